Source: an optimization exercise on an open RTL-to-GDS flow (aim: small area). Production flows keep margins and buffers that such runs may drop.
At most, simulation tests tie the RTL to the original design; equivalence was not proved.
Runs are listed by start time; runs that overlapped did not see each other's results, and the first one shown may already differ from the original design.
Some runs may be left out. An edit can pass the tests and still lose a function that they never use.
For run 1, only the layout was checked, not whether the RTL still works.
Power and IR drop assume default switching activity.

[design/flow/design.v]
package dev_pkg;
    localparam int byte_w         = 8;       
    localparam int upc_baud_div   = 67;      
    localparam int lc_baud_div    = 134;     
    localparam int rm_baud_div    = 67;      
    localparam int pwr_baud_div   = 67;      
    localparam int baud_cnt_w     = 16;      
    localparam int tx_queue_depth = 4;       
    localparam logic [byte_w-1:0] pwr_header = 8'h5A;    
    localparam int pwr_word_w     = 16;      
    localparam int pwr_word_cnt   = 6;       
    localparam int pwr_data_bytes = 12;      
    localparam int meas_w         = 32;      
    typedef logic [pwr_word_cnt-1:0][pwr_word_w-1:0] pwr_words_t;
endpackage
`timescale 1ns/1ps
module uart_rx #(
    parameter int BAUD_DIV     = dev_pkg::upc_baud_div,
    parameter bit CHECK_EN     = 1'b0,
    parameter bit CHECK_FILTER = 1'b0
) (
    input  logic        clk_sys,
    input  logic        rst_n,
    input  logic        rx,                      
    output logic [dev_pkg::byte_w-1:0] stream_data,        
    output logic        stream_valid,            
    output logic        stream_parity_err,       
    output logic        stream_stop_err          
);
    localparam int last_bit = CHECK_EN ? dev_pkg::byte_w + 2 : dev_pkg::byte_w + 1;
    logic [2:0]                     rx_ff;       
    logic                           busy;
    logic [dev_pkg::baud_cnt_w-1:0] baud_cnt;
    logic [3:0]                     bit_idx;
    logic [dev_pkg::byte_w-1:0]     shift_reg;   
    logic                           par_acc;     
    logic start_edge;
    logic mid_pt;
    logic bad_par;
    assign start_edge = rx_ff[2] & ~rx_ff[1];    
    assign mid_pt     = busy && (baud_cnt == dev_pkg::baud_cnt_w'(BAUD_DIV / 2));
    assign bad_par    = CHECK_EN && par_acc;     
    always_ff @(posedge clk_sys) begin
        if (!rst_n) begin
            rx_ff             <= 3'b111;         
            busy              <= 1'b0;
            baud_cnt          <= '0;
            bit_idx           <= '0;
            par_acc           <= 1'b0;
            stream_valid      <= 1'b0;
            stream_parity_err <= 1'b0;
            stream_stop_err   <= 1'b0;
        end else begin
            rx_ff        <= {rx_ff[1:0], rx};
            stream_valid <= 1'b0;                
            if (!busy) begin
                if (start_edge) begin
                    busy     <= 1'b1;
                    baud_cnt <= '0;
                    bit_idx  <= '0;
                    par_acc  <= 1'b0;
                end
            end else begin
                if (baud_cnt == dev_pkg::baud_cnt_w'(BAUD_DIV - 1)) begin
                    baud_cnt <= '0;
                    bit_idx  <= bit_idx + 4'd1;
                end else begin
                    baud_cnt <= baud_cnt + 1'b1;
                end
                if (mid_pt) begin
                    if (bit_idx == 4'd0) begin
                        if (rx_ff[1]) busy <= 1'b0;      
                    end else if (bit_idx == 4'(last_bit)) begin
                        busy              <= 1'b0;       
                        stream_parity_err <= bad_par;
                        stream_stop_err   <= ~rx_ff[1];
                        stream_valid      <= !(CHECK_FILTER && bad_par);
                    end else begin
                        par_acc <= par_acc ^ rx_ff[1];   
                    end
                end
            end
        end
    end
    always_ff @(posedge clk_sys) begin
        if (mid_pt && bit_idx != 4'd0 && bit_idx <= 4'(dev_pkg::byte_w)) begin
            shift_reg <= {rx_ff[1], shift_reg[dev_pkg::byte_w-1:1]};
        end
        if (mid_pt && bit_idx == 4'(last_bit)) begin
            stream_data <= shift_reg;
        end
    end
endmodule
`timescale 1ns/1ps
module uart_tx #(
    parameter int BAUD_DIV = dev_pkg::upc_baud_div,
    parameter bit CHECK_EN = 1'b0
) (
    input  logic                       clk_sys,
    input  logic                       rst_n,
    input  logic                       tx_en,        
    input  logic [dev_pkg::byte_w-1:0] tx_data,
    output logic                       tx            
);
    localparam int frame_bits = CHECK_EN ? dev_pkg::byte_w + 3 : dev_pkg::byte_w + 2;
    localparam int ptr_w      = $clog2(dev_pkg::tx_queue_depth);
    localparam int fill_w     = $clog2(dev_pkg::tx_queue_depth + 1);
    logic [dev_pkg::byte_w-1:0] q_mem [dev_pkg::tx_queue_depth];
    logic [ptr_w-1:0]           wr_ptr;
    logic [ptr_w-1:0]           rd_ptr;
    logic [fill_w-1:0]          fill;            
    logic                       busy;            
    logic [dev_pkg::baud_cnt_w-1:0] baud_cnt;
    logic [3:0]                 bit_cnt;         
    logic [frame_bits-1:0]      shreg;           
    logic [frame_bits-1:0]      frame_next;
    logic baud_wrap, last_bit, push, pop;
    assign baud_wrap = baud_cnt == dev_pkg::baud_cnt_w'(BAUD_DIV - 1);
    assign last_bit  = bit_cnt == 4'(frame_bits - 1);
    assign push = tx_en && (int'(fill) + int'(busy) < dev_pkg::tx_queue_depth);
    assign pop  = (fill != '0) && (!busy || (baud_wrap && last_bit));    
    always_comb begin
        frame_next                     = '1;     
        frame_next[0]                  = 1'b0;   
        frame_next[dev_pkg::byte_w:1]  = q_mem[rd_ptr];
        if (CHECK_EN) frame_next[dev_pkg::byte_w+1] = ^q_mem[rd_ptr];   
    end
    always_ff @(posedge clk_sys) begin
        if (!rst_n) begin
            wr_ptr   <= '0;
            rd_ptr   <= '0;
            fill     <= '0;
            busy     <= 1'b0;
            tx       <= 1'b1;                    
            baud_cnt <= '0;
            bit_cnt  <= '0;
        end else begin
            fill <= fill + fill_w'(push) - fill_w'(pop);
            if (push) wr_ptr <= wr_ptr + 1'b1;
            if (pop)  rd_ptr <= rd_ptr + 1'b1;
            if (pop) begin
                busy     <= 1'b1;
                baud_cnt <= '0;
                bit_cnt  <= '0;
                tx       <= 1'b0;                
            end else if (busy) begin
                if (baud_wrap) begin
                    baud_cnt <= '0;
                    if (last_bit) begin
                        busy <= 1'b0;            
                    end else begin
                        tx      <= shreg[0];
                        bit_cnt <= bit_cnt + 4'd1;
                    end
                end else begin
                    baud_cnt <= baud_cnt + 1'b1;
                end
            end
        end
    end
    always_ff @(posedge clk_sys) begin
        if (push) q_mem[wr_ptr] <= tx_data;
        if (pop) begin
            shreg <= {1'b1, frame_next[frame_bits-1:1]};
        end else if (busy && baud_wrap && !last_bit) begin
            shreg <= {1'b1, shreg[frame_bits-1:1]};
        end
    end
endmodule
`timescale 1ns/1ps
module pwr_monitor (
    input  logic                       clk_sys,
    input  logic                       rst_n,
    input  logic [dev_pkg::byte_w-1:0] stream_data,
    input  logic                       stream_valid,
    input  logic                       stream_parity_err,
    input  logic                       stream_stop_err,
    output logic [dev_pkg::meas_w-1:0] pwr_voltage,
    output logic [dev_pkg::meas_w-1:0] pwr_current,
    output logic [dev_pkg::meas_w-1:0] pwr_power,
    output logic                       pwr_valid      
);
    localparam int idx_w = $clog2(dev_pkg::pwr_data_bytes);
    localparam int ww    = dev_pkg::pwr_word_w;
    typedef enum logic [1:0] {
        st_idle,                                 
        st_payload,                              
        st_check                                 
    } state_t;
    state_t                     state;
    logic [idx_w-1:0]           byte_idx;        
    logic [dev_pkg::byte_w-1:0] sum;             
    logic                       frame_err;       
    logic [dev_pkg::pwr_word_cnt*dev_pkg::pwr_word_w-1:0] words;
    logic last_byte;
    logic frame_ok;
    logic line_err;
    assign last_byte = byte_idx == idx_w'(dev_pkg::pwr_data_bytes - 1);
    assign line_err  = stream_stop_err | stream_parity_err;
    assign frame_ok  = (stream_data == sum) && !frame_err && !line_err;
    always_ff @(posedge clk_sys) begin
        if (!rst_n) begin
            state       <= st_idle;
            byte_idx    <= '0;
            sum         <= '0;
            frame_err   <= 1'b0;
            pwr_valid   <= 1'b0;
            pwr_voltage <= '0;
            pwr_current <= '0;
            pwr_power   <= '0;
        end else begin
            pwr_valid <= 1'b0;
            if (stream_valid) begin
                case (state)
                    st_idle: begin
                        if (stream_data == dev_pkg::pwr_header) begin
                            state     <= st_payload;
                            byte_idx  <= '0;
                            sum       <= '0;
                            frame_err <= line_err;   
                        end
                    end
                    st_payload: begin
                        sum       <= sum + stream_data;
                        frame_err <= frame_err | line_err;
                        if (last_byte) state <= st_check;
                        else           byte_idx <= byte_idx + 1'b1;
                    end
                    st_check: begin
                        state <= st_idle;        
                        if (frame_ok) begin
                            pwr_valid   <= 1'b1;
                            pwr_voltage <= {words[3*ww +: ww], words[0*ww +: ww]};
                            pwr_current <= {words[4*ww +: ww], words[1*ww +: ww]};
                            pwr_power   <= {words[5*ww +: ww], words[2*ww +: ww]};
                        end
                    end
                    default: state <= st_idle;
                endcase
            end
        end
    end
    always_ff @(posedge clk_sys) begin
        if (stream_valid && state == st_payload) begin
            words[{byte_idx[idx_w-1:1], ~byte_idx[0], 3'b000} +: dev_pkg::byte_w] <= stream_data;
        end
    end
endmodule
`timescale 1ns/1ps
module dev_top (
    input  logic                       clk_60m,
    input  logic                       rst_n,
    input  logic                       upc_cfg_uart_rx,
    output logic                       upc_cfg_uart_tx,
    input  logic [dev_pkg::byte_w-1:0] upconvert_cfg_data,
    input  logic                       upconvert_cfg_data_valid,
    output logic [dev_pkg::byte_w-1:0] upconvert_rd_data,
    output logic                       upconvert_rd_data_valid,
    input  logic                       pc_lcuart_rx,
    output logic                       pc_lcuart_tx,
    input  logic                       pc_lctx_en,
    input  logic [dev_pkg::byte_w-1:0] pc_lctx_data,
    output logic [dev_pkg::byte_w-1:0] pc_lcrx_data,
    output logic                       pc_lcrx_data_valid,
    input  logic                       pc_rmuart_rx,
    output logic                       pc_rmuart_tx,
    input  logic                       pc_rmtx_en,
    input  logic [dev_pkg::byte_w-1:0] pc_rmtx_data,
    output logic [dev_pkg::byte_w-1:0] pc_rmrx_data,
    output logic                       pc_rmrx_data_valid,
    input  logic                       pwr_uart_rx,
    output logic [dev_pkg::meas_w-1:0] pwr_voltage,
    output logic [dev_pkg::meas_w-1:0] pwr_current,
    output logic [dev_pkg::meas_w-1:0] pwr_power,
    output logic                       pwr_valid
);
    logic [dev_pkg::byte_w-1:0] upc_rx_data;
    logic upc_rx_valid, upc_rx_parity_err, upc_rx_stop_err;
    logic [dev_pkg::byte_w-1:0] lc_rx_data;
    logic lc_rx_valid, lc_rx_parity_err, lc_rx_stop_err;
    logic [dev_pkg::byte_w-1:0] rm_rx_data;
    logic rm_rx_valid, rm_rx_parity_err, rm_rx_stop_err;
    logic [dev_pkg::byte_w-1:0] pwr_rx_data;
    logic pwr_rx_valid, pwr_rx_parity_err, pwr_rx_stop_err;
    uart_rx #(.BAUD_DIV(dev_pkg::upc_baud_div), .CHECK_EN(1'b0), .CHECK_FILTER(1'b0))
    u1_uart_rx (.clk_sys(clk_60m), .rst_n(rst_n), .rx(upc_cfg_uart_rx),
                .stream_data(upc_rx_data), .stream_valid(upc_rx_valid),
                .stream_parity_err(upc_rx_parity_err), .stream_stop_err(upc_rx_stop_err));
    uart_tx #(.BAUD_DIV(dev_pkg::upc_baud_div), .CHECK_EN(1'b0))
    u1_uart_tx (.clk_sys(clk_60m), .rst_n(rst_n), .tx_en(upconvert_cfg_data_valid),
                .tx_data(upconvert_cfg_data), .tx(upc_cfg_uart_tx));
    uart_rx #(.BAUD_DIV(dev_pkg::lc_baud_div), .CHECK_EN(1'b1), .CHECK_FILTER(1'b1))
    u2_uart_rx (.clk_sys(clk_60m), .rst_n(rst_n), .rx(pc_lcuart_rx),
                .stream_data(lc_rx_data), .stream_valid(lc_rx_valid),
                .stream_parity_err(lc_rx_parity_err), .stream_stop_err(lc_rx_stop_err));
    uart_tx #(.BAUD_DIV(dev_pkg::lc_baud_div), .CHECK_EN(1'b1))
    u2_uart_tx (.clk_sys(clk_60m), .rst_n(rst_n), .tx_en(pc_lctx_en),
                .tx_data(pc_lctx_data), .tx(pc_lcuart_tx));
    uart_rx #(.BAUD_DIV(dev_pkg::rm_baud_div), .CHECK_EN(1'b1), .CHECK_FILTER(1'b1))
    u3_uart_rx (.clk_sys(clk_60m), .rst_n(rst_n), .rx(pc_rmuart_rx),
                .stream_data(rm_rx_data), .stream_valid(rm_rx_valid),
                .stream_parity_err(rm_rx_parity_err), .stream_stop_err(rm_rx_stop_err));
    uart_tx #(.BAUD_DIV(dev_pkg::rm_baud_div), .CHECK_EN(1'b1))
    u3_uart_tx (.clk_sys(clk_60m), .rst_n(rst_n), .tx_en(pc_rmtx_en),
                .tx_data(pc_rmtx_data), .tx(pc_rmuart_tx));
    uart_rx #(.BAUD_DIV(dev_pkg::pwr_baud_div), .CHECK_EN(1'b0), .CHECK_FILTER(1'b0))
    u4_uart_rx (.clk_sys(clk_60m), .rst_n(rst_n), .rx(pwr_uart_rx),
                .stream_data(pwr_rx_data), .stream_valid(pwr_rx_valid),
                .stream_parity_err(pwr_rx_parity_err), .stream_stop_err(pwr_rx_stop_err));
    pwr_monitor u_pwr_monitor (
        .clk_sys     (clk_60m    ),              
        .rst_n       (rst_n      ),              
        .stream_data (pwr_rx_data),              
        .stream_valid(pwr_rx_valid),             
        .stream_parity_err(pwr_rx_parity_err),   
        .stream_stop_err(pwr_rx_stop_err),       
        .pwr_voltage (pwr_voltage),              
        .pwr_current (pwr_current),              
        .pwr_power   (pwr_power  ),              
        .pwr_valid   (pwr_valid  )               
    );
    assign upconvert_rd_data       = upc_rx_data;
    assign upconvert_rd_data_valid = upc_rx_valid;
    assign pc_lcrx_data            = lc_rx_data;
    assign pc_lcrx_data_valid      = lc_rx_valid;
    assign pc_rmrx_data            = rm_rx_data;
    assign pc_rmrx_data_valid      = rm_rx_valid;
endmodule
[design/flow/run.sh]
#!/bin/bash
# synth_recipe.tcl (not shown) runs the flow's synth.tcl, then flattens the netlist and writes it again
# the make line also repeats each setting of config.mk as NAME=value (left out here)
make -C /OpenROAD-flow-scripts/flow DESIGN_CONFIG=/design/flow/config.mk WORK_HOME=/design/flow/orfs CLKGATE_MAP_FILE= SYNTH_SCRIPT=/design/flow/synth_recipe.tcl finish
[design/flow/config.mk]
export PLATFORM = sky130hd
export DESIGN_NAME = dev_top
export DESIGN_NICKNAME = dev_top
export VERILOG_FILES = /design/flow/design.v
export SDC_FILE = /design/flow/constraint.sdc
export NUM_CORES = 4
export LEC_CHECK = 0
export CAP_MARGIN = 20
export CORE_MARGIN = 2
export CORE_UTILIZATION = 40
export SLEW_MARGIN = 20
[design/flow/constraint.sdc]
create_clock -name core_clock -period 10.0 [get_ports {clk_60m}]
set_input_delay 2.0000 -clock core_clock [delete_from_list [all_inputs] [get_ports {clk_60m}]]
set_output_delay 2.0000 -clock core_clock [all_outputs]
set_load 0.01 [all_outputs]
==> results of run 1 <==
[cell families after synthesis]
logic type      Yosys count
buf+inv                 161
flops                   590
simple gates            833
fa+ha+maj                73
mux                      72
compound gates          394
xor+xnor                 94
[cell usage in the layout (no fill, tap or decap), drive strengths merged, types with 50 or more instances in the layout]
cell	n
nand2	312
dfxtp	308
edfxtp	282
nor2	202
a21oi	183
clkdlybuf4s50	158
clkbuf	75
ha	69
a22o	66
inv	65
o21ai	59
nand3	50
[layer usage]
| layer | routed length [µm] | part of all wire | up-vias |
|---|---|---|---|
| li1 | - | - | 8230 |
| met1 | 24000 | 0.46 | 8136 |
| met2 | 24000 | 0.47 | 322 |
| met3 | 2160 | 0.042 | 104 |
| met4 | 1490 | 0.029 | 0 |
| met5 | 0 | 0 | - |
[worst max-delay path by stage]
stage / start / end / slack (ps) / depth (start not counted)
2_1_floorplan: u_pwr_monitor.state[0] / u_pwr_monitor.sum[7] / 5700 / 5
3_3_place_gp: rst_n / u4_uart_rx.busy / 5540 / 5
3_5_place_dp: rst_n / u4_uart_rx.busy / 5440 / 5
4_1_cts: rst_n / u4_uart_rx.busy / 6140 / 5
5_1_grt: u4_uart_rx.stream_data[5] / u_pwr_monitor.pwr_power[13] / 5880 / 6
6_report: u4_uart_rx.stream_data[5] / u_pwr_monitor.pwr_power[2] / 6150 / 6
[worst reg2reg max path, delay by kind of cell (launching register included)]
kind,cells,cell delay (ps)
flip-flops,1,910
buffers and inverters,1,660
adder cells (fa/ha/maj),1,410
AO/OA/AOI/OAI,2,940
AND/OR/NAND/NOR,2,850
[area by class of cell]
| cell class | count | area [µm²] |
|---|---|---|
| clock buffer | 75 | 1630 |
| sequential | 590 | 14600 |
| clock inverter | 41 | 419 |
| fill | 5501 | 32400 |
| inverter | 61 | 234 |
| multi-input combinational | 1466 | 9440 |
| timing repair buffer | 168 | 1650 |
| tap | 790 | 988 |
[metrics by stage]
stage | setup slack (ps) | cells
2_1_floorplan | 5700 | 2217
3_3_place_gp | 5540 | 3075
3_5_place_dp | 5440 | 3075
4_1_cts | 6140 | 3191
5_1_grt | 5880 | 3191
6_report | 6150 | 3191
[where the power goes]
group / internal [mW] / switching (mW)
registers: 2.69 / 0.0967
logic: 0.282 / 0.305
clock network: 1.34 / 0.962
total: 4.32 / 1.36
==> impl_metrics.csv, run 1 <==
group,metric,value,unit
logic_synthesis,ys_types,77,
clock_network,postCtsSetupRepairBufs,0,
global_route,antenna_found_initial,0,
logic_synthesis,synth_mux_area_frac,0.0437,
floorplanning,die_w,252,µm
place,dpl_cell_area,0.0269,mm²
timing,rsz0062_at_grt,"false",
min_path,worstHoldEndpoint,"u2_uart_rx.rx_ff[1]",
global_route,gr-usage-met1,0.219,
logic_synthesis,synth_edf_count,282,
logic_synthesis,netlist.area_leader.share,0.343,
drt,drc_errors,0,
logic_synthesis,synth_fa_ha_area_frac,0.0382,
logic_synthesis,synth.top_cells.by_area,"edfxtp_1 34%, dfxtp_1 25%, nand2_1 4.7%, a21oi_1 3.7%, ha_1 3.5%",
timing,fin_worst_skew,27.7,ps
min_path,holdCritStartpoint,"u2_uart_rx.rx_ff[0]",
setup_path,arrival,4390,ps
timing,worst_pin_slew,1040,ps
setup_path,cp_slowest_cell,"edfxtp_1",
logic_synthesis,synth_top_cell_by_area,"edfxtp_1",
logic_synthesis,synth_flop_cell,"dfxtp_1",
setup_path,critPathLaunchType,"flop",
place,dpl.hpwl,33400,µm
global_route,grt_busiest_layer,"met2",
clock_network,root_buffer,"clkbuf_16",
logic_synthesis,syn_area,0.0247,mm²
cells_and_area,area_growth,17.5,%
drt,detail_route.vias_per_cell,5.26,
setup_path,critPathKind,"reg2reg",
floorplanning,core,0.0614,mm²
clock_network,clockBufferDepth,3,
clock_network,cts_tree,"done",
logic_synthesis,synth_compound_area_frac,0.104,
setup_path,critPathMaxStageDelay,910,ps
timing,slew_viol_final,0,
power,ir_drop,0.144,mV
cells_and_area,drive_gt1_frac,0.0796,
setup_path,r2r_start,"u4_uart_rx.stream_data[5]",
setup_path,cp_max_fo,61,
power,power_density,196,mW/mm²
logic_synthesis,synth_xor_area_frac,0.0334,
logic_synthesis,syn-mean-instance-area,11.1,µm²
logic_synthesis,ys_ff_latch,590,
cells_and_area,antennaDiodeCount,0,
power,leakagePower,9.96,nW
drt,vias,16800,
global_route,track_usage,0.161,
global_route,grt_max_degree,123,
power,p_total,5.68,mW
timing,setup_tns,0,ps
global_route,grt_use_met2,0.261,
min_path,worstHoldPathType,"reg2reg",
global_route,grt_pass1_vias,16400,
timing,hold_viol,0,
clock_network,clk_latency,630,ps
cells_and_area,final_nets,2454,
drt,drtIter0Drc,1030,
logic_synthesis,yosysSeqAreaShare,0.593,
logic_synthesis,synth_warnings,7,
setup_path,r2r_setup_slack,6150,ps
timing,holdWs,405,ps
place,gp_congestion,0.810,
logic_synthesis,syn_nets,2323,
setup_path,rr_endpoint,"u_pwr_monitor.pwr_power[2]",
drt,totalWireLength,51700,µm
run_status,status,"complete, no violations",
timing,relSlewSlack,0.303,
clock_network,postCtsResizedCells,0,
global_route,met3_usage,0.0280,
timing,setup-violations-final,0,
floorplanning,rows,91,
timing,min_period,3850,ps
drt,drt_first_pass_iters,5,
timing,timing.final.crit_share,0.385,
setup_path,critPathCaptureType,"flop",
clock_network,ctsHoldBuffers,0,
timing,max_freq,0.260,GHz
drt,ant_nets,0,
clock_network,path_clk_slew,60,ps
floorplanning,ios,160,
floorplanning,die_h,252,µm
logic_synthesis,yosysMostFrequentCell,"nand2_1",
logic_synthesis,synth_comb_area_leader,"simple AND/OR/NAND/NOR gates",
floorplanning,die_area,0.0637,mm²
setup_path,reg2reg_depth,6,
clock_network,cts_sinks,590,
place,numPortBuffers,159,
cells_and_area,final_core_util,0.473,
min_path,min_path_cells,1,
drt,routedWlPerCell,16.2,µm
global_route,overflow,0,
cells_and_area,fin_area,0.0290,mm²
setup_path,crit_required,10540,ps
logic_synthesis,synthTopCellsByCount,"312 x nand2_1, 308 x dfxtp_1, 282 x edfxtp_1",
clock_network,cts-buffers-inserted,61,
floorplanning,initial_utilization,0.402,
logic_synthesis,synthCells,2217,
setup_path,cpLargestDelayFamily,"compound AO/OA/AOI/OAI gates",
setup_path,cp_num_buf_inv,1,
logic_synthesis,synthArstFlopShare,0,
clock_network,h-tree-depth,2,
cells_and_area,largest_reg_flops,96,
job,drv_cap,0,
global_route,grt_pass1_wl,84500,µm
setup_path,crit_chain,"ha_1, nor4b_1, o2111a_2, buf_4, nand2_1, a21oi_1",
logic_synthesis,synth-simple-area-share,0.161,
==> run 2, diff against run 1 <==
==> design/flow/design.v (replaced) <==
package dev_pkg;
    localparam int byte_w         = 8;       
    localparam int upc_baud_div   = 67;      
    localparam int lc_baud_div    = 134;     
    localparam int rm_baud_div    = 67;      
    localparam int pwr_baud_div   = 67;      
    localparam int baud_cnt_w     = 16;      
    localparam int lfsr7_full     = 7'b1100010;    
    localparam int lfsr7_half     = 7'b1010010;    
    localparam int lfsr7_mask     = 7'b0111001;
    localparam int lfsr8_full     = 8'b11100110;   
    localparam int lfsr8_half     = 8'b10101000;   
    localparam int lfsr8_mask     = 8'b10011101;
    localparam int tx_queue_depth = 4;       
    localparam logic [byte_w-1:0] pwr_header = 8'h5A;    
    localparam int pwr_word_w     = 16;      
    localparam int pwr_word_cnt   = 6;       
    localparam int pwr_data_bytes = 12;      
    localparam int meas_w         = 32;      
    typedef logic [pwr_word_cnt-1:0][pwr_word_w-1:0] pwr_words_t;
endpackage
`timescale 1ns/1ps
module uart_rx #(
    parameter int BAUD_DIV     = dev_pkg::upc_baud_div,
    parameter bit CHECK_EN     = 1'b0,
    parameter bit CHECK_FILTER = 1'b0
) (
    input  logic        clk_sys,
    input  logic        rst_n,
    input  logic        rx,                      
    output logic [dev_pkg::byte_w-1:0] stream_data,        
    output logic        stream_valid,            
    output logic        bit_stb,                 
    output logic        stop_stb,                
    output logic        line_bit                 
);
    localparam int last_bit = CHECK_EN ? dev_pkg::byte_w + 2 : dev_pkg::byte_w + 1;
    localparam int cw = (BAUD_DIV > 127) ? 8 : 7;
    localparam logic [cw-1:0] c_first = (cw == 8) ? cw'(dev_pkg::lfsr8_half) : cw'(dev_pkg::lfsr7_half);
    localparam logic [cw-1:0] c_next  = (cw == 8) ? cw'(dev_pkg::lfsr8_full) : cw'(dev_pkg::lfsr7_full);
    localparam logic [cw-1:0] c_mask  = (cw == 8) ? cw'(dev_pkg::lfsr8_mask) : cw'(dev_pkg::lfsr7_mask);
    logic [2:0]                 rx_ff;       
    logic                       busy;
    logic [cw-1:0]              cnt;
    logic [3:0]                 bit_idx;     
    logic [dev_pkg::byte_w-1:0] shift_reg;   
    logic                       par_acc;     
    logic start_edge, mid_pt, fb;
    assign start_edge = rx_ff[2] & ~rx_ff[1];    
    assign mid_pt     = busy && ((cnt & c_mask) == (cw'(1) & c_mask));
    assign fb         = (cw == 8) ? (cnt[cw-1] ^ cnt[5] ^ cnt[4] ^ cnt[3]) : (cnt[cw-1] ^ cnt[cw-2]);
    assign stream_data  = shift_reg;
    assign stream_valid = !busy && bit_idx == 4'(last_bit + 1) && !(CHECK_FILTER && par_acc);
    assign bit_stb      = mid_pt && bit_idx != 4'd0 && bit_idx <= 4'(dev_pkg::byte_w);
    assign stop_stb     = mid_pt && bit_idx == 4'(last_bit);
    assign line_bit     = rx_ff[1];
    always_ff @(posedge clk_sys) begin
        if (!rst_n) rx_ff <= 3'b111;             
        else        rx_ff <= {rx_ff[1:0], rx};
        if (!rst_n) begin
            busy <= 1'b0;
        end else if (!busy) begin
            busy <= start_edge;
        end else if (mid_pt) begin
            if (bit_idx == 4'd0 && rx_ff[1]) busy <= 1'b0;      
            if (bit_idx == 4'(last_bit))     busy <= 1'b0;      
        end
        if (!busy || !rst_n) begin
            bit_idx <= '0;
            par_acc <= 1'b0;
        end else if (mid_pt) begin
            bit_idx <= bit_idx + 4'd1;
            if (bit_idx != 4'd0 && bit_idx != 4'(last_bit)) par_acc <= par_acc ^ rx_ff[1];
        end
        if (!busy)       cnt <= c_first;
        else if (mid_pt) cnt <= c_next;
        else             cnt <= {cnt[cw-2:0], fb};
        if (bit_stb) shift_reg <= {rx_ff[1], shift_reg[dev_pkg::byte_w-1:1]};
    end
endmodule
`timescale 1ns/1ps
module uart_tx #(
    parameter int BAUD_DIV = dev_pkg::upc_baud_div,
    parameter bit CHECK_EN = 1'b0
) (
    input  logic                       clk_sys,
    input  logic                       rst_n,
    input  logic                       tx_en,        
    input  logic [dev_pkg::byte_w-1:0] tx_data,
    output logic                       tx            
);
    localparam logic [3:0] last_idx = CHECK_EN ? 4'd9 : 4'd8;
    localparam int cw = (BAUD_DIV > 127) ? 8 : 7;
    localparam logic [cw-1:0] c_load = (cw == 8) ? cw'(dev_pkg::lfsr8_full) : cw'(dev_pkg::lfsr7_full);
    localparam logic [cw-1:0] c_mask = (cw == 8) ? cw'(dev_pkg::lfsr8_mask) : cw'(dev_pkg::lfsr7_mask);
    logic [dev_pkg::byte_w-1:0] q_mem [4];
    logic [1:0]                 rd_ptr;          
    logic [1:0]                 fill;            
    logic                       busy;            
    logic [cw-1:0]              cnt;
    logic [3:0]                 bit_idx;
    logic                       par;             
    logic baud_wrap, last_bit, push, pop, fb, cur_bit;
    logic [1:0] wr_ptr, cur_ptr;
    assign fb        = (cw == 8) ? (cnt[cw-1] ^ cnt[5] ^ cnt[4] ^ cnt[3]) : (cnt[cw-1] ^ cnt[cw-2]);
    assign baud_wrap = (cnt & c_mask) == (cw'(1) & c_mask);
    assign last_bit  = bit_idx == last_idx;
    assign push      = tx_en && !(busy && fill == 2'd3);
    assign pop       = (fill != 2'd0) && (!busy || (baud_wrap && last_bit));
    assign wr_ptr    = rd_ptr + fill;
    assign cur_ptr   = rd_ptr - 2'd1;
    always_comb begin
        if (!bit_idx[3])     cur_bit = q_mem[cur_ptr][bit_idx[2:0]];
        else if (bit_idx[2]) cur_bit = 1'b0;                             
        else if (bit_idx[0] || !CHECK_EN) cur_bit = 1'b1;                
        else                 cur_bit = par;                              
    end
    assign tx = !busy || cur_bit;
    always_ff @(posedge clk_sys) begin
        if (!rst_n) begin
            fill <= '0;
            busy <= 1'b0;
        end else begin
            fill <= fill + 2'(push) - 2'(pop);
            if (pop) busy <= 1'b1;
            else if (baud_wrap && last_bit) busy <= 1'b0;
        end
        if (pop) rd_ptr <= rd_ptr + 2'd1;
        if (!busy || baud_wrap) cnt <= c_load;
        else                    cnt <= {cnt[cw-2:0], fb};
        if (!busy || (baud_wrap && last_bit)) bit_idx <= 4'd15;
        else if (baud_wrap)                   bit_idx <= bit_idx + 4'd1;
        if (bit_idx == 4'd15)                  par <= 1'b0;
        else if (baud_wrap && !bit_idx[3])     par <= par ^ cur_bit;
        if (push) q_mem[wr_ptr] <= tx_data;
    end
endmodule
`timescale 1ns/1ps
module pwr_monitor (
    input  logic                       clk_sys,
    input  logic                       rst_n,
    input  logic [dev_pkg::byte_w-1:0] stream_data,
    input  logic                       stream_valid,
    input  logic                       bit_stb,        
    input  logic                       stop_stb,       
    input  logic                       line_bit,       
    output logic [dev_pkg::meas_w-1:0] pwr_voltage,
    output logic [dev_pkg::meas_w-1:0] pwr_current,
    output logic [dev_pkg::meas_w-1:0] pwr_power,
    output logic                       pwr_valid      
);
    localparam int ww = dev_pkg::pwr_word_w;
    localparam int nb = dev_pkg::pwr_data_bytes * dev_pkg::byte_w;
    logic [3:0]                 pos;
    logic [dev_pkg::byte_w-1:0] sum;             
    logic                       frame_err;       
    logic [nb-1:0]              payload;         
    logic [dev_pkg::pwr_word_cnt*ww-1:0] words;  
    logic                       frame_ok;
    for (genvar k = 0; k < dev_pkg::pwr_word_cnt; k++) begin : g_words
        assign words[k*ww +: ww] = {payload[16*k +: 8], payload[16*k+8 +: 8]};
    end
    assign frame_ok = stream_valid && pos == 4'd13 && stream_data == sum && !frame_err;
    always_ff @(posedge clk_sys) begin
        if (bit_stb) payload <= {stream_data[0], payload[nb-1:1]};
        if (stop_stb) frame_err <= ~line_bit | (frame_err && pos != 4'd0);
        if (pos == 4'd0)                       sum <= '0;
        else if (stream_valid && pos != 4'd13) sum <= sum + stream_data;
        if (!rst_n) begin
            pos <= '0;
        end else if (stream_valid) begin
            if (pos == 4'd0) begin
                if (stream_data == dev_pkg::pwr_header) pos <= 4'd1;
            end else if (pos >= 4'd13) begin
                pos <= '0;
            end else begin
                pos <= pos + 4'd1;
            end
        end
        if (!rst_n) begin
            pwr_valid   <= 1'b0;
            pwr_voltage <= '0;
            pwr_current <= '0;
            pwr_power   <= '0;
        end else begin
            pwr_valid <= frame_ok;
            if (frame_ok) begin
                pwr_voltage <= {words[3*ww +: ww], words[0*ww +: ww]};
                pwr_current <= {words[4*ww +: ww], words[1*ww +: ww]};
                pwr_power   <= {words[5*ww +: ww], words[2*ww +: ww]};
            end
        end
    end
endmodule
`timescale 1ns/1ps
module dev_top (
    input  logic                       clk_60m,
    input  logic                       rst_n,
    input  logic                       upc_cfg_uart_rx,
    output logic                       upc_cfg_uart_tx,
    input  logic [dev_pkg::byte_w-1:0] upconvert_cfg_data,
    input  logic                       upconvert_cfg_data_valid,
    output logic [dev_pkg::byte_w-1:0] upconvert_rd_data,
    output logic                       upconvert_rd_data_valid,
    input  logic                       pc_lcuart_rx,
    output logic                       pc_lcuart_tx,
    input  logic                       pc_lctx_en,
    input  logic [dev_pkg::byte_w-1:0] pc_lctx_data,
    output logic [dev_pkg::byte_w-1:0] pc_lcrx_data,
    output logic                       pc_lcrx_data_valid,
    input  logic                       pc_rmuart_rx,
    output logic                       pc_rmuart_tx,
    input  logic                       pc_rmtx_en,
    input  logic [dev_pkg::byte_w-1:0] pc_rmtx_data,
    output logic [dev_pkg::byte_w-1:0] pc_rmrx_data,
    output logic                       pc_rmrx_data_valid,
    input  logic                       pwr_uart_rx,
    output logic [dev_pkg::meas_w-1:0] pwr_voltage,
    output logic [dev_pkg::meas_w-1:0] pwr_current,
    output logic [dev_pkg::meas_w-1:0] pwr_power,
    output logic                       pwr_valid
);
    logic upc_bit_stb, upc_stop_stb, upc_line;
    logic lc_bit_stb, lc_stop_stb, lc_line;
    logic rm_bit_stb, rm_stop_stb, rm_line;
    logic [dev_pkg::byte_w-1:0] pwr_rx_data;
    logic pwr_rx_valid, pwr_bit_stb, pwr_stop_stb, pwr_line;
    uart_rx #(.BAUD_DIV(dev_pkg::upc_baud_div), .CHECK_EN(1'b0), .CHECK_FILTER(1'b0))
    u1_uart_rx (.clk_sys(clk_60m), .rst_n(rst_n), .rx(upc_cfg_uart_rx),
                .stream_data(upconvert_rd_data), .stream_valid(upconvert_rd_data_valid),
                .bit_stb(upc_bit_stb), .stop_stb(upc_stop_stb), .line_bit(upc_line));
    uart_tx #(.BAUD_DIV(dev_pkg::upc_baud_div), .CHECK_EN(1'b0))
    u1_uart_tx (.clk_sys(clk_60m), .rst_n(rst_n), .tx_en(upconvert_cfg_data_valid),
                .tx_data(upconvert_cfg_data), .tx(upc_cfg_uart_tx));
    uart_rx #(.BAUD_DIV(dev_pkg::lc_baud_div), .CHECK_EN(1'b1), .CHECK_FILTER(1'b1))
    u2_uart_rx (.clk_sys(clk_60m), .rst_n(rst_n), .rx(pc_lcuart_rx),
                .stream_data(pc_lcrx_data), .stream_valid(pc_lcrx_data_valid),
                .bit_stb(lc_bit_stb), .stop_stb(lc_stop_stb), .line_bit(lc_line));
    uart_tx #(.BAUD_DIV(dev_pkg::lc_baud_div), .CHECK_EN(1'b1))
    u2_uart_tx (.clk_sys(clk_60m), .rst_n(rst_n), .tx_en(pc_lctx_en),
                .tx_data(pc_lctx_data), .tx(pc_lcuart_tx));
    uart_rx #(.BAUD_DIV(dev_pkg::rm_baud_div), .CHECK_EN(1'b1), .CHECK_FILTER(1'b1))
    u3_uart_rx (.clk_sys(clk_60m), .rst_n(rst_n), .rx(pc_rmuart_rx),
                .stream_data(pc_rmrx_data), .stream_valid(pc_rmrx_data_valid),
                .bit_stb(rm_bit_stb), .stop_stb(rm_stop_stb), .line_bit(rm_line));
    uart_tx #(.BAUD_DIV(dev_pkg::rm_baud_div), .CHECK_EN(1'b1))
    u3_uart_tx (.clk_sys(clk_60m), .rst_n(rst_n), .tx_en(pc_rmtx_en),
                .tx_data(pc_rmtx_data), .tx(pc_rmuart_tx));
    uart_rx #(.BAUD_DIV(dev_pkg::pwr_baud_div), .CHECK_EN(1'b0), .CHECK_FILTER(1'b0))
    u4_uart_rx (.clk_sys(clk_60m), .rst_n(rst_n), .rx(pwr_uart_rx),
                .stream_data(pwr_rx_data), .stream_valid(pwr_rx_valid),
                .bit_stb(pwr_bit_stb), .stop_stb(pwr_stop_stb), .line_bit(pwr_line));
    pwr_monitor u_pwr_monitor (
        .clk_sys     (clk_60m     ),             
        .rst_n       (rst_n       ),             
        .stream_data (pwr_rx_data ),             
        .stream_valid(pwr_rx_valid),             
        .bit_stb     (pwr_bit_stb ),             
        .stop_stb    (pwr_stop_stb),             
        .line_bit    (pwr_line    ),             
        .pwr_voltage (pwr_voltage ),             
        .pwr_current (pwr_current ),             
        .pwr_power   (pwr_power   ),             
        .pwr_valid   (pwr_valid   )              
    );
endmodule
==> run 2 against run 1 <==
Effect of this change:
- via count decreased by 41%
- worst hold slack got worse by 1.2 ps
- critical endpoint is now pc_lcuart_tx
- flip-flop and latch count shrank 142
- total power shrank 22%
- non-clock buffer count is 3 higher
- area after synthesis fell by 32%
- still clean
- fmax is 26% lower
- clock-buffer cell count is 3 lower
- clock skew fell by 15 ps
- sequential share of layout area increased by 4.9 points
- highest routed layer is now met5
==> impl_metrics.csv, run 2 <==
group,metric,value,unit
power,p_int,3.39,mW
setup_path,r2r_start,"u4_uart_rx.shift_reg[1]",
cells_and_area,fin_cells,2057,
clock_network,clockBufferDepth,3,
logic_synthesis,synthTopCellsByCount,"254 x nand2_1, 231 x edfxtp_1, 217 x dfxtp_1",
floorplanning,die_h,209,µm
global_route,overflow,0,
timing,holdWs,404,ps
timing,fin_worst_skew,13.1,ps
global_route,grt_max_degree,111,
timing,hold_viol,0,
timing,setup_tns,0,ps
timing,timing.final.crit_share,0.523,
floorplanning,core,0.0417,mm²
setup_path,crit_required,8000,ps
place,dpl_cell_area,0.0188,mm²
setup_path,cp_max_fo,15,
clock_network,cts_sinks,448,
logic_synthesis,netlist.area_leader.share,0.414,
setup_path,r2r_setup_slack,6990,ps
floorplanning,rows,75,
cells_and_area,fillers,3763,
logic_synthesis,synth_warnings,7,
floorplanning,initial_utilization,0.403,
drt,drt_first_pass_iters,5,
drt,drc_errors,0,
power,ir_drop,0.121,mV
drt,detail_route.vias_per_cell,4.85,
min_path,min_path_cells,1,
power,seq_power_share,0.506,
clock_network,ctsHoldBuffers,0,
drt,routedWlPerCell,15.3,µm
clock_network,postCtsResizedCells,0,
job,drv_cap,0,
cells_and_area,final_nets,1551,
timing,rsz0062_at_grt,"false",
clock_network,path_clk_slew,60,ps
floorplanning,die_area,0.0436,mm²
drt,drtIter0Drc,534,
timing,slew_viol_final,0,
logic_synthesis,synthArstFlopShare,0,
min_path,worstHoldEndpoint,"u2_uart_rx.rx_ff[1]",
cells_and_area,multi_input_area,0.00507,mm²
drt,totalWireLength,31400,µm
power,pwr-share-clk,0.380,
timing,max_freq,0.191,GHz
logic_synthesis,yosysSeqAreaShare,0.673,
power,power.net_switching,1.06,mW
place,gp_congestion,0.767,
min_path,worstHoldPathType,"reg2reg",
clock_network,root_buffer,"clkbuf_16",
floorplanning,die_w,209,µm
cells_and_area,largest_reg_flops,96,
timing,worst_pin_slew,1020,ps
power,power_density,218,mW/mm²
cells_and_area,area_growth,21.6,%
cells_and_area,final-seq-area,0.0113,mm²
clock_network,cts_tree,"done",
logic_synthesis,syn_area,0.0168,mm²
place,placedCellCount,1966,
power,power.share.combinational,0.114,
setup_path,arrival,3230,ps
place,dpl.hpwl,19900,µm
timing,setup-violations-final,0,
timing,relSlewSlack,0.319,
logic_synthesis,syn-mean-instance-area,12.8,µm²
global_route,antenna_found_initial,1,
logic_synthesis,yosysMostFrequentCell,"nand2_1",
logic_synthesis,synthCells,1313,
clock_network,h-tree-depth,2,
clock_network,cts-buffers-inserted,48,
place,numPortBuffers,159,
logic_synthesis,ys_ff_latch,448,
min_path,holdCritStartpoint,"u2_uart_rx.rx_ff[0]",
drt,ant_nets,0,
clock_network,clk_latency,570,ps
logic_synthesis,synth_edf_count,231,
setup_path,reg2reg_depth,7,
cells_and_area,fin_area,0.0204,mm²
global_route,track_usage,0.146,
run_status,status,"complete, no violations",
clock_network,postCtsSetupRepairBufs,0,
cells_and_area,drive_gt1_frac,0.0856,
logic_synthesis,ys_types,56,
logic_synthesis,synth.top_cells.by_area,"edfxtp_1 41%, dfxtp_1 26%, nand2_1 5.7%, mux4_2 3.0%, ha_1 2.9%",
power,p_total,4.45,mW
cells_and_area,mostFrequentLayoutCell,"nand2_1",
logic_synthesis,synth_top_cell_by_area,"edfxtp_1",
cells_and_area,antennaDiodeCount,0,
power,switching_share,0.238,
logic_synthesis,synth_flop_cell,"edfxtp_1",
timing,min_period,5230,ps
floorplanning,ios,160,
setup_path,rr_endpoint,"u_pwr_monitor.pwr_current[8]",
global_route,grt_pass1_wl,51700,µm
logic_synthesis,syn_nets,1386,
drt,vias,9979,
power,leakagePower,6.81,nW
setup_path,critPathCaptureType,"output port",
setup_path,critPathKind,"reg2out",
global_route,grt_pass1_vias,9967,
cells_and_area,final_cell_mix,"254 x nand2_1, 231 x edfxtp_1, 217 x dfxtp_1",
setup_path,critPathLaunchType,"flop",
run 2: kinds of logic (layout without fill, tap and decap cells):
| family | Yosys count | count (layout) | synth area share |
|---|---|---|---|
| muxes | 38 | 38 | 0.0392 |
| xor gates and xnor gates | 53 | 53 | 0.0277 |
| buffers and inverters | 92 | 297 | 0.0257 |
| DFF | 448 | 448 | 0.673 |
| AOI/OAI and AO/OA | 174 | 174 | 0.0724 |
| and+or+nand+nor | 468 | 468 | 0.132 |
| adders and majority gates | 40 | 40 | 0.0303 |
run 2: power groups by stage:
stage / Clock [mW] / Sequential (mW) / Combinational, mW
2_1_floorplan: 0 / 2.21 / 0.444
3_3_place_gp: 0 / 2.29 / 0.504
3_5_place_dp: 0 / 2.30 / 0.520
4_1_cts: 1.76 / 2.26 / 0.521
5_1_grt: 1.82 / 2.28 / 0.569
6_report: 1.69 / 2.25 / 0.507
run 2: how the worst max path moves through the flow:
stage                                     from                      end  slack, ps  cells after the start
after floorplan              u4_uart_rx.cnt[5]  u4_uart_rx.shift_reg[0]       5930                      2
after global placement    u2_uart_tx.rd_ptr[0]             pc_lcuart_tx       5340                      7
after detailed placement  u2_uart_tx.rd_ptr[0]             pc_lcuart_tx       5330                      7
after CTS                 u2_uart_tx.rd_ptr[0]             pc_lcuart_tx       4690                      7
after global routing      u2_uart_tx.rd_ptr[0]             pc_lcuart_tx       4480                      7
final                     u2_uart_tx.rd_ptr[0]             pc_lcuart_tx       4770                      7
run 2: layer usage:
layer	track usage	part of all wire	vias to the layer above
li1	-	-	4939
met1	0.198	0.47	4817
met4	0.0527	0.023	2
met3	0.0323	0.045	53
met2	0.231	0.46	168
met5	0	0.00038	-
run 2: worst max-delay path, cell delays in order, from the launching register on:
cell	delay, ps
edfxtp_1	860
mux4_2	590
mux2_2	280
nand3_1	100
nand4_1	100
o21ai_0	160
nand2_1	80
clkdlybuf4s50_1	490
run 2: area by class of cell:
type | count | area share
tap | 539 | 0.0331
clock inverter | 18 | 0.00681
inverter | 36 | 0.00663
timing repair buffer | 171 | 0.0833
multi-input combinational | 773 | 0.249
clock buffer | 72 | 0.0683
sequential | 448 | 0.553
run 2: stage by stage:
stage	utilization	setup slack (ps)
2_1_floorplan	-	5930
3_3_place_gp	0.452	5340
3_5_place_dp	0.452	5330
4_1_cts	0.489	4690
5_1_grt	0.489	4480
6_report	0.489	4770
==> run 3, diff against run 2 <==
--- a/design/flow/config.mk
+++ b/design/flow/config.mk
@@ -5,7 +5,11 @@
 export SDC_FILE = /design/flow/constraint.sdc
 export NUM_CORES = 4
 export LEC_CHECK = 0
+export ABC_AREA = 1
 export CAP_MARGIN = 20
 export CORE_MARGIN = 2
 export CORE_UTILIZATION = 40
+export CTS_BUF_LIST = sky130_fd_sc_hd__clkbuf_8
+export CTS_CLUSTER_DIAMETER = 60
+export CTS_CLUSTER_SIZE = 16
 export SLEW_MARGIN = 20
==> run 3 against run 2 <==
Effect of this change:
- synthesized cell count is 18% higher
- critical path depth is 2 higher
- still clean on timing, DRC and antenna
- clock power is 37% lower
- global-route usage is 0.46 points higher
- utilization is 1.3 points lower
- die area is 0.91% lower
==> impl_metrics.csv, run 3 <==
group,metric,value,unit
power,switching_share,0.283,
logic_synthesis,synth_flop_cell,"edfxtp_1",
floorplanning,die_h,208,µm
logic_synthesis,synthArstFlopShare,0,
timing,slew_viol_final,0,
logic_synthesis,syn_nets,1623,
logic_synthesis,ys_types,39,
setup_path,cp-startpoint,"u1_uart_tx.rd_ptr[1]",
power,pwr-share-clk,0.276,
job,drv_cap,0,
floorplanning,rows,74,
clock_network,cts_tree,"done",
global_route,grt_pass1_wl,53600,µm
power,power.net_switching,1.09,mW
place,dpl_cell_area,0.0187,mm²
clock_network,cts_sinks,448,
cells_and_area,antennaDiodeCount,0,
logic_synthesis,synth_edf_count,231,
timing,hold_viol,0,
cells_and_area,fillers,3794,
drt,drc_errors,0,
logic_synthesis,yosysSeqAreaShare,0.679,
timing,relSlewSlack,0.306,
clock_network,path_clk_slew,100,ps
timing,fin_worst_skew,21.2,ps
setup_path,crit_required,8000,ps
floorplanning,ios,160,
power,power_density,198,mW/mm²
floorplanning,initial_utilization,0.406,
timing,setup-violations-final,0,
logic_synthesis,syn_area,0.0166,mm²
cells_and_area,largest_reg_flops,96,
floorplanning,die_w,208,µm
cells_and_area,area_growth,17.3,%
cells_and_area,drive_gt1_frac,0.0626,
setup_path,reg2reg_depth,9,
clock_network,clk_latency,600,ps
clock_network,cts-buffers-inserted,39,
global_route,overflow,0,
power,seq_power_share,0.578,
setup_path,r2r_start,"u4_uart_rx.shift_reg[2]",
clock_network,ctsHoldBuffers,0,
place,gp_congestion,0.852,
logic_synthesis,netlist.area_leader.share,0.417,
setup_path,rr_endpoint,"u_pwr_monitor.pwr_power[1]",
floorplanning,die_area,0.0432,mm²
place,numPortBuffers,159,
clock_network,clockBufferDepth,3,
cells_and_area,final_nets,1785,
setup_path,r2r_setup_slack,6280,ps
run_status,status,"complete, no violations",
timing,worst_pin_slew,1030,ps
power,leakagePower,7.41,nW
logic_synthesis,synth_top_cell_by_area,"edfxtp_1",
place,dpl.hpwl,21400,µm
drt,drt_first_pass_iters,5,
logic_synthesis,synthCells,1550,
clock_network,h-tree-depth,2,
drt,totalWireLength,32900,µm
setup_path,arrival,3020,ps
timing,min_period,5020,ps
global_route,grt_pass1_vias,10600,
floorplanning,core,0.0409,mm²
setup_path,crit_path_end,"upc_cfg_uart_tx",
timing,setup_tns,0,ps
logic_synthesis,synthTopCellsByCount,"291 x nor2_1, 231 x edfxtp_1, 225 x nand2_1",
cells_and_area,fin_area,0.0195,mm²
timing,rsz0062_at_grt,"false",
global_route,antenna_found_initial,0,
power,power.share.combinational,0.146,
power,ir_drop,0.132,mV
drt,vias,10800,
timing,max_freq,0.199,GHz
setup_path,critPathKind,"reg2out",
timing,timing.final.crit_share,0.502,
clock_network,postCtsResizedCells,0,
logic_synthesis,yosysMostFrequentCell,"nor2_1",
clock_network,postCtsSetupRepairBufs,0,
global_route,grt_max_degree,100,
clock_network,root_buffer,"clkbuf_8",
cells_and_area,mostFrequentLayoutCell,"nor2_1",
power,p_int,2.77,mW
setup_path,cp_max_fo,12,
min_path,worstHoldPathType,"reg2reg",
setup_path,critPathCaptureType,"output port",
logic_synthesis,syn-mean-instance-area,10.7,µm²
drt,ant_nets,0,
min_path,min_path_cells,1,
global_route,track_usage,0.151,
logic_synthesis,synth.top_cells.by_area,"edfxtp_1 42%, dfxtp_1 26%, nor2_1 6.6%, nand2_1 5.1%, o21ai_0 3.2%",
logic_synthesis,ys_ff_latch,448,
drt,detail_route.vias_per_cell,4.76,
drt,routedWlPerCell,14.5,µm
logic_synthesis,synth_warnings,7,
drt,drtIter0Drc,518,
setup_path,critPathLaunchType,"flop",
cells_and_area,final_cell_mix,"290 x nor2_1, 231 x edfxtp_1, 225 x nand2_1",
[run 3: cell count changes after synthesis, moves of 29 or more]
cell | previous run | this run
nor2_1 | 48 | 291
inv_1 | 36 | 125
o21ai_0 | 17 | 105
nand3_1 | 20 | 58
a21boi_0 | 57 | 2
o21ai_1 | 1 | 31
a21boi_1 | 40 | 1
nand2_1 | 254 | 225
[run 3: per-layer routing]
layer / part of all wire / vias to the layer above / global-route usage
li1: - / 5492 / -
met1: 0.48 / 5152 / 0.205
met2: 0.46 / 147 / 0.242
met3: 0.036 / 44 / 0.0328
met4: 0.019 / 0 / 0.0450
met5: 0 / - / 0
[run 3: layout make-up]
class | instances | area (µm²) | share of cell area
Clock inverter | 28 | 195 | 0.0100
Sequential cell | 448 | 11300 | 0.579
Multi-Input combinational cell | 925 | 4620 | 0.237
Tap cell | 532 | 666 | 0.0342
Timing Repair Buffer | 163 | 1620 | 0.0831
Clock buffer | 43 | 592 | 0.0304
Inverter | 135 | 507 | 0.0260
[run 3: worst min-delay path by stage]
stage          slack, ps                 to       startpoint
5_1_grt              410  u1_uart_tx.cnt[1]  u1_uart_tx.busy
3_5_place_dp         370  u1_uart_tx.cnt[1]  u1_uart_tx.busy
2_1_floorplan        370  u1_uart_tx.cnt[1]  u1_uart_tx.busy
4_1_cts              400  u1_uart_tx.cnt[1]  u1_uart_tx.busy
6_report             390  u1_uart_tx.cnt[1]  u1_uart_tx.busy
3_3_place_gp         370  u1_uart_tx.cnt[1]  u1_uart_tx.busy
[run 3: worst max-delay path, stage by stage (launching register included)]
cell	delay, ps
edfxtp_1	500
inv_2	110
nor2_1	520
or2_2	280
nor2_1	50
o211ai_1	200
nand3b_1	120
nand3_1	90
nand2_1	60
clkdlybuf4s50_1	480
[run 3: logic make-up after synthesis]
kind of cell,Yosys count,synth area share
compound gates,218,0.0709
xor+xnor,27,0.0142
fa+ha+maj,40,0.0306
buf+inv,177,0.0438
flops,448,0.679
simple gates,640,0.162
[run 3: through the flow]
| stage | hold slack [ps] | util | worst slack, ps | std cells | power (mW) |
|---|---|---|---|---|---|
| 4_1_cts | 395 | 0.476 | 4970 | 2274 | 3.92 |
| 5_1_grt | 406 | 0.476 | 4650 | 2274 | 4.08 |
| 3_5_place_dp | 369 | 0.457 | 5650 | 2203 | 2.84 |
| 3_3_place_gp | 373 | 0.457 | 5650 | 2203 | 2.83 |
| 2_1_floorplan | 365 | - | 3990 | 1550 | 2.68 |
| 6_report | 392 | 0.476 | 4980 | 2274 | 3.86 |
[run 3: power by group through the flow]
stage | logic, mW | clock network [mW] | registers, mW
after global placement | 0.550 | 0 | 2.27
after global routing | 0.649 | 1.18 | 2.25
final | 0.561 | 1.06 | 2.23
after detailed placement | 0.564 | 0 | 2.27
after floorplan | 0.453 | 0 | 2.22
after CTS | 0.568 | 1.12 | 2.23
==> run 4, diff against run 3 <==
--- a/design/flow/config.mk
+++ b/design/flow/config.mk
@@ -9,7 +9,7 @@
 export CAP_MARGIN = 20
 export CORE_MARGIN = 2
 export CORE_UTILIZATION = 40
-export CTS_BUF_LIST = sky130_fd_sc_hd__clkbuf_8
-export CTS_CLUSTER_DIAMETER = 60
-export CTS_CLUSTER_SIZE = 16
+export CTS_BUF_LIST = sky130_fd_sc_hd__clkbuf_16
+export CTS_CLUSTER_DIAMETER = 80
+export CTS_CLUSTER_SIZE = 30
 export SLEW_MARGIN = 20
==> run 4 against run 3 <==
Effect of this change:
- register-to-register slack better by 20 ps
- non-clock buffer count unchanged
- combinational power about the same
- via count down 0.93%
- utilization up 0.25 points
- wire length down 1.5%
- critical path type unchanged
- largest cell class unchanged
- highest routed layer unchanged
==> impl_metrics.csv, run 4 <==
group,metric,value,unit
clock_network,clockBufferDepth,3,
power,p_total,3.97,mW
setup_path,r2r_setup_slack,6300,ps
cells_and_area,mostFrequentLayoutCell,"nor2_1",
clock_network,clk_latency,580,ps
place,gp_congestion,0.852,
clock_network,postCtsResizedCells,0,
logic_synthesis,syn-mean-instance-area,10.7,µm²
floorplanning,initial_utilization,0.406,
logic_synthesis,netlist.area_leader.share,0.417,
logic_synthesis,syn_nets,1623,
clock_network,cts-buffers-inserted,25,
timing,worst_pin_slew,1030,ps
drt,top_layer,"met4",
global_route,antenna_found_initial,0,
min_path,holdCritStartpoint,"u3_uart_tx.cnt[2]",
setup_path,crit_required,8000,ps
power,ir_drop,0.134,mV
timing,relSlewSlack,0.304,
clock_network,root_buffer,"clkbuf_16",
power,leakagePower,7.41,nW
setup_path,critPathLaunchType,"flop",
cells_and_area,antennaDiodeCount,0,
drt,drc_errors,0,
setup_path,reg2reg_depth,9,
cells_and_area,area_growth,17.9,%
clock_network,cts_sinks,448,
global_route,grt_max_degree,100,
drt,drt_first_pass_iters,5,
setup_path,cp_max_fo,12,
drt,routedWlPerCell,14.4,µm
timing,hold_viol,0,
logic_synthesis,synth_warnings,7,
clock_network,h-tree-depth,1,
logic_synthesis,synthCells,1550,
global_route,track_usage,0.148,
timing,min_period,4970,ps
clock_network,postCtsSetupRepairBufs,0,
floorplanning,ios,160,
cells_and_area,final_cell_mix,"290 x nor2_1, 231 x edfxtp_1, 225 x nand2_1",
timing,setup_tns,0,ps
setup_path,critPathCaptureType,"output port",
drt,drtIter0Drc,574,
logic_synthesis,ys_types,39,
floorplanning,rows,74,
logic_synthesis,yosysSeqAreaShare,0.679,
global_route,grt_pass1_vias,10400,
timing,setup-violations-final,0,
cells_and_area,largest_reg_flops,96,
drt,drt-met1-wl,15600,µm
floorplanning,core,0.0409,mm²
setup_path,rr_endpoint,"u_pwr_monitor.pwr_voltage[31]",
logic_synthesis,ys_ff_latch,448,
logic_synthesis,synth_flop_cell,"edfxtp_1",
floorplanning,die_h,208,µm
cells_and_area,final_core_util,0.479,
clock_network,cts_tree,"done",
setup_path,r2r_start,"u4_uart_rx.shift_reg[2]",
drt,wl_met2,15200,µm
job,drv_cap,0,
drt,vias,10700,
cells_and_area,drive_gt1_frac,0.0548,
clock_network,path_clk_slew,100,ps
place,dpl_cell_area,0.0187,mm²
logic_synthesis,synth_edf_count,231,
drt,ant_nets,0,
place,dpl.hpwl,21400,µm
cells_and_area,fin_area,0.0196,mm²
min_path,worstHoldPathType,"reg2reg",
logic_synthesis,synthArstFlopShare,0,
global_route,overflow,0,
logic_synthesis,synth.top_cells.by_area,"edfxtp_1 42%, dfxtp_1 26%, nor2_1 6.6%, nand2_1 5.1%, o21ai_0 3.2%",
logic_synthesis,syn_area,0.0166,mm²
min_path,worstHoldEndpoint,"u3_uart_tx.cnt[3]",
clock_network,ctsHoldBuffers,0,
logic_synthesis,synth_top_cell_by_area,"edfxtp_1",
timing,timing.final.crit_share,0.497,
timing,holdWs,393,ps
timing,fin_worst_skew,34.0,ps
power,power_density,203,mW/mm²
drt,totalWireLength,32500,µm
timing,slew_viol_final,0,
min_path,min_path_cells,2,
setup_path,critPathKind,"reg2out",
timing,rsz0062_at_grt,"false",
global_route,grt_pass1_wl,53300,µm
cells_and_area,final_nets,1771,
floorplanning,die_w,208,µm
drt,wl_met3,1120,µm
drt,detail_route.vias_per_cell,4.77,
logic_synthesis,synthTopCellsByCount,"291 x nor2_1, 231 x edfxtp_1, 225 x nand2_1",
floorplanning,die_area,0.0432,mm²
cells_and_area,fillers,3765,
logic_synthesis,yosysMostFrequentCell,"nor2_1",
setup_path,arrival,2970,ps
run_status,status,"complete, no violations",
timing,max_freq,0.201,GHz
place,numPortBuffers,159,
## run 4: cell count changes in the layout (fill, tap and decap cells not counted), moves of 3 or more
cell and delta:
clkbuf_8 -43, clkinv_4 -3, clkinvlp_4 -3, inv_1 -9
clkbuf_16 +25, clkinv_8 +4
## run 4: layout make-up
| class | instances | area [µm²] | area share |
|---|---|---|---|
| clock inverter | 20 | 265 | 0.0135 |
| tap | 532 | 666 | 0.0340 |
| clock buffer | 25 | 626 | 0.0319 |
| inverter | 135 | 507 | 0.0259 |
| multi-input combinational | 925 | 4620 | 0.236 |
| timing repair buffer | 163 | 1620 | 0.0827 |
| sequential | 448 | 11300 | 0.576 |
## run 4: worst max path at each step
stage,startpoint,endpoint
after floorplan,u4_uart_rx.cnt[5],u4_uart_rx.shift_reg[0]
after global placement,u3_uart_tx.rd_ptr[0],pc_rmuart_tx
after detailed placement,u3_uart_tx.rd_ptr[0],pc_rmuart_tx
after CTS,u3_uart_tx.rd_ptr[0],pc_rmuart_tx
after global routing,u3_uart_tx.rd_ptr[0],pc_rmuart_tx
final,u1_uart_tx.rd_ptr[1],upc_cfg_uart_tx
## run 4: per-layer routing
layer	vias up	track usage
met2	148	0.245
met3	31	0.0245
met5	-	0
li1	5457	-
met1	5098	0.205
met4	0	0.0306
## run 4: where the power goes
part           internal (mW)  total, mW  switching (mW)
clock network          0.508       1.18           0.670
logic                  0.189      0.558           0.368
registers               2.14       2.23          0.0950
total                   2.83       3.97            1.13
## run 4: cells by family (layout without fill, tap and decap cells)
family          after synthesis  in the layout  share of synthesized area
fa+ha+maj                    40             40                     0.0306
buf+inv                     177            343                     0.0438
xor+xnor                     27             27                     0.0142
simple gates                640            640                      0.162
compound gates              218            218                     0.0709
flops                       448            448                      0.679
## run 4: critical path: stages (launching register included)
cell	delay, ps
edfxtp_1	500
inv_2	110
nor2_1	520
or2_2	280
nor2_1	50
o211ai_1	200
nand3b_1	110
nand3_1	90
nand2_1	50
clkdlybuf4s50_1	480
## run 4: per-stage QoR
| step | cells | worst slack (ps) |
|---|---|---|
| floorplan | 1550 | 3990 |
| global placement | 2203 | 5650 |
| detailed placement | 2203 | 5650 |
| CTS | 2248 | 5010 |
| global route | 2248 | 4680 |
| finish | 2248 | 5030 |
==> run 5, diff against run 4 <==
==> design/flow/flow/run.sh (new file) <==
#!/bin/bash
# The standard layout (standard.sh) with two changes:
#  - ports are buffered with sky130_fd_sc_hd__buf_1 instead of the cell buffer_ports picks
#    by itself (a 10 um2 delay buffer)
#  - the clock tree is built without dummy loads
# every tool's output goes to logs under this folder (make's to standard.log, ORFS's own
# per-step logs to orfs/logs/)
set -euo pipefail
export BUFFER_PORTS_ARGS="-buffer_cell sky130_fd_sc_hd__buf_1"
export CTS_ARGS="-sink_clustering_enable -repair_clock_nets -dont_use_dummy_load -buf_list sky130_fd_sc_hd__clkbuf_8 -sink_clustering_size 16 -sink_clustering_max_diameter 60"
bash standard.sh > standard.log 2>&1
==> design/flow/standard.sh (new file) <==
#!/bin/bash
# synth_recipe.tcl (not shown) runs the flow's synth.tcl, then flattens the netlist and writes it again
# the make line also repeats each setting of config.mk as NAME=value (left out here)
make -C /OpenROAD-flow-scripts/flow DESIGN_CONFIG=/design/flow/config.mk WORK_HOME=/design/flow/orfs CLKGATE_MAP_FILE= SYNTH_SCRIPT=/design/flow/synth_recipe.tcl "${@:-finish}"
--- a/design/flow/config.mk
+++ b/design/flow/config.mk
@@ -9,7 +9,7 @@
 export CAP_MARGIN = 20
 export CORE_MARGIN = 2
 export CORE_UTILIZATION = 40
-export CTS_BUF_LIST = sky130_fd_sc_hd__clkbuf_16
-export CTS_CLUSTER_DIAMETER = 80
-export CTS_CLUSTER_SIZE = 30
+export CTS_BUF_LIST = sky130_fd_sc_hd__clkbuf_8
+export CTS_CLUSTER_DIAMETER = 60
+export CTS_CLUSTER_SIZE = 16
 export SLEW_MARGIN = 20
removed: design/flow/run.sh
==> run 5 against run 4 <==
Effect of this change:
- via count down 0.53%
- clock power down 24%
- non-clock buffer count up 2
- first-iteration DRC count up 12%
- total power down 7.7%
- worst hold slack worse by 32 ps
- global-route usage down 0.12 points
- flip-flop and latch count unchanged
- largest power group unchanged
==> impl_metrics.csv, run 5 <==
group,metric,value,unit
logic_synthesis,synth_edf_count,231,
floorplanning,die_area,0.0432,mm²
timing,relSlewSlack,0.320,
global_route,antenna_found_initial,0,
cells_and_area,mostFrequentLayoutCell,"nor2_1",
logic_synthesis,yosysSeqAreaShare,0.679,
logic_synthesis,synth.top_cells.by_area,"edfxtp_1 42%, dfxtp_1 26%, nor2_1 6.6%, nand2_1 5.1%, o21ai_0 3.2%",
setup_path,critPathCaptureType,"output port",
setup_path,cp-startpoint,"u3_uart_tx.rd_ptr[0]",
run_status,status,"complete, no violations",
drt,vias,10700,
clock_network,cts_sinks,448,
floorplanning,rows,74,
cells_and_area,area_growth,9.78,%
place,gp_congestion,0.848,
min_path,worstHoldPathType,"reg2reg",
global_route,grt_max_degree,96,
cells_and_area,drive_gt1_frac,0.0532,
logic_synthesis,netlist.area_leader.share,0.417,
drt,drt-met1-wl,15500,µm
setup_path,rr_endpoint,"u_pwr_monitor.payload[0]",
clock_network,h-tree-depth,2,
clock_network,root_buffer,"clkbuf_8",
logic_synthesis,syn_area,0.0166,mm²
logic_synthesis,synth_warnings,7,
cells_and_area,fin_area,0.0182,mm²
cells_and_area,final_nets,1786,
drt,wl_met3,1130,µm
setup_path,reg2reg_depth,7,
cells_and_area,final_cell_mix,"290 x nor2_1, 231 x edfxtp_1, 225 x nand2_1",
drt,drtIter0Drc,643,
power,ir_drop,0.141,mV
cells_and_area,antennaDiodeCount,0,
place,dpl_cell_area,0.0177,mm²
floorplanning,ios,160,
setup_path,crit_path_end,"pc_rmuart_tx",
cells_and_area,largest_reg_flops,96,
global_route,track_usage,0.147,
setup_path,cp_max_fo,19,
power,leakagePower,6.87,nW
floorplanning,die_w,208,µm
clock_network,postCtsResizedCells,0,
cells_and_area,final_core_util,0.446,
job,drv_cap,0,
floorplanning,core,0.0409,mm²
timing,max_freq,0.216,GHz
timing,min_period,4640,ps
power,power_density,201,mW/mm²
clock_network,cts_tree,"done",
drt,top_layer,"met4",
setup_path,r2r_start,"u4_uart_rx.cnt[5]",
setup_path,arrival,2640,ps
timing,slew_viol_final,0,
clock_network,clk_latency,610,ps
logic_synthesis,synthArstFlopShare,0,
clock_network,cts-buffers-inserted,38,
clock_network,path_clk_slew,90,ps
logic_synthesis,ys_ff_latch,448,
logic_synthesis,synthCells,1550,
drt,totalWireLength,32000,µm
logic_synthesis,synthTopCellsByCount,"291 x nor2_1, 231 x edfxtp_1, 225 x nand2_1",
logic_synthesis,syn-mean-instance-area,10.7,µm²
logic_synthesis,synth_top_cell_by_area,"edfxtp_1",
global_route,grt_pass1_wl,52100,µm
timing,worst_pin_slew,1010,ps
clock_network,clockBufferDepth,3,
timing,timing.final.crit_share,0.464,
logic_synthesis,yosysMostFrequentCell,"nor2_1",
drt,routedWlPerCell,14.3,µm
global_route,overflow,0,
setup_path,crit_required,8000,ps
floorplanning,initial_utilization,0.406,
timing,setup_tns,0,ps
drt,detail_route.vias_per_cell,4.76,
floorplanning,die_h,208,µm
timing,rsz0062_at_grt,"false",
logic_synthesis,ys_types,39,
logic_synthesis,synth_flop_cell,"edfxtp_1",
place,numPortBuffers,159,
global_route,grt_pass1_vias,10100,
setup_path,r2r_setup_slack,6930,ps
logic_synthesis,syn_nets,1623,
timing,setup-violations-final,0,
clock_network,ctsHoldBuffers,0,
timing,hold_viol,0,
timing,fin_worst_skew,60.3,ps
setup_path,critPathKind,"reg2out",
setup_path,critPathLaunchType,"flop",
drt,wl_met2,14700,µm
drt,drt_first_pass_iters,5,
drt,drc_errors,0,
clock_network,postCtsSetupRepairBufs,0,
drt,ant_nets,0,
place,dpl.hpwl,20900,µm
run 5: final cells by class:
class,count,area (µm²)
Clock buffer,38,523
Fill cell,3894,22700
Inverter,135,507
Multi-Input combinational cell,925,4620
Sequential cell,448,11300
Tap cell,532,666
Timing Repair Buffer,165,646
run 5: worst max-delay path, stage by stage, from the launching register on:
cell	delay (ps)
edfxtp_1	740
clkinv_1	410
nand2_1	160
nand2_2	80
nand2_1	70
nand2_1	50
nand2_1	50
nand2_1	40
nor2_1	80
nand2_1	60
nand3_1	100
nand3_1	80
buf_1	140
run 5: worst min-delay path by stage:
stage,from,end,depth (start not counted)
3_5_place_dp,u1_uart_tx.busy,u1_uart_tx.cnt[1],1
4_1_cts,u1_uart_tx.busy,u1_uart_tx.cnt[1],1
5_1_grt,u1_uart_tx.busy,u1_uart_tx.cnt[1],1
3_3_place_gp,u1_uart_tx.busy,u1_uart_tx.cnt[1],1
2_1_floorplan,u1_uart_tx.busy,u1_uart_tx.cnt[1],1
6_report,u1_uart_tx.busy,u1_uart_tx.cnt[1],1
run 5: kinds of logic (layout without fill, tap and decap cells):
| group | count (synthesis) | after routing | synth area share |
|---|---|---|---|
| AOI/OAI and AO/OA | 218 | 218 | 0.0709 |
| DFF | 448 | 448 | 0.679 |
| buffers and inverters | 177 | 338 | 0.0438 |
| and+or+nand+nor | 640 | 640 | 0.162 |
| adders and majority gates | 40 | 40 | 0.0306 |
| xor gates and xnor gates | 27 | 27 | 0.0142 |
run 5: through the flow:
stage          hold WS [ps]  total power [mW]  setup WS, ps  cells
3_3_place_gp            373              2.81          6010   2205
2_1_floorplan           365              2.68          3990   1550
4_1_cts                 371              3.73          5300   2243
5_1_grt                 377              3.88          5010   2243
6_report                361              3.66          5360   2243
3_5_place_dp            374              2.82          5970   2205
run 5: power breakdown:
group          total [mW]  internal, mW  leakage [nW]  switching [mW]
clock               0.893         0.341         0.273           0.551
combinational       0.541         0.176          2.93           0.365
sequential           2.23          2.14          3.67          0.0934
run 5: routing by layer:
layer / vias up / global-route usage
li1: 5450 / -
met1: 5051 / 0.203
met2: 137 / 0.234
met4: 0 / 0.0426
met3: 39 / 0.0303
met5: - / 0
==> run 6, diff against run 5 <==
--- a/design/flow/design.v
+++ b/design/flow/design.v
@@ -40,17 +40,18 @@
     localparam logic [cw-1:0] c_next  = (cw == 8) ? cw'(dev_pkg::lfsr8_full) : cw'(dev_pkg::lfsr7_full);
     localparam logic [cw-1:0] c_mask  = (cw == 8) ? cw'(dev_pkg::lfsr8_mask) : cw'(dev_pkg::lfsr7_mask);
     logic [2:0]                 rx_ff;       
-    logic                       busy;
+    logic                       busy;        
     logic [cw-1:0]              cnt;
-    logic [3:0]                 bit_idx;     
+    logic [3:0]                 bit_idx;
     logic [dev_pkg::byte_w-1:0] shift_reg;   
     logic                       par_acc;     
     logic start_edge, mid_pt, fb;
     assign start_edge = rx_ff[2] & ~rx_ff[1];    
+    assign busy       = bit_idx <= 4'(last_bit);
     assign mid_pt     = busy && ((cnt & c_mask) == (cw'(1) & c_mask));
     assign fb         = (cw == 8) ? (cnt[cw-1] ^ cnt[5] ^ cnt[4] ^ cnt[3]) : (cnt[cw-1] ^ cnt[cw-2]);
     assign stream_data  = shift_reg;
-    assign stream_valid = !busy && bit_idx == 4'(last_bit + 1) && !(CHECK_FILTER && par_acc);
+    assign stream_valid = bit_idx == 4'(last_bit + 1) && !(CHECK_FILTER && par_acc);
     assign bit_stb      = mid_pt && bit_idx != 4'd0 && bit_idx <= 4'(dev_pkg::byte_w);
     assign stop_stb     = mid_pt && bit_idx == 4'(last_bit);
     assign line_bit     = rx_ff[1];
@@ -58,19 +59,17 @@
         if (!rst_n) rx_ff <= 3'b111;             
         else        rx_ff <= {rx_ff[1:0], rx};
         if (!rst_n) begin
-            busy <= 1'b0;
+            bit_idx <= 4'd15;
         end else if (!busy) begin
-            busy <= start_edge;
+            bit_idx <= start_edge ? 4'd0 : 4'd15;
         end else if (mid_pt) begin
-            if (bit_idx == 4'd0 && rx_ff[1]) busy <= 1'b0;      
-            if (bit_idx == 4'(last_bit))     busy <= 1'b0;      
-        end
-        if (!busy || !rst_n) begin
-            bit_idx <= '0;
+            if (bit_idx == 4'd0 && rx_ff[1]) bit_idx <= 4'd15;      
+            else                             bit_idx <= bit_idx + 4'd1;
+        end
+        if (!busy) begin
             par_acc <= 1'b0;
-        end else if (mid_pt) begin
-            bit_idx <= bit_idx + 4'd1;
-            if (bit_idx != 4'd0 && bit_idx != 4'(last_bit)) par_acc <= par_acc ^ rx_ff[1];
+        end else if (mid_pt && bit_idx != 4'd0 && bit_idx != 4'(last_bit)) begin
+            par_acc <= par_acc ^ rx_ff[1];
         end
         if (!busy)       cnt <= c_first;
         else if (mid_pt) cnt <= c_next;
@@ -160,6 +159,7 @@
     for (genvar k = 0; k < dev_pkg::pwr_word_cnt; k++) begin : g_words
         assign words[k*ww +: ww] = {payload[16*k +: 8], payload[16*k+8 +: 8]};
     end
+    assign pwr_valid = pos == 4'd14;
     assign frame_ok = stream_valid && pos == 4'd13 && stream_data == sum && !frame_err;
     always_ff @(posedge clk_sys) begin
         if (bit_stb) payload <= {stream_data[0], payload[nb-1:1]};
@@ -168,22 +168,22 @@
         else if (stream_valid && pos != 4'd13) sum <= sum + stream_data;
         if (!rst_n) begin
             pos <= '0;
+        end else if (pos >= 4'd14) begin
+            pos <= '0;
         end else if (stream_valid) begin
             if (pos == 4'd0) begin
                 if (stream_data == dev_pkg::pwr_header) pos <= 4'd1;
-            end else if (pos >= 4'd13) begin
-                pos <= '0;
+            end else if (pos == 4'd13) begin
+                pos <= frame_ok ? 4'd14 : 4'd0;
             end else begin
                 pos <= pos + 4'd1;
             end
         end
         if (!rst_n) begin
-            pwr_valid   <= 1'b0;
             pwr_voltage <= '0;
             pwr_current <= '0;
             pwr_power   <= '0;
         end else begin
-            pwr_valid <= frame_ok;
             if (frame_ok) begin
                 pwr_voltage <= {words[3*ww +: ww], words[0*ww +: ww]};
                 pwr_current <= {words[4*ww +: ww], words[1*ww +: ww]};
==> run 6 against run 5 <==
Effect of this change:
- largest power group unchanged
- utilization barely moved
- largest cell class unchanged
- synthesized cell count rose by 0.26%
- via count rose by 2.4%
- cell area fell by 0.27%
- still clean on timing, DRC and antenna
- critical path depth fell by 2
- total power rose by 9.2%
- flip-flop and latch count fell by 5
- highest routed layer unchanged
- register-to-register slack improved by 280 ps
==> impl_metrics.csv, run 6 <==
group,metric,value,unit
run_status,status,"complete, no violations",
timing,slew_viol_final,0,
clock_network,cts-buffers-inserted,40,
logic_synthesis,synth_top_cell_by_area,"edfxtp_1",
timing,setup-violations-final,0,
global_route,antenna_found_initial,0,
setup_path,r2r_start,"u4_uart_rx.cnt[0]",
logic_synthesis,synth_warnings,7,
floorplanning,ios,160,
timing,fin_worst_skew,39.8,ps
timing,max_freq,0.211,GHz
place,numPortBuffers,159,
logic_synthesis,synth_flop_cell,"edfxtp_1",
timing,setup_tns,0,ps
logic_synthesis,ys_ff_latch,443,
timing,setup_ws,5260,ps
setup_path,cp_max_fo,12,
logic_synthesis,yosysMostFrequentCell,"nor2_1",
timing,min_period,4740,ps
timing,worst_pin_slew,1090,ps
logic_synthesis,synth.top_cells.by_area,"edfxtp_1 42%, dfxtp_1 26%, nor2_1 6.6%, nand2_1 4.7%, o21ai_0 4.6%",
global_route,track_usage,0.154,
job,drv_cap,0,
logic_synthesis,synthArstFlopShare,0,
cells_and_area,final_core_util,0.446,
timing,timing.final.crit_share,0.474,
cells_and_area,largest_reg_flops,96,
clock_network,ctsHoldBuffers,0,
cells_and_area,drive_gt1_frac,0.0536,
clock_network,path_clk_slew,80,ps
place,dpl_cell_area,0.0176,mm²
logic_synthesis,synthTopCellsByCount,"292 x nor2_1, 231 x edfxtp_1, 212 x dfxtp_1",
setup_path,cp_slowest_cell,"nor2_1",
logic_synthesis,syn_nets,1627,
clock_network,postCtsSetupRepairBufs,0,
drt,drt_first_pass_iters,5,
setup_path,arrival,2740,ps
setup_path,r2r_setup_slack,7210,ps
logic_synthesis,ys_types,39,
floorplanning,die_h,207,µm
power,switching_share,0.301,
place,place_ws,5850,ps
place,dpl.hpwl,21800,µm
floorplanning,rows,74,
floorplanning,initial_utilization,0.405,
power,power_density,220,mW/mm²
setup_path,critPathLaunchType,"flop",
global_route,grt_max_degree,101,
drt,vias,10900,
setup_path,critPathKind,"reg2out",
power,power.net_switching,1.20,mW
setup_path,critPathCaptureType,"output port",
logic_synthesis,netlist.area_leader.share,0.419,
clock_network,clk_latency,590,ps
setup_path,crit_path_end,"upc_cfg_uart_tx",
clock_network,cts_sinks,443,
clock_network,root_buffer,"clkbuf_8",
logic_synthesis,yosysSeqAreaShare,0.675,
clock_network,cts_tree,"done",
setup_path,critPathMaxStageDelay,580,ps
power,p_int,2.80,mW
min_path,min_path_cells,2,
floorplanning,core,0.0408,mm²
place,gp_congestion,0.866,
drt,drtIter0Drc,822,
power,pwr-share-clk,0.227,
min_path,worstHoldPathType,"reg2reg",
global_route,grt_pass1_vias,10500,
cells_and_area,fin_area,0.0182,mm²
cells_and_area,antennaDiodeCount,0,
global_route,overflow,0,
floorplanning,die_area,0.0430,mm²
timing,relSlewSlack,0.275,
clock_network,h-tree-depth,2,
timing,rsz0062_at_grt,"false",
setup_path,cpLargestDelayFamily,"simple AND/OR/NAND/NOR gates",
timing,hold_viol,0,
cells_and_area,final_nets,1791,
setup_path,crit_cells,10,
logic_synthesis,syn-mean-instance-area,10.7,µm²
floorplanning,die_w,207,µm
timing,holdWs,396,ps
power,ir_drop,0.131,mV
power,leakagePower,6.95,nW
power,seq_power_share,0.576,
global_route,grt_pass1_wl,54600,µm
drt,drc_errors,0,
setup_path,reg2reg_depth,6,
clock_network,clockBufferDepth,3,
drt,totalWireLength,33300,µm
setup_path,cp-startpoint,"u1_uart_tx.rd_ptr[1]",
drt,ant_nets,0,
logic_synthesis,synthCells,1554,
setup_path,rr_endpoint,"u_pwr_monitor.payload[62]",
drt,routedWlPerCell,14.8,µm
logic_synthesis,synth_edf_count,231,
setup_path,crit_chain,"inv_1, nor2_1, inv_1, nand2_1, o2111ai_1, nand3_1, nand3_1, nand3_1, nand2_1, buf_1",
power,power.share.combinational,0.197,
setup_path,cp_common_cell,"nand3_1",
clock_network,postCtsResizedCells,0,
cells_and_area,area_growth,9.90,%
logic_synthesis,syn_area,0.0166,mm²
cells_and_area,mostFrequentLayoutCell,"nor2_1",
setup_path,crit_required,8000,ps
setup_path,cp_num_buf_inv,3,
cells_and_area,final_cell_mix,"292 x nor2_1, 231 x edfxtp_1, 212 x dfxtp_1",
drt,detail_route.vias_per_cell,4.86,
==> run 6: kinds of logic after synthesis <==
| family | count (synthesis) | synth area share |
|---|---|---|
| xor gates and xnor gates | 30 | 0.0159 |
| and+or+nand+nor | 624 | 0.155 |
| AOI/OAI and AO/OA | 240 | 0.0785 |
| adders and majority gates | 40 | 0.0307 |
| DFF | 443 | 0.675 |
| buffers and inverters | 177 | 0.0442 |
==> run 6: routing by layer <==
metal | track usage | part of all wire | vias to the layer above
met5 | 0 | 0 | -
met4 | 0.0530 | 0.024 | 0
met3 | 0.0284 | 0.040 | 49
met2 | 0.246 | 0.46 | 196
met1 | 0.210 | 0.47 | 5196
li1 | - | - | 5488
==> run 6: worst min path at each step <==
stage	from	end	slack, ps
2_1_floorplan	u1_uart_tx.busy	u1_uart_tx.cnt[1]	370
3_3_place_gp	u3_uart_tx.cnt[2]	u3_uart_tx.cnt[3]	400
3_5_place_dp	u1_uart_tx.busy	u1_uart_tx.cnt[1]	400
4_1_cts	u3_uart_rx.cnt[1]	u3_uart_rx.cnt[2]	400
5_1_grt	u3_uart_rx.cnt[1]	u3_uart_rx.cnt[2]	420
6_report	u3_uart_rx.cnt[1]	u3_uart_rx.cnt[2]	400
==> run 6: worst register-to-register path: cells and delay by family (launching register included) <==
kind | cells | cell delay, ps
buffers and inverters | 4 | 1410
AND/OR/NAND/NOR | 2 | 580
flip-flops | 1 | 310
==> run 6: area by class of cell <==
type / instances / area (µm²)
Fill cell: 3862 / 22600
Multi-Input combinational cell: 934 / 4650
Tap cell: 532 / 666
Timing Repair Buffer: 165 / 646
Sequential cell: 443 / 11200
Inverter: 134 / 503
Clock buffer: 40 / 551
==> run 6: through the flow <==
step,power (mW),cells
after floorplan,2.92,1554
after global placement,3.11,2208
after detailed placement,3.14,2208
after CTS,4.06,2248
after global routing,4.27,2248
final,4.00,2248
==> run 6: power groups by stage <==
stage	sequential [mW]	clock, mW	combinational [mW]
after global placement	2.34	0	0.770
after CTS	2.31	0.961	0.797
after floorplan	2.29	0	0.638
after detailed placement	2.35	0	0.792
final	2.30	0.907	0.788
after global routing	2.33	1.02	0.918
==> run 7, diff against run 6 <==
--- a/design/flow/flow/run.sh
+++ b/design/flow/flow/run.sh
@@ -7,5 +7,5 @@
 # per-step logs to orfs/logs/)
 set -euo pipefail
 export BUFFER_PORTS_ARGS="-buffer_cell sky130_fd_sc_hd__buf_1"
-export CTS_ARGS="-sink_clustering_enable -repair_clock_nets -dont_use_dummy_load -buf_list sky130_fd_sc_hd__clkbuf_8 -sink_clustering_size 16 -sink_clustering_max_diameter 60"
+export CTS_ARGS="-sink_clustering_enable -repair_clock_nets -dont_use_dummy_load -buf_list sky130_fd_sc_hd__clkbuf_8 -sink_clustering_size 20 -sink_clustering_max_diameter 80"
 bash standard.sh > standard.log 2>&1
==> run 7 against run 6 <==
Effect of this change:
- critical path type unchanged
- largest cell class unchanged
- via count decreased by 0.27%
- wire length decreased by 0.83%
- still clean on timing, DRC and antenna
- largest power group unchanged
- critical endpoint is now pc_lcuart_tx
- cell area decreased by 0.83%
==> impl_metrics.csv, run 7 <==
group,metric,value,unit
run_status,status,"complete, no violations",
global_route,grt_pass1_vias,10400,
clock_network,postCtsSetupRepairBufs,0,
global_route,track_usage,0.151,
logic_synthesis,ys_ff_latch,443,
timing,setup_tns,0,ps
setup_path,cp_max_fo,19,
logic_synthesis,yosysSeqAreaShare,0.675,
cells_and_area,area_growth,8.99,%
timing,setup_ws,5220,ps
cells_and_area,largest_reg_flops,96,
logic_synthesis,synthTopCellsByCount,"292 x nor2_1, 231 x edfxtp_1, 212 x dfxtp_1",
global_route,grt_pass1_wl,54300,µm
clock_network,postCtsResizedCells,0,
global_route,antenna_found_initial,0,
floorplanning,die_w,207,µm
cells_and_area,mostFrequentLayoutCell,"nor2_1",
cells_and_area,fillers,3871,
cells_and_area,multi_input_area,0.00465,mm²
logic_synthesis,synth.top_cells.by_area,"edfxtp_1 42%, dfxtp_1 26%, nor2_1 6.6%, nand2_1 4.7%, o21ai_0 4.6%",
floorplanning,rows,74,
drt,routedWlPerCell,14.8,µm
cells_and_area,antennaDiodeCount,0,
power,ir_drop,0.111,mV
setup_path,crit_required,8000,ps
place,numPortBuffers,159,
drt,drtIter0Drc,824,
floorplanning,die_h,207,µm
logic_synthesis,synthArstFlopShare,0,
logic_synthesis,synth_warnings,7,
place,gp_congestion,0.866,
cells_and_area,final_nets,1780,
floorplanning,core,0.0408,mm²
drt,ant_nets,0,
setup_path,arrival,2780,ps
timing,hold_viol,0,
clock_network,root_buffer,"clkbuf_8",
drt,drt_first_pass_iters,5,
drt,drc_errors,0,
logic_synthesis,synth_flop_cell,"edfxtp_1",
place,dpl.hpwl,21800,µm
cells_and_area,fin_cells,2237,
clock_network,h-tree-depth,1,
timing,relSlewSlack,0.271,
cells_and_area,final_cell_mix,"292 x nor2_1, 231 x edfxtp_1, 212 x dfxtp_1",
job,drv_cap,0,
clock_network,cts_tree,"done",
cells_and_area,drive_gt1_frac,0.0475,
logic_synthesis,ys_types,39,
clock_network,cts-buffers-inserted,29,
power,power_density,215,mW/mm²
logic_synthesis,syn_nets,1627,
timing,timing.final.crit_share,0.478,
place,placedCellCount,2208,
cells_and_area,fin_area,0.0180,mm²
timing,holdWs,354,ps
power,leakagePower,6.87,nW
drt,totalWireLength,33000,µm
global_route,grt_max_degree,101,
setup_path,critPathCaptureType,"output port",
logic_synthesis,netlist.area_leader.share,0.419,
floorplanning,die_area,0.0430,mm²
clock_network,clockBufferDepth,3,
setup_path,critPathKind,"reg2out",
clock_network,path_clk_slew,110,ps
timing,max_freq,0.209,GHz
timing,worst_pin_slew,1090,ps
logic_synthesis,synth_edf_count,231,
cells_and_area,final_core_util,0.442,
place,place_ws,5850,ps
timing,min_period,4780,ps
floorplanning,initial_utilization,0.405,
logic_synthesis,yosysMostFrequentCell,"nor2_1",
timing,rsz0062_at_grt,"false",
logic_synthesis,synth_top_cell_by_area,"edfxtp_1",
min_path,worstHoldPathType,"reg2reg",
logic_synthesis,syn_area,0.0166,mm²
timing,fin_worst_skew,77.0,ps
global_route,overflow,0,
logic_synthesis,syn-mean-instance-area,10.7,µm²
clock_network,ctsHoldBuffers,0,
place,dpl_cell_area,0.0176,mm²
drt,vias,10900,
logic_synthesis,synthCells,1554,
floorplanning,ios,160,
setup_path,critPathLaunchType,"flop",
timing,setup-violations-final,0,
timing,slew_viol_final,0,
drt,detail_route.vias_per_cell,4.87,
power,p_total,3.87,mW
clock_network,clk_latency,640,ps
cells_and_area,final-seq-area,0.0112,mm²
clock_network,cts_sinks,443,
run 7: report_power, final:
| part | total, mW | switching [mW] | internal [mW] |
|---|---|---|---|
| registers | 2.30 | 0.133 | 2.17 |
| logic | 0.786 | 0.519 | 0.267 |
| clock network | 0.786 | 0.526 | 0.260 |
| total | 3.87 | 1.18 | 2.70 |
run 7: final timing paths:
| path | depth (start not counted) | slack (ps) | endpoint | startpoint |
|---|---|---|---|---|
| worst max-delay path | 10 | 5220 | pc_lcuart_tx | u2_uart_tx.rd_ptr[0] |
| worst min-delay path | 2 | 350 | u1_uart_rx.cnt[3] | u1_uart_rx.cnt[2] |
| worst max register to register | 6 | 7250 | u_pwr_monitor.payload[49] | u4_uart_rx.cnt[0] |
| worst min register to register | 2 | 350 | u1_uart_rx.cnt[3] | u1_uart_rx.cnt[2] |
run 7: final cells by class:
type                            instances  share of cell area
Sequential cell                       443               0.620
Multi-Input combinational cell        934               0.258
Tap cell                              532              0.0369
Inverter                              134              0.0279
Clock buffer                           29              0.0221
Timing Repair Buffer                  165              0.0358
run 7: routing by layer:
| metal | up-vias | routed length (µm) | track usage |
|---|---|---|---|
| li1 | 5463 | - | - |
| met1 | 5211 | 15800 | 0.212 |
| met2 | 181 | 15300 | 0.245 |
| met5 | - | 0 | 0 |
| met3 | 44 | 1250 | 0.0201 |
| met4 | 0 | 704 | 0.0414 |
run 7: worst max-delay path, cell delays in order (launching register included):
cell	delay [ps]
edfxtp_1	770
clkinv_1	450
nand2_1	170
nand2_2	120
nand2_1	90
nand3_1	80
nand3_1	110
nand3_1	70
nand3_1	120
nand3_1	80
buf_1	130
run 7: cell families (layout without fill, tap and decap cells):
kind of cell               count (synthesis)  after routing  share of synthesized area
and+or+nand+nor                          624            624                      0.155
DFF                                      443            443                      0.675
AOI/OAI and AO/OA                        240            240                     0.0785
buffers and inverters                    177            328                     0.0442
adders and majority gates                 40             40                     0.0307
xor gates and xnor gates                  30             30                     0.0159
==> run 8, diff against run 7 <==
==> design/flow/flow/run.sh (replaced) <==
#!/bin/bash
# The standard layout (standard.sh) with three changes:
#  - synthesis maps the logic with an area-oriented ABC script (flow/area.abc) in place of
#    ORFS's; everything else in synthesis, the registers included, is synth_recipe.tcl as given
#  - ports are buffered with sky130_fd_sc_hd__buf_1 instead of the cell buffer_ports picks
#    by itself (a 10 um2 delay buffer)
#  - the clock tree is built without dummy loads
# make's output goes to standard.log, ORFS's per-step logs to orfs/logs/
set -euo pipefail
W=$(pwd)
cat > "$W/synth_area.tcl" <<EOF
# synth_recipe.tcl with ABC's script replaced by flow/area.abc
proc abc {args} {
  set i [lsearch -exact \$args -script]
  if {\$i >= 0} { set args [lreplace \$args [expr {\$i + 1}] [expr {\$i + 1}] {$W/flow/area.abc}] }
  yosys abc {*}\$args
}
source {$W/synth_recipe.tcl}
EOF
sed "s|SYNTH_SCRIPT=[^ ]*|SYNTH_SCRIPT=$W/synth_area.tcl|" standard.sh > standard_area.sh
grep -q "SYNTH_SCRIPT=$W/synth_area.tcl" standard_area.sh
export BUFFER_PORTS_ARGS="-buffer_cell sky130_fd_sc_hd__buf_1"
export CTS_ARGS="-sink_clustering_enable -repair_clock_nets -dont_use_dummy_load -buf_list sky130_fd_sc_hd__clkbuf_8 -sink_clustering_size 16 -sink_clustering_max_diameter 60"
bash standard_area.sh > standard.log 2>&1
==> design/flow/flow/area.abc (new file) <==
strash
balance
rewrite
refactor
balance
rewrite
rewrite -z
balance
refactor -z
rewrite -z
balance
dch -f
amap
topo
dnsize -c
==> run 8 against run 7 <==
Effect of this change:
- sequential share of layout area up 1.5 points
- highest routed layer unchanged
- setup slack worse by 630 ps
- wire length fell by 7.0%
- critical path type unchanged
- total power fell by 5.9%
- fmax fell by 12%
- via count shrank 9.6%
- clock power is 11% higher
- critical endpoint is now upc_cfg_uart_tx
==> impl_metrics.csv, run 8 <==
group,metric,value,unit
place,dpl.hpwl,20000,µm
logic_synthesis,syn_nets,1234,
power,ir_drop,0.145,mV
clock_network,cts_sinks,443,
timing,setup_ws,4590,ps
place,placedCellCount,1842,
floorplanning,rows,72,
logic_synthesis,synthCells,1161,
clock_network,cts-buffers-inserted,38,
clock_network,root_buffer,"clkbuf_8",
timing,setup_tns,0,ps
setup_path,critPathCaptureType,"output port",
global_route,overflow,0,
timing,min_period,5410,ps
power,switching_share,0.273,
power,seq_power_share,0.611,
floorplanning,initial_utilization,0.407,
clock_network,h-tree-depth,2,
global_route,track_usage,0.148,
setup_path,critPathKind,"reg2out",
timing,setup-violations-final,0,
floorplanning,ios,160,
drt,detail_route.vias_per_cell,5.24,
clock_network,cts_tree,"done",
drt,ant_nets,0,
cells_and_area,drive_gt1_frac,0.0345,
power,p_int,2.65,mW
logic_synthesis,synth.top_cells.by_area,"edfxtp_1 44%, dfxtp_1 27%, o221a_1 7.3%, ha_1 3.1%, nor2_1 3.0%",
drt,drtIter0Drc,540,
cells_and_area,final_nets,1437,
cells_and_area,final_cell_mix,"231 x edfxtp_1, 212 x dfxtp_1, 158 x buf_1",
setup_path,cp_max_fo,14,
place,gp_congestion,0.821,
logic_synthesis,yosysMostFrequentCell,"edfxtp_1",
floorplanning,die_h,203,µm
cells_and_area,area_growth,11.6,%
clock_network,path_clk_slew,100,ps
clock_network,clk_latency,570,ps
timing,holdWs,376,ps
global_route,grt_pass1_wl,49800,µm
logic_synthesis,synthTopCellsByCount,"231 x edfxtp_1, 212 x dfxtp_1, 128 x nor2_1",
place,place_ws,5190,ps
timing,hold_viol,0,
logic_synthesis,synthArstFlopShare,0,
logic_synthesis,syn-mean-instance-area,13.6,µm²
power,power_density,207,mW/mm²
job,drv_cap,0,
cells_and_area,fin_cells,1881,
setup_path,critPathLaunchType,"flop",
clock_network,postCtsSetupRepairBufs,0,
place,numPortBuffers,159,
clock_network,postCtsResizedCells,0,
floorplanning,die_w,203,µm
run_status,status,"complete, no violations",
timing,rsz0062_at_grt,"false",
power,power.net_switching,997,µW
timing,worst_pin_slew,1130,ps
timing,relSlewSlack,0.245,
setup_path,crit_required,8000,ps
logic_synthesis,syn_area,0.0158,mm²
power,p_total,3.65,mW
global_route,antenna_found_initial,0,
cells_and_area,mostFrequentLayoutCell,"edfxtp_1",
logic_synthesis,synth_flop_cell,"edfxtp_1",
logic_synthesis,yosysSeqAreaShare,0.708,
power,power.share.combinational,0.151,
power,leakagePower,5.62,nW
timing,slew_viol_final,0,
drt,routedWlPerCell,16.3,µm
global_route,grt_max_degree,99,
min_path,worstHoldPathType,"reg2reg",
logic_synthesis,synth_top_cell_by_area,"edfxtp_1",
drt,drc_errors,0,
logic_synthesis,ys_ff_latch,443,
clock_network,clockBufferDepth,3,
timing,fin_worst_skew,51.9,ps
power,pwr-share-clk,0.239,
drt,vias,9855,
logic_synthesis,netlist.area_leader.share,0.439,
timing,timing.final.crit_share,0.541,
setup_path,arrival,3410,ps
drt,drt_first_pass_iters,4,
drt,totalWireLength,30700,µm
logic_synthesis,synth_warnings,7,
timing,max_freq,0.185,GHz
floorplanning,core,0.0388,mm²
clock_network,ctsHoldBuffers,0,
logic_synthesis,synth_edf_count,231,
floorplanning,die_area,0.0411,mm²
cells_and_area,largest_reg_flops,96,
logic_synthesis,ys_types,43,
global_route,grt_pass1_vias,9481,
run 8: changes by cell type after synthesis, sizes merged, moves of 26 or more:
cell,previous run,this run
clkbuf,26,0
nand2,214,43
o21ai,153,38
inv,131,0
nor2,297,128
nand3,62,11
o221a,0,103
o22ai,5,35
clkinv,3,106
run 8: path summary, 6_finish.rpt:
path | slack [ps] | depth (start not counted) | startpoint | end
hold / removal | 380 | 1 | u4_uart_rx.rx_ff[0] | u4_uart_rx.rx_ff[1]
setup / recovery | 4590 | 11 | u1_uart_tx.rd_ptr[0] | upc_cfg_uart_tx
hold reg to reg | 380 | 1 | u4_uart_rx.rx_ff[0] | u4_uart_rx.rx_ff[1]
setup reg to reg | 6190 | 8 | u4_uart_rx.shift_reg[1] | u_pwr_monitor.pwr_current[21]
run 8: power by group through the flow:
stage,clock [mW],sequential (mW),combinational (mW)
floorplan,0,2.23,0.418
global placement,0,2.27,0.542
detailed placement,0,2.27,0.556
CTS,0.924,2.23,0.556
global route,0.988,2.25,0.639
finish,0.871,2.23,0.550
run 8: cells by family (layout without fill, tap and decap cells):
logic type               Yosys count  in the layout  share of synthesized area
other                              0              1                          0
flip-flops                       443            443                      0.708
AO/OA/AOI/OAI                    295            295                      0.154
buffers and inverters            106            307                     0.0252
AND/OR/NAND/NOR                  277            277                     0.0803
adder cells (fa/ha/maj)           40             40                     0.0322
run 8: area by class of cell:
type / count / area [µm²]
clock buffers: 38 / 523
inverters: 106 / 398
repair buffers: 163 / 634
diodes: 1 / 2.50
fillers: 3533 / 21200
well taps: 518 / 648
flip-flops and latches: 443 / 11200
multi-input cells: 612 / 4230
run 8: layer usage:
metal	global-route usage	wire, µm	vias to the layer above
met3	0.0287	1450	38
li1	-	-	4838
met4	0.0404	514	0
met5	0	0	-
met1	0.212	15300	4767
met2	0.229	13500	212
run 8: worst max-delay path, stage by stage (launching register included):
cell and delay, ps:
edfxtp_1 640, clkinv_1 420, nor2_1 440, nor2_1 200, clkinv_1 150, o21ai_0 100, a21oi_1 140, nor3_1 70
nor3_1 170, a311oi_1 60, or3_1 310, buf_1 140
run 8: per-stage QoR:
| stage | area [µm²] | util |
|---|---|---|
| after CTS | 17600 | 0.454 |
| final | 17600 | 0.454 |
| after floorplan | 15800 | - |
| after detailed placement | 17100 | 0.440 |
| after global routing | 17600 | 0.454 |
| after global placement | 17100 | 0.440 |
==> run 9, diff against run 8 <==
--- a/design/flow/design.v
+++ b/design/flow/design.v
@@ -96,6 +96,7 @@
     logic [1:0]                 rd_ptr;          
     logic [1:0]                 fill;            
     logic                       busy;            
+    localparam logic [3:0] idle_idx = 4'd11;
     logic [cw-1:0]              cnt;
     logic [3:0]                 bit_idx;
     logic                       par;             
@@ -108,27 +109,23 @@
     assign pop       = (fill != 2'd0) && (!busy || (baud_wrap && last_bit));
     assign wr_ptr    = rd_ptr + fill;
     assign cur_ptr   = rd_ptr - 2'd1;
+    assign busy      = bit_idx != idle_idx;
     always_comb begin
         if (!bit_idx[3])     cur_bit = q_mem[cur_ptr][bit_idx[2:0]];
         else if (bit_idx[2]) cur_bit = 1'b0;                             
         else if (bit_idx[0] || !CHECK_EN) cur_bit = 1'b1;                
         else                 cur_bit = par;                              
     end
-    assign tx = !busy || cur_bit;
+    assign tx = cur_bit;                         
     always_ff @(posedge clk_sys) begin
-        if (!rst_n) begin
-            fill <= '0;
-            busy <= 1'b0;
-        end else begin
-            fill <= fill + 2'(push) - 2'(pop);
-            if (pop) busy <= 1'b1;
-            else if (baud_wrap && last_bit) busy <= 1'b0;
-        end
+        if (!rst_n) fill <= '0;
+        else        fill <= fill + 2'(push) - 2'(pop);
         if (pop) rd_ptr <= rd_ptr + 2'd1;
         if (!busy || baud_wrap) cnt <= c_load;
         else                    cnt <= {cnt[cw-2:0], fb};
-        if (!busy || (baud_wrap && last_bit)) bit_idx <= 4'd15;
-        else if (baud_wrap)                   bit_idx <= bit_idx + 4'd1;
+        if (!rst_n)                                bit_idx <= idle_idx;
+        else if (!busy || (baud_wrap && last_bit)) bit_idx <= pop ? 4'd15 : idle_idx;
+        else if (baud_wrap)                        bit_idx <= bit_idx + 4'd1;
         if (bit_idx == 4'd15)                  par <= 1'b0;
         else if (baud_wrap && !bit_idx[3])     par <= par ^ cur_bit;
         if (push) q_mem[wr_ptr] <= tx_data;
--- a/design/flow/flow/run.sh
+++ b/design/flow/flow/run.sh
@@ -20,5 +20,5 @@
 sed "s|SYNTH_SCRIPT=[^ ]*|SYNTH_SCRIPT=$W/synth_area.tcl|" standard.sh > standard_area.sh
 grep -q "SYNTH_SCRIPT=$W/synth_area.tcl" standard_area.sh
 export BUFFER_PORTS_ARGS="-buffer_cell sky130_fd_sc_hd__buf_1"
-export CTS_ARGS="-sink_clustering_enable -repair_clock_nets -dont_use_dummy_load -buf_list sky130_fd_sc_hd__clkbuf_8 -sink_clustering_size 16 -sink_clustering_max_diameter 60"
+export CTS_ARGS="-sink_clustering_enable -repair_clock_nets -dont_use_dummy_load -buf_list sky130_fd_sc_hd__clkbuf_8 -sink_clustering_size 20 -sink_clustering_max_diameter 80"
 bash standard_area.sh > standard.log 2>&1
--- a/design/flow/config.mk
+++ b/design/flow/config.mk
@@ -9,7 +9,4 @@
 export CAP_MARGIN = 20
 export CORE_MARGIN = 2
 export CORE_UTILIZATION = 40
-export CTS_BUF_LIST = sky130_fd_sc_hd__clkbuf_8
-export CTS_CLUSTER_DIAMETER = 60
-export CTS_CLUSTER_SIZE = 16
 export SLEW_MARGIN = 20
==> run 9 against run 8 <==
Effect of this change:
- still clean
- cell area decreased by 0.80%
- clock skew is 45 ps higher
- total power up 1.3%
- clock power down 12%
==> impl_metrics.csv, run 9 <==
group,metric,value,unit
clock_network,cts-buffers-inserted,28,
setup_path,arrival,3260,ps
power,pwr-share-clk,0.207,
clock_network,h-tree-depth,1,
clock_network,cts_tree,"done",
logic_synthesis,ys_types,42,
drt,routedWlPerCell,16.6,µm
floorplanning,die_h,203,µm
cells_and_area,final_cell_mix,"231 x edfxtp_1, 209 x dfxtp_1, 158 x buf_1",
timing,setup-violations-final,0,
drt,ant_nets,0,
power,p_int,2.61,mW
logic_synthesis,syn-mean-instance-area,13.6,µm²
clock_network,root_buffer,"clkbuf_8",
logic_synthesis,synth_mux_area_frac,0,
power,seq_power_share,0.605,
floorplanning,ios,160,
place,placedCellCount,1844,
setup_path,crit_required,8000,ps
floorplanning,rows,72,
timing,timing.final.crit_share,0.526,
setup_path,cp_slowest_cell,"edfxtp_1",
clock_network,clk_latency,650,ps
setup_path,cpLargestDelayFamily,"simple AND/OR/NAND/NOR gates",
global_route,track_usage,0.150,
timing,max_freq,0.190,GHz
logic_synthesis,yosysMostFrequentCell,"edfxtp_1",
drt,detail_route.vias_per_cell,5.28,
logic_synthesis,synthCells,1160,
cells_and_area,fin_cells,1872,
drt,drt_first_pass_iters,5,
setup_path,critPathLaunchType,"flop",
floorplanning,die_area,0.0410,mm²
logic_synthesis,synth-simple-area-share,0.0813,
place,dpl_cell_area,0.0171,mm²
power,ir_drop,0.145,mV
floorplanning,core,0.0387,mm²
floorplanning,die_w,203,µm
place,numPortBuffers,159,
cells_and_area,antennaDiodeCount,0,
job,drv_cap,0,
cells_and_area,largest_reg_flops,96,
logic_synthesis,syn_area,0.0158,mm²
global_route,grt_pass1_wl,50800,µm
clock_network,postCtsResizedCells,0,
timing,worst_pin_slew,1100,ps
logic_synthesis,synthTopCellsByCount,"231 x edfxtp_1, 209 x dfxtp_1, 128 x nor2_1",
cells_and_area,final_nets,1430,
logic_synthesis,synth_fa_ha_area_frac,0.0330,
power,power_density,211,mW/mm²
drt,vias,9885,
cells_and_area,final_core_util,0.451,
drt,drc_errors,0,
setup_path,cp_common_cell,"nor2_1",
global_route,antenna_found_initial,0,
timing,slew_viol_final,0,
clock_network,cts_sinks,440,
timing,hold_viol,0,
logic_synthesis,yosysSeqAreaShare,0.706,
clock_network,postCtsSetupRepairBufs,0,
timing,fin_worst_skew,96.6,ps
cells_and_area,mostFrequentLayoutCell,"edfxtp_1",
floorplanning,initial_utilization,0.407,
setup_path,cp_num_buf_inv,2,
place,dpl.hpwl,20000,µm
power,power.net_switching,1.08,mW
global_route,overflow,0,
setup_path,crit_chain,"clkinv_1, nor2_1, nor2_1, o22ai_1, nor2_1, o311ai_0, a32o_1, buf_1",
cells_and_area,area_growth,10.9,%
place,gp_congestion,0.860,
logic_synthesis,synth_flop_cell,"edfxtp_1",
logic_synthesis,synth_comb_area_leader,"compound AO/OA/AOI/OAI gates",
clock_network,path_clk_slew,120,ps
power,p_total,3.70,mW
timing,min_period,5260,ps
timing,setup_tns,0,ps
timing,rsz0062_at_grt,"false",
logic_synthesis,synth_warnings,7,
clock_network,clockBufferDepth,3,
drt,totalWireLength,31000,µm
logic_synthesis,ys_ff_latch,440,
drt,drtIter0Drc,724,
global_route,grt_pass1_vias,9450,
run_status,status,"complete, no violations",
setup_path,cp_max_fo,12,
logic_synthesis,netlist.area_leader.share,0.440,
logic_synthesis,synth_compound_area_frac,0.156,
cells_and_area,drive_gt1_frac,0.0288,
power,leakagePower,5.55,nW
logic_synthesis,synthArstFlopShare,0,
logic_synthesis,synth_top_cell_by_area,"edfxtp_1",
power,switching_share,0.292,
min_path,worstHoldPathType,"reg2reg",
global_route,grt_max_degree,99,
power,power.share.combinational,0.188,
clock_network,ctsHoldBuffers,0,
logic_synthesis,syn_nets,1234,
logic_synthesis,synth_xor_area_frac,0,
setup_path,critPathMaxStageDelay,580,ps
setup_path,critPathCaptureType,"output port",
logic_synthesis,synth_edf_count,231,
setup_path,critPathKind,"reg2out",
cells_and_area,fillers,3498,
timing,relSlewSlack,0.269,
cells_and_area,fin_area,0.0175,mm²
logic_synthesis,synth.top_cells.by_area,"edfxtp_1 44%, dfxtp_1 27%, o221a_1 7.2%, ha_1 3.2%, nor2_1 3.0%",
==> run 9: cell count changes after synthesis, moves of 4 or more <==
cell / previous run / this run
a211oi_1: 10 / 17
a221oi_1: 8 / 3
clkinv_1: 106 / 101
nor3_1: 25 / 16
or3_1: 9 / 2
a22oi_1: 1 / 6
o221ai_1: 19 / 26
a2111oi_0: 12 / 8
nand2_1: 43 / 50
a21oi_1: 34 / 29
or2_0: 25 / 35
==> run 9: kinds of logic (layout without fill, tap and decap cells) <==
group           after synthesis  after routing
compound gates              298            298
fa+ha+maj                    41             41
buf+inv                     101            295
flops                       440            440
simple gates                280            280
==> run 9: layout make-up <==
cell class | count | area (µm²) | area share
clock buffer | 28 | 385 | 0.0220
multi-input combinational | 619 | 4290 | 0.245
tap | 518 | 648 | 0.0371
timing repair buffer | 166 | 657 | 0.0376
inverter | 101 | 379 | 0.0217
sequential | 440 | 11100 | 0.636
==> run 9: through the flow <==
step	worst slack [ps]	hold slack, ps
2_1_floorplan	536	384
3_3_place_gp	5640	391
3_5_place_dp	5430	404
4_1_cts	4740	385
5_1_grt	4370	393
6_report	4740	378
==> run 9: final timing paths <==
path / endpoint / slack [ps] / start / cells after the start
min: u3_uart_rx.rx_ff[1] / 380 / u3_uart_rx.rx_ff[0] / 1
max reg2reg: u_pwr_monitor.pwr_current[22] / 6850 / u4_uart_rx.shift_reg[3] / 8
max: upc_cfg_uart_tx / 4740 / u1_uart_tx.rd_ptr[0] / 8
min reg2reg: u3_uart_rx.rx_ff[1] / 380 / u3_uart_rx.rx_ff[0] / 1
==> run 9: power groups by stage <==
stage                     clock [mW]  combinational (mW)  sequential, mW
after floorplan                    0               0.534            2.23
after global placement             0               0.679            2.28
after detailed placement           0               0.700            2.28
after CTS                      0.811               0.704            2.24
after global routing           0.871               0.808            2.26
final                          0.764               0.696            2.24
==> run 9: worst reg2reg max path, delay by kind of cell, from the launching register on <==
kind	cells	cell delay, ps
and+or+nand+nor	3	650
buffers and inverters	3	1100
AOI/OAI and AO/OA	1	490
DFF	1	450
adders and majority gates	1	380
==> run 9: routing by layer <==
layer	vias up	track usage	routed length (µm)
met2	239	0.226	13400
met1	4805	0.223	15400
met4	0	0.0378	679
li1	4798	-	-
met5	-	0	0
met3	43	0.0274	1610
==> run 10, diff against run 9 <==
--- a/design/flow/config.mk
+++ b/design/flow/config.mk
@@ -8,5 +8,5 @@
 export ABC_AREA = 1
 export CAP_MARGIN = 20
 export CORE_MARGIN = 2
-export CORE_UTILIZATION = 40
+export CORE_UTILIZATION = 65
 export SLEW_MARGIN = 20
==> run 10 against run 9 <==
Effect of this change:
- global-route usage rose by 6.6 points
- critical path type unchanged
- largest power group unchanged
- wire length decreased by 9.4%
- cell area decreased by 1.7%
- fmax hardly changed
- die area down 38%
- utilization rose by 28 points
- clock-buffer cell count is 3 lower
==> impl_metrics.csv, run 10 <==
group,metric,value,unit
cells_and_area,drive_gt1_frac,0.0267,
setup_path,cp_num_buf_inv,3,
setup_path,critPathMaxStageDelay,600,ps
drt,ant_nets,0,
floorplanning,die_w,160,µm
logic_synthesis,syn-mean-instance-area,13.6,µm²
cells_and_area,fillers,1637,
setup_path,cpLargestDelayFamily,"simple AND/OR/NAND/NOR gates",
logic_synthesis,yosysSeqAreaShare,0.706,
min_path,holdCritStartpoint,"u3_uart_rx.rx_ff[0]",
cells_and_area,area_growth,9.04,%
min_path,min_path_cells,1,
floorplanning,initial_utilization,0.667,
job,drv_cap,0,
setup_path,r2r_start,"u4_uart_rx.bit_idx[1]",
min_path,worstHoldEndpoint,"u3_uart_rx.rx_ff[1]",
setup_path,cp-startpoint,"u1_uart_tx.rd_ptr[0]",
setup_path,critPathKind,"reg2out",
place,placedCellCount,1644,
cells_and_area,final-seq-area,0.0111,mm²
drt,wl_met2,12600,µm
timing,setup_ws,4740,ps
cells_and_area,largest_reg_flops,96,
cells_and_area,multi_input_area,0.00429,mm²
setup_path,arrival,3260,ps
power,leakagePower,5.52,nW
floorplanning,core,0.0236,mm²
drt,drt-met1-wl,13400,µm
cells_and_area,final_core_util,0.728,
place,dpl.hpwl,18200,µm
setup_path,r2r_setup_slack,6830,ps
floorplanning,die_h,160,µm
floorplanning,die_area,0.0255,mm²
timing,hold_viol,0,
drt,drt_first_pass_iters,5,
logic_synthesis,syn_area,0.0158,mm²
logic_synthesis,syn_nets,1234,
clock_network,cts-buffers-inserted,25,
clock_network,root_buffer,"clkbuf_8",
drt,totalWireLength,28100,µm
logic_synthesis,synthArstFlopShare,0,
min_path,worstHoldPathType,"reg2reg",
timing,max_freq,0.190,GHz
power,ir_drop,0.173,mV
drt,detail_route.vias_per_cell,5.86,
timing,fin_worst_skew,35.2,ps
setup_path,cp_max_fo,12,
setup_path,critPathLaunchType,"flop",
setup_path,critPathCaptureType,"output port",
cells_and_area,fin_cells,1669,
setup_path,reg2reg_depth,9,
drt,routedWlPerCell,16.8,µm
logic_synthesis,synthCells,1160,
setup_path,crit_required,8000,ps
cells_and_area,mostFrequentLayoutCell,"edfxtp_1",
logic_synthesis,synth_flop_cell,"edfxtp_1",
place,gp_congestion,0.889,
global_route,grt_pass1_wl,46100,µm
clock_network,postCtsSetupRepairBufs,0,
setup_path,cp_common_cell,"nor2_1",
drt,drc_errors,0,
logic_synthesis,netlist.area_leader.share,0.440,
logic_synthesis,synthTopCellsByCount,"231 x edfxtp_1, 209 x dfxtp_1, 128 x nor2_1",
cells_and_area,final_cell_mix,"231 x edfxtp_1, 209 x dfxtp_1, 158 x buf_1",
global_route,grt_max_degree,101,
power,power_density,212,mW/mm²
floorplanning,ios,160,
logic_synthesis,ys_types,42,
timing,holdWs,393,ps
timing,setup-violations-final,0,
clock_network,cts_sinks,440,
clock_network,h-tree-depth,1,
floorplanning,rows,56,
logic_synthesis,synth_top_cell_by_area,"edfxtp_1",
timing,setup_tns,0,ps
logic_synthesis,synth_edf_count,231,
setup_path,cp_slowest_cell,"edfxtp_1",
global_route,track_usage,0.216,
run_status,status,"complete, no violations",
global_route,grt_pass1_vias,9084,
drt,top_layer,"met4",
cells_and_area,final_nets,1426,
setup_path,crit_chain,"clkinv_1, nor2_1, nor2_1, clkinv_1, nor2_1, nor3_1, o311ai_0, a32o_1, buf_1",
logic_synthesis,synth.top_cells.by_area,"edfxtp_1 44%, dfxtp_1 27%, o221a_1 7.2%, ha_1 3.2%, nor2_1 3.0%",
place,place_ws,5370,ps
timing,slew_viol_final,0,
clock_network,postCtsResizedCells,0,
cells_and_area,antennaDiodeCount,0,
drt,vias,9785,
drt,drtIter0Drc,746,
logic_synthesis,synth_warnings,7,
timing,min_period,5260,ps
timing,worst_pin_slew,1100,ps
place,numPortBuffers,159,
timing,rsz0062_at_grt,"false",
timing,relSlewSlack,0.267,
global_route,antenna_found_initial,0,
clock_network,ctsHoldBuffers,0,
clock_network,clockBufferDepth,3,
drt,wl_met3,1260,µm
logic_synthesis,ys_ff_latch,440,
global_route,overflow,0,
logic_synthesis,yosysMostFrequentCell,"edfxtp_1",
timing,timing.final.crit_share,0.526,
clock_network,clk_latency,590,ps
setup_path,rr_endpoint,"u_pwr_monitor.payload[3]",
clock_network,path_clk_slew,120,ps
clock_network,cts_tree,"done",
## run 10: cell counts after synthesis
Identical to the previous run, type by type.
## run 10: through the flow
| stage | instance area, µm² | total power, mW |
|---|---|---|
| after floorplan | 15800 | 2.77 |
| final | 17200 | 3.64 |
| after detailed placement | 16800 | 2.97 |
| after global placement | 16800 | 2.94 |
| after CTS | 17200 | 3.67 |
| after global routing | 17200 | 3.85 |
## run 10: where the power goes
group / internal [mW] / switching, mW
Combinational: 0.245 / 0.448
Clock: 0.226 / 0.484
Sequential: 2.12 / 0.117
## run 10: cell type report
cell class,count,area share
flip-flops and latches,440,0.647
multi-input cells,619,0.250
repair buffers,165,0.0378
well taps,319,0.0232
inverters,101,0.0221
clock buffers,25,0.0200
## run 10: cells by family after synthesis
group / count (synthesis) / synth area share
AOI/OAI and AO/OA: 298 / 0.156
adders and majority gates: 41 / 0.0330
and+or+nand+nor: 280 / 0.0813
DFF: 440 / 0.706
buffers and inverters: 101 / 0.0241
## run 10: routing by layer
layer,track usage,up-vias
met5,0,-
met4,0.0657,0
met3,0.0291,51
met2,0.330,251
met1,0.327,4685
li1,-,4798
## run 10: worst max path at each step
stage,endpoint,cells past startpoint
6_report,upc_cfg_uart_tx,9
5_1_grt,upc_cfg_uart_tx,9
4_1_cts,upc_cfg_uart_tx,9
3_5_place_dp,upc_cfg_uart_tx,9
3_3_place_gp,upc_cfg_uart_tx,8
2_1_floorplan,u4_uart_rx.shift_reg[0],7
==> run 11, diff against run 10 <==
==> design/flow/flow/run.sh (replaced) <==
#!/bin/bash
# The standard layout (standard.sh) with these changes:
#  - synthesis is synth_recipe.tcl as given, except that yosys's extract_fa step is skipped
#    (adders are left to ABC instead of fixed half/full adder cells) and ABC maps the logic
#    with an area-oriented script (flow/area.abc) in place of ORFS's; the registers are the
#    standard synthesis's, ABC only maps the logic between them
#  - ports are buffered with sky130_fd_sc_hd__buf_1 instead of the cell buffer_ports picks
#    by itself (a 10 um2 delay buffer)
#  - the clock tree uses clkbuf_8 clusters of up to 18 registers and no dummy loads
# make's output goes to standard.log, ORFS's per-step logs to orfs/logs/
set -euo pipefail
W=$(pwd)
cat > "$W/synth_area.tcl" <<EOF
# synth_recipe.tcl with ABC's script replaced by flow/area.abc and extract_fa skipped
proc abc {args} {
  set i [lsearch -exact \$args -script]
  if {\$i >= 0} { set args [lreplace \$args [expr {\$i + 1}] [expr {\$i + 1}] {$W/flow/area.abc}] }
  yosys abc {*}\$args
}
proc extract_fa {args} { }
source {$W/synth_recipe.tcl}
EOF
sed "s|SYNTH_SCRIPT=[^ ]*|SYNTH_SCRIPT=$W/synth_area.tcl|" standard.sh > standard_area.sh
grep -q "SYNTH_SCRIPT=$W/synth_area.tcl" standard_area.sh
export BUFFER_PORTS_ARGS="-buffer_cell sky130_fd_sc_hd__buf_1"
export CTS_ARGS="-sink_clustering_enable -repair_clock_nets -dont_use_dummy_load -buf_list sky130_fd_sc_hd__clkbuf_8 -sink_clustering_size 18 -sink_clustering_max_diameter 70"
bash standard_area.sh > standard.log 2>&1
==> design/flow/flow/area.abc (replaced) <==
strash
balance
rewrite
refactor
balance
rewrite
rewrite -z
balance
refactor -z
rewrite -z
balance
dch -f
amap -F 3 -A 8
topo
dnsize -c
==> run 11 against run 10 <==
Effect of this change:
- still clean
- clock skew rose by 4.5 ps
- combinational power fell by 24%
- area after synthesis is 2.4% lower
- clock-buffer cell count rose by 3
- critical endpoint unchanged
==> impl_metrics.csv, run 11 <==
group,metric,value,unit
min_path,worstHoldEndpoint,"u3_uart_rx.rx_ff[1]",
timing,max_freq,0.190,GHz
drt,routedWlPerCell,16.8,µm
cells_and_area,area_growth,9.37,%
cells_and_area,drive_gt1_frac,0.0266,
timing,timing.final.crit_share,0.526,
drt,vias,9812,
power,power.net_switching,935,µW
clock_network,cts_sinks,440,
floorplanning,initial_utilization,0.659,
drt,drc_errors,0,
power,pwr-share-clk,0.218,
clock_network,clk_latency,580,ps
job,drv_cap,0,
logic_synthesis,yosysSeqAreaShare,0.723,
place,dpl.hpwl,18200,µm
setup_path,rr_endpoint,"u_pwr_monitor.payload[37]",
timing,relSlewSlack,0.277,
logic_synthesis,synth_top_cell_by_area,"edfxtp_1",
place,place_ws,5440,ps
setup_path,crit_required,8000,ps
logic_synthesis,ys_ff_latch,440,
global_route,grt_pass1_vias,8833,
global_route,grt_pass1_wl,44500,µm
timing,setup_ws,4740,ps
drt,detail_route.vias_per_cell,5.88,
logic_synthesis,synthCells,1160,
setup_path,critPathKind,"reg2out",
cells_and_area,fillers,1603,
timing,rsz0062_at_grt,"false",
setup_path,critPathCaptureType,"output port",
min_path,worstHoldPathType,"reg2reg",
min_path,min_path_cells,1,
logic_synthesis,synth_edf_count,231,
timing,slew_viol_final,0,
clock_network,cts-buffers-inserted,28,
place,dpl_cell_area,0.0164,mm²
power,power.share.combinational,0.153,
floorplanning,die_area,0.0249,mm²
floorplanning,die_h,158,µm
power,leakagePower,5.21,nW
clock_network,h-tree-depth,1,
min_path,holdCritStartpoint,"u3_uart_rx.rx_ff[0]",
setup_path,cp_max_fo,12,
power,p_int,2.49,mW
drt,totalWireLength,28000,µm
clock_network,postCtsResizedCells,0,
global_route,grt_max_degree,98,
clock_network,path_clk_slew,110,ps
clock_network,root_buffer,"clkbuf_8",
drt,ant_nets,0,
setup_path,critPathLaunchType,"flop",
logic_synthesis,yosysMostFrequentCell,"edfxtp_1",
power,power_density,204,mW/mm²
clock_network,postCtsSetupRepairBufs,0,
logic_synthesis,synthTopCellsByCount,"231 x edfxtp_1, 209 x dfxtp_1, 122 x nor2_1",
power,ir_drop,0.164,mV
logic_synthesis,syn_area,0.0154,mm²
logic_synthesis,syn-mean-instance-area,13.3,µm²
global_route,antenna_found_initial,0,
power,p_total,3.43,mW
clock_network,cts_tree,"done",
global_route,track_usage,0.220,
logic_synthesis,synth_warnings,7,
cells_and_area,final_nets,1386,
cells_and_area,final_cell_mix,"231 x edfxtp_1, 209 x dfxtp_1, 158 x buf_1",
clock_network,clockBufferDepth,3,
timing,hold_viol,0,
drt,drtIter0Drc,816,
power,seq_power_share,0.629,
timing,setup-violations-final,0,
clock_network,ctsHoldBuffers,0,
global_route,overflow,0,
floorplanning,core,0.0233,mm²
floorplanning,ios,160,
logic_synthesis,netlist.area_leader.share,0.451,
cells_and_area,largest_reg_flops,96,
setup_path,reg2reg_depth,4,
timing,holdWs,424,ps
logic_synthesis,ys_types,32,
setup_path,r2r_setup_slack,6580,ps
run_status,status,"complete, no violations",
floorplanning,die_w,158,µm
setup_path,r2r_start,"u4_uart_rx.cnt[5]",
timing,worst_pin_slew,1080,ps
place,numPortBuffers,159,
timing,setup_tns,0,ps
timing,min_period,5260,ps
floorplanning,rows,56,
power,switching_share,0.273,
setup_path,arrival,3260,ps
cells_and_area,antennaDiodeCount,0,
logic_synthesis,synth.top_cells.by_area,"edfxtp_1 45%, dfxtp_1 27%, o221a_1 7.5%, nor2_1 3.0%, clkinv_1 2.9%",
timing,fin_worst_skew,39.7,ps
cells_and_area,fin_area,0.0168,mm²
drt,drt_first_pass_iters,5,
place,gp_congestion,0.828,
cells_and_area,mostFrequentLayoutCell,"edfxtp_1",
logic_synthesis,syn_nets,1193,
logic_synthesis,synthArstFlopShare,0,
logic_synthesis,synth_flop_cell,"edfxtp_1",
run 11: critical path, stage by stage (launching register included):
cell	delay, ps
edfxtp_1	590
clkinv_1	380
nor2_1	500
nor2_1	170
clkinv_1	150
o21ai_0	100
a221oi_1	230
a311oi_1	80
nor4_1	270
a21oi_1	80
buf_1	140
run 11: cell type report:
class / count / area [µm²] / share of cell area
inverter: 120 / 450 / 0.0268
sequential: 440 / 11100 / 0.661
clock buffer: 28 / 385 / 0.0229
multi-input combinational: 600 / 3840 / 0.228
timing repair buffer: 163 / 631 / 0.0375
tap: 319 / 399 / 0.0237
run 11: layer usage:
| layer | track usage | vias to the layer above | wire (µm) |
|---|---|---|---|
| met5 | 0 | - | 0 |
| met4 | 0.0593 | 0 | 595 |
| met3 | 0.0298 | 40 | 1610 |
| met2 | 0.333 | 275 | 12500 |
| met1 | 0.338 | 4673 | 13400 |
| li1 | - | 4824 | - |
run 11: through the flow:
step / utilization / std cells
floorplan: - / 1160
detailed placement: 0.704 / 1642
global placement: 0.704 / 1642
finish: 0.721 / 1670
global route: 0.721 / 1670
CTS: 0.721 / 1670
run 11: how the worst max path moves through the flow:
| stage | end | startpoint | slack (ps) |
|---|---|---|---|
| floorplan | u_pwr_monitor.pwr_current[0] | u4_uart_rx.bit_idx[3] | 650 |
| global placement | upc_cfg_uart_tx | u1_uart_tx.rd_ptr[0] | 5550 |
| detailed placement | upc_cfg_uart_tx | u1_uart_tx.rd_ptr[0] | 5440 |
| CTS | upc_cfg_uart_tx | u1_uart_tx.rd_ptr[0] | 4770 |
| global route | upc_cfg_uart_tx | u1_uart_tx.rd_ptr[0] | 4410 |
| finish | upc_cfg_uart_tx | u1_uart_tx.rd_ptr[0] | 4740 |
run 11: power by group through the flow:
| stage | clock, mW | combinational, mW | sequential, mW |
|---|---|---|---|
| 2_1_floorplan | 0 | 0.402 | 2.17 |
| 3_3_place_gp | 0 | 0.507 | 2.20 |
| 3_5_place_dp | 0 | 0.522 | 2.20 |
| 4_1_cts | 0.770 | 0.525 | 2.16 |
| 5_1_grt | 0.837 | 0.599 | 2.17 |
| 6_report | 0.747 | 0.524 | 2.16 |
run 11: kinds of logic (layout without fill, tap and decap cells):
kind of cell / after synthesis / count (layout) / share of synthesized area
simple gates: 259 / 259 / 0.0770
compound gates: 341 / 341 / 0.171
flops: 440 / 440 / 0.723
buf+inv: 120 / 311 / 0.0293
==> run 12, diff against run 11 <==
--- a/design/flow/design.v
+++ b/design/flow/design.v
@@ -156,7 +156,10 @@
     for (genvar k = 0; k < dev_pkg::pwr_word_cnt; k++) begin : g_words
         assign words[k*ww +: ww] = {payload[16*k +: 8], payload[16*k+8 +: 8]};
     end
+    logic out_ld, out_hold;
     assign pwr_valid = pos == 4'd14;
+    assign out_ld    = rst_n & frame_ok;
+    assign out_hold  = rst_n & ~frame_ok;
     assign frame_ok = stream_valid && pos == 4'd13 && stream_data == sum && !frame_err;
     always_ff @(posedge clk_sys) begin
         if (bit_stb) payload <= {stream_data[0], payload[nb-1:1]};
@@ -176,17 +179,9 @@
                 pos <= pos + 4'd1;
             end
         end
-        if (!rst_n) begin
-            pwr_voltage <= '0;
-            pwr_current <= '0;
-            pwr_power   <= '0;
-        end else begin
-            if (frame_ok) begin
-                pwr_voltage <= {words[3*ww +: ww], words[0*ww +: ww]};
-                pwr_current <= {words[4*ww +: ww], words[1*ww +: ww]};
-                pwr_power   <= {words[5*ww +: ww], words[2*ww +: ww]};
-            end
-        end
+        pwr_voltage <= ({32{out_ld}} & {words[3*ww +: ww], words[0*ww +: ww]}) | ({32{out_hold}} & pwr_voltage);
+        pwr_current <= ({32{out_ld}} & {words[4*ww +: ww], words[1*ww +: ww]}) | ({32{out_hold}} & pwr_current);
+        pwr_power   <= ({32{out_ld}} & {words[5*ww +: ww], words[2*ww +: ww]}) | ({32{out_hold}} & pwr_power);
     end
 endmodule
 `timescale 1ns/1ps
==> design/flow/flow/area.abc (replaced) <==
strash
balance
rewrite
refactor
balance
rewrite
rewrite -z
balance
refactor -z
rewrite -z
balance
dch -f
&get -n
&nf -R 1000 -p -F 8 -A 4 -C 32
&put
topo
dnsize -c
--- a/design/flow/config.mk
+++ b/design/flow/config.mk
@@ -8,5 +8,5 @@
 export ABC_AREA = 1
 export CAP_MARGIN = 20
 export CORE_MARGIN = 2
-export CORE_UTILIZATION = 65
+export CORE_UTILIZATION = 80
 export SLEW_MARGIN = 20
==> run 12 against run 11 <==
Effect of this change:
- combinational power shrank 34%
- worst hold slack lost 20 ps
- cell count shrank 9.3%
- clock power shrank 2%
- highest routed layer unchanged
- critical endpoint is now pc_rmuart_tx
- utilization grew 17 points
==> impl_metrics.csv, run 12 <==
group,metric,value,unit
floorplanning,initial_utilization,0.816,
logic_synthesis,syn_nets,1118,
place,placedCellCount,1487,
setup_path,critPathCaptureType,"output port",
cells_and_area,fin_area,0.0166,mm²
setup_path,critPathKind,"reg2out",
drt,drtIter0Drc,678,
cells_and_area,largest_reg_flops,96,
timing,relSlewSlack,0.270,
min_path,min_path_cells,1,
cells_and_area,drive_gt1_frac,0.0383,
timing,rsz0062_at_grt,"false",
clock_network,postCtsSetupRepairBufs,0,
place,dpl_cell_area,0.0163,mm²
clock_network,cts_tree,"done",
drt,totalWireLength,29100,µm
timing,max_freq,0.190,GHz
timing,holdWs,403,ps
cells_and_area,area_growth,9.03,%
logic_synthesis,yosysMostFrequentCell,"edfxtp_1",
clock_network,cts_sinks,440,
cells_and_area,fin_cells,1515,
place,gp_congestion,0.876,
logic_synthesis,synthCells,1085,
cells_and_area,mostFrequentLayoutCell,"edfxtp_1",
power,power.share.combinational,0.109,
floorplanning,die_w,142,µm
logic_synthesis,synth_warnings,7,
logic_synthesis,ys_ff_latch,440,
clock_network,clk_latency,570,ps
logic_synthesis,yosysSeqAreaShare,0.728,
setup_path,cp_max_fo,14,
clock_network,path_clk_slew,110,ps
floorplanning,die_h,142,µm
power,switching_share,0.243,
logic_synthesis,synth_comb_area_leader,"compound AO/OA/AOI/OAI gates",
cells_and_area,fillers,805,
cells_and_area,final_cell_mix,"231 x edfxtp_1, 209 x dfxtp_1, 158 x buf_1",
drt,ant_nets,0,
timing,timing.final.crit_share,0.526,
clock_network,h-tree-depth,1,
cells_and_area,final_nets,1316,
logic_synthesis,synthTopCellsByCount,"231 x edfxtp_1, 209 x dfxtp_1, 97 x a22o_1",
power,p_int,2.40,mW
setup_path,reg2reg_depth,5,
clock_network,cts-buffers-inserted,28,
drt,drt_first_pass_iters,5,
global_route,antenna_found_initial,0,
logic_synthesis,synth_top_cell_by_area,"edfxtp_1",
floorplanning,die_area,0.0202,mm²
setup_path,arrival,3260,ps
logic_synthesis,synthArstFlopShare,0,
place,numPortBuffers,159,
logic_synthesis,synth.top_cells.by_area,"edfxtp_1 45%, dfxtp_1 27%, a22o_1 5.6%, nand2_1 1.7%, a21oi_1 1.7%",
power,seq_power_share,0.659,
floorplanning,core,0.0187,mm²
min_path,worstHoldPathType,"reg2reg",
global_route,grt_max_degree,97,
drt,detail_route.vias_per_cell,6.43,
power,power_density,190,mW/mm²
logic_synthesis,syn-mean-instance-area,14.1,µm²
logic_synthesis,ys_types,51,
timing,setup_tns,0,ps
clock_network,ctsHoldBuffers,0,
global_route,grt_pass1_wl,46700,µm
logic_synthesis,synth_xor_area_frac,0.0235,
logic_synthesis,synth_edf_count,231,
cells_and_area,final-seq-area,0.0111,mm²
floorplanning,rows,50,
power,p_total,3.17,mW
global_route,overflow,0,
job,drv_cap,0,
floorplanning,ios,160,
power,power.net_switching,771,µW
drt,routedWlPerCell,19.2,µm
timing,slew_viol_final,0,
logic_synthesis,syn_area,0.0153,mm²
clock_network,root_buffer,"clkbuf_8",
drt,drc_errors,0,
timing,setup-violations-final,0,
timing,min_period,5260,ps
global_route,track_usage,0.288,
logic_synthesis,synth_mux_area_frac,0.0151,
global_route,grt_pass1_vias,9145,
logic_synthesis,synth_flop_cell,"edfxtp_1",
timing,worst_pin_slew,1080,ps
run_status,status,"complete, no violations",
power,pwr-share-clk,0.231,
place,dpl.hpwl,19500,µm
logic_synthesis,netlist.area_leader.share,0.454,
setup_path,critPathLaunchType,"flop",
logic_synthesis,synth_fa_ha_area_frac,0,
cells_and_area,antennaDiodeCount,0,
drt,vias,9748,
timing,fin_worst_skew,44.3,ps
cells_and_area,multi_input_area,0.00409,mm²
clock_network,postCtsResizedCells,0,
setup_path,crit_required,8000,ps
power,leakagePower,5.50,nW
logic_synthesis,synth_compound_area_frac,0.127,
power,ir_drop,0.197,mV
timing,hold_viol,0,
logic_synthesis,synth-simple-area-share,0.100,
clock_network,clockBufferDepth,3,
## run 12: changes by cell type after synthesis, moves of 19 or more
cell      change
nand2b_1     +39
o22ai_1      -49
o221a_1     -102
nand2_1      +27
and2_0       +19
clkinv_1     -95
a22o_1       +97
nor2_1       -72
xnor2_1      +26
## run 12: worst max-delay path, stage by stage, from the launching register on
cell and delay (ps):
edfxtp_1 670, or2_0 490, and2_0 300, a2111oi_0 400, o21ai_0 160, a311o_1 370, nand2_1 130, buf_1 170
## run 12: cells by family (layout without fill, tap and decap cells)
family | after synthesis | after routing
AO/OA/AOI/OAI | 273 | 273
AND/OR/NAND/NOR | 288 | 288
XOR/XNOR | 41 | 41
flip-flops | 440 | 440
buffers and inverters | 25 | 221
multiplexers | 18 | 18
## run 12: layout make-up
class                      count  area share
tap                          234      0.0176
inverter                      25     0.00564
clock buffer                  28      0.0231
multi-input combinational    620       0.246
sequential                   440       0.668
timing repair buffer         168      0.0400
## run 12: power groups by stage
stage | registers [mW] | clock network, mW | logic [mW]
CTS | 2.09 | 0.743 | 0.344
floorplan | 2.10 | 0 | 0.253
global placement | 2.12 | 0 | 0.316
detailed placement | 2.13 | 0 | 0.341
global route | 2.10 | 0.802 | 0.383
finish | 2.09 | 0.733 | 0.347
## run 12: path summary, 6_finish.rpt
kind | startpoint | endpoint | slack, ps
worst max-delay path | u3_uart_tx.rd_ptr[0] | pc_rmuart_tx | 4740
worst min-delay path | u3_uart_rx.rx_ff[0] | u3_uart_rx.rx_ff[1] | 400
worst max register to register | u4_uart_rx.bit_idx[1] | u_pwr_monitor.payload[42] | 6500
worst min register to register | u3_uart_rx.rx_ff[0] | u3_uart_rx.rx_ff[1] | 400
## run 12: metrics by stage
stage	setup WS [ps]	util
floorplan	432	-
global placement	5590	0.868
detailed placement	5410	0.869
CTS	4750	0.889
global route	4480	0.890
finish	4740	0.890
## run 12: metal layers
| layer | vias up | share of wire | GRT usage |
|---|---|---|---|
| met5 | - | 0 | 0 |
| met3 | 73 | 0.075 | 0.0444 |
| met1 | 4715 | 0.41 | 0.403 |
| met2 | 455 | 0.49 | 0.483 |
| li1 | 4505 | - | - |
| met4 | 0 | 0.029 | 0.0784 |
==> run 13, diff against run 12 <==
--- a/design/flow/flow/run.sh
+++ b/design/flow/flow/run.sh
@@ -2,8 +2,9 @@
 # The standard layout (standard.sh) with these changes:
 #  - synthesis is synth_recipe.tcl as given, except that yosys's extract_fa step is skipped
 #    (adders are left to ABC instead of fixed half/full adder cells) and ABC maps the logic
-#    with an area-oriented script (flow/area.abc) in place of ORFS's; the registers are the
-#    standard synthesis's, ABC only maps the logic between them
+#    with an area-oriented script (flow/area.abc: a time-limited &deepsyn restructuring, then
+#    area-recovering &nf mapping) in place of ORFS's; the registers are the standard
+#    synthesis's, ABC only maps the logic between them
 #  - ports are buffered with sky130_fd_sc_hd__buf_1 instead of the cell buffer_ports picks
 #    by itself (a 10 um2 delay buffer)
 #  - the clock tree uses clkbuf_8 clusters of up to 18 registers and no dummy loads
==> design/flow/flow/area.abc (replaced) <==
strash
&get -n
&deepsyn -T 60
&put
dch -f
&get -n
&nf -R 1000 -p -F 8 -A 4 -C 32
&put
topo
dnsize -c
==> run 13 against run 12 <==
Effect of this change:
- still clean
- die area is 1.3% lower
- clock-buffer cell count stayed put
- synthesized cell count is 3.0% lower
- critical path depth is 2 higher
- global-route usage is 0.36 points lower
- area after synthesis is 1.4% lower
- cell count is 1.9% lower
- setup slack better by 330 ps
- clock power is 1% higher
- flip-flop and latch count stayed put
- largest power group unchanged
- highest routed layer unchanged
==> impl_metrics.csv, run 13 <==
group,metric,value,unit
drt,vias,9493,
cells_and_area,antennaDiodeCount,0,
cells_and_area,mostFrequentLayoutCell,"edfxtp_1",
clock_network,clk_latency,590,ps
logic_synthesis,syn_nets,1085,
global_route,antenna_found_initial,0,
setup_path,crit_required,8000,ps
clock_network,cts_sinks,440,
timing,timing.final.crit_share,0.492,
clock_network,cts-buffers-inserted,28,
power,ir_drop,0.157,mV
timing,rsz0062_at_grt,"false",
setup_path,arrival,2920,ps
logic_synthesis,netlist.area_leader.share,0.461,
logic_synthesis,syn_area,0.0151,mm²
place,placedCellCount,1458,
clock_network,root_buffer,"clkbuf_8",
cells_and_area,final_nets,1287,
timing,min_period,4920,ps
power,power_density,176,mW/mm²
logic_synthesis,yosysMostFrequentCell,"edfxtp_1",
place,dpl.hpwl,19000,µm
timing,fin_worst_skew,40.3,ps
clock_network,h-tree-depth,1,
drt,drt_first_pass_iters,5,
clock_network,ctsHoldBuffers,0,
cells_and_area,fin_cells,1486,
clock_network,path_clk_slew,100,ps
logic_synthesis,synth_edf_count,231,
drt,drtIter0Drc,881,
timing,slew_viol_final,0,
floorplanning,rows,50,
logic_synthesis,synth_top_cell_by_area,"edfxtp_1",
floorplanning,initial_utilization,0.811,
place,dpl_cell_area,0.0161,mm²
cells_and_area,final_core_util,0.885,
floorplanning,die_area,0.0199,mm²
logic_synthesis,synth.top_cells.by_area,"edfxtp_1 46%, dfxtp_1 28%, a22o_1 5.6%, nand2b_1 2.0%, nor2_1 1.5%",
setup_path,critPathKind,"reg2out",
clock_network,postCtsSetupRepairBufs,0,
global_route,grt_pass1_vias,9155,
power,p_total,2.90,mW
global_route,track_usage,0.285,
timing,setup-violations-final,0,
cells_and_area,drive_gt1_frac,0.0383,
cells_and_area,largest_reg_flops,96,
job,drv_cap,0,
floorplanning,die_w,141,µm
global_route,grt_pass1_wl,45600,µm
min_path,worstHoldPathType,"reg2reg",
floorplanning,die_h,141,µm
run_status,status,"complete, no violations",
logic_synthesis,synthCells,1052,
cells_and_area,area_growth,9.22,%
clock_network,postCtsResizedCells,0,
setup_path,critPathLaunchType,"flop",
timing,worst_pin_slew,1060,ps
drt,drc_errors,0,
place,numPortBuffers,159,
cells_and_area,fillers,818,
cells_and_area,fin_area,0.0165,mm²
clock_network,cts_tree,"done",
setup_path,cp_max_fo,10,
drt,routedWlPerCell,19.5,µm
clock_network,clockBufferDepth,3,
drt,totalWireLength,28900,µm
floorplanning,ios,160,
logic_synthesis,syn-mean-instance-area,14.3,µm²
logic_synthesis,synth_flop_cell,"edfxtp_1",
cells_and_area,final_cell_mix,"231 x edfxtp_1, 209 x dfxtp_1, 158 x buf_1",
logic_synthesis,ys_ff_latch,440,
logic_synthesis,synthTopCellsByCount,"231 x edfxtp_1, 209 x dfxtp_1, 96 x a22o_1",
timing,max_freq,0.203,GHz
global_route,grt_max_degree,98,
logic_synthesis,ys_types,55,
logic_synthesis,synthArstFlopShare,0,
timing,setup_tns,0,ps
power,leakagePower,5.45,nW
place,gp_congestion,0.805,
cells_and_area,final-seq-area,0.0111,mm²
global_route,overflow,0,
logic_synthesis,yosysSeqAreaShare,0.738,
setup_path,critPathCaptureType,"output port",
floorplanning,core,0.0186,mm²
logic_synthesis,synth_warnings,7,
cells_and_area,multi_input_area,0.00392,mm²
drt,detail_route.vias_per_cell,6.39,
drt,ant_nets,0,
timing,relSlewSlack,0.293,
timing,hold_viol,0,
[run 13: cell types whose count changed after synthesis, moves of 7 or more]
| cell | previous run | this run |
|---|---|---|
| o22ai_1 | 7 | 31 |
| a21oi_1 | 51 | 29 |
| nand2_1 | 70 | 53 |
| clkinv_1 | 25 | 9 |
| mux2i_1 | 14 | 2 |
| nor2_1 | 50 | 61 |
| nand2b_1 | 39 | 48 |
| nor3_1 | 10 | 17 |
| o21a_1 | 3 | 10 |
[run 13: final timing paths]
check | start | slack [ps] | to | cells past startpoint
min reg2reg | u3_uart_rx.rx_ff[0] | 410 | u3_uart_rx.rx_ff[1] | 1
max | u2_uart_tx.rd_ptr[0] | 5080 | pc_lcuart_tx | 9
min | u3_uart_rx.rx_ff[0] | 410 | u3_uart_rx.rx_ff[1] | 1
max reg2reg | u1_uart_tx.bit_idx[0] | 6490 | u1_uart_tx.q_mem[1][6] | 6
[run 13: final cells by class]
class | instances | share of cell area
repair buffers | 172 | 0.0423
well taps | 234 | 0.0178
clock buffers | 28 | 0.0234
inverters | 9 | 0.00205
multi-input cells | 603 | 0.238
flip-flops and latches | 440 | 0.676
[run 13: cell families (layout without fill, tap and decap cells)]
family,Yosys count,count (layout),synth area share
AOI/OAI and AO/OA,269,269,0.129
and+or+nand+nor,290,290,0.102
xor gates and xnor gates,36,36,0.0209
muxes,5,5,0.00581
buffers and inverters,9,209,0.00224
DFF,440,440,0.738
adders and majority gates,3,3,0.00199
[run 13: power breakdown]
part | switching (mW) | internal, mW
combinational | 0.107 | 0.0631
sequential | 0.0352 | 1.95
clock | 0.490 | 0.251
total | 0.633 | 2.27
[run 13: layer usage]
layer / wire length, µm / GRT usage / vias to the layer above
met2: 14600 / 0.485 / 414
met3: 2060 / 0.0384 / 52
met1: 11800 / 0.392 / 4633
met4: 512 / 0.0853 / 0
li1: - / - / 4394
met5: 0 / 0 / -
[run 13: through the flow]
step                hold WS [ps]  setup WS [ps]
floorplan                    386            624
global placement             390           5280
detailed placement           396           5230
CTS                          417           5060
global route                 442           4740
finish                       413           5080
[run 13: critical path: stages (launching register included)]
cell,delay [ps]
edfxtp_1,530
clkinv_1,170
nand2_1,260
o22ai_1,110
o21ai_0,210
a21oi_1,100
a221o_1,290
a211oi_1,330
nand2b_1,170
buf_1,150
==> run 14, diff against run 13 <==
--- a/design/flow/config.mk
+++ b/design/flow/config.mk
@@ -6,7 +6,7 @@
 export NUM_CORES = 4
 export LEC_CHECK = 0
 export ABC_AREA = 1
-export CAP_MARGIN = 20
+export CAP_MARGIN = 5
 export CORE_MARGIN = 2
 export CORE_UTILIZATION = 80
-export SLEW_MARGIN = 20
+export SLEW_MARGIN = 5
==> run 14 against run 13 <==
Effect of this change:
- die area up 0.33%
- via count increased by 2.5%
- clock skew decreased by 0.77 ps
- highest routed layer unchanged
- still clean on timing, DRC and antenna
- first-iteration DRC count grew 2.5%
==> impl_metrics.csv, run 14 <==
group,metric,value,unit
run_status,status,"complete, no violations",
clock_network,clk_latency,580,ps
logic_synthesis,synth_compound_area_frac,0.129,
global_route,overflow,0,
setup_path,r2r_start,"u4_uart_rx.shift_reg[0]",
setup_path,critPathLaunchType,"flop",
place,dpl.hpwl,19200,µm
global_route,grt_pass1_wl,47700,µm
logic_synthesis,yosysMostFrequentCell,"edfxtp_1",
drt,vias,9728,
logic_synthesis,synth_edf_count,231,
job,drv_cap,0,
clock_network,cts_tree,"done",
clock_network,root_buffer,"clkbuf_8",
clock_network,postCtsSetupRepairBufs,0,
setup_path,arrival,2940,ps
floorplanning,die_h,141,µm
logic_synthesis,syn_nets,1097,
power,power.net_switching,605,µW
place,dpl_cell_area,0.0161,mm²
drt,drc_errors,0,
cells_and_area,fin_area,0.0165,mm²
drt,drt_first_pass_iters,7,
clock_network,cts_sinks,440,
timing,worst_pin_slew,1060,ps
setup_path,crit_required,8000,ps
logic_synthesis,synth_top_cell_by_area,"edfxtp_1",
power,leakagePower,5.37,nW
cells_and_area,fillers,844,
logic_synthesis,synth_warnings,7,
power,power.share.combinational,0.047,
timing,setup-violations-final,0,
timing,relSlewSlack,0.295,
timing,max_freq,0.203,GHz
cells_and_area,final_cell_mix,"231 x edfxtp_1, 209 x dfxtp_1, 158 x buf_1",
min_path,worstHoldPathType,"reg2reg",
timing,timing.final.crit_share,0.494,
logic_synthesis,syn-mean-instance-area,14.2,µm²
logic_synthesis,yosysSeqAreaShare,0.736,
clock_network,ctsHoldBuffers,0,
timing,rsz0062_at_grt,"false",
floorplanning,die_w,141,µm
logic_synthesis,netlist.area_leader.share,0.459,
timing,min_period,4940,ps
logic_synthesis,synth_flop_cell,"edfxtp_1",
drt,drt-met1-wl,12100,µm
setup_path,critPathKind,"reg2out",
power,pwr-share-clk,0.260,
timing,fin_worst_skew,39.5,ps
floorplanning,initial_utilization,0.811,
timing,setup_tns,0,ps
setup_path,critPathCaptureType,"output port",
logic_synthesis,synth_mux_area_frac,0.00356,
logic_synthesis,synth.top_cells.by_area,"edfxtp_1 46%, dfxtp_1 28%, a22o_1 5.8%, nand2b_1 1.8%, nor2_1 1.7%",
place,gp_congestion,0.843,
logic_synthesis,syn_area,0.0151,mm²
drt,wl_met2,15100,µm
timing,slew_viol_final,0,
setup_path,cp-startpoint,"u1_uart_tx.bit_idx[0]",
cells_and_area,antennaDiodeCount,0,
logic_synthesis,synth_xor_area_frac,0.0209,
cells_and_area,final_nets,1296,
clock_network,cts-buffers-inserted,28,
global_route,antenna_found_initial,0,
logic_synthesis,ys_types,57,
place,numPortBuffers,159,
logic_synthesis,ys_ff_latch,440,
clock_network,postCtsResizedCells,0,
power,p_total,2.85,mW
drt,ant_nets,0,
power,ir_drop,0.166,mV
drt,detail_route.vias_per_cell,6.51,
min_path,holdCritStartpoint,"u1_uart_rx.rx_ff[0]",
cells_and_area,area_growth,9.12,%
drt,top_layer,"met4",
logic_synthesis,synth-simple-area-share,0.105,
drt,routedWlPerCell,20.2,µm
floorplanning,core,0.0186,mm²
floorplanning,die_area,0.0200,mm²
drt,wl_met3,2350,µm
clock_network,clockBufferDepth,3,
logic_synthesis,synthCells,1064,
power,p_int,2.24,mW
power,seq_power_share,0.693,
timing,hold_viol,0,
global_route,grt_pass1_vias,9218,
setup_path,cp_max_fo,18,
clock_network,h-tree-depth,1,
power,switching_share,0.213,
drt,totalWireLength,30200,µm
cells_and_area,mostFrequentLayoutCell,"edfxtp_1",
logic_synthesis,synthArstFlopShare,0,
logic_synthesis,synth_comb_area_leader,"compound AO/OA/AOI/OAI gates",
floorplanning,ios,160,
power,power_density,173,mW/mm²
cells_and_area,drive_gt1_frac,0.0349,
global_route,track_usage,0.298,
clock_network,path_clk_slew,100,ps
logic_synthesis,synthTopCellsByCount,"231 x edfxtp_1, 209 x dfxtp_1, 100 x a22o_1",
drt,drtIter0Drc,903,
global_route,grt_max_degree,98,
logic_synthesis,synth_fa_ha_area_frac,0.00199,
cells_and_area,largest_reg_flops,96,
floorplanning,rows,50,
## run 14: cell count changes in the layout (fill, tap and decap cells not counted), moves of 5 or more
cell	delta
o22ai_1	-14
a21oi_1	+11
o21ai_0	-10
nor2_1	+8
and2_0	+7
clkinv_1	+7
nand2_1	-6
a21boi_0	-5
nand4_1	+5
## run 14: path summary, 6_finish.rpt
check / end / slack [ps] / depth (start not counted)
max: upc_cfg_uart_tx / 5060 / 6
min: u1_uart_rx.rx_ff[1] / 420 / 1
max reg2reg: u_pwr_monitor.sum[6] / 6640 / 13
min reg2reg: u1_uart_rx.rx_ff[1] / 420 / 1
## run 14: stage by stage
stage | utilization | setup WS [ps] | hold slack, ps | instances
global route | 0.885 | 4740 | 441 | 1495
floorplan | - | 1350 | 386 | 1064
detailed placement | 0.864 | 4480 | 392 | 1467
finish | 0.885 | 5060 | 417 | 1495
global placement | 0.864 | 4550 | 389 | 1467
CTS | 0.885 | 5070 | 421 | 1495
## run 14: cell families (layout without fill, tap and decap cells)
kind of cell             Yosys count  after routing
AND/OR/NAND/NOR                  299            299
multiplexers                       4              4
flip-flops                       440            440
adder cells (fa/ha/maj)            3              3
buffers and inverters             16            213
AO/OA/AOI/OAI                    266            266
XOR/XNOR                          36             36
## run 14: critical path: stages (launching register included)
cell,delay (ps)
dfxtp_1,730
nand2b_1,340
o21ai_0,300
o22ai_1,110
a2111oi_0,590
o21ai_0,140
buf_1,150
## run 14: cell type report
cell class                      instances  area, µm²  area share
Inverter                               16       60.1     0.00364
Sequential cell                       440      11100       0.674
Tap cell                              234        293      0.0178
Timing Repair Buffer                  169        673      0.0408
Multi-Input combinational cell        608       3960       0.240
Clock buffer                           28        385      0.0234
## run 14: per-layer routing
metal,up-vias,track usage
li1,4438,-
met4,0,0.0800
met5,-,0
met2,483,0.506
met3,51,0.0412
met1,4756,0.414
## run 14: power groups by stage
| stage | sequential, mW | clock, mW | combinational [mW] |
|---|---|---|---|
| after floorplan | 2.00 | 0 | 0.0893 |
| after global placement | 2.01 | 0 | 0.124 |
| after detailed placement | 2.01 | 0 | 0.131 |
| after CTS | 1.97 | 0.755 | 0.133 |
| after global routing | 1.98 | 0.813 | 0.147 |
| final | 1.97 | 0.741 | 0.133 |
==> run 15, diff against run 14 <==
--- a/design/flow/flow/run.sh
+++ b/design/flow/flow/run.sh
@@ -24,5 +24,5 @@
 sed "s|SYNTH_SCRIPT=[^ ]*|SYNTH_SCRIPT=$W/synth_area.tcl|" standard.sh > standard_area.sh
 grep -q "SYNTH_SCRIPT=$W/synth_area.tcl" standard_area.sh
 export BUFFER_PORTS_ARGS="-buffer_cell sky130_fd_sc_hd__buf_1"
-export CTS_ARGS="-sink_clustering_enable -repair_clock_nets -dont_use_dummy_load -buf_list sky130_fd_sc_hd__clkbuf_8 -sink_clustering_size 18 -sink_clustering_max_diameter 70"
+export CTS_ARGS="-sink_clustering_enable -repair_clock_nets -dont_use_dummy_load -buf_list sky130_fd_sc_hd__clkbuf_8 -sink_clustering_size 22 -sink_clustering_max_diameter 60"
 bash standard_area.sh > standard.log 2>&1
--- a/design/flow/config.mk
+++ b/design/flow/config.mk
@@ -6,7 +6,7 @@
 export NUM_CORES = 4
 export LEC_CHECK = 0
 export ABC_AREA = 1
-export CAP_MARGIN = 5
+export CAP_MARGIN = 20
 export CORE_MARGIN = 2
 export CORE_UTILIZATION = 80
-export SLEW_MARGIN = 5
+export SLEW_MARGIN = 20
==> run 15 against run 14 <==
Effect of this change:
- sequential power hardly changed
- worst hold slack worse by 42 ps
- still clean on timing, DRC and antenna
- critical endpoint unchanged
- cell area is 0.25% lower
- clock skew is 34 ps higher
- critical path type unchanged
- critical path depth stayed put
- via count is 1.2% lower
==> impl_metrics.csv, run 15 <==
group,metric,value,unit
run_status,status,"complete, no violations",
power,seq_power_share,0.700,
logic_synthesis,synthCells,1064,
drt,routedWlPerCell,19.6,µm
drt,ant_nets,0,
setup_path,arrival,2960,ps
setup_path,cp_num_buf_inv,1,
cells_and_area,drive_gt1_frac,0.0326,
logic_synthesis,synth_warnings,7,
logic_synthesis,synth_flop_cell,"edfxtp_1",
floorplanning,ios,160,
setup_path,cp_common_cell,"o21ai_0",
timing,min_period,4960,ps
power,ir_drop,0.157,mV
drt,drt_first_pass_iters,8,
global_route,antenna_found_initial,0,
clock_network,path_clk_slew,120,ps
clock_network,ctsHoldBuffers,0,
drt,wl_met3,2140,µm
logic_synthesis,synthTopCellsByCount,"231 x edfxtp_1, 209 x dfxtp_1, 100 x a22o_1",
drt,totalWireLength,29300,µm
clock_network,cts_sinks,440,
min_path,holdCritStartpoint,"u1_uart_rx.rx_ff[0]",
logic_synthesis,synth.top_cells.by_area,"edfxtp_1 46%, dfxtp_1 28%, a22o_1 5.8%, nand2b_1 1.8%, nor2_1 1.7%",
cells_and_area,mostFrequentLayoutCell,"edfxtp_1",
timing,relSlewSlack,0.289,
logic_synthesis,synth_top_cell_by_area,"edfxtp_1",
setup_path,critPathLaunchType,"flop",
timing,timing.final.crit_share,0.496,
logic_synthesis,yosysMostFrequentCell,"edfxtp_1",
place,dpl.hpwl,19200,µm
timing,rsz0062_at_grt,"false",
global_route,track_usage,0.288,
cells_and_area,final_cell_mix,"231 x edfxtp_1, 209 x dfxtp_1, 158 x buf_1",
setup_path,reg2reg_depth,13,
global_route,overflow,0,
setup_path,crit_chain,"nand2b_1, o21ai_0, o22ai_1, a2111oi_0, o21ai_0, buf_1",
logic_synthesis,synthArstFlopShare,0,
power,switching_share,0.214,
power,p_int,2.22,mW
timing,hold_viol,0,
logic_synthesis,ys_types,57,
clock_network,postCtsSetupRepairBufs,0,
place,gp_congestion,0.843,
drt,drt-met1-wl,12300,µm
logic_synthesis,netlist.area_leader.share,0.459,
clock_network,clk_latency,590,ps
job,drv_cap,0,
min_path,min_path_cells,1,
logic_synthesis,synth_edf_count,231,
setup_path,cp_max_fo,18,
global_route,grt_max_degree,98,
cells_and_area,final_nets,1293,
timing,worst_pin_slew,1070,ps
drt,drtIter0Drc,986,
setup_path,rr_endpoint,"u_pwr_monitor.sum[6]",
power,leakagePower,5.35,nW
floorplanning,rows,50,
drt,vias,9613,
setup_path,r2r_start,"u4_uart_rx.shift_reg[0]",
floorplanning,core,0.0186,mm²
clock_network,cts-buffers-inserted,25,
logic_synthesis,yosysSeqAreaShare,0.736,
setup_path,cpLargestDelayFamily,"compound AO/OA/AOI/OAI gates",
setup_path,crit_cells,6,
setup_path,crit_required,8000,ps
clock_network,root_buffer,"clkbuf_8",
power,power.share.combinational,0.047,
timing,setup_tns,0,ps
timing,max_freq,0.202,GHz
global_route,grt_pass1_wl,46100,µm
min_path,worstHoldPathType,"reg2reg",
cells_and_area,fillers,861,
floorplanning,die_w,141,µm
cells_and_area,final-seq-area,0.0111,mm²
clock_network,cts_tree,"done",
drt,top_layer,"met4",
clock_network,h-tree-depth,1,
min_path,worstHoldEndpoint,"u1_uart_rx.rx_ff[1]",
floorplanning,initial_utilization,0.811,
timing,setup-violations-final,0,
floorplanning,die_area,0.0200,mm²
cells_and_area,multi_input_area,0.00396,mm²
logic_synthesis,syn_area,0.0151,mm²
place,numPortBuffers,159,
logic_synthesis,syn-mean-instance-area,14.2,µm²
timing,fin_worst_skew,73.4,ps
cells_and_area,area_growth,8.85,%
setup_path,r2r_setup_slack,6610,ps
setup_path,cp_slowest_cell,"dfxtp_1",
power,pwr-share-clk,0.253,
drt,drc_errors,0,
power,p_total,2.82,mW
clock_network,clockBufferDepth,3,
cells_and_area,largest_reg_flops,96,
setup_path,critPathMaxStageDelay,740,ps
drt,detail_route.vias_per_cell,6.44,
logic_synthesis,ys_ff_latch,440,
setup_path,critPathCaptureType,"output port",
clock_network,postCtsResizedCells,0,
floorplanning,die_h,141,µm
power,power_density,171,mW/mm²
logic_synthesis,syn_nets,1097,
timing,slew_viol_final,0,
drt,wl_met2,14200,µm
setup_path,critPathKind,"reg2out",
global_route,grt_pass1_vias,8928,
cells_and_area,antennaDiodeCount,0,
power,power.net_switching,604,µW
==> run 15: cell counts after synthesis <==
No cell type changed its count.
==> run 15: per-layer routing <==
| layer | global-route usage | vias up |
|---|---|---|
| li1 | - | 4419 |
| met1 | 0.420 | 4715 |
| met2 | 0.470 | 432 |
| met3 | 0.0378 | 47 |
| met4 | 0.0758 | 0 |
| met5 | 0 | - |
==> run 15: worst max path at each step <==
stage	start	endpoint	slack (ps)
final	u1_uart_tx.bit_idx[0]	upc_cfg_uart_tx	5040
after floorplan	rst_n	u_pwr_monitor.pwr_current[0]	1350
after global placement	rst_n	u_pwr_monitor.pwr_current[7]	4550
after global routing	u1_uart_tx.bit_idx[0]	upc_cfg_uart_tx	4720
after detailed placement	rst_n	u_pwr_monitor.pwr_current[0]	4480
after CTS	u1_uart_tx.bit_idx[0]	upc_cfg_uart_tx	5060
==> run 15: power groups by stage <==
stage | combinational (mW) | clock [mW] | sequential (mW)
2_1_floorplan | 0.0893 | 0 | 2.00
3_3_place_gp | 0.124 | 0 | 2.01
3_5_place_dp | 0.131 | 0 | 2.01
4_1_cts | 0.132 | 0.721 | 1.97
5_1_grt | 0.147 | 0.783 | 1.98
6_report | 0.133 | 0.714 | 1.97
==> run 15: kinds of logic after synthesis <==
logic type | after synthesis | share of synthesized area
adders and majority gates | 3 | 0.00199
buffers and inverters | 16 | 0.00397
muxes | 4 | 0.00356
DFF | 440 | 0.736
xor gates and xnor gates | 36 | 0.0209
and+or+nand+nor | 299 | 0.105
AOI/OAI and AO/OA | 266 | 0.129
==> run 15: area by class of cell <==
cell class,count,share of cell area
sequential,440,0.676
tap,234,0.0178
clock buffer,25,0.0209
inverter,16,0.00365
timing repair buffer,169,0.0409
multi-input combinational,608,0.241
==> run 15: worst reg2reg max path, stage by stage (launching register included) <==
cell	delay, ps
edfxtp_1	470
and2_0	240
or2_0	240
nand2_1	80
nand2_1	80
maj3_1	410
maj3_1	410
maj3_1	410
o21ai_0	270
nand2_1	140
xnor2_1	150
nor2_1	140
a21oi_1	90
o21a_1	140
==> run 15: metrics by stage <==
stage / utilization / hold slack [ps] / cells / cell area [µm²] / setup slack [ps]
after CTS: 0.882 / 374 / 1492 / 16500 / 5060
after floorplan: - / 386 / 1064 / 15100 / 1350
after global routing: 0.882 / 402 / 1492 / 16500 / 4720
after global placement: 0.864 / 389 / 1467 / 16100 / 4550
final: 0.882 / 374 / 1492 / 16500 / 5040
after detailed placement: 0.864 / 392 / 1467 / 16100 / 4480
==> run 16, diff against run 15 <==
--- a/design/flow/flow/run.sh
+++ b/design/flow/flow/run.sh
@@ -2,7 +2,7 @@
 # The standard layout (standard.sh) with these changes:
 #  - synthesis is synth_recipe.tcl as given, except that yosys's extract_fa step is skipped
 #    (adders are left to ABC instead of fixed half/full adder cells) and ABC maps the logic
-#    with an area-oriented script (flow/area.abc: a time-limited &deepsyn restructuring, then
+#    with an area-oriented script (flow/area.abc: an &deepsyn restructuring that stops after 400 steps without gain, then
 #    area-recovering &nf mapping) in place of ORFS's; the registers are the standard
 #    synthesis's, ABC only maps the logic between them
 #  - ports are buffered with sky130_fd_sc_hd__buf_1 instead of the cell buffer_ports picks
@@ -24,5 +24,5 @@
 sed "s|SYNTH_SCRIPT=[^ ]*|SYNTH_SCRIPT=$W/synth_area.tcl|" standard.sh > standard_area.sh
 grep -q "SYNTH_SCRIPT=$W/synth_area.tcl" standard_area.sh
 export BUFFER_PORTS_ARGS="-buffer_cell sky130_fd_sc_hd__buf_1"
-export CTS_ARGS="-sink_clustering_enable -repair_clock_nets -dont_use_dummy_load -buf_list sky130_fd_sc_hd__clkbuf_8 -sink_clustering_size 22 -sink_clustering_max_diameter 60"
+export CTS_ARGS="-sink_clustering_enable -repair_clock_nets -dont_use_dummy_load -buf_list sky130_fd_sc_hd__clkbuf_8 -sink_clustering_size 18 -sink_clustering_max_diameter 70"
 bash standard_area.sh > standard.log 2>&1
==> design/flow/flow/area.abc (replaced) <==
strash
&get -n
&deepsyn -J 400 -T 600
&put
dch -f
&get -n
&nf -R 1000 -p -F 8 -A 4 -C 32
&put
topo
dnsize -c
--- a/design/flow/config.mk
+++ b/design/flow/config.mk
@@ -6,7 +6,7 @@
 export NUM_CORES = 4
 export LEC_CHECK = 0
 export ABC_AREA = 1
-export CAP_MARGIN = 20
+export CAP_MARGIN = 5
 export CORE_MARGIN = 2
 export CORE_UTILIZATION = 80
-export SLEW_MARGIN = 20
+export SLEW_MARGIN = 5
==> run 16 against run 15 <==
Effect of this change:
- cell area is 0.55% lower
- fmax down 7.5%
- largest power group unchanged
- clock power up 4.2%
- clock-buffer cell count is 3 higher
- via count shrank 0.95%
- still clean on timing, DRC and antenna
- critical path type is now in2reg
==> impl_metrics.csv, run 16 <==
group,metric,value,unit
logic_synthesis,synthTopCellsByCount,"231 x edfxtp_1, 209 x dfxtp_1, 96 x a22o_1",
setup_path,critPathKind,"in2reg",
global_route,overflow,0,
logic_synthesis,ys_ff_latch,440,
cells_and_area,area_growth,9.04,%
drt,drc_errors,0,
drt,routedWlPerCell,19.3,µm
logic_synthesis,synthArstFlopShare,0,
timing,slew_viol_final,0,
clock_network,postCtsResizedCells,0,
clock_network,path_clk_slew,120,ps
place,numPortBuffers,159,
clock_network,cts_sinks,440,
cells_and_area,largest_reg_flops,96,
power,leakagePower,5.35,nW
floorplanning,initial_utilization,0.808,
floorplanning,ios,160,
cells_and_area,drive_gt1_frac,0.0327,
setup_path,cp-startpoint,"rst_n",
cells_and_area,multi_input_area,0.00385,mm²
setup_path,r2r_start,"u4_uart_rx.shift_reg[4]",
cells_and_area,mostFrequentLayoutCell,"edfxtp_1",
setup_path,critPathCaptureType,"flop",
setup_path,crit_required,10490,ps
timing,max_freq,0.186,GHz
floorplanning,die_h,141,µm
clock_network,cts-buffers-inserted,28,
logic_synthesis,yosysSeqAreaShare,0.741,
logic_synthesis,synthCells,1059,
setup_path,arrival,5850,ps
logic_synthesis,syn-mean-instance-area,14.2,µm²
drt,drtIter0Drc,735,
logic_synthesis,netlist.area_leader.share,0.462,
cells_and_area,final_core_util,0.881,
global_route,track_usage,0.282,
cells_and_area,fillers,854,
timing,setup-violations-final,0,
logic_synthesis,synth_flop_cell,"edfxtp_1",
run_status,status,"complete, no violations",
global_route,grt_pass1_vias,9092,
global_route,grt_max_degree,98,
cells_and_area,fin_cells,1489,
drt,wl_met2,14200,µm
logic_synthesis,synth.top_cells.by_area,"edfxtp_1 46%, dfxtp_1 28%, a22o_1 5.6%, nor2_1 1.9%, nand2b_1 1.8%",
timing,setup_ws,4640,ps
place,dpl.hpwl,18800,µm
floorplanning,core,0.0186,mm²
cells_and_area,final_nets,1290,
logic_synthesis,synth_edf_count,231,
timing,setup_tns,0,ps
cells_and_area,antennaDiodeCount,0,
place,gp_congestion,0.836,
min_path,holdCritStartpoint,"u2_uart_rx.rx_ff[0]",
drt,drt_first_pass_iters,5,
global_route,grt_pass1_wl,45200,µm
place,placedCellCount,1460,
timing,fin_worst_skew,47.9,ps
power,ir_drop,0.151,mV
drt,top_layer,"met4",
clock_network,postCtsSetupRepairBufs,0,
clock_network,ctsHoldBuffers,0,
floorplanning,die_w,141,µm
min_path,worstHoldPathType,"reg2reg",
clock_network,clk_latency,560,ps
logic_synthesis,syn_nets,1092,
timing,min_period,5360,ps
timing,worst_pin_slew,1060,ps
timing,timing.final.crit_share,0.536,
logic_synthesis,synth_warnings,7,
setup_path,cp_max_fo,97,
drt,totalWireLength,28800,µm
global_route,antenna_found_initial,0,
clock_network,h-tree-depth,1,
drt,vias,9522,
logic_synthesis,syn_area,0.0150,mm²
power,power_density,181,mW/mm²
cells_and_area,final_cell_mix,"231 x edfxtp_1, 209 x dfxtp_1, 158 x buf_1",
timing,hold_viol,0,
logic_synthesis,synth_top_cell_by_area,"edfxtp_1",
setup_path,critPathLaunchType,"primary input",
place,place_ws,4140,ps
clock_network,clockBufferDepth,3,
job,drv_cap,0,
cells_and_area,final-seq-area,0.0111,mm²
floorplanning,die_area,0.0199,mm²
logic_synthesis,yosysMostFrequentCell,"edfxtp_1",
clock_network,cts_tree,"done",
timing,relSlewSlack,0.294,
drt,detail_route.vias_per_cell,6.39,
drt,ant_nets,0,
timing,rsz0062_at_grt,"false",
floorplanning,rows,50,
drt,drt-met1-wl,11800,µm
drt,wl_met3,2110,µm
clock_network,root_buffer,"clkbuf_8",
logic_synthesis,ys_types,55,
## run 16: cell count changes in the layout (fill, tap and decap cells not counted), sizes merged, moves of 5 or more
cell	before	now
nor4	8	14
nor2	70	76
o211ai	7	2
nor2b	23	18
nand2	47	55
nor3	19	27
## run 16: path summary, 6_finish.rpt
kind,endpoint,cells past startpoint,slack [ps]
setup / recovery,u_pwr_monitor.pwr_current[7],10,4640
hold / removal,u2_uart_rx.rx_ff[1],1,420
setup reg to reg,u_pwr_monitor.pwr_current[7],8,6320
hold reg to reg,u2_uart_rx.rx_ff[1],1,420
## run 16: logic make-up (layout without fill, tap and decap cells)
family,after synthesis,after routing,share of synthesized area
simple gates,310,310,0.106
fa+ha+maj,4,4,0.00267
compound gates,258,258,0.126
buf+inv,12,208,0.00300
xor+xnor,33,33,0.0193
flops,440,440,0.741
mux,2,2,0.00133
## run 16: worst max-delay path, cell delays in order
cell       delay, ps
clkbuf_2          80
buf_4            310
clkinv_1         480
a2111oi_0        480
nand3_1          150
a2111oi_0        530
and2_4           970
nor2_4           -10
buf_4            400
a22o_1           330
## run 16: through the flow
step / power [mW] / hold WS (ps) / instance area, µm²
floorplan: 2.19 / 386 / 15000
CTS: 2.98 / 417 / 16400
detailed placement: 2.26 / 393 / 16000
global route: 3.07 / 426 / 16400
global placement: 2.25 / 389 / 16000
finish: 2.97 / 417 / 16400
## run 16: final cells by class
cell class	instances	area share
well taps	234	0.0179
flip-flops and latches	440	0.680
inverters	12	0.00275
multi-input cells	607	0.236
repair buffers	168	0.0405
clock buffers	28	0.0236
## run 16: routing by layer
layer / vias up / global-route usage
met4: 0 / 0.0847
met2: 425 / 0.475
li1: 4431 / -
met5: - / 0
met1: 4619 / 0.393
met3: 47 / 0.0384
## run 16: power breakdown
group          leakage (nW)  total [mW]  switching (mW)  internal (mW)
clock                 0.201       0.744           0.492          0.252
combinational          1.53       0.193           0.130         0.0630
sequential             3.62        2.03          0.0448           1.99
==> run 17, diff against run 16 <==
--- a/design/flow/design.v
+++ b/design/flow/design.v
@@ -94,20 +94,19 @@
     localparam logic [cw-1:0] c_mask = (cw == 8) ? cw'(dev_pkg::lfsr8_mask) : cw'(dev_pkg::lfsr7_mask);
     logic [dev_pkg::byte_w-1:0] q_mem [4];
     logic [1:0]                 rd_ptr;          
-    logic [1:0]                 fill;            
+    logic [1:0]                 wr_ptr;          
     logic                       busy;            
     localparam logic [3:0] idle_idx = 4'd11;
     logic [cw-1:0]              cnt;
     logic [3:0]                 bit_idx;
     logic                       par;             
     logic baud_wrap, last_bit, push, pop, fb, cur_bit;
-    logic [1:0] wr_ptr, cur_ptr;
+    logic [1:0] cur_ptr;
     assign fb        = (cw == 8) ? (cnt[cw-1] ^ cnt[5] ^ cnt[4] ^ cnt[3]) : (cnt[cw-1] ^ cnt[cw-2]);
     assign baud_wrap = (cnt & c_mask) == (cw'(1) & c_mask);
     assign last_bit  = bit_idx == last_idx;
-    assign push      = tx_en && !(busy && fill == 2'd3);
-    assign pop       = (fill != 2'd0) && (!busy || (baud_wrap && last_bit));
-    assign wr_ptr    = rd_ptr + fill;
+    assign push      = tx_en && !(busy && wr_ptr + 2'd1 == rd_ptr);
+    assign pop       = (wr_ptr != rd_ptr) && (!busy || (baud_wrap && last_bit));
     assign cur_ptr   = rd_ptr - 2'd1;
     assign busy      = bit_idx != idle_idx;
     always_comb begin
@@ -118,9 +117,9 @@
     end
     assign tx = cur_bit;                         
     always_ff @(posedge clk_sys) begin
-        if (!rst_n) fill <= '0;
-        else        fill <= fill + 2'(push) - 2'(pop);
-        if (pop) rd_ptr <= rd_ptr + 2'd1;
+        if (!rst_n)    wr_ptr <= rd_ptr;
+        else if (push) wr_ptr <= wr_ptr + 2'd1;
+        if (pop && rst_n) rd_ptr <= rd_ptr + 2'd1;
         if (!busy || baud_wrap) cnt <= c_load;
         else                    cnt <= {cnt[cw-2:0], fb};
         if (!rst_n)                                bit_idx <= idle_idx;
--- a/design/flow/flow/run.sh
+++ b/design/flow/flow/run.sh
@@ -2,9 +2,9 @@
 # The standard layout (standard.sh) with these changes:
 #  - synthesis is synth_recipe.tcl as given, except that yosys's extract_fa step is skipped
 #    (adders are left to ABC instead of fixed half/full adder cells) and ABC maps the logic
-#    with an area-oriented script (flow/area.abc: an &deepsyn restructuring that stops after 400 steps without gain, then
-#    area-recovering &nf mapping) in place of ORFS's; the registers are the standard
-#    synthesis's, ABC only maps the logic between them
+#    with an area-oriented script (flow/area.abc: &deepsyn restructuring that stops after
+#    400 steps without gain, then area-recovering &nf mapping) in place of ORFS's; the
+#    registers are the standard synthesis's, ABC only maps the logic between them
 #  - ports are buffered with sky130_fd_sc_hd__buf_1 instead of the cell buffer_ports picks
 #    by itself (a 10 um2 delay buffer)
 #  - the clock tree uses clkbuf_8 clusters of up to 18 registers and no dummy loads
==> run 17 against run 16 <==
Effect of this change:
- global-route usage grew 1.6 points
- clock power is essentially flat
- highest routed layer unchanged
- cell area grew 0.47%
- worst hold slack gained 2.0 ps
- fmax grew 10%
- utilization grew 0.42 points
- flip-flop and latch count is the same
- critical endpoint is now pc_lcuart_tx
==> impl_metrics.csv, run 17 <==
group,metric,value,unit
place,place_ws,4960,ps
global_route,track_usage,0.297,
place,gp_congestion,0.813,
timing,max_freq,0.206,GHz
global_route,overflow,0,
logic_synthesis,synthArstFlopShare,0,
clock_network,postCtsSetupRepairBufs,0,
timing,timing.final.crit_share,0.486,
logic_synthesis,synth_flop_cell,"edfxtp_1",
floorplanning,die_area,0.0199,mm²
global_route,antenna_found_initial,0,
min_path,worstHoldPathType,"reg2reg",
timing,hold_viol,0,
cells_and_area,final_core_util,0.885,
power,ir_drop,0.217,mV
timing,slew_viol_final,0,
floorplanning,core,0.0186,mm²
cells_and_area,final_nets,1291,
drt,drc_errors,0,
logic_synthesis,syn-mean-instance-area,14.3,µm²
timing,fin_worst_skew,36.2,ps
job,drv_cap,0,
clock_network,ctsHoldBuffers,0,
floorplanning,die_w,141,µm
drt,ant_nets,0,
global_route,grt_pass1_vias,9130,
logic_synthesis,netlist.area_leader.share,0.474,
logic_synthesis,syn_area,0.0150,mm²
drt,routedWlPerCell,20.0,µm
floorplanning,initial_utilization,0.808,
setup_path,arrival,2860,ps
logic_synthesis,yosysSeqAreaShare,0.745,
logic_synthesis,syn_nets,1083,
clock_network,cts-buffers-inserted,28,
cells_and_area,drive_gt1_frac,0.0414,
clock_network,h-tree-depth,1,
timing,worst_pin_slew,1060,ps
power,leakagePower,5.40,nW
logic_synthesis,synth_top_cell_by_area,"edfxtp_1",
logic_synthesis,synth_warnings,7,
setup_path,r2r_start,"u4_uart_rx.shift_reg[4]",
timing,setup_tns,0,ps
logic_synthesis,synthTopCellsByCount,"237 x edfxtp_1, 203 x dfxtp_1, 96 x a22o_1",
drt,drt_first_pass_iters,5,
clock_network,path_clk_slew,100,ps
place,dpl.hpwl,18800,µm
global_route,met3_usage,0.0384,
logic_synthesis,ys_types,50,
run_status,status,"complete, no violations",
logic_synthesis,synthCells,1050,
clock_network,cts_sinks,440,
timing,setup_ws,5140,ps
setup_path,cp-startpoint,"u2_uart_tx.rd_ptr[0]",
global_route,gr-usage-met1,0.411,
setup_path,critPathLaunchType,"flop",
drt,totalWireLength,29800,µm
power,power_density,203,mW/mm²
setup_path,cp_max_fo,8,
clock_network,root_buffer,"clkbuf_8",
setup_path,critPathCaptureType,"output port",
clock_network,clockBufferDepth,3,
global_route,grt_max_degree,98,
cells_and_area,mostFrequentLayoutCell,"edfxtp_1",
cells_and_area,area_growth,9.56,%
logic_synthesis,synth_edf_count,237,
min_path,holdCritStartpoint,"u3_uart_rx.rx_ff[0]",
floorplanning,die_h,141,µm
place,placedCellCount,1461,
cells_and_area,fin_cells,1490,
logic_synthesis,synth.top_cells.by_area,"edfxtp_1 47%, dfxtp_1 27%, a22o_1 5.6%, nand2b_1 1.9%, nor2_1 1.8%",
place,numPortBuffers,159,
drt,vias,9569,
timing,relSlewSlack,0.294,
drt,drtIter0Drc,792,
global_route,grt_pass1_wl,47100,µm
setup_path,crit_required,8000,ps
clock_network,cts_tree,"done",
timing,setup-violations-final,0,
cells_and_area,antennaDiodeCount,0,
clock_network,clk_latency,580,ps
timing,min_period,4860,ps
global_route,grt_use_met2,0.502,
floorplanning,ios,160,
floorplanning,rows,50,
clock_network,postCtsResizedCells,0,
drt,detail_route.vias_per_cell,6.42,
cells_and_area,largest_reg_flops,96,
setup_path,critPathKind,"reg2out",
cells_and_area,final_cell_mix,"237 x edfxtp_1, 203 x dfxtp_1, 158 x buf_1",
global_route,grt_busiest_layer,"met2",
logic_synthesis,yosysMostFrequentCell,"edfxtp_1",
logic_synthesis,ys_ff_latch,440,
timing,rsz0062_at_grt,"false",
run 17: changes by cell type after synthesis, moves of 6 or more:
| cell | before | now |
|---|---|---|
| a21oi_1 | 40 | 24 |
| edfxtp_1 | 231 | 237 |
| dfxtp_1 | 209 | 203 |
| o21ai_0 | 32 | 43 |
| nor3b_1 | 5 | 11 |
run 17: layer usage:
metal | up-vias | wire, µm
met2 | 496 | 14700
li1 | 4395 | -
met3 | 81 | 2240
met5 | - | 0
met4 | 0 | 908
met1 | 4597 | 12000
run 17: area by class of cell:
| class | count | area (µm²) |
|---|---|---|
| sequential | 440 | 11200 |
| timing repair buffer | 178 | 738 |
| multi-input combinational | 594 | 3780 |
| inverter | 16 | 60.1 |
| fill | 815 | 2140 |
| clock buffer | 28 | 385 |
| tap | 234 | 293 |
run 17: worst paths after layout:
kind                                                    to  slack [ps]  cells after the start
worst min-delay path                   u3_uart_rx.rx_ff[1]         420                      1
worst max-delay path                          pc_lcuart_tx        5140                      9
worst max register to register  u_pwr_monitor.pwr_power[7]        6430                      7
worst min register to register         u3_uart_rx.rx_ff[1]         420                      1
run 17: worst max-delay path, stage by stage, from the launching register on:
cell      delay (ps)
edfxtp_1         450
clkinv_1         160
nand2_1          280
nor2_1            90
o41ai_1          670
nor3_1           130
nor2_1           150
o41ai_1          100
nand2_1           80
buf_1            150
run 17: logic make-up after synthesis:
family,after synthesis,share of synthesized area
buffers and inverters,16,0.00400
multiplexers,6,0.00400
AND/OR/NAND/NOR,320,0.113
XOR/XNOR,31,0.0181
AO/OA/AOI/OAI,237,0.116
flip-flops,440,0.745
run 17: metrics by stage:
step                power [mW]  instance area [µm²]  hold WS [ps]
global placement          2.59                16000           389
detailed placement        2.62                16000           401
CTS                       3.34                16400           426
floorplan                 2.47                15000           386
global route              3.47                16400           445
finish                    3.34                16400           419
run 17: where the power goes:
part           internal (mW)  switching, mW  leakage (nW)
registers               2.06          0.108          3.62
logic                  0.171          0.263          1.58
clock network          0.252          0.493         0.201
==> run 18, diff against run 17 <==
--- a/design/flow/design.v
+++ b/design/flow/design.v
@@ -94,19 +94,20 @@
     localparam logic [cw-1:0] c_mask = (cw == 8) ? cw'(dev_pkg::lfsr8_mask) : cw'(dev_pkg::lfsr7_mask);
     logic [dev_pkg::byte_w-1:0] q_mem [4];
     logic [1:0]                 rd_ptr;          
-    logic [1:0]                 wr_ptr;          
+    logic [1:0]                 fill;            
     logic                       busy;            
     localparam logic [3:0] idle_idx = 4'd11;
     logic [cw-1:0]              cnt;
     logic [3:0]                 bit_idx;
     logic                       par;             
     logic baud_wrap, last_bit, push, pop, fb, cur_bit;
-    logic [1:0] cur_ptr;
+    logic [1:0] wr_ptr, cur_ptr;
     assign fb        = (cw == 8) ? (cnt[cw-1] ^ cnt[5] ^ cnt[4] ^ cnt[3]) : (cnt[cw-1] ^ cnt[cw-2]);
     assign baud_wrap = (cnt & c_mask) == (cw'(1) & c_mask);
     assign last_bit  = bit_idx == last_idx;
-    assign push      = tx_en && !(busy && wr_ptr + 2'd1 == rd_ptr);
-    assign pop       = (wr_ptr != rd_ptr) && (!busy || (baud_wrap && last_bit));
+    assign push      = tx_en && !(busy && fill == 2'd3);
+    assign pop       = (fill != 2'd0) && (!busy || (baud_wrap && last_bit));
+    assign wr_ptr    = rd_ptr + fill;
     assign cur_ptr   = rd_ptr - 2'd1;
     assign busy      = bit_idx != idle_idx;
     always_comb begin
@@ -117,9 +118,9 @@
     end
     assign tx = cur_bit;                         
     always_ff @(posedge clk_sys) begin
-        if (!rst_n)    wr_ptr <= rd_ptr;
-        else if (push) wr_ptr <= wr_ptr + 2'd1;
-        if (pop && rst_n) rd_ptr <= rd_ptr + 2'd1;
+        if (!rst_n) fill <= '0;
+        else        fill <= fill + 2'(push) - 2'(pop);
+        if (pop) rd_ptr <= rd_ptr + 2'd1;
         if (!busy || baud_wrap) cnt <= c_load;
         else                    cnt <= {cnt[cw-2:0], fb};
         if (!rst_n)                                bit_idx <= idle_idx;
--- a/design/flow/flow/run.sh
+++ b/design/flow/flow/run.sh
@@ -2,9 +2,9 @@
 # The standard layout (standard.sh) with these changes:
 #  - synthesis is synth_recipe.tcl as given, except that yosys's extract_fa step is skipped
 #    (adders are left to ABC instead of fixed half/full adder cells) and ABC maps the logic
-#    with an area-oriented script (flow/area.abc: &deepsyn restructuring that stops after
-#    400 steps without gain, then area-recovering &nf mapping) in place of ORFS's; the
-#    registers are the standard synthesis's, ABC only maps the logic between them
+#    with an area-oriented script (flow/area.abc: an &deepsyn restructuring that stops after 400 steps without gain, then
+#    area-recovering &nf mapping) in place of ORFS's; the registers are the standard
+#    synthesis's, ABC only maps the logic between them
 #  - ports are buffered with sky130_fd_sc_hd__buf_1 instead of the cell buffer_ports picks
 #    by itself (a 10 um2 delay buffer)
 #  - the clock tree uses clkbuf_8 clusters of up to 18 registers and no dummy loads
--- a/design/flow/config.mk
+++ b/design/flow/config.mk
@@ -9,4 +9,5 @@
 export CAP_MARGIN = 5
 export CORE_MARGIN = 2
 export CORE_UTILIZATION = 80
+export GPL_TIMING_DRIVEN = 0
 export SLEW_MARGIN = 5
==> run 18 against run 17 <==
Effect of this change:
- highest routed layer unchanged
- area after synthesis is essentially flat
- critical path depth grew 1
- clock power shrank 1%
- die area is essentially flat
- global-route usage shrank 1.1 points
- flip-flop and latch count is the same
- still clean on timing, DRC and antenna
- cell count grew 0.20%
- cell area grew 0.28%
- clock-buffer cell count is the same
- worst hold slack gained 4.2 ps
==> impl_metrics.csv, run 18 <==
group,metric,value,unit
power,leakagePower,5.39,nW
logic_synthesis,syn_area,0.0150,mm²
logic_synthesis,synth_comb_area_leader,"compound AO/OA/AOI/OAI gates",
clock_network,postCtsSetupRepairBufs,0,
logic_synthesis,ys_types,55,
logic_synthesis,synthTopCellsByCount,"231 x edfxtp_1, 209 x dfxtp_1, 96 x a22o_1",
place,dpl.hpwl,18900,µm
global_route,grt_max_degree,59,
timing,rsz0062_at_grt,"false",
global_route,track_usage,0.286,
min_path,worstHoldEndpoint,"u2_uart_tx.cnt[2]",
logic_synthesis,yosysSeqAreaShare,0.741,
place,gp_congestion,0.811,
drt,routedWlPerCell,19.3,µm
floorplanning,initial_utilization,0.808,
logic_synthesis,ys_ff_latch,440,
setup_path,reg2reg_depth,9,
min_path,worstHoldPathType,"reg2reg",
power,p_total,2.96,mW
job,drv_cap,0,
setup_path,critPathCaptureType,"flop",
setup_path,cp_max_fo,40,
run_status,status,"complete, no violations",
clock_network,cts_tree,"done",
global_route,overflow,0,
setup_path,crit_required,10480,ps
cells_and_area,multi_input_area,0.00387,mm²
setup_path,r2r_setup_slack,6270,ps
drt,drt_first_pass_iters,5,
min_path,holdCritStartpoint,"u2_uart_tx.cnt[1]",
logic_synthesis,syn-mean-instance-area,14.2,µm²
cells_and_area,final_cell_mix,"231 x edfxtp_1, 209 x dfxtp_1, 158 x buf_1",
logic_synthesis,synth_warnings,7,
clock_network,path_clk_slew,100,ps
drt,vias,9669,
timing,setup-violations-final,0,
setup_path,r2r_start,"u4_uart_rx.shift_reg[4]",
cells_and_area,largest_reg_flops,96,
cells_and_area,fillers,835,
timing,worst_pin_slew,1090,ps
clock_network,cts-buffers-inserted,28,
logic_synthesis,synth_xor_area_frac,0.0193,
logic_synthesis,syn_nets,1092,
logic_synthesis,netlist.area_leader.share,0.462,
drt,drc_errors,0,
cells_and_area,antennaDiodeCount,0,
clock_network,postCtsResizedCells,0,
floorplanning,ios,160,
clock_network,cts_sinks,440,
floorplanning,die_w,141,µm
logic_synthesis,synth_flop_cell,"edfxtp_1",
cells_and_area,drive_gt1_frac,0.0373,
drt,ant_nets,0,
setup_path,arrival,6180,ps
timing,timing.final.crit_share,0.570,
timing,fin_worst_skew,40.8,ps
timing,max_freq,0.175,GHz
logic_synthesis,yosysMostFrequentCell,"edfxtp_1",
floorplanning,core,0.0186,mm²
cells_and_area,area_growth,9.86,%
floorplanning,die_h,141,µm
floorplanning,rows,50,
logic_synthesis,synthCells,1059,
clock_network,clk_latency,580,ps
cells_and_area,mostFrequentLayoutCell,"edfxtp_1",
clock_network,root_buffer,"clkbuf_8",
clock_network,clockBufferDepth,3,
global_route,grt_pass1_wl,45800,µm
setup_path,critPathKind,"in2reg",
floorplanning,die_area,0.0199,mm²
logic_synthesis,synth_edf_count,231,
logic_synthesis,synth_compound_area_frac,0.126,
logic_synthesis,synth.top_cells.by_area,"edfxtp_1 46%, dfxtp_1 28%, a22o_1 5.6%, nor2_1 1.9%, nand2b_1 1.8%",
global_route,antenna_found_initial,0,
drt,drtIter0Drc,967,
place,numPortBuffers,159,
drt,detail_route.vias_per_cell,6.48,
timing,relSlewSlack,0.266,
clock_network,ctsHoldBuffers,0,
logic_synthesis,synth_top_cell_by_area,"edfxtp_1",
clock_network,h-tree-depth,1,
timing,hold_viol,0,
cells_and_area,final_core_util,0.887,
place,dpl_cell_area,0.0161,mm²
logic_synthesis,synth_fa_ha_area_frac,0.00267,
drt,totalWireLength,28800,µm
timing,holdWs,423,ps
setup_path,rr_endpoint,"u_pwr_monitor.pwr_voltage[7]",
logic_synthesis,synthArstFlopShare,0,
global_route,grt_pass1_vias,9158,
timing,min_period,5700,ps
cells_and_area,final_nets,1294,
logic_synthesis,synth-simple-area-share,0.106,
cells_and_area,fin_area,0.0165,mm²
power,ir_drop,0.204,mV
power,power_density,180,mW/mm²
setup_path,critPathLaunchType,"primary input",
logic_synthesis,synth_mux_area_frac,0.00133,
timing,slew_viol_final,0,
cells_and_area,final-seq-area,0.0111,mm²
min_path,min_path_cells,1,
==> run 18: cell count changes after synthesis, moves of 6 or more <==
cell	previous run	this run
edfxtp_1	237	231
dfxtp_1	203	209
nor3b_1	11	5
o21ai_0	43	32
a21oi_1	24	40
==> run 18: where the power goes <==
group | switching [mW] | leakage (nW) | total [mW] | internal, mW
combinational | 0.131 | 1.58 | 0.195 | 0.0639
sequential | 0.0437 | 3.62 | 2.03 | 1.99
clock | 0.483 | 0.201 | 0.734 | 0.252
==> run 18: metrics by stage <==
step	cells	setup TNS (ps)	setup slack (ps)
finish	1493	0	4300
global route	1493	0	4100
CTS	1493	0	4460
detailed placement	1465	0	3880
global placement	1452	-990620	-7010
floorplan	1059	0	157
==> run 18: per-layer routing <==
layer	track usage	routed length (µm)	up-vias
li1	-	-	4431
met1	0.417	12200	4725
met2	0.462	13900	456
met3	0.0404	2140	57
met4	0.0884	590	0
met5	0	0	-
==> run 18: how the worst max path moves through the flow <==
stage | startpoint | to | slack [ps] | cells after the start
finish | rst_n | u_pwr_monitor.pwr_voltage[7] | 4300 | 10
global route | rst_n | u_pwr_monitor.pwr_voltage[7] | 4100 | 10
CTS | rst_n | u_pwr_monitor.pwr_voltage[7] | 4460 | 10
detailed placement | rst_n | u_pwr_monitor.pwr_voltage[7] | 3880 | 10
global placement | rst_n | u_pwr_monitor.pwr_voltage[7] | -7010 | 8
floorplan | u4_uart_rx.bit_idx[1] | u4_uart_rx.bit_idx[1] | 160 | 5
==> run 18: logic make-up (layout without fill, tap and decap cells) <==
kind of cell | count (synthesis) | after routing
xor gates and xnor gates | 33 | 33
muxes | 2 | 2
AOI/OAI and AO/OA | 258 | 258
adders and majority gates | 4 | 4
buffers and inverters | 12 | 212
and+or+nand+nor | 310 | 310
DFF | 440 | 440
==> run 18: worst max-delay path, cell delays in order <==
cell	delay (ps)
buf_2	520
clkinv_1	620
a2111oi_0	520
nand3_1	120
a2111oi_0	780
and2_4	640
nor2_4	290
buf_12	260
buf_12	170
a22o_1	210
==> run 18: cell type report <==
class | count | share of cell area
well taps | 234 | 0.0178
repair buffers | 172 | 0.0470
multi-input cells | 607 | 0.235
clock buffers | 28 | 0.0234
inverters | 12 | 0.00273
flip-flops and latches | 440 | 0.675
==> run 19, diff against run 18 <==
--- a/design/flow/config.mk
+++ b/design/flow/config.mk
@@ -8,6 +8,5 @@
 export ABC_AREA = 1
 export CAP_MARGIN = 5
 export CORE_MARGIN = 2
-export CORE_UTILIZATION = 80
-export GPL_TIMING_DRIVEN = 0
+export CORE_UTILIZATION = 88
 export SLEW_MARGIN = 5
==> run 19 against run 18 <==
Effect of this change:
- the flow now stops in clock tree synthesis (4_1_cts)
- synthesized cell count stayed put
- area after synthesis is the same
==> impl_metrics.csv, run 19 <==
group,metric,value,unit
logic_synthesis,synth_edf_count,231,
logic_synthesis,yosysMostFrequentCell,"edfxtp_1",
logic_synthesis,synthArstFlopShare,0,
logic_synthesis,syn_area,0.0150,mm²
clock_network,postCtsResizedCells,0,
logic_synthesis,synth_flop_cell,"edfxtp_1",
logic_synthesis,syn_nets,1092,
clock_network,cts-buffers-inserted,28,
clock_network,postCtsSetupRepairBufs,0,
place,numPortBuffers,159,
place,dpl_cell_area,0.0159,mm²
logic_synthesis,ys_types,55,
clock_network,clockBufferDepth,3,
floorplanning,die_h,135,µm
logic_synthesis,synthTopCellsByCount,"231 x edfxtp_1, 209 x dfxtp_1, 96 x a22o_1",
floorplanning,rows,47,
logic_synthesis,synth_warnings,7,
clock_network,cts_sinks,440,
place,placedCellCount,1445,
logic_synthesis,syn-mean-instance-area,14.2,µm²
logic_synthesis,ys_ff_latch,440,
floorplanning,ios,160,
floorplanning,die_w,135,µm
run_status,status,"stopped before the end",
clock_network,root_buffer,"clkbuf_8",
clock_network,ctsHoldBuffers,0,
floorplanning,initial_utilization,0.902,
logic_synthesis,netlist.area_leader.share,0.462,
logic_synthesis,yosysSeqAreaShare,0.741,
logic_synthesis,synth_top_cell_by_area,"edfxtp_1",
place,gp_congestion,0.838,
run_status,stop_error,"[ERROR DPL-0033] detailed placement checks failed during check placement.",
clock_network,h-tree-depth,1,
run_status,haltStage,"clock tree synthesis (4_1_cts)",
place,dpl.hpwl,25500,µm
logic_synthesis,synthCells,1059,
logic_synthesis,synth.top_cells.by_area,"edfxtp_1 46%, dfxtp_1 28%, a22o_1 5.6%, nor2_1 1.9%, nand2b_1 1.8%",
run 19: power groups by stage:
stage          registers (mW)  logic [mW]  clock network [mW]
2_1_floorplan            2.06       0.135                   0
3_3_place_gp             2.06       0.180                   0
3_5_place_dp             2.08       0.202                   0
run 19: cells by family after synthesis:
group,after synthesis,synth area share
adder cells (fa/ha/maj),4,0.00267
AND/OR/NAND/NOR,310,0.106
multiplexers,2,0.00133
XOR/XNOR,33,0.0193
buffers and inverters,12,0.00300
flip-flops,440,0.741
AO/OA/AOI/OAI,258,0.126
run 19: per-stage QoR:
step	setup WS, ps	util
detailed placement	4060	0.958
global placement	4380	0.958
floorplan	157	-
run 19: how the worst max path moves through the flow:
stage	startpoint	end	slack [ps]
floorplan	u4_uart_rx.bit_idx[1]	u4_uart_rx.bit_idx[1]	160
global placement	rst_n	u_pwr_monitor.pwr_voltage[6]	4380
detailed placement	rst_n	u_pwr_monitor.pwr_current[17]	4060

-- separate check: timing with driven ports --
Ports are ideal in the flow. The routed layouts listed here were re-timed in OpenROAD. Step 1 (the two cells are an assumption about what drives the block):
set clk [get_ports {clk_60m}]
set_driving_cell -lib_cell sky130_fd_sc_hd__clkbuf_16 $clk
set_driving_cell -lib_cell sky130_fd_sc_hd__buf_2 [delete_from_list [all_inputs] $clk]
Step 2 times the ports against the registers' clock, not the clock port: input delays grow and output delays shrink by t, the midpoint of the rising clock arrivals with the driver on. Three values: ideal ports, drivers, drivers and shift; two values: the first two.
run | t (ns) | slack for setup (ns) | hold slack, ns
run 1 | 0.676 | 6.150 / 6.150 / 5.525 | 0.405 / 0.405 / 0.405
run 2 | 0.610 | 4.775 / 4.724 / 5.334 | 0.404 / 0.404 / 0.404
run 3 | 0.639 | 4.985 / 4.936 / 5.575 | 0.392 / 0.392 / 0.392
run 4 | 0.613 | 5.033 / 4.979 / 5.592 | 0.393 / 0.393 / 0.393
run 5 | 0.621 | 5.360 / 5.312 / 5.934 | 0.361 / 0.361 / 0.361
run 6 | 0.628 | 5.257 / 5.211 / 5.839 | 0.396 / 0.396 / 0.396
run 7 | 0.649 | 5.218 / 5.169 / 5.818 | 0.354 / 0.354 / 0.354
run 8 | 0.592 | 4.591 / 4.541 / 5.133 | 0.376 / 0.376 / 0.376
run 9 | 0.646 | 4.745 / 4.693 / 5.340 | 0.378 / 0.378 / 0.378
run 10 | 0.619 | 4.741 / 4.696 / 5.314 | 0.393 / 0.393 / 0.393
run 11 | 0.609 | 4.742 / 4.700 / 5.309 | 0.424 / 0.424 / 0.424
run 12 | 0.595 | 4.745 / 4.702 / 5.297 | 0.403 / 0.403 / 0.403
run 13 | 0.616 | 5.077 / 5.033 / 5.166 | 0.413 / 0.413 / 0.413
run 14 | 0.603 | 5.062 / 5.021 / 4.511 | 0.417 / 0.417 / 0.417
run 15 | 0.600 | 5.039 / 4.997 / 4.459 | 0.374 / 0.374 / 0.374
run 16 | 0.600 | 4.637 / 4.656 / 4.056 | 0.417 / 0.417 / 0.417
run 17 | 0.607 | 5.142 / 5.102 / 4.860 | 0.419 / 0.419 / 0.419
run 18 | 0.601 | 4.299 / 4.318 / 3.716 | 0.423 / 0.423 / 0.423
After both steps every run listed still meets setup and hold. For run 1, which loses most, drivers alone change the setup slack by 0.000 ns; drivers and shift together by -0.625 ns.
